From an optimization exercise on the open Yosys and OpenROAD flow, aimed at small area, a short achievable clock period and few clock cycles; shortcuts taken in it are not production practice. Only simulation tests tie the RTL to the original design; equivalence was not proved. Order is by start time. A run may have started before the one above it ended, and the first run may already hold edits. Some runs may be left out. An edit can pass the tests and still lose a function that they never use. Power is estimated from default activity; no workload was simulated.

==> flow/design.v <==
`default_nettype none
package abe_pkg;
   localparam logic OP_ENCODE = 1'b0;
   localparam logic OP_FINISH = 1'b1;
   localparam logic [1:0] STATUS_OK  = 2'd0;
   localparam logic [1:0] STATUS_BAD = 2'd1;
   localparam logic [1:0] STATUS_OVF = 2'd2;
   localparam logic [1:0] KIND_ENCODE = 2'd0;
   localparam logic [1:0] KIND_BAD    = 2'd1;
   localparam logic [1:0] KIND_FINISH = 2'd2;
   localparam logic [4:0] PREC_MAX   = 5'd30;
   localparam logic [4:0] PREC_RESET = 5'd24;
   localparam int COUNT_WIDTH = 31;
   localparam int QUEUE_DEPTH = 2;
   typedef logic [COUNT_WIDTH-1:0] count_type;
   typedef struct packed {
      logic [1:0] kind;
      count_type  cum_low;
      count_type  cum_upper;
   } abe_entry_type;
   function automatic logic [4:0] clamp_prec(input logic [4:0] prec);
      clamp_prec = (prec > PREC_MAX) ? PREC_MAX : prec;
   endfunction
   function automatic count_type prec_total(input logic [4:0] prec);
      prec_total = count_type'(1) << prec;
   endfunction
endpackage
`default_nettype wire
`default_nettype none
module abe_front
(
   input  wire logic          req_tvalid,
   output logic               req_tready,
   input  wire logic [63:0]   req_tdata,    
   input  wire logic [0:0]    req_tuser,    
   input  wire logic [4:0]    prec,
   output logic               push_valid,
   input  wire logic          push_ready,
   output abe_pkg::abe_entry_type      push_entry
);
   abe_pkg::count_type cum_low;
   abe_pkg::count_type cum_upper;
   abe_pkg::count_type total;
   logic      counts_bad;
   assign cum_low   = req_tdata[abe_pkg::COUNT_WIDTH-1:0];
   assign cum_upper = req_tdata[2*abe_pkg::COUNT_WIDTH-1:abe_pkg::COUNT_WIDTH];
   assign total     = abe_pkg::prec_total(prec);
   assign counts_bad = (cum_low >= cum_upper) || (cum_upper > total);
   always_comb begin
      push_entry.cum_low   = cum_low;
      push_entry.cum_upper = cum_upper;
      priority if (req_tuser[0] == abe_pkg::OP_FINISH) begin
         push_entry.kind = abe_pkg::KIND_FINISH;
      end else if (counts_bad) begin
         push_entry.kind = abe_pkg::KIND_BAD;
      end else begin
         push_entry.kind = abe_pkg::KIND_ENCODE;
      end
   end
   assign push_valid = req_tvalid;
   assign req_tready = push_ready;
endmodule
`default_nettype wire
`default_nettype none
module abe_queue
(
   input  wire logic          clock,
   input  wire logic          reset,
   input  wire logic          push_valid,
   output logic               push_ready,
   input  wire abe_pkg::abe_entry_type push_entry,
   output logic               pop_valid,
   input  wire logic          pop,
   output abe_pkg::abe_entry_type      pop_entry
);
   localparam int PW = (abe_pkg::QUEUE_DEPTH > 1) ? $clog2(abe_pkg::QUEUE_DEPTH) : 1;
   localparam int CW = $clog2(abe_pkg::QUEUE_DEPTH + 1);
   logic [2*abe_pkg::COUNT_WIDTH+1:0] entry_ff [abe_pkg::QUEUE_DEPTH];
   logic [PW-1:0]  wr_ptr_ff, wr_ptr_in;
   logic [PW-1:0]  rd_ptr_ff, rd_ptr_in;
   logic [CW-1:0]  count_ff, count_in;
   logic           do_push;
   logic           do_pop;
   assign push_ready = (count_ff < CW'(abe_pkg::QUEUE_DEPTH));
   assign pop_valid  = (count_ff != '0);
   assign pop_entry  = entry_ff[rd_ptr_ff];
   assign do_push    = push_valid && push_ready;
   assign do_pop     = pop && pop_valid;
   always_comb begin
      wr_ptr_in = wr_ptr_ff;
      rd_ptr_in = rd_ptr_ff;
      count_in  = count_ff;
      if (do_push) begin
         wr_ptr_in = (wr_ptr_ff == PW'(abe_pkg::QUEUE_DEPTH - 1)) ? '0 : wr_ptr_ff + PW'(1);
      end
      if (do_pop) begin
         rd_ptr_in = (rd_ptr_ff == PW'(abe_pkg::QUEUE_DEPTH - 1)) ? '0 : rd_ptr_ff + PW'(1);
      end
      if (do_push && !do_pop) begin
         count_in = count_ff + CW'(1);
      end else if (do_pop && !do_push) begin
         count_in = count_ff - CW'(1);
      end
   end
   always_ff @(posedge clock) begin
      if (reset) begin
         wr_ptr_ff <= '0;
         rd_ptr_ff <= '0;
         count_ff  <= '0;
      end else begin
         wr_ptr_ff <= wr_ptr_in;
         rd_ptr_ff <= rd_ptr_in;
         count_ff  <= count_in;
      end
   end
   always_ff @(posedge clock) begin
      if (do_push) begin
         entry_ff[wr_ptr_ff] <= push_entry;
      end
   end
endmodule
`default_nettype wire
`default_nettype none
module abe_back
#(
   parameter int STATE_WIDTH = 64
)(
   input  wire logic          clock,
   input  wire logic          reset,
   input  wire logic [4:0]    prec,
   input  wire logic          q_valid,
   input  wire abe_pkg::abe_entry_type q_entry,
   output logic               q_pop,
   output logic               rsp_tvalid,
   input  wire logic          rsp_tready,
   output logic [7:0]         rsp_tdata,    
   output logic               rsp_tlast,
   output logic [1:0]         rsp_tuser     
);
   localparam int SW = STATE_WIDTH;
   localparam int TW = $clog2(STATE_WIDTH + 1);
   localparam int IW = $clog2(STATE_WIDTH);
   localparam logic [3:0] ST_IDLE   = 4'd0;
   localparam logic [3:0] ST_WIDEN  = 4'd1;
   localparam logic [3:0] ST_MUL_HI = 4'd2;
   localparam logic [3:0] ST_MUL_LO = 4'd3;
   localparam logic [3:0] ST_NARROW = 4'd4;
   localparam logic [3:0] ST_EMIT   = 4'd5;
   localparam logic [3:0] ST_FLUSH  = 4'd6;
   localparam logic [3:0] ST_PAD    = 4'd7;
   localparam logic [3:0] ST_DONE   = 4'd8;
   logic [3:0]    state_ff, state_in;
   logic [SW-1:0] lo_ff, lo_in;
   logic [SW-1:0] hi_ff, hi_in;
   logic [TW-1:0] tcnt_ff, tcnt_in;         
   logic [SW-1:0] save_lo_ff, save_lo_in;
   logic [SW-1:0] save_hi_ff, save_hi_in;
   logic [TW-1:0] save_tcnt_ff, save_tcnt_in;
   abe_pkg::count_type     cl_ff, cl_in;
   abe_pkg::count_type     ch_ff, ch_in;
   logic [31:0]   rng_ff, rng_in;
   logic [62:0]   prod_ff, prod_in;
   logic [7:0]    pend_bits_ff, pend_bits_in;
   logic [2:0]    pend_cnt_ff, pend_cnt_in;
   logic          hold_valid_ff, hold_valid_in;
   logic [7:0]    hold_byte_ff, hold_byte_in;
   logic          rsp_valid_ff, rsp_valid_in;
   logic [7:0]    rsp_byte_ff, rsp_byte_in;
   logic          rsp_last_ff, rsp_last_in;
   logic [1:0]    rsp_status_ff, rsp_status_in;
   logic [TW-1:0] tcnt_dec;
   logic [IW-1:0] idx;
   logic [SW-1:0] idx_mask;
   abe_pkg::count_type     total;
   logic [SW-1:0] diff;
   logic [31:0]   width_cur;
   abe_pkg::count_type     mul_b;
   logic [31:0]   quot;
   logic          out_free;
   logic          put_req;
   logic          put_bit;
   logic          pad_req;
   logic [7:0]    bits_set;
   logic          byte_done;
   logic [7:0]    byte_val;
   logic          stall;
   assign tcnt_dec  = tcnt_ff - TW'(1);
   assign idx       = tcnt_dec[IW-1:0];
   assign idx_mask  = SW'(1) << idx;
   assign total     = abe_pkg::prec_total(prec);
   assign diff      = hi_ff - lo_ff;
   assign width_cur = diff[31:0] + 32'd1;
   assign out_free  = !rsp_valid_ff || rsp_tready;
   assign mul_b   = (state_ff == ST_MUL_HI) ? ch_ff : cl_ff;
   assign prod_in = 63'(rng_ff) * 63'(mul_b);
   assign quot    = prod_ff[62:31] == '0 ? prod_ff[31:0] >> prec : 32'(prod_ff >> prec);
   always_comb begin
      put_req = 1'b0;
      put_bit = 1'b0;
      pad_req = 1'b0;
      unique case (state_ff)
         ST_EMIT: begin
            if ((tcnt_ff != '0) && (lo_ff[idx] == hi_ff[idx])) begin
               put_req = 1'b1;
               put_bit = lo_ff[idx];
            end
         end
         ST_FLUSH: begin
            if (tcnt_ff != '0) begin
               put_req = 1'b1;
               put_bit = lo_ff[idx];
            end
         end
         ST_PAD: begin
            pad_req = (pend_cnt_ff != 3'd0);
         end
         default: begin
            put_req = 1'b0;
         end
      endcase
   end
   assign bits_set  = pend_bits_ff | (8'(put_bit) << pend_cnt_ff);
   assign byte_done = (put_req && (pend_cnt_ff == 3'd7)) || pad_req;
   assign byte_val  = pad_req ? pend_bits_ff : bits_set;
   assign stall     = byte_done && hold_valid_ff && !out_free;
   always_comb begin
      state_in      = state_ff;
      lo_in         = lo_ff;
      hi_in         = hi_ff;
      tcnt_in       = tcnt_ff;
      save_lo_in    = save_lo_ff;
      save_hi_in    = save_hi_ff;
      save_tcnt_in  = save_tcnt_ff;
      cl_in         = cl_ff;
      ch_in         = ch_ff;
      rng_in        = rng_ff;
      pend_bits_in  = pend_bits_ff;
      pend_cnt_in   = pend_cnt_ff;
      hold_valid_in = hold_valid_ff;
      hold_byte_in  = hold_byte_ff;
      rsp_valid_in  = rsp_valid_ff && !rsp_tready;
      rsp_byte_in   = rsp_byte_ff;
      rsp_last_in   = rsp_last_ff;
      rsp_status_in = rsp_status_ff;
      q_pop         = 1'b0;
      unique case (state_ff)
         ST_IDLE: begin
            if (q_valid) begin
               unique case (q_entry.kind)
                  abe_pkg::KIND_BAD: begin
                     if (out_free) begin
                        q_pop         = 1'b1;
                        rsp_valid_in  = 1'b1;
                        rsp_byte_in   = 8'd0;
                        rsp_last_in   = 1'b1;
                        rsp_status_in = abe_pkg::STATUS_BAD;
                     end
                  end
                  abe_pkg::KIND_FINISH: begin
                     q_pop    = 1'b1;
                     state_in = ST_FLUSH;
                  end
                  default: begin
                     q_pop        = 1'b1;
                     save_lo_in   = lo_ff;
                     save_hi_in   = hi_ff;
                     save_tcnt_in = tcnt_ff;
                     cl_in        = q_entry.cum_low;
                     ch_in        = q_entry.cum_upper;
                     state_in     = ST_WIDEN;
                  end
               endcase
            end
         end
         ST_WIDEN: begin
            if (width_cur < {1'b0, total}) begin
               if (hi_ff[SW-1]) begin
                  if (out_free) begin
                     lo_in         = save_lo_ff;
                     hi_in         = save_hi_ff;
                     tcnt_in       = save_tcnt_ff;
                     rsp_valid_in  = 1'b1;
                     rsp_byte_in   = 8'd0;
                     rsp_last_in   = 1'b1;
                     rsp_status_in = abe_pkg::STATUS_OVF;
                     state_in      = ST_IDLE;
                  end
               end else begin
                  lo_in   = {lo_ff[SW-2:0], 1'b0};
                  hi_in   = {hi_ff[SW-2:0], 1'b1};
                  tcnt_in = tcnt_ff + TW'(1);
               end
            end else begin
               rng_in   = width_cur;
               state_in = ST_MUL_HI;
            end
         end
         ST_MUL_HI: begin
            state_in = ST_MUL_LO;
         end
         ST_MUL_LO: begin
            hi_in    = lo_ff + SW'(quot) - SW'(1);
            state_in = ST_NARROW;
         end
         ST_NARROW: begin
            lo_in    = lo_ff + SW'(quot);
            state_in = ST_EMIT;
         end
         ST_EMIT: begin
            if (put_req) begin
               if (!stall) begin
                  lo_in   = lo_ff & ~idx_mask;
                  hi_in   = hi_ff & ~idx_mask;
                  tcnt_in = tcnt_dec;
               end
            end else begin
               state_in = ST_DONE;
            end
         end
         ST_FLUSH: begin
            if (put_req) begin
               if (!stall) begin
                  tcnt_in = tcnt_dec;
               end
            end else begin
               state_in = ST_PAD;
            end
         end
         ST_PAD: begin
            if (!stall) begin
               lo_in        = '0;
               hi_in        = '0;
               tcnt_in      = '0;
               pend_bits_in = 8'd0;
               pend_cnt_in  = 3'd0;
               state_in     = ST_DONE;
            end
         end
         ST_DONE: begin
            if (hold_valid_ff) begin
               if (out_free) begin
                  rsp_valid_in  = 1'b1;
                  rsp_byte_in   = hold_byte_ff;
                  rsp_last_in   = 1'b1;
                  rsp_status_in = abe_pkg::STATUS_OK;
                  hold_valid_in = 1'b0;
                  state_in      = ST_IDLE;
               end
            end else begin
               state_in = ST_IDLE;
            end
         end
         default: begin
            state_in = ST_IDLE;
         end
      endcase
      if (put_req && !stall) begin
         if (pend_cnt_ff == 3'd7) begin
            pend_bits_in = 8'd0;
            pend_cnt_in  = 3'd0;
         end else begin
            pend_bits_in = bits_set;
            pend_cnt_in  = pend_cnt_ff + 3'd1;
         end
      end
      if (byte_done && !stall) begin
         if (hold_valid_ff) begin
            rsp_valid_in  = 1'b1;
            rsp_byte_in   = hold_byte_ff;
            rsp_last_in   = 1'b0;
            rsp_status_in = abe_pkg::STATUS_OK;
         end
         hold_valid_in = 1'b1;
         hold_byte_in  = byte_val;
      end
   end
   always_ff @(posedge clock) begin
      if (reset) begin
         state_ff      <= ST_IDLE;
         lo_ff         <= '0;
         hi_ff         <= '0;
         tcnt_ff       <= '0;
         pend_bits_ff  <= 8'd0;
         pend_cnt_ff   <= 3'd0;
         hold_valid_ff <= 1'b0;
         rsp_valid_ff  <= 1'b0;
      end else begin
         state_ff      <= state_in;
         lo_ff         <= lo_in;
         hi_ff         <= hi_in;
         tcnt_ff       <= tcnt_in;
         pend_bits_ff  <= pend_bits_in;
         pend_cnt_ff   <= pend_cnt_in;
         hold_valid_ff <= hold_valid_in;
         rsp_valid_ff  <= rsp_valid_in;
      end
   end
   always_ff @(posedge clock) begin
      save_lo_ff    <= save_lo_in;
      save_hi_ff    <= save_hi_in;
      save_tcnt_ff  <= save_tcnt_in;
      cl_ff         <= cl_in;
      ch_ff         <= ch_in;
      rng_ff        <= rng_in;
      prod_ff       <= prod_in;
      hold_byte_ff  <= hold_byte_in;
      rsp_byte_ff   <= rsp_byte_in;
      rsp_last_ff   <= rsp_last_in;
      rsp_status_ff <= rsp_status_in;
   end
   assign rsp_tvalid = rsp_valid_ff;
   assign rsp_tdata  = rsp_byte_ff;
   assign rsp_tlast  = rsp_last_ff;
   assign rsp_tuser  = rsp_status_ff;
endmodule
`default_nettype wire
`default_nettype none
module arithmetic_encoder_bitstream
#(
   parameter int STATE_WIDTH = 64
)(
   input  wire logic        clock,
   input  wire logic        reset,
   input  wire logic        req_tvalid,
   output logic             req_tready,
   input  wire logic [63:0] req_tdata,    
   input  wire logic [0:0]  req_tuser,    
   output logic             rsp_tvalid,
   input  wire logic        rsp_tready,
   output logic [7:0]       rsp_tdata,    
   output logic             rsp_tlast,
   output logic [1:0]       rsp_tuser,    
   input  wire logic        csr_valid,
   output logic             csr_ready,
   input  wire logic [4:0]  csr_wdata
);
   logic [4:0]    prec_ff, prec_in;
   logic [4:0]    prec_eff;
   logic          push_valid;
   logic          push_ready;
   abe_pkg::abe_entry_type push_entry;
   logic          pop_valid;
   logic          pop;
   abe_pkg::abe_entry_type pop_entry;
   assign csr_ready = 1'b1;
   assign prec_in   = (csr_valid && csr_ready) ? csr_wdata : prec_ff;
   assign prec_eff  = abe_pkg::clamp_prec(prec_ff);
   always_ff @(posedge clock) begin
      if (reset) begin
         prec_ff <= abe_pkg::PREC_RESET;
      end else begin
         prec_ff <= prec_in;
      end
   end
   abe_front u_front (
      .req_tvalid (req_tvalid),
      .req_tready (req_tready),
      .req_tdata  (req_tdata),
      .req_tuser  (req_tuser),
      .prec       (prec_eff),
      .push_valid (push_valid),
      .push_ready (push_ready),
      .push_entry (push_entry)
   );
   abe_queue u_queue (
      .clock      (clock),
      .reset      (reset),
      .push_valid (push_valid),
      .push_ready (push_ready),
      .push_entry (push_entry),
      .pop_valid  (pop_valid),
      .pop        (pop),
      .pop_entry  (pop_entry)
   );
   abe_back #(
      .STATE_WIDTH (STATE_WIDTH)
   ) u_back (
      .clock      (clock),
      .reset      (reset),
      .prec       (prec_eff),
      .q_valid    (pop_valid),
      .q_entry    (pop_entry),
      .q_pop      (pop),
      .rsp_tvalid (rsp_tvalid),
      .rsp_tready (rsp_tready),
      .rsp_tdata  (rsp_tdata),
      .rsp_tlast  (rsp_tlast),
      .rsp_tuser  (rsp_tuser)
   );
endmodule
`default_nettype wire
==> flow/run.sh <==
#!/bin/bash
# synth_recipe.tcl (not shown) runs the flow's synth.tcl, then flattens the netlist and writes it again
# the make line also repeats each setting of config.mk as NAME=value (left out here)
make -C /OpenROAD-flow-scripts/flow DESIGN_CONFIG=/design/flow/config.mk WORK_HOME=/design/flow/orfs CLKGATE_MAP_FILE= SYNTH_SCRIPT=/design/flow/synth_recipe.tcl finish
==> flow/config.mk <==
export PLATFORM = sky130hd
export DESIGN_NAME = arithmetic_encoder_bitstream
export DESIGN_NICKNAME = arithmetic_encoder_bitstream
export VERILOG_FILES = /design/flow/design.v
export SDC_FILE = /design/flow/constraint.sdc
export NUM_CORES = 4
export LEC_CHECK = 0
export CAP_MARGIN = 20
export CORE_MARGIN = 2
export CORE_UTILIZATION = 45
export SLEW_MARGIN = 20
==> flow/constraint.sdc <==
create_clock -name core_clock -period 11.0 [get_ports {clock}]
set_input_delay 2.2000 -clock core_clock [delete_from_list [all_inputs] [get_ports {clock}]]
set_output_delay 2.2000 -clock core_clock [all_outputs]
set_load 0.01 [all_outputs]
==> impl_metrics.csv, run 1 <==
group,metric,value,unit
worst_setup_path,crit_path_end_kind,"flip-flop",
placement,place_hpwl,154000,um
clock_tree,cts_tree,"done",
timing,setup_tns,0,ns
worst_setup_path,startpoint_type,"flip-flop",
worst_setup_path,r2r-end,"u_back.prod_ff[55]$_DFF_P_",
detailed_routing,first_pass_iters,7,
logic_synthesis,synth.largest_area_cell,"fa_1",
global_routing,grt_pass1_wl,318000,um
timing,finalMaxSlewViolations,0,
clock_tree,post-cts-setup-buffers,0,
timing,setup_violations,0,
timing,fin_skew,0.0427,ns
logic_synthesis,synth_commonest_cells,"908 x inv_1, 868 x fa_1, 788 x nand2_1, 489 x and2_1, 453 x ha_1",
die,core_area,151000,um2
worst_setup_path,rrSetupSlack,0.88,ns
global_routing,grt_antenna_before_repair,16,
clock_tree,cts_root_buffer,"clkbuf_16",
die,start_util,45.2,%
detailed_routing,wl_per_cell,22.6,um
timing,grt_setup_unrepaired,"no",
logic_synthesis,yosys.area.top_type_share,25.4,%
worst_setup_path,arrival,10.65,ns
worst_setup_path,path_class,"flip-flop to flip-flop",
timing,period_needed,10.12,ns
clock_tree,cts_sinks,601,
global_routing,gr-total-overflow,0,
logic_synthesis,synth_area,68400,um2
detailed_routing,postRouteAntennaNets,0,
run,max_cap_viol_count,0,
logic_synthesis,synthFlopType,"edfxtp_1",
worst_setup_path,reg2reg_from,"u_back.state_ff[1]$_SDFFE_PP0P_",
logic_synthesis,yosysWarnings,4,
global_routing,grt_max_degree,80,
run_status,status,"no timing/DRC/antenna violations",
global_routing,grt_pass1_vias,53782,
placement,io_buffer_count,85,
clock_tree,cts_hold_buf,0,
finish,synthToLayoutAreaGrowth,7.42,%
clock_tree,numCtsBuffers,71,
clock_tree,clock_tree.buffer_depth,3,
logic_synthesis,syn_inst,7129,
detailed_routing,drc_errors,0,
detailed_routing,routed_via_density,5.77,
logic_synthesis,synth_edf_count,365,
die,die_area,155000,um2
hold_path,hold_path_class,"flip-flop to flip-flop",
worst_setup_path,critPathSlowestCell,"mux2_2",
logic_synthesis,yosysMostFrequentCell,"inv_1",
logic_synthesis,yosys-top-cells-area,"fa_1 25%, edfxtp_1 16%, ha_1 8.3%, dfxtp_1 6.9%, inv_1 5.0%",
clock_tree,clk_latency,0.64,ns
timing,hold_viol_final,0,
hold_path,min_path_cells,2,
worst_setup_path,r2r_cells,28,
logic_synthesis,synth_cell_type_count,103,
detailed_routing,dr_total_vias,52165,
detailed_routing,dr.first_iter.drc_count,4311,
worst_setup_path,cpMostUsedCell,"fa_1",
placement,gp_congestion,0.924,
logic_synthesis,yosysSeqAreaShare,22.9,%
finish,final_layout_size_suffix_gt1_share,6.50,%
logic_synthesis,synth-seq-cells,601,
timing,tightestPinTransition,1.14,ns
logic_synthesis,avgSynthCellArea,9.59,um2
die,die_height,394,um
clock_tree,cts_max_level,3,
worst_setup_path,endpoint,"u_back.prod_ff[55]$_DFF_P_",
logic_synthesis,synthArstFlopShare,0,%
worst_setup_path,cpPeakStageDelay,0.67,ns
finish,fillers,14246,
timing,slew_headroom,21.8,%
clock_tree,cts_resized,0,
timing,max_freq,98.8,MHz
die,io-pin-count,89,
worst_setup_path,required,11.53,ns
finish,nNetsFinal,8353,
worst_setup_path,path_max_fanout,32,
global_routing,track_usage,26.2,%
timing,period_share,92.0,%
die,rows,143,
detailed_routing,wl,204000,um
worst_setup_path,startpoint,"u_back.state_ff[1]$_SDFFE_PP0P_",
clock_tree,clk_pin_slew,0.07,ns
die,dieWidth,394,um
[registers in the layout (all words and copies together) (netlist names), named ones only]
register / flops
prec_ff: 5
u_back.ch_ff: 31
u_back.cl_ff: 31
u_back.hi_ff: 64
u_back.hold_byte_ff: 8
u_back.hold_valid_ff: 1
u_back.lo_ff: 64
u_back.pend_bits_ff: 8
u_back.pend_cnt_ff: 3
u_back.prod_ff: 63
u_back.rng_ff: 32
u_back.rsp_byte_ff: 8
u_back.rsp_last_ff: 1
u_back.rsp_status_ff: 2
u_back.rsp_valid_ff: 1
u_back.save_hi_ff: 64
u_back.save_lo_ff: 64
u_back.save_tcnt_ff: 7
u_back.state_ff: 4
u_back.tcnt_ff: 7
u_queue.count_ff: 2
u_queue.entry_ff: 128
u_queue.rd_ptr_ff: 1
u_queue.wr_ptr_ff: 1
[per-stage QoR]
step | area [um2] | cells | hold slack [ns] | util, % | setup slack, ns
detailed placement | 71000 | 8913 | 0.453 | 46.9 | 0.935
finish | 73500 | 9046 | 0.462 | 48.5 | 0.882
global placement | 71000 | 8913 | 0.444 | 46.9 | 1.00
global route | 73500 | 9045 | 0.485 | 48.5 | 0.341
floorplan | 68400 | 7129 | 0.403 | - | 2.20
CTS | 73400 | 9043 | 0.468 | 48.5 | 0.842
[area by class of cell]
class	instances	area, um2	share of cell area [%]
multi-input cells	5184	47800	65.0
flip-flops and latches	601	15700	21.4
inverters	910	3420	4.65
well taps	2030	2540	3.46
clock buffers	93	2040	2.78
repair buffers	189	1660	2.26
clock inverters	37	354	0.482
diodes	2	5.00	0.00681
[kinds of logic after synthesis]
family | synth area share, %
flops | 22.9
compound gates | 11.0
mux | 7.52
other cells | 0.00548
xor+xnor | 2.46
buf+inv | 7.44
simple gates | 15.0
fa+ha+maj | 33.7
[how the worst min path moves through the flow]
stage | from | to | slack, ns
detailed placement | u_back.pend_bits_ff[6]$_SDFFE_PP0P_ | u_back.pend_bits_ff[6]$_SDFFE_PP0P_ | 0.45
global route | u_back.hi_ff[33]$_SDFFE_PP0P_ | u_back.save_hi_ff[33]$_DFFE_PP_ | 0.48
finish | u_back.pend_bits_ff[6]$_SDFFE_PP0P_ | u_back.pend_bits_ff[6]$_SDFFE_PP0P_ | 0.46
CTS | u_back.pend_bits_ff[6]$_SDFFE_PP0P_ | u_back.pend_bits_ff[6]$_SDFFE_PP0P_ | 0.47
floorplan | u_back.lo_ff[48]$_SDFFE_PP0P_ | u_back.save_lo_ff[48]$_DFFE_PP_ | 0.40
global placement | u_back.pend_bits_ff[5]$_SDFFE_PP0P_ | u_back.pend_bits_ff[5]$_SDFFE_PP0P_ | 0.44
[worst max-delay path: cells and delay by family (launching register included)]
kind	cells	cell delay, ns
mux	1	0.67
xor+xnor	1	0.17
fa+ha+maj	9	4.45
flops	1	0.32
compound gates	7	1.88
simple gates	6	1.86
buf+inv	4	0.55
[routing by layer]
| layer | vias up | global-route usage [%] | wire length (um) |
|---|---|---|---|
| met5 | - | 0 | 29 |
| met4 | 4 | 10.1 | 8600 |
| met3 | 407 | 2.73 | 11500 |
| met2 | 1694 | 44.0 | 97600 |
| met1 | 26654 | 35.0 | 86600 |
| li1 | 23406 | - | - |
[placed cells by master, fill, tap and decap left out, types with 44 or more instances in the layout]
cell | netlist | final
inv_1 | 908 | 908
fa_1 | 868 | 868
nand2_1 | 788 | 786
and2_1 | 489 | 487
ha_1 | 453 | 453
edfxtp_1 | 365 | 365
a21oi_1 | 348 | 347
mux2i_1 | 279 | 276
o21ai_0 | 271 | 271
dfxtp_1 | 236 | 230
nor2_1 | 200 | 198
nor2b_1 | 143 | 142
xnor2_1 | 133 | 133
mux2_2 | 120 | 120
buf_4 | 3 | 103
a21o_1 | 103 | 102
nand3_1 | 89 | 89
a31oi_1 | 86 | 86
clkdlybuf4s50_1 | 0 | 84
clkbuf_16 | 0 | 76
o22ai_1 | 71 | 71
nand4_1 | 57 | 57
xor2_1 | 57 | 56
nor3_1 | 55 | 53
and3_1 | 51 | 51
a211oi_1 | 49 | 49
mux4_2 | 44 | 44
Testbench counts, summed over its fixed seeds: cycles 48,234.
Power of run 1 is left out: the tool's default activity adds up to more than one toggle a clock period on the data nets, which glitch-free logic cannot reach.
==> run 2, diff against run 1 <==
==> flow/design.v (replaced) <==
`default_nettype none
package abe_pkg;
   localparam logic OP_ENCODE = 1'b0;
   localparam logic OP_FINISH = 1'b1;
   localparam logic [1:0] STATUS_OK  = 2'd0;
   localparam logic [1:0] STATUS_BAD = 2'd1;
   localparam logic [1:0] STATUS_OVF = 2'd2;
   localparam logic [1:0] KIND_ENCODE = 2'd0;
   localparam logic [1:0] KIND_BAD    = 2'd1;
   localparam logic [1:0] KIND_FINISH = 2'd2;
   localparam logic [1:0] DESC_ENCODE = 2'd0;
   localparam logic [1:0] DESC_BAD    = 2'd1;
   localparam logic [1:0] DESC_OVF    = 2'd2;
   localparam logic [1:0] DESC_FINISH = 2'd3;
   localparam logic [4:0] PREC_MAX   = 5'd30;
   localparam logic [4:0] PREC_RESET = 5'd24;
   function automatic logic [4:0] clamp_prec(input logic [4:0] prec);
      clamp_prec = (prec > PREC_MAX) ? PREC_MAX : prec;
   endfunction
endpackage
`default_nettype wire
`default_nettype none
module abe_front
(
   input  wire logic          clock,
   input  wire logic          reset,
   input  wire logic          req_tvalid,
   output logic               req_tready,
   input  wire logic [63:0]   req_tdata,    
   input  wire logic [0:0]    req_tuser,    
   input  wire logic [4:0]    prec,
   output logic               r_valid,
   output logic [1:0]         r_kind,
   output logic [15:0]        r_cl,        
   output logic [15:0]        r_ch,        
   output logic               r_chn,       
   output logic               r_two,       
   input  wire logic          r_pop,
   input  wire logic          r_chunk
);
   logic [30:0] cl, ch, total;
   logic        bad, chn;
   logic [29:0] ch_adj;
   logic        take;
   logic        valid_ff;
   logic [1:0]  kind_ff;
   logic [29:0] cl_ff, ch_ff;
   logic        chn_ff, two_ff;
   assign cl     = req_tdata[30:0];
   assign ch     = req_tdata[61:31];
   assign total  = 31'd1 << prec;
   assign bad    = (cl >= ch) || (ch > total);
   assign chn    = (ch == total);
   assign ch_adj = chn ? 30'(total - 31'd1) : ch[29:0];
   assign req_tready = !valid_ff || r_pop;
   assign take       = req_tvalid && req_tready;
   always_ff @(posedge clock) begin
      if (reset) begin
         valid_ff <= 1'b0;
      end else if (take) begin
         valid_ff <= 1'b1;
      end else if (r_pop) begin
         valid_ff <= 1'b0;
      end
   end
   always_ff @(posedge clock) begin
      if (take) begin
         kind_ff <= (req_tuser[0] == abe_pkg::OP_FINISH) ? abe_pkg::KIND_FINISH :
                    bad ? abe_pkg::KIND_BAD : abe_pkg::KIND_ENCODE;
         cl_ff   <= cl[29:0];
         ch_ff   <= ch_adj;
         chn_ff  <= chn;
         two_ff  <= (cl[29:16] != '0) || (ch_adj[29:16] != '0);
      end else if (r_chunk) begin
         cl_ff   <= {16'd0, cl_ff[29:16]};
         ch_ff   <= {16'd0, ch_ff[29:16]};
      end
   end
   assign r_valid = valid_ff;
   assign r_kind  = kind_ff;
   assign r_cl    = cl_ff[15:0];
   assign r_ch    = ch_ff[15:0];
   assign r_chn   = chn_ff;
   assign r_two   = two_ff;
endmodule
`default_nettype wire
`default_nettype none
module abe_queue
(
   input  wire logic          clock,
   input  wire logic          reset,
   input  wire logic          d_load,
   input  wire logic [1:0]    d_type,
   input  wire logic [6:0]    d_pos,
   input  wire logic          d_carry,
   input  wire logic [30:0]   lo,
   input  wire logic [6:0]    top,         
   output logic               e_free,
   output logic               rsp_tvalid,
   input  wire logic          rsp_tready,
   output logic [7:0]         rsp_tdata,
   output logic               rsp_tlast,
   output logic [1:0]         rsp_tuser
);
   logic        ev_ff;
   logic [1:0]  et_ff;
   logic [6:0]  pos_ff;
   logic        car_ff;
   logic        first_ff;
   logic [6:0]  pk_ff;
   logic [2:0]  pc_ff;
   logic        ov_ff;
   logic [7:0]  ob_ff;
   logic        ol_ff;
   logic [1:0]  os_ff;
   logic        out_free;
   logic        is_err, is_fin;
   logic        run;
   logic [6:0]  endp;
   logic [6:0]  rem, avail;
   logic [3:0]  t;
   logic [38:0] wsrc;
   logic [38:0] wsh;
   logic [7:0]  wb, rb, bits;
   logic [14:0] merged;
   logic [4:0]  tot;
   logic [6:0]  rem2;
   logic        full, pad, emit;
   logic [7:0]  obyte;
   logic        olast;
   logic        done;
   assign out_free = !ov_ff || rsp_tready;
   assign is_err   = (et_ff == abe_pkg::DESC_BAD) || (et_ff == abe_pkg::DESC_OVF);
   assign is_fin   = (et_ff == abe_pkg::DESC_FINISH);
   assign endp  = top;
   assign run   = (pos_ff >= 7'd32);
   assign rem   = pos_ff - endp;
   assign avail = (run && rem != '0) ? pos_ff - 7'd31 : rem;
   assign t     = (avail > 7'd8) ? 4'd8 : avail[3:0];
   assign wsrc = {lo, 8'd0};
   assign wsh  = wsrc >> pos_ff[4:0];
   always_comb begin
      for (int i = 0; i < 8; i++) begin
         wb[i] = wsh[7 - i];
      end
   end
   always_comb begin
      rb = {8{!car_ff}};
      if (first_ff) rb[0] = car_ff;
   end
   assign bits = (run ? rb : wb) & ~(8'hff << t);
   assign merged = {8'd0, pk_ff} | ({7'd0, bits} << pc_ff);
   assign tot    = {2'b00, pc_ff} + {1'b0, t};
   assign rem2   = rem - {3'd0, t};
   assign full   = (tot >= 5'd8);
   assign pad    = is_fin && (rem2 == '0) && !full && (tot != '0);
   assign emit   = is_err || full || pad;
   assign obyte  = is_err ? 8'd0 : merged[7:0];
   always_comb begin
      if (is_err) begin
         olast = 1'b1;
      end else if (is_fin) begin
         olast = pad || ((tot[2:0] == 3'd0) && (rem2 == '0));
      end else begin
         olast = ({4'd0, tot[2:0]} + rem2) < 7'd8;
      end
   end
   assign done   = ev_ff && (is_err || ((rem2 == '0) && !(is_fin && full && (tot[2:0] != 3'd0))))
                   && (!emit || out_free);
   assign e_free = !ev_ff || done;
   always_ff @(posedge clock) begin
      if (reset) begin
         ev_ff    <= 1'b0;
         pk_ff    <= '0;
         pc_ff    <= '0;
         ov_ff    <= 1'b0;
      end else begin
         if (ev_ff && (!emit || out_free)) begin
            if (!is_err) begin
               if (pad) begin
                  pk_ff <= '0;
                  pc_ff <= '0;
               end else if (full) begin
                  pk_ff <= merged[14:8];
                  pc_ff <= tot[2:0];
               end else begin
                  pk_ff <= merged[6:0];
                  pc_ff <= tot[2:0];
               end
            end
         end
         if (d_load) begin
            ev_ff <= 1'b1;
         end else if (done) begin
            ev_ff <= 1'b0;
         end
         if (ev_ff && emit && out_free) begin
            ov_ff <= 1'b1;
         end else if (rsp_tready) begin
            ov_ff <= 1'b0;
         end
      end
   end
   always_ff @(posedge clock) begin
      if (d_load) begin
         et_ff    <= d_type;
         pos_ff   <= d_pos;
         car_ff   <= d_carry;
         first_ff <= 1'b1;
      end else if (ev_ff && (!emit || out_free)) begin
         pos_ff   <= pos_ff - {3'd0, t};
         first_ff <= 1'b0;
      end
      if (ev_ff && emit && out_free) begin
         ob_ff <= obyte;
         ol_ff <= olast;
         os_ff <= is_err ? ((et_ff == abe_pkg::DESC_BAD) ? abe_pkg::STATUS_BAD
                                                          : abe_pkg::STATUS_OVF)
                         : abe_pkg::STATUS_OK;
      end
   end
   assign rsp_tvalid = ov_ff;
   assign rsp_tdata  = ob_ff;
   assign rsp_tlast  = ol_ff;
   assign rsp_tuser  = os_ff;
endmodule
`default_nettype wire
`default_nettype none
module abe_back
(
   input  wire logic          clock,
   input  wire logic          reset,
   input  wire logic [4:0]    prec,
   input  wire logic          r_valid,
   input  wire logic [1:0]    r_kind,
   input  wire logic [15:0]   r_cl,
   input  wire logic [15:0]   r_ch,
   input  wire logic          r_chn,
   input  wire logic          r_two,
   output logic               r_pop,
   output logic               r_chunk,
   input  wire logic          e_free,
   output logic               d_load,
   output logic [1:0]         d_type,
   output logic [6:0]         d_pos,       
   output logic               d_carry,
   output logic [30:0]        lo_q,
   output logic [6:0]         top_q        
);
   logic [30:0] s_ff, lo_ff, hi_ff;
   logic [6:0]  tw_ff;                     
   logic        strad_ff;
   logic        pass_ff;
   logic [46:0] accl_ff, acch_ff;
   logic [4:0]  m;
   logic [4:0]  bl;
   logic [30:0] dx;
   logic [6:0]  tp1;
   logic        lt;
   logic [4:0]  k, sh;
   logic [5:0]  shamt;
   logic [7:0]  twp1;
   logic        ovf;
   logic [30:0] lw;
   logic [31:0] addl, addh;
   logic [46:0] rl, rh;
   logic [62:0] xl, xh;
   logic [30:0] ql, qh;
   logic [31:0] lsum, hsum;
   logic [30:0] s_new;
   always_comb begin
      m = '0;
      for (int i = 0; i < 31; i++) begin
         if (s_ff[i]) m = 5'(i);
      end
   end
   assign dx = lo_ff ^ hi_ff;
   always_comb begin
      bl = '0;
      for (int i = 0; i < 31; i++) begin
         if (dx[i]) bl = 5'(i + 1);
      end
   end
   assign tp1 = (strad_ff && tw_ff >= 7'd32) ? tw_ff : {2'b00, bl};
   assign lt    = (m < prec);
   assign k     = lt ? prec - m : 5'd0;
   assign sh    = lt ? m : prec;
   assign shamt = pass_ff ? {1'b0, sh} : {1'b0, sh} + 6'd16;
   assign twp1  = {1'b0, tp1} + {3'b000, k};
   assign ovf   = (k != '0) && (twp1 > 8'd64);
   assign lw    = lo_ff << k;
   assign addl = pass_ff ? {1'b0, accl_ff[46:16]} : 32'd0;
   assign addh = pass_ff ? {1'b0, acch_ff[46:16]} : (r_chn ? {1'b0, s_ff} : 32'd0);
   logic [46:0] s_w, cl_w, ch_w;
   logic [62:0] xls, xhs;
   assign s_w  = {16'd0, s_ff};
   assign cl_w = {31'd0, r_cl};
   assign ch_w = {31'd0, r_ch};
   assign rl   = s_w * cl_w + {15'd0, addl};
   assign rh   = s_w * ch_w + {15'd0, addh};
   assign xl   = {rl, pass_ff ? accl_ff[15:0] : 16'd0};
   assign xh   = {rh, pass_ff ? acch_ff[15:0] : 16'd0};
   assign xls  = xl >> shamt;
   assign xhs  = xh >> shamt;
   assign ql   = xls[30:0];
   assign qh   = xhs[30:0];
   assign s_new = qh - ql;
   assign lsum  = {1'b0, lw} + {1'b0, ql};
   assign hsum  = {1'b0, lw} + {1'b0, qh} - 32'd1;
   logic is_enc, is_bad, is_fin, do_pass1, do_enc, do_ovf, do_bad, do_fin;
   assign is_enc   = r_valid && (r_kind == abe_pkg::KIND_ENCODE);
   assign is_bad   = r_valid && (r_kind == abe_pkg::KIND_BAD);
   assign is_fin   = r_valid && (r_kind == abe_pkg::KIND_FINISH);
   assign do_ovf   = is_enc && ovf && e_free;
   assign do_pass1 = is_enc && !ovf && r_two && !pass_ff;
   assign do_enc   = is_enc && !ovf && (!r_two || pass_ff) && e_free;
   assign do_bad   = is_bad && e_free;
   assign do_fin   = is_fin && e_free;
   assign r_pop   = do_ovf || do_enc || do_bad || do_fin;
   assign r_chunk = do_pass1;
   assign d_load  = r_pop;
   assign d_type  = do_fin ? abe_pkg::DESC_FINISH :
                    do_bad ? abe_pkg::DESC_BAD :
                    do_ovf ? abe_pkg::DESC_OVF : abe_pkg::DESC_ENCODE;
   assign d_pos   = do_fin ? tp1 : twp1[6:0];
   assign d_carry = do_fin ? 1'b0 : lsum[31];
   always_ff @(posedge clock) begin
      if (reset) begin
         s_ff     <= 31'd1;
         lo_ff    <= '0;
         hi_ff    <= '0;
         tw_ff    <= '0;
         strad_ff <= 1'b0;
         pass_ff  <= 1'b0;
      end else begin
         if (do_enc) begin
            s_ff     <= s_new;
            lo_ff    <= lsum[30:0];
            hi_ff    <= hsum[30:0];
            tw_ff    <= twp1[6:0];
            strad_ff <= hsum[31] && !lsum[31];
            pass_ff  <= 1'b0;
         end else if (do_fin) begin
            s_ff     <= 31'd1;
            hi_ff    <= lo_ff;
            tw_ff    <= '0;
            strad_ff <= 1'b0;
         end else if (do_pass1) begin
            pass_ff  <= 1'b1;
         end else if (do_ovf) begin
            pass_ff  <= 1'b0;
         end
      end
   end
   always_ff @(posedge clock) begin
      if (do_pass1) begin
         accl_ff <= rl;
         acch_ff <= rh;
      end
   end
   assign lo_q  = lo_ff;
   assign top_q = tp1;
endmodule
`default_nettype wire
`default_nettype none
module arithmetic_encoder_bitstream
(
   input  wire logic        clock,
   input  wire logic        reset,
   input  wire logic        req_tvalid,
   output logic             req_tready,
   input  wire logic [63:0] req_tdata,    
   input  wire logic [0:0]  req_tuser,    
   output logic             rsp_tvalid,
   input  wire logic        rsp_tready,
   output logic [7:0]       rsp_tdata,    
   output logic             rsp_tlast,
   output logic [1:0]       rsp_tuser,    
   input  wire logic        csr_valid,
   output logic             csr_ready,
   input  wire logic [4:0]  csr_wdata
);
   logic [4:0]  prec_ff;
   logic [4:0]  prec_eff;
   logic        r_valid, r_chn, r_two, r_pop, r_chunk;
   logic [1:0]  r_kind;
   logic [15:0] r_cl, r_ch;
   logic        e_free, d_load, d_carry;
   logic [1:0]  d_type;
   logic [6:0]  d_pos, top;
   logic [30:0] lo;
   assign csr_ready = 1'b1;
   assign prec_eff  = abe_pkg::clamp_prec(prec_ff);
   always_ff @(posedge clock) begin
      if (reset) begin
         prec_ff <= abe_pkg::PREC_RESET;
      end else if (csr_valid) begin
         prec_ff <= csr_wdata;
      end
   end
   abe_front u_front (
      .clock      (clock),
      .reset      (reset),
      .req_tvalid (req_tvalid),
      .req_tready (req_tready),
      .req_tdata  (req_tdata),
      .req_tuser  (req_tuser),
      .prec       (prec_eff),
      .r_valid    (r_valid),
      .r_kind     (r_kind),
      .r_cl       (r_cl),
      .r_ch       (r_ch),
      .r_chn      (r_chn),
      .r_two      (r_two),
      .r_pop      (r_pop),
      .r_chunk    (r_chunk)
   );
   abe_back u_back (
      .clock      (clock),
      .reset      (reset),
      .prec       (prec_eff),
      .r_valid    (r_valid),
      .r_kind     (r_kind),
      .r_cl       (r_cl),
      .r_ch       (r_ch),
      .r_chn      (r_chn),
      .r_two      (r_two),
      .r_pop      (r_pop),
      .r_chunk    (r_chunk),
      .e_free     (e_free),
      .d_load     (d_load),
      .d_type     (d_type),
      .d_pos      (d_pos),
      .d_carry    (d_carry),
      .lo_q       (lo),
      .top_q      (top)
   );
   abe_queue u_queue (
      .clock      (clock),
      .reset      (reset),
      .d_load     (d_load),
      .d_type     (d_type),
      .d_pos      (d_pos),
      .d_carry    (d_carry),
      .lo         (lo),
      .top        (top),
      .e_free     (e_free),
      .rsp_tvalid (rsp_tvalid),
      .rsp_tready (rsp_tready),
      .rsp_tdata  (rsp_tdata),
      .rsp_tlast  (rsp_tlast),
      .rsp_tuser  (rsp_tuser)
   );
endmodule
`default_nettype wire
==> run 2 against run 1 <==
Compared with the run above:
- area after synthesis decreased by 2.9%
- fmax down 6.2%
- clock-buffer cell count fell by 46
- via count is 15% higher
- highest routed layer is now met4
==> impl_metrics.csv, run 2 <==
group,metric,value,unit
clock_tree,cts_max_level,2,
detailed_routing,dr.first_iter.drc_count,4636,
global_routing,grt_max_degree,95,
timing,grt_setup_unrepaired,"yes",
global_routing,grt_pass1_wl,356000,um
finish,largestRegisters,"u_back.acch_ff x47, u_back.accl_ff x47",
worst_setup_path,cpMostUsedCell,"buf_4",
global_routing,track_usage,30.2,%
logic_synthesis,synthFlopType,"edfxtp_1",
worst_setup_path,path_class,"flip-flop to flip-flop",
logic_synthesis,synth_xor_area_share,2.51,%
clock_tree,cts_hold_buf,0,
global_routing,gr-total-overflow,0,
worst_setup_path,cpPeakStageDelay,0.59,ns
detailed_routing,first_pass_iters,6,
clock_tree,cts_sinks,300,
detailed_routing,postRouteAntennaNets,0,
timing,setup_tns,0,ns
worst_setup_path,startpoint_type,"flip-flop",
logic_synthesis,yosys.area_share.simple,19.0,%
die,io-pin-count,89,
timing,period_share,98.0,%
logic_synthesis,synth_edf_count,179,
global_routing,grt_pass1_vias,60855,
worst_setup_path,critPathSlowestCell,"fa_2",
timing,max_freq,92.7,MHz
logic_synthesis,synthArstFlopShare,0,%
detailed_routing,dr_total_vias,59835,
clock_tree,cts_root_buffer,"clkbuf_16",
finish,final_common_cell,"inv_1",
detailed_routing,wl,229000,um
worst_setup_path,crit_path_end_kind,"flip-flop",
run_status,status,"no timing/DRC/antenna violations",
clock_tree,clk_pin_slew,0.07,ns
logic_synthesis,synth.largest_area_cell,"fa_1",
clock_tree,clock_tree.buffer_depth,3,
detailed_routing,wl_per_cell,21.5,um
finish,synthToLayoutAreaGrowth,19.8,%
worst_setup_path,required,11.51,ns
logic_synthesis,synth-seq-cells,300,
worst_setup_path,reg2reg_from,"u_back.s_ff[5]$_SDFFE_PP0P_",
logic_synthesis,synth_cell_type_count,116,
timing,setup_violations,0,
finish,nNetsFinal,10084,
worst_setup_path,endpoint,"u_back.lo_ff[30]$_SDFFE_PP0N_",
die,core_area,146000,um2
timing,tightestPinTransition,1.05,ns
run,max_cap_viol_count,0,
timing,hold_viol_final,0,
worst_setup_path,startpoint,"u_back.s_ff[5]$_SDFFE_PP0P_",
die,die_area,151000,um2
logic_synthesis,yosysSeqAreaShare,11.7,%
worst_setup_path,path_max_fanout,24,
logic_synthesis,muxShareOfSynthArea,7.20,%
placement,io_buffer_count,85,
hold_path,hold_path_class,"flip-flop to flip-flop",
die,start_util,45.5,%
worst_setup_path,r2r-end,"u_back.lo_ff[30]$_SDFFE_PP0N_",
logic_synthesis,syn_inst,7976,
logic_synthesis,synth_area,66400,um2
worst_setup_path,r2r_cells,49,
worst_setup_path,arrival,11.29,ns
logic_synthesis,synth_comb_area_leader,"adder cells",
logic_synthesis,yosys.area.top_type_share,26.5,%
clock_tree,cts_tree,"done",
hold_path,min_path_cells,2,
finish,final_cell_mix,"1111 x inv_1, 1013 x buf_4, 912 x nand2_1, 863 x fa_1, 637 x and2_1",
detailed_routing,drc_errors,0,
die,die_height,388,um
clock_tree,clk_latency,0.65,ns
global_routing,grt_antenna_before_repair,3,
timing,period_needed,10.78,ns
clock_tree,numCtsBuffers,42,
placement,place_hpwl,189000,um
die,dieWidth,388,um
detailed_routing,routed_via_density,5.63,
timing,slew_headroom,30.2,%
finish,fillers,13665,
timing,fin_skew,0.0379,ns
logic_synthesis,yosys-top-cells-area,"fa_1 26%, ha_1 8.7%, edfxtp_1 8.1%, inv_1 6.3%, and2_1 6.1%",
logic_synthesis,avgSynthCellArea,8.33,um2
die,rows,140,
logic_synthesis,synth_fa_ha_area_share,35.2,%
timing,finalMaxSlewViolations,0,
logic_synthesis,yosysWarnings,4,
logic_synthesis,synth_compound_area_share,14.8,%
logic_synthesis,yosysMostFrequentCell,"inv_1",
logic_synthesis,synth_commonest_cells,"1118 x inv_1, 916 x nand2_1, 879 x fa_1, 643 x and2_1, 461 x ha_1",
worst_setup_path,rrSetupSlack,0.22,ns
placement,gp_congestion,0.977,
finish,final_layout_size_suffix_gt1_share,18.6,%
run 2: cell types whose count changed after synthesis, moves of 115 or more:
cell / change
edfxtp_1: -186
nand2_1: +128
dfxtp_1: -115
inv_1: +210
nor2_1: +231
and2_1: +154
run 2: per-stage QoR:
| stage | instances | hold WS [ns] | area [um2] | util, % | setup slack, ns |
|---|---|---|---|---|---|
| final | 10622 | 0.458 | 79600 | 54.5 | 0.217 |
| after global routing | 10620 | 0.486 | 79600 | 54.5 | -0.137 |
| after CTS | 10583 | 0.460 | 78100 | 53.4 | 0.00200 |
| after detailed placement | 10495 | 0.450 | 76300 | 52.2 | -0.690 |
| after global placement | 10495 | 0.449 | 76300 | 52.2 | -0.603 |
| after floorplan | 7976 | 0.433 | 66400 | - | 0.700 |
run 2: cell type report:
type | instances | area [um2] | area share [%]
clock inverters | 31 | 282 | 0.354
repair buffers | 1183 | 10000 | 12.6
well taps | 1917 | 2400 | 3.01
inverters | 1123 | 4220 | 5.30
clock buffers | 47 | 1100 | 1.38
diodes | 2 | 5.00 | 0.00629
flip-flops and latches | 300 | 7820 | 9.82
multi-input cells | 6019 | 53700 | 67.5
run 2: logic make-up after synthesis:
group	count (synthesis)
AOI/OAI and AO/OA	1478
adders and majority gates	1340
other	1
buffers and inverters	1657
DFF	300
and+or+nand+nor	2573
muxes	438
xor gates and xnor gates	189
run 2: per-layer routing:
layer	up-vias	global-route usage (%)	share of wire [%]
met5	-	0	0
met4	0	9.66	3.8
met3	347	3.08	6.0
met2	1771	50.1	47
met1	30005	41.2	43
li1	27712	-	-
run 2: how the worst min path moves through the flow:
stage | startpoint | end
6_report | u_queue.first_ff$_SDFFE_PP1P_ | u_queue.first_ff$_SDFFE_PP1P_
2_1_floorplan | u_queue.pk_ff[5]$_SDFFE_PP0P_ | u_queue.pk_ff[5]$_SDFFE_PP0P_
3_3_place_gp | u_queue.first_ff$_SDFFE_PP1P_ | u_queue.first_ff$_SDFFE_PP1P_
4_1_cts | u_queue.first_ff$_SDFFE_PP1P_ | u_queue.first_ff$_SDFFE_PP1P_
3_5_place_dp | u_queue.first_ff$_SDFFE_PP1P_ | u_queue.first_ff$_SDFFE_PP1P_
5_1_grt | u_queue.first_ff$_SDFFE_PP1P_ | u_queue.first_ff$_SDFFE_PP1P_
run 2: worst max-delay path: cells and delay by family, from the launching register on:
family | cells | cell delay, ns
adders and majority gates | 9 | 3.68
AOI/OAI and AO/OA | 15 | 2.84
buffers and inverters | 13 | 1.87
and+or+nand+nor | 9 | 1.13
DFF | 1 | 0.46
muxes | 2 | 0.43
xor gates and xnor gates | 1 | 0.23
run 2: timing repair:
action | in CTS | in global routing
setup buffers | 10 | 33
cloned | 0 | 4
setup endpoints to repair | 24 | 45
pin swaps | 17 | 102
gates resized for setup | 74 | 261
Testbench counts for the RTL of run 2, summed over its fixed seeds: cycles 5,100.
Power of run 2 is left out for the same reason.
==> run 3, diff against run 2 <==
--- a/flow/design.v
+++ b/flow/design.v
@@ -102,6 +102,13 @@
    output logic               rsp_tlast,
    output logic [1:0]         rsp_tuser
 );
+   logic        dv_ff;
+   logic [1:0]  dt_ff;
+   logic [6:0]  dpos_ff;
+   logic        dcar_ff;
+   logic        adv;
+   logic [30:0] elo_ff;
+   logic [6:0]  eend_ff;
    logic        ev_ff;
    logic [1:0]  et_ff;
    logic [6:0]  pos_ff;
@@ -132,12 +139,12 @@
    assign out_free = !ov_ff || rsp_tready;
    assign is_err   = (et_ff == abe_pkg::DESC_BAD) || (et_ff == abe_pkg::DESC_OVF);
    assign is_fin   = (et_ff == abe_pkg::DESC_FINISH);
-   assign endp  = top;
+   assign endp  = eend_ff;
    assign run   = (pos_ff >= 7'd32);
    assign rem   = pos_ff - endp;
    assign avail = (run && rem != '0) ? pos_ff - 7'd31 : rem;
    assign t     = (avail > 7'd8) ? 4'd8 : avail[3:0];
-   assign wsrc = {lo, 8'd0};
+   assign wsrc = {elo_ff, 8'd0};
    assign wsh  = wsrc >> pos_ff[4:0];
    always_comb begin
       for (int i = 0; i < 8; i++) begin
@@ -167,10 +174,12 @@
    end
    assign done   = ev_ff && (is_err || ((rem2 == '0) && !(is_fin && full && (tot[2:0] != 3'd0))))
                    && (!emit || out_free);
-   assign e_free = !ev_ff || done;
+   assign adv    = !ev_ff || done;
+   assign e_free = !dv_ff || adv;
    always_ff @(posedge clock) begin
       if (reset) begin
          ev_ff    <= 1'b0;
+         dv_ff    <= 1'b0;
          pk_ff    <= '0;
          pc_ff    <= '0;
          ov_ff    <= 1'b0;
@@ -190,9 +199,12 @@
             end
          end
          if (d_load) begin
-            ev_ff <= 1'b1;
-         end else if (done) begin
-            ev_ff <= 1'b0;
+            dv_ff <= 1'b1;
+         end else if (adv) begin
+            dv_ff <= 1'b0;
+         end
+         if (adv) begin
+            ev_ff <= dv_ff;
          end
          if (ev_ff && emit && out_free) begin
             ov_ff <= 1'b1;
@@ -203,9 +215,16 @@
    end
    always_ff @(posedge clock) begin
       if (d_load) begin
-         et_ff    <= d_type;
-         pos_ff   <= d_pos;
-         car_ff   <= d_carry;
+         dt_ff    <= d_type;
+         dpos_ff  <= d_pos;
+         dcar_ff  <= d_carry;
+      end
+      if (adv) begin
+         et_ff    <= dt_ff;
+         pos_ff   <= dpos_ff;
+         car_ff   <= dcar_ff;
+         elo_ff   <= lo;
+         eend_ff  <= top;
          first_ff <= 1'b1;
       end else if (ev_ff && (!emit || out_free)) begin
          pos_ff   <= pos_ff - {3'd0, t};
@@ -247,9 +266,9 @@
    output logic [30:0]        lo_q,
    output logic [6:0]         top_q        
 );
-   logic [30:0] s_ff, lo_ff, hi_ff;
+   logic [30:0] s_ff, lo_ff;
+   logic [31:0] hi_sum;
    logic [6:0]  tw_ff;                     
-   logic        strad_ff;
    logic        pass_ff;
    logic [46:0] accl_ff, acch_ff;
    logic [4:0]  m;
@@ -266,7 +285,7 @@
    logic [46:0] rl, rh;
    logic [62:0] xl, xh;
    logic [30:0] ql, qh;
-   logic [31:0] lsum, hsum;
+   logic [31:0] lsum;
    logic [30:0] s_new;
    always_comb begin
       m = '0;
@@ -274,20 +293,21 @@
          if (s_ff[i]) m = 5'(i);
       end
    end
-   assign dx = lo_ff ^ hi_ff;
+   assign hi_sum = {1'b0, lo_ff} + {1'b0, s_ff} - 32'd1;
+   assign dx     = lo_ff ^ hi_sum[30:0];
    always_comb begin
       bl = '0;
       for (int i = 0; i < 31; i++) begin
          if (dx[i]) bl = 5'(i + 1);
       end
    end
-   assign tp1 = (strad_ff && tw_ff >= 7'd32) ? tw_ff : {2'b00, bl};
+   assign tp1 = (hi_sum[31] && tw_ff >= 7'd32) ? tw_ff : {2'b00, bl};
    assign lt    = (m < prec);
    assign k     = lt ? prec - m : 5'd0;
    assign sh    = lt ? m : prec;
    assign shamt = pass_ff ? {1'b0, sh} : {1'b0, sh} + 6'd16;
    assign twp1  = {1'b0, tp1} + {3'b000, k};
-   assign ovf   = (k != '0) && (twp1 > 8'd64);
+   assign ovf   = (k != '0) && hi_sum[31] && ({1'b0, tw_ff} + {3'b000, k} > 8'd64);
    assign lw    = lo_ff << k;
    assign addl = pass_ff ? {1'b0, accl_ff[46:16]} : 32'd0;
    assign addh = pass_ff ? {1'b0, acch_ff[46:16]} : (r_chn ? {1'b0, s_ff} : 32'd0);
@@ -306,17 +326,16 @@
    assign qh   = xhs[30:0];
    assign s_new = qh - ql;
    assign lsum  = {1'b0, lw} + {1'b0, ql};
-   assign hsum  = {1'b0, lw} + {1'b0, qh} - 32'd1;
    logic is_enc, is_bad, is_fin, do_pass1, do_enc, do_ovf, do_bad, do_fin;
    assign is_enc   = r_valid && (r_kind == abe_pkg::KIND_ENCODE);
    assign is_bad   = r_valid && (r_kind == abe_pkg::KIND_BAD);
    assign is_fin   = r_valid && (r_kind == abe_pkg::KIND_FINISH);
-   assign do_ovf   = is_enc && ovf && e_free;
-   assign do_pass1 = is_enc && !ovf && r_two && !pass_ff;
+   assign do_ovf   = is_enc && ovf && (!r_two || pass_ff) && e_free;
+   assign do_pass1 = is_enc && r_two && !pass_ff;
    assign do_enc   = is_enc && !ovf && (!r_two || pass_ff) && e_free;
    assign do_bad   = is_bad && e_free;
    assign do_fin   = is_fin && e_free;
-   assign r_pop   = do_ovf || do_enc || do_bad || do_fin;
+   assign r_pop   = e_free && (is_bad || is_fin || (is_enc && (!r_two || pass_ff)));
    assign r_chunk = do_pass1;
    assign d_load  = r_pop;
    assign d_type  = do_fin ? abe_pkg::DESC_FINISH :
@@ -328,26 +347,20 @@
       if (reset) begin
          s_ff     <= 31'd1;
          lo_ff    <= '0;
-         hi_ff    <= '0;
          tw_ff    <= '0;
-         strad_ff <= 1'b0;
          pass_ff  <= 1'b0;
       end else begin
          if (do_enc) begin
             s_ff     <= s_new;
             lo_ff    <= lsum[30:0];
-            hi_ff    <= hsum[30:0];
             tw_ff    <= twp1[6:0];
-            strad_ff <= hsum[31] && !lsum[31];
             pass_ff  <= 1'b0;
          end else if (do_fin) begin
             s_ff     <= 31'd1;
-            hi_ff    <= lo_ff;
             tw_ff    <= '0;
-            strad_ff <= 1'b0;
          end else if (do_pass1) begin
             pass_ff  <= 1'b1;
-         end else if (do_ovf) begin
+         end else if (r_pop) begin
             pass_ff  <= 1'b0;
          end
       end
==> run 3 against run 2 <==
Compared with the run above:
- still clean
- synthesized cell count about the same
- cell count down 2.5%
- critical path depth down 4
- area after synthesis down 1.0%
- clock-buffer cell count up 6
- non-clock buffer count down 291
- critical path type unchanged
- highest routed layer is now met5
==> impl_metrics.csv, run 3 <==
group,metric,value,unit
hold_path,min_path_cells,0,
logic_synthesis,synth_commonest_cells,"1267 x nand2_1, 1159 x inv_1, 880 x fa_1, 466 x ha_1, 450 x a21oi_1",
detailed_routing,first_pass_iters,6,
finish,stdcell_area,76400,um2
clock_tree,numCtsBuffers,43,
worst_setup_path,startpoint_type,"flip-flop",
timing,fin_skew,0.0221,ns
logic_synthesis,syn_inst,7977,
global_routing,track_usage,30.0,%
worst_setup_path,arrival,11.18,ns
die,die_area,149000,um2
timing,period_needed,10.67,ns
placement,gp_congestion,0.980,
logic_synthesis,yosysMostFrequentCell,"nand2_1",
die,core_area,145000,um2
clock_tree,clk_latency,0.64,ns
clock_tree,cts_sinks,317,
detailed_routing,dr_total_vias,59098,
logic_synthesis,synth_edf_count,227,
clock_tree,cts_tree,"done",
finish,final_cell_mix,"1265 x nand2_1, 1158 x inv_1, 879 x fa_1, 728 x buf_4, 459 x ha_1",
detailed_routing,drc_errors,0,
timing,max_freq,93.7,MHz
run,max_cap_viol_count,0,
die,die_height,386,um
worst_setup_path,cpPeakStageDelay,0.56,ns
detailed_routing,wl_per_cell,21.7,um
worst_setup_path,cpMostUsedCell,"fa_1",
clock_tree,clk_pin_slew,0.06,ns
worst_setup_path,path_class,"flip-flop to flip-flop",
die,dieWidth,386,um
clock_tree,cts_max_level,2,
timing,setup_violations,0,
placement,place_hpwl,186000,um
hold_path,hold_path_class,"flip-flop to flip-flop",
detailed_routing,postRouteAntennaNets,0,
worst_setup_path,crit_path_end_kind,"flip-flop",
run_status,status,"no timing/DRC/antenna violations",
detailed_routing,dr.first_iter.drc_count,4471,
clock_tree,cts_hold_buf,0,
logic_synthesis,synth.largest_area_cell,"fa_1",
worst_setup_path,rrSetupSlack,0.33,ns
finish,largestRegisters,"u_back.acch_ff x47, u_back.accl_ff x47",
placement,post_dp_cell_area,74000,um2
logic_synthesis,synthArstFlopShare,0,%
die,io-pin-count,89,
detailed_routing,routed_via_density,5.71,
logic_synthesis,yosys.area.top_type_share,26.8,%
logic_synthesis,synth_cell_type_count,91,
finish,final_layout_size_suffix_gt1_share,14.3,%
die,rows,140,
logic_synthesis,avgSynthCellArea,8.24,um2
logic_synthesis,synthFlopType,"edfxtp_1",
timing,period_share,97.0,%
die,start_util,45.2,%
clock_tree,cts_root_buffer,"clkbuf_16",
worst_setup_path,critPathSlowestCell,"fa_1",
timing,tightestPinTransition,1.17,ns
clock_tree,clock_tree.buffer_depth,3,
timing,setup_tns,0,ns
global_routing,grt_pass1_wl,347000,um
logic_synthesis,synth_area,65800,um2
logic_synthesis,synth-seq-cells,317,
timing,hold_viol_final,0,
global_routing,grt_antenna_before_repair,6,
finish,final_common_cell,"nand2_1",
worst_setup_path,path_max_fanout,7,
global_routing,gr-total-overflow,0,
worst_setup_path,r2r_cells,45,
logic_synthesis,yosysWarnings,4,
logic_synthesis,yosys-top-cells-area,"fa_1 27%, edfxtp_1 10%, ha_1 8.9%, nand2_1 7.2%, inv_1 6.6%",
logic_synthesis,yosysSeqAreaShare,13.1,%
timing,hold_slack,0.423,ns
global_routing,grt_pass1_vias,59457,
timing,finalMaxSlewViolations,0,
detailed_routing,wl,225000,um
timing,slew_headroom,21.3,%
worst_setup_path,required,11.51,ns
finish,nNetsFinal,9827,
finish,fin_util,52.6,%
finish,synthToLayoutAreaGrowth,16.2,%
global_routing,grt_max_degree,74,
placement,io_buffer_count,85,
[run 3: changes by cell type after synthesis, moves of 23 or more]
cell,delta
a211oi_1,-29
a21oi_1,+27
and2_1,-334
and3_1,+23
buf_2,-57
clkbuf_1,+25
dfxtp_1,-31
edfxtp_1,+48
inv_1,+41
mux2i_1,-75
nand2_1,+351
[run 3: final timing paths]
check / startpoint / end
hold reg to reg: u_queue.dt_ff[1]$_SDFFCE_PP1P_ / u_queue.et_ff[1]$_DFFE_PP_
hold / removal: u_queue.dt_ff[1]$_SDFFCE_PP1P_ / u_queue.et_ff[1]$_DFFE_PP_
setup / recovery: u_front.cl_ff[1]$_DFFE_PP_ / u_back.s_ff[30]$_SDFFE_PP0P_
setup reg to reg: u_front.cl_ff[1]$_DFFE_PP_ / u_back.s_ff[30]$_SDFFE_PP0P_
[run 3: area by class of cell]
type                       count  area (um2)
clock buffer                  53        1140
tap                         1917        2400
sequential                   317        8660
fill                       13942       69000
inverter                    1166        4380
antenna                        1        2.50
multi-input combinational   5986       51700
clock inverter                26         312
timing repair buffer         892        7860
[run 3: logic make-up (layout without fill, tap and decap cells)]
kind of cell,count (synthesis),count (layout),synth area share (%)
simple gates,2577,2577,17.9
compound gates,1513,1513,15.0
other cells,1,2,0.00570
flops,317,317,13.1
buf+inv,1674,2137,9.60
fa+ha+maj,1346,1346,35.7
mux,359,359,6.23
xor+xnor,190,190,2.57
[run 3: repair_timing]
item | in CTS | in global routing
endpoints found under the setup margin | 17 | 28
pin swaps | 0 | 32
gates resized for setup | 28 | 159
cloned | 0 | 3
setup buffers | 1 | 13
[run 3: layer usage]
| layer | vias up | track usage [%] | part of all wire (%) |
|---|---|---|---|
| li1 | 27251 | - | - |
| met1 | 29422 | 40.4 | 42 |
| met2 | 1994 | 49.2 | 47 |
| met3 | 427 | 4.51 | 6.9 |
| met4 | 4 | 10.7 | 4.2 |
| met5 | - | 0 | 0.012 |
[run 3: per-stage QoR]
stage          instances  setup slack, ns
2_1_floorplan       7977            0.435
3_3_place_gp       10261           -0.491
3_5_place_dp       10261           -0.519
4_1_cts            10341          0.00460
5_1_grt            10357          -0.0943
6_report           10358            0.333
[run 3: worst max-delay path: cells and delay by family, from the launching register on]
| family | cells | cell delay, ns |
|---|---|---|
| flip-flops | 1 | 0.38 |
| multiplexers | 1 | 0.54 |
| adder cells (fa/ha/maj) | 8 | 3.75 |
| AND/OR/NAND/NOR | 4 | 0.53 |
| AO/OA/AOI/OAI | 21 | 4.14 |
| buffers and inverters | 11 | 1.17 |
Testbench counts for the RTL of run 3, summed over its fixed seeds: cycles 5,106.
Power of run 3 is left out for the same reason.
==> run 4, diff against run 3 <==
--- a/flow/config.mk
+++ b/flow/config.mk
@@ -7,5 +7,5 @@
 export LEC_CHECK = 0
 export CAP_MARGIN = 20
 export CORE_MARGIN = 2
-export CORE_UTILIZATION = 45
+export CORE_UTILIZATION = 60
 export SLEW_MARGIN = 20
==> run 4 against run 3 <==
Compared with the run above:
- first-iteration DRC count grew 31%
- synthesized cell count is the same
- cell count shrank 4.7%
- routed wire length shrank 2.4%
- worst hold slack gained 0.0041 ns
- sequential share of layout area grew 0.18 points
- clock-buffer cell count grew 3
- global-route usage grew 8.9 points
- fmax shrank 0.75%
- clock skew grew 0.025 ns
- non-clock buffer count grew 17
- critical path type unchanged
- still clean on timing, DRC and antenna
==> impl_metrics.csv, run 4 <==
group,metric,value,unit
run_status,status,"no timing/DRC/antenna violations",
clock_tree,cts_sinks,317,
die,dieWidth,335,um
timing,period_needed,10.75,ns
worst_setup_path,cpPeakStageDelay,0.56,ns
detailed_routing,wl_per_cell,22.2,um
detailed_routing,routed-wl-met3,20500,um
finish,regArea,8680,um2
logic_synthesis,synth_commonest_cells,"1267 x nand2_1, 1159 x inv_1, 880 x fa_1, 466 x ha_1, 450 x a21oi_1",
placement,pre_cts_slack,-0.438,ns
worst_setup_path,path_class,"flip-flop to flip-flop",
worst_setup_path,r2r_cells,40,
worst_setup_path,cpMostUsedCell,"fa_1",
finish,final_common_cell,"nand2_1",
logic_synthesis,synthArstFlopShare,0,%
timing,period_share,97.7,%
placement,place_hpwl,180000,um
detailed_routing,dr_total_vias,60331,
detailed_routing,top_layer,"met5",
clock_tree,cts_max_level,2,
global_routing,gr-total-overflow,0,
logic_synthesis,synthFlopType,"edfxtp_1",
clock_tree,clock_tree.buffer_depth,3,
finish,synthToLayoutAreaGrowth,14.6,%
timing,finalMaxSlewViolations,0,
timing,hold_viol_final,0,
die,core_area,109000,um2
die,rows,121,
global_routing,grt_max_degree,70,
logic_synthesis,synth.largest_area_cell,"fa_1",
placement,io_buffer_count,85,
worst_setup_path,reg2reg_from,"u_front.cl_ff[10]$_DFFE_PP_",
detailed_routing,dr_wl_met2,98500,um
logic_synthesis,synth_area,65800,um2
worst_setup_path,r2r-end,"u_back.s_ff[30]$_SDFFE_PP0P_",
global_routing,grt_pass1_vias,59469,
finish,nNetsFinal,9841,
finish,largestRegisters,"u_back.acch_ff x47, u_back.accl_ff x47",
worst_setup_path,startpoint_type,"flip-flop",
run,max_cap_viol_count,0,
timing,setup_violations,0,
finish,layoutNonFillerInstCount,9870,
die,start_util,60.4,%
clock_tree,clk_latency,0.64,ns
worst_setup_path,arrival,11.28,ns
global_routing,grt_antenna_before_repair,5,
logic_synthesis,synth_edf_count,227,
worst_setup_path,path_max_fanout,27,
finish,final_cell_mix,"1265 x nand2_1, 1158 x inv_1, 880 x fa_1, 767 x buf_4, 459 x ha_1",
detailed_routing,dr.first_iter.drc_count,5837,
logic_synthesis,yosys.area.top_type_share,26.8,%
logic_synthesis,avgSynthCellArea,8.24,um2
finish,fillers,8954,
timing,tightestPinTransition,1.14,ns
clock_tree,cts_root_buffer,"clkbuf_16",
timing,fin_skew,0.0469,ns
logic_synthesis,yosysWarnings,4,
worst_setup_path,crit_path_end_kind,"flip-flop",
logic_synthesis,synth-seq-cells,317,
global_routing,grt_pass1_wl,338000,um
clock_tree,cts_hold_buf,0,
global_routing,track_usage,39.0,%
detailed_routing,drt-met1-wl,88500,um
worst_setup_path,required,11.53,ns
detailed_routing,drc_errors,0,
timing,slew_headroom,24.2,%
detailed_routing,wl,219000,um
clock_tree,numCtsBuffers,40,
die,die_height,335,um
placement,gp_congestion,1.01,
detailed_routing,first_pass_iters,9,
logic_synthesis,yosysSeqAreaShare,13.1,%
placement,dp.cells,9783,
worst_setup_path,startpoint,"u_front.cl_ff[10]$_DFFE_PP_",
logic_synthesis,syn_inst,7977,
worst_setup_path,endpoint,"u_back.s_ff[30]$_SDFFE_PP0P_",
clock_tree,cts_tree,"done",
finish,final_layout_size_suffix_gt1_share,13.9,%
worst_setup_path,critPathSlowestCell,"fa_1",
logic_synthesis,synth_cell_type_count,91,
timing,hold_slack,0.428,ns
die,io-pin-count,89,
detailed_routing,routed_via_density,6.11,
hold_path,hold_path_class,"flip-flop to flip-flop",
logic_synthesis,yosys-top-cells-area,"fa_1 27%, edfxtp_1 10%, ha_1 8.9%, nand2_1 7.2%, inv_1 6.6%",
worst_setup_path,rrSetupSlack,0.25,ns
timing,max_freq,93.0,MHz
clock_tree,clk_pin_slew,0.07,ns
finish,multi_input_area,51400,um2
detailed_routing,postRouteAntennaNets,0,
logic_synthesis,yosysMostFrequentCell,"nand2_1",
die,die_area,112000,um2
timing,fin_ws,0.252,ns
[run 4: cell counts after synthesis]
Identical to the previous run, type by type.
[run 4: critical path, delay by kind of cell, from the launching register on]
kind / cells / cell delay (ns)
mux: 1 / 0.28
buf+inv: 6 / 0.77
simple gates: 6 / 1.38
fa+ha+maj: 8 / 3.63
flops: 1 / 0.42
compound gates: 19 / 4.16
[run 4: kinds of logic (layout without fill, tap and decap cells)]
logic type / after synthesis / after routing / share of synthesized area [%]
AND/OR/NAND/NOR: 2577 / 2577 / 17.9
XOR/XNOR: 190 / 190 / 2.57
adder cells (fa/ha/maj): 1346 / 1346 / 35.7
buffers and inverters: 1674 / 2149 / 9.60
AO/OA/AOI/OAI: 1513 / 1513 / 15.0
other: 1 / 5 / 0.00570
multiplexers: 359 / 359 / 6.23
flip-flops: 317 / 317 / 13.1
[run 4: worst min-delay path by stage]
| stage | from | endpoint | slack [ns] | depth (start not counted) |
|---|---|---|---|---|
| after floorplan | u_queue.dcar_ff$_SDFFCE_PP0P_ | u_queue.car_ff$_DFFE_PP_ | 0.40 | 0 |
| after global placement | u_queue.dt_ff[1]$_SDFFCE_PP1P_ | u_queue.et_ff[1]$_DFFE_PP_ | 0.41 | 0 |
| after detailed placement | u_queue.dt_ff[1]$_SDFFCE_PP1P_ | u_queue.et_ff[1]$_DFFE_PP_ | 0.41 | 0 |
| after CTS | u_queue.dt_ff[1]$_SDFFCE_PP1P_ | u_queue.et_ff[1]$_DFFE_PP_ | 0.43 | 0 |
| after global routing | u_queue.dt_ff[1]$_SDFFCE_PP1P_ | u_queue.et_ff[1]$_DFFE_PP_ | 0.45 | 0 |
| final | u_queue.dt_ff[1]$_SDFFCE_PP1P_ | u_queue.et_ff[1]$_DFFE_PP_ | 0.43 | 0 |
[run 4: through the flow]
stage	util, %	TNS (ns)	instance area, um2
floorplan	-	0	65800
global placement	67.4	-1.32	73400
detailed placement	67.4	-2.10	73400
CTS	68.7	0	74800
global route	69.2	-0.150	75300
finish	69.2	0	75400
[run 4: final cells by class]
cell class / count / share of cell area [%]
diodes: 4 / 0.0133
clock buffers: 56 / 1.49
clock inverters: 18 / 0.312
inverters: 1166 / 5.81
multi-input cells: 5986 / 68.3
flip-flops and latches: 317 / 11.5
well taps: 1414 / 2.35
repair buffers: 909 / 10.2
[run 4: routing by layer]
layer | global-route usage [%] | up-vias
li1 | - | 27283
met1 | 52.9 | 29559
met2 | 61.4 | 2919
met3 | 6.73 | 564
met4 | 17.4 | 6
met5 | 0 | -
[run 4: timing repair]
item / in CTS / in global routing
pin swaps: 1 / 19
gates resized for setup: 27 / 125
endpoints found under the setup margin: 15 / 27
setup buffers: 1 / 8
Power of run 4 is left out for the same reason.
==> run 5, diff against run 4 <==
--- a/flow/design.v
+++ b/flow/design.v
@@ -311,21 +311,14 @@
    assign lw    = lo_ff << k;
    assign addl = pass_ff ? {1'b0, accl_ff[46:16]} : 32'd0;
    assign addh = pass_ff ? {1'b0, acch_ff[46:16]} : (r_chn ? {1'b0, s_ff} : 32'd0);
-   logic [46:0] s_w, cl_w, ch_w;
-   logic [62:0] xls, xhs;
-   assign s_w  = {16'd0, s_ff};
-   assign cl_w = {31'd0, r_cl};
-   assign ch_w = {31'd0, r_ch};
-   assign rl   = s_w * cl_w + {15'd0, addl};
-   assign rh   = s_w * ch_w + {15'd0, addh};
+   abe_mac u_macl (.a(s_ff), .b(r_cl), .c(addl), .r(rl));
+   abe_mac u_mach (.a(s_ff), .b(r_ch), .c(addh), .r(rh));
    assign xl   = {rl, pass_ff ? accl_ff[15:0] : 16'd0};
    assign xh   = {rh, pass_ff ? acch_ff[15:0] : 16'd0};
-   assign xls  = xl >> shamt;
-   assign xhs  = xh >> shamt;
-   assign ql   = xls[30:0];
-   assign qh   = xhs[30:0];
-   assign s_new = qh - ql;
-   assign lsum  = {1'b0, lw} + {1'b0, ql};
+   abe_shr u_shrl (.x(xl), .sh(shamt), .q(ql));
+   abe_shr u_shrh (.x(xh), .sh(shamt), .q(qh));
+   abe_add u_snew (.a(qh), .b(~ql), .cin(1'b1), .s(s_new), .cout());
+   abe_add u_lsum (.a(lw), .b(ql), .cin(1'b0), .s(lsum[30:0]), .cout(lsum[31]));
    logic is_enc, is_bad, is_fin, do_pass1, do_enc, do_ovf, do_bad, do_fin;
    assign is_enc   = r_valid && (r_kind == abe_pkg::KIND_ENCODE);
    assign is_bad   = r_valid && (r_kind == abe_pkg::KIND_BAD);
@@ -376,6 +369,44 @@
 endmodule
 `default_nettype wire
 `default_nettype none
+module abe_mac
+(
+   input  wire logic [30:0]   a,
+   input  wire logic [15:0]   b,
+   input  wire logic [31:0]   c,
+   output logic [46:0]        r
+);
+   logic [46:0] a_w, b_w;
+   assign a_w = {16'd0, a};
+   assign b_w = {31'd0, b};
+   assign r   = a_w * b_w + {15'd0, c};
+endmodule
+`default_nettype wire
+`default_nettype none
+module abe_shr
+(
+   input  wire logic [62:0]   x,
+   input  wire logic [5:0]    sh,
+   output logic [30:0]        q
+);
+   logic [62:0] t;
+   assign t = x >> sh;
+   assign q = t[30:0];
+endmodule
+`default_nettype wire
+`default_nettype none
+module abe_add
+(
+   input  wire logic [30:0]   a,
+   input  wire logic [30:0]   b,
+   input  wire logic          cin,
+   output logic [30:0]        s,
+   output logic               cout
+);
+   assign {cout, s} = {1'b0, a} + {1'b0, b} + {31'd0, cin};
+endmodule
+`default_nettype wire
+`default_nettype none
 module arithmetic_encoder_bitstream
 (
    input  wire logic        clock,
--- a/flow/config.mk
+++ b/flow/config.mk
@@ -7,5 +7,6 @@
 export LEC_CHECK = 0
 export CAP_MARGIN = 20
 export CORE_MARGIN = 2
-export CORE_UTILIZATION = 60
+export CORE_UTILIZATION = 45
 export SLEW_MARGIN = 20
+export SYNTH_HIERARCHICAL = 1
==> run 5 against run 4 <==
Compared with the run above:
- clock skew decreased by 0.0051 ns
- synthesized cell count increased by 1.2%
- critical path depth decreased by 1
- sequential share of layout area decreased by 0.39 points
- core utilization decreased by 19 points
- worst hold slack got worse by 0.0063 ns
- first-iteration DRC count decreased by 11%
- flip-flop and latch count unchanged
==> impl_metrics.csv, run 5 <==
group,metric,value,unit
timing,max_freq,94.3,MHz
finish,fillers,14738,
detailed_routing,postRouteAntennaNets,0,
detailed_routing,dr.first_iter.drc_count,5188,
die,rows,144,
worst_setup_path,required,11.61,ns
placement,place_hpwl,194000,um
global_routing,grt_pass1_vias,61612,
worst_setup_path,critPathSlowestCell,"edfxtp_1",
die,die_area,158000,um2
logic_synthesis,syn_inst,8070,
worst_setup_path,cpPeakStageDelay,0.64,ns
timing,slew_headroom,23.5,%
worst_setup_path,startpoint_type,"flip-flop",
die,core_area,154000,um2
clock_tree,cts_tree,"done",
clock_tree,cts_max_level,2,
logic_synthesis,avgSynthCellArea,8.62,um2
die,dieWidth,397,um
finish,largestRegisters,"u_back.acch_ff x47, u_back.accl_ff x47",
die,start_util,45.2,%
timing,grt_setup_unrepaired,"no",
timing,period_needed,10.61,ns
detailed_routing,first_pass_iters,5,
finish,final_layout_size_suffix_gt1_share,12.8,%
timing,fin_skew,0.0418,ns
finish,multi_input_area,53800,um2
timing,hold_viol_final,0,
placement,io_buffer_count,85,
timing,period_share,96.4,%
detailed_routing,drc_errors,0,
timing,tightestPinTransition,1.14,ns
worst_setup_path,cpMostUsedCell,"fa_1",
finish,nNetsFinal,9747,
worst_setup_path,path_max_fanout,13,
detailed_routing,dr_total_vias,60553,
finish,fin_util,50.4,%
worst_setup_path,path_class,"flip-flop to flip-flop",
finish,antenna_cells,0,
logic_synthesis,synth_area,69600,um2
clock_tree,numCtsBuffers,46,
clock_tree,clk_latency,0.68,ns
timing,setup_violations,0,
global_routing,grt_max_degree,75,
run,max_cap_viol_count,0,
detailed_routing,routed_via_density,5.82,
finish,final_common_cell,"inv_1",
logic_synthesis,yosysWarnings,10,
clock_tree,clock_tree.buffer_depth,3,
timing,finalMaxSlewViolations,0,
run_status,status,"no timing/DRC/antenna violations",
global_routing,grt_antenna_before_repair,5,
die,io-pin-count,89,
global_routing,track_usage,30.8,%
global_routing,gr-total-overflow,0,
die,die_height,397,um
placement,gp_congestion,0.985,
hold_path,hold_path_class,"flip-flop to flip-flop",
global_routing,grt_pass1_wl,373000,um
clock_tree,cts_root_buffer,"clkbuf_16",
finish,synthToLayoutAreaGrowth,11.6,%
worst_setup_path,arrival,11.21,ns
finish,regArea,8640,um2
detailed_routing,wl,242000,um
detailed_routing,wl_per_cell,23.3,um
finish,final_cell_mix,"1298 x inv_1, 1200 x nand2_1, 884 x fa_1, 557 x buf_4, 512 x and2_1",
clock_tree,clk_pin_slew,0.06,ns
clock_tree,cts_sinks,317,
worst_setup_path,crit_path_end_kind,"flip-flop",
timing,setup_tns,0,ns
-- run 5: worst paths after layout --
check	endpoint	slack (ns)	cells past startpoint	start
setup / recovery	u_back.lo_ff[28]$_SDFFE_PP0P_	0.39	39	u_front.cl_ff[13]$_DFFE_PP_
hold reg to reg	u_queue.et_ff[1]$_DFFE_PP_	0.42	0	u_queue.dt_ff[1]$_DFFE_PP_
setup reg to reg	u_back.lo_ff[28]$_SDFFE_PP0P_	0.39	39	u_front.cl_ff[13]$_DFFE_PP_
hold / removal	u_queue.et_ff[1]$_DFFE_PP_	0.42	0	u_queue.dt_ff[1]$_DFFE_PP_
-- run 5: worst max-delay path, delay by kind of cell, from the launching register on --
family                     cells  cell delay [ns]
DFF                            1             0.64
xor gates and xnor gates       1             0.13
buffers and inverters          8             1.10
and+or+nand+nor                4             0.56
adders and majority gates      9             4.24
muxes                          1             0.29
AOI/OAI and AO/OA             16             3.58
-- run 5: timing repair --
action	CTS	global route
endpoints found under the setup margin	0	26
gates resized for setup	0	26
hold buffers	0	0
setup buffers	0	7
-- run 5: routing by layer --
metal  wire [um]  share of wire, %  global-route usage (%)
met1      101000                42                    41.2
met2      112000                46                    50.0
met3       20600               8.5                    6.21
met4        8910               3.7                    10.0
met5           0                 0                       0
-- run 5: per-stage QoR --
| step | cells | hold slack [ns] | setup WS [ns] | area [um2] |
|---|---|---|---|---|
| finish | 10404 | 0.421 | 0.393 | 77600 |
| detailed placement | 10312 | 0.406 | 0.224 | 75900 |
| global placement | 10312 | 0.405 | 0.350 | 75900 |
| CTS | 10397 | 0.421 | 0.157 | 77400 |
| global route | 10404 | 0.430 | 0.00504 | 77600 |
| floorplan | 8072 | 0.400 | 1.41 | 69600 |
-- run 5: final cells by class --
cell class / count / area share (%)
sequential: 317 / 11.1
multi-input combinational: 5954 / 69.4
tap: 2044 / 3.30
timing repair buffer: 695 / 7.80
clock buffer: 54 / 1.57
clock inverter: 31 / 0.474
inverter: 1309 / 6.34
Testbench counts for the RTL of run 5, summed over its fixed seeds: cycles 5,106.
Power of run 5 is left out for the same reason.
==> run 6, diff against run 5 <==
--- a/flow/design.v
+++ b/flow/design.v
@@ -31,12 +31,12 @@
    input  wire logic [4:0]    prec,
    output logic               r_valid,
    output logic [1:0]         r_kind,
-   output logic [15:0]        r_cl,        
-   output logic [15:0]        r_ch,        
+   output logic [29:0]        r_cl,
+   output logic [29:0]        r_ch,
    output logic               r_chn,       
-   output logic               r_two,       
    input  wire logic          r_pop,
-   input  wire logic          r_chunk
+   input  wire logic          r_chunk,
+   input  wire logic          r_dbl
 );
    logic [30:0] cl, ch, total;
    logic        bad, chn;
@@ -45,7 +45,7 @@
    logic        valid_ff;
    logic [1:0]  kind_ff;
    logic [29:0] cl_ff, ch_ff;
-   logic        chn_ff, two_ff;
+   logic        chn_ff;
    assign cl     = req_tdata[30:0];
    assign ch     = req_tdata[61:31];
    assign total  = 31'd1 << prec;
@@ -70,18 +70,19 @@
          cl_ff   <= cl[29:0];
          ch_ff   <= ch_adj;
          chn_ff  <= chn;
-         two_ff  <= (cl[29:16] != '0) || (ch_adj[29:16] != '0);
       end else if (r_chunk) begin
          cl_ff   <= {16'd0, cl_ff[29:16]};
          ch_ff   <= {16'd0, ch_ff[29:16]};
+      end else if (r_dbl) begin
+         cl_ff   <= {cl_ff[28:0], 1'b0};
+         ch_ff   <= {ch_ff[28:0], chn_ff};
       end
    end
    assign r_valid = valid_ff;
    assign r_kind  = kind_ff;
-   assign r_cl    = cl_ff[15:0];
-   assign r_ch    = ch_ff[15:0];
+   assign r_cl    = cl_ff;
+   assign r_ch    = ch_ff;
    assign r_chn   = chn_ff;
-   assign r_two   = two_ff;
 endmodule
 `default_nettype wire
 `default_nettype none
@@ -252,12 +253,12 @@
    input  wire logic [4:0]    prec,
    input  wire logic          r_valid,
    input  wire logic [1:0]    r_kind,
-   input  wire logic [15:0]   r_cl,
-   input  wire logic [15:0]   r_ch,
+   input  wire logic [29:0]   r_cl,
+   input  wire logic [29:0]   r_ch,
    input  wire logic          r_chn,
-   input  wire logic          r_two,
    output logic               r_pop,
    output logic               r_chunk,
+   output logic               r_dbl,
    input  wire logic          e_free,
    output logic               d_load,
    output logic [1:0]         d_type,
@@ -266,33 +267,41 @@
    output logic [30:0]        lo_q,
    output logic [6:0]         top_q        
 );
+   localparam logic [1:0] P0 = 2'd0;       
+   localparam logic [1:0] P1 = 2'd1;       
+   localparam logic [1:0] P2 = 2'd2;       
+   localparam logic [1:0] P3 = 2'd3;       
    logic [30:0] s_ff, lo_ff;
+   logic [4:0]  z_ff;                      
+   logic        a0_ff;                     
+   logic [6:0]  tw_ff;
+   logic        busy_ff;
+   logic [1:0]  ph_ff;
+   logic [4:0]  dcnt_ff;
+   logic [41:0] accl_ff, acch_ff;
    logic [31:0] hi_sum;
-   logic [6:0]  tw_ff;                     
-   logic        pass_ff;
-   logic [46:0] accl_ff, acch_ff;
    logic [4:0]  m;
    logic [4:0]  bl;
    logic [30:0] dx;
    logic [6:0]  tp1;
    logic        lt;
-   logic [4:0]  k, sh;
-   logic [5:0]  shamt;
+   logic [4:0]  k, dd;
+   logic [30:0] st;
+   logic        a0nz, chinz;
+   logic [1:0]  cur, nxt;
+   logic        last;
    logic [7:0]  twp1;
    logic        ovf;
    logic [30:0] lw;
-   logic [31:0] addl, addh;
-   logic [46:0] rl, rh;
-   logic [62:0] xl, xh;
+   logic [24:0] opa;
+   logic [41:0] addl, addh;
+   logic [41:0] rl, rh;
    logic [30:0] ql, qh;
    logic [31:0] lsum;
    logic [30:0] s_new;
-   always_comb begin
-      m = '0;
-      for (int i = 0; i < 31; i++) begin
-         if (s_ff[i]) m = 5'(i);
-      end
-   end
+   logic [4:0]  z;
+   abe_lzc u_lzc (.x(s_new), .z(z));
+   assign m      = 5'd31 - z_ff;
    assign hi_sum = {1'b0, lo_ff} + {1'b0, s_ff} - 32'd1;
    assign dx     = lo_ff ^ hi_sum[30:0];
    always_comb begin
@@ -302,64 +311,108 @@
       end
    end
    assign tp1 = (hi_sum[31] && tw_ff >= 7'd32) ? tw_ff : {2'b00, bl};
-   assign lt    = (m < prec);
-   assign k     = lt ? prec - m : 5'd0;
-   assign sh    = lt ? m : prec;
-   assign shamt = pass_ff ? {1'b0, sh} : {1'b0, sh} + 6'd16;
-   assign twp1  = {1'b0, tp1} + {3'b000, k};
-   assign ovf   = (k != '0) && hi_sum[31] && ({1'b0, tw_ff} + {3'b000, k} > 8'd64);
-   assign lw    = lo_ff << k;
-   assign addl = pass_ff ? {1'b0, accl_ff[46:16]} : 32'd0;
-   assign addh = pass_ff ? {1'b0, acch_ff[46:16]} : (r_chn ? {1'b0, s_ff} : 32'd0);
-   abe_mac u_macl (.a(s_ff), .b(r_cl), .c(addl), .r(rl));
-   abe_mac u_mach (.a(s_ff), .b(r_ch), .c(addh), .r(rh));
-   assign xl   = {rl, pass_ff ? accl_ff[15:0] : 16'd0};
-   assign xh   = {rh, pass_ff ? acch_ff[15:0] : 16'd0};
-   abe_shr u_shrl (.x(xl), .sh(shamt), .q(ql));
-   abe_shr u_shrh (.x(xh), .sh(shamt), .q(qh));
-   abe_add u_snew (.a(qh), .b(~ql), .cin(1'b1), .s(s_new), .cout());
-   abe_add u_lsum (.a(lw), .b(ql), .cin(1'b0), .s(lsum[30:0]), .cout(lsum[31]));
-   logic is_enc, is_bad, is_fin, do_pass1, do_enc, do_ovf, do_bad, do_fin;
-   assign is_enc   = r_valid && (r_kind == abe_pkg::KIND_ENCODE);
-   assign is_bad   = r_valid && (r_kind == abe_pkg::KIND_BAD);
-   assign is_fin   = r_valid && (r_kind == abe_pkg::KIND_FINISH);
-   assign do_ovf   = is_enc && ovf && (!r_two || pass_ff) && e_free;
-   assign do_pass1 = is_enc && r_two && !pass_ff;
-   assign do_enc   = is_enc && !ovf && (!r_two || pass_ff) && e_free;
-   assign do_bad   = is_bad && e_free;
-   assign do_fin   = is_fin && e_free;
-   assign r_pop   = e_free && (is_bad || is_fin || (is_enc && (!r_two || pass_ff)));
-   assign r_chunk = do_pass1;
+   assign lt   = (m < prec);
+   assign k    = lt ? prec - m : 5'd0;
+   assign dd   = lt ? 5'd0 : m - prec;
+   assign twp1 = {1'b0, tp1} + {3'b000, k};
+   assign ovf  = (k != '0) && hi_sum[31] && ({1'b0, tw_ff} + {3'b000, k} > 8'd64);
+   assign lw   = lo_ff << k;
+   abe_shl u_shl (.x(s_ff), .sh(z_ff), .y(st));
+   assign a0nz  = a0_ff;
+   logic a0_new;
+   assign a0_new = (s_new[30] && (s_new[5:0] != '0)) ||
+                   (s_new[30:29] == 2'b01 && (s_new[4:0] != '0)) ||
+                   (s_new[30:28] == 3'b001 && (s_new[3:0] != '0)) ||
+                   (s_new[30:27] == 4'b0001 && (s_new[2:0] != '0)) ||
+                   (s_new[30:26] == 5'b00001 && (s_new[1:0] != '0)) ||
+                   (s_new[30:25] == 6'b000001 && s_new[0]);
+   assign chinz = (r_cl[29:16] != '0) || (r_ch[29:16] != '0);
+   assign cur   = busy_ff ? ph_ff : (a0nz ? P0 : P1);
+   assign last  = (cur == P3) || ((cur == P1) && !chinz);
+   always_comb begin
+      unique case (cur)
+         P0:      nxt = P1;
+         P1:      nxt = a0nz ? P2 : P3;
+         default: nxt = P3;
+      endcase
+   end
+   assign opa = (cur == P0 || cur == P2) ? {19'd0, st[5:0]} : st[30:6];
+   always_comb begin
+      if (!busy_ff) begin
+         addl = '0;
+         addh = !r_chn ? '0 : a0nz ? {11'd0, st} : {17'd0, st[30:6]};
+      end else begin
+         unique case (cur)
+            P1:      begin addl = accl_ff >> 6;  addh = acch_ff >> 6;  end
+            P2:      begin addl = accl_ff >> 10; addh = acch_ff >> 10; end
+            default: begin
+               addl = a0nz ? accl_ff >> 6 : accl_ff >> 16;
+               addh = a0nz ? acch_ff >> 6 : acch_ff >> 16;
+            end
+         endcase
+      end
+   end
+   abe_mac u_macl (.a(opa), .b(r_cl[15:0]), .c(addl), .r(rl));
+   abe_mac u_mach (.a(opa), .b(r_ch[15:0]), .c(addh), .r(rh));
+   assign ql   = (cur == P3) ? rl[38:8] : {13'd0, rl[41:24]};
+   assign qh   = (cur == P3) ? rh[38:8] : {13'd0, rh[41:24]};
+   abe_sub u_snew (.a(qh), .b(ql), .d(s_new));
+   abe_add u_lsum (.a(lw), .b(ql), .s(lsum));
+   logic is_enc, is_bad, is_fin, do_dbl, do_pass, do_enc, do_ovf, do_fin, ready;
+   assign is_enc  = r_valid && (r_kind == abe_pkg::KIND_ENCODE);
+   assign is_bad  = r_valid && (r_kind == abe_pkg::KIND_BAD);
+   assign is_fin  = r_valid && (r_kind == abe_pkg::KIND_FINISH);
+   assign do_dbl  = is_enc && !busy_ff && (dcnt_ff != dd);
+   assign ready   = !do_dbl && last;
+   assign do_pass = is_enc && !do_dbl && !last;
+   assign do_ovf  = is_enc && ready && ovf && e_free;
+   assign do_enc  = is_enc && ready && !ovf && e_free;
+   assign do_fin  = is_fin && e_free;
+   assign r_pop   = e_free && (is_bad || is_fin || (is_enc && ready));
+   assign r_chunk = do_pass && (cur == P1);
+   assign r_dbl   = do_dbl;
    assign d_load  = r_pop;
    assign d_type  = do_fin ? abe_pkg::DESC_FINISH :
-                    do_bad ? abe_pkg::DESC_BAD :
+                    is_bad ? abe_pkg::DESC_BAD :
                     do_ovf ? abe_pkg::DESC_OVF : abe_pkg::DESC_ENCODE;
    assign d_pos   = do_fin ? tp1 : twp1[6:0];
    assign d_carry = do_fin ? 1'b0 : lsum[31];
    always_ff @(posedge clock) begin
       if (reset) begin
          s_ff     <= 31'd1;
+         z_ff     <= 5'd31;
+         a0_ff    <= 1'b0;
          lo_ff    <= '0;
          tw_ff    <= '0;
-         pass_ff  <= 1'b0;
+         busy_ff  <= 1'b0;
+         ph_ff    <= P0;
+         dcnt_ff  <= '0;
       end else begin
          if (do_enc) begin
             s_ff     <= s_new;
+            z_ff     <= z;
+            a0_ff    <= a0_new;
             lo_ff    <= lsum[30:0];
             tw_ff    <= twp1[6:0];
-            pass_ff  <= 1'b0;
          end else if (do_fin) begin
             s_ff     <= 31'd1;
+            z_ff     <= 5'd31;
+            a0_ff    <= 1'b0;
             tw_ff    <= '0;
-         end else if (do_pass1) begin
-            pass_ff  <= 1'b1;
-         end else if (r_pop) begin
-            pass_ff  <= 1'b0;
+         end
+         if (r_pop) begin
+            busy_ff  <= 1'b0;
+            dcnt_ff  <= '0;
+         end else if (do_dbl) begin
+            dcnt_ff  <= dcnt_ff + 5'd1;
+         end else if (do_pass) begin
+            busy_ff  <= 1'b1;
+            ph_ff    <= nxt;
          end
       end
    end
    always_ff @(posedge clock) begin
-      if (do_pass1) begin
+      if (do_pass) begin
          accl_ff <= rl;
          acch_ff <= rh;
       end
@@ -371,27 +424,52 @@
 `default_nettype none
 module abe_mac
 (
-   input  wire logic [30:0]   a,
+   input  wire logic [24:0]   a,
    input  wire logic [15:0]   b,
-   input  wire logic [31:0]   c,
-   output logic [46:0]        r
+   input  wire logic [41:0]   c,
+   output logic [41:0]        r
 );
-   logic [46:0] a_w, b_w;
-   assign a_w = {16'd0, a};
-   assign b_w = {31'd0, b};
-   assign r   = a_w * b_w + {15'd0, c};
+   logic [41:0] a_w, b_w;
+   assign a_w = {17'd0, a};
+   assign b_w = {26'd0, b};
+   assign r   = a_w * b_w + c;
 endmodule
 `default_nettype wire
 `default_nettype none
-module abe_shr
+module abe_shl
 (
-   input  wire logic [62:0]   x,
-   input  wire logic [5:0]    sh,
-   output logic [30:0]        q
+   input  wire logic [30:0]   x,
+   input  wire logic [4:0]    sh,
+   output logic [30:0]        y
 );
-   logic [62:0] t;
-   assign t = x >> sh;
-   assign q = t[30:0];
+   logic [31:0] t;
+   assign t = {1'b0, x} << sh;
+   assign y = t[31:1];
+endmodule
+`default_nettype wire
+`default_nettype none
+module abe_lzc
+(
+   input  wire logic [30:0]   x,
+   output logic [4:0]         z
+);
+   logic [31:0] y0;
+   logic [15:0] y1;
+   logic [7:0]  y2;
+   logic [3:0]  y3;
+   logic [1:0]  y4;
+   logic [4:0]  n;
+   assign y0   = {1'b0, x};
+   assign n[4] = (y0[31:16] == '0);
+   assign y1   = n[4] ? y0[15:0] : y0[31:16];
+   assign n[3] = (y1[15:8] == '0);
+   assign y2   = n[3] ? y1[7:0] : y1[15:8];
+   assign n[2] = (y2[7:4] == '0);
+   assign y3   = n[2] ? y2[3:0] : y2[7:4];
+   assign n[1] = (y3[3:2] == '0);
+   assign y4   = n[1] ? y3[1:0] : y3[3:2];
+   assign n[0] = !y4[1];
+   assign z    = n;
 endmodule
 `default_nettype wire
 `default_nettype none
@@ -399,11 +477,19 @@
 (
    input  wire logic [30:0]   a,
    input  wire logic [30:0]   b,
-   input  wire logic          cin,
-   output logic [30:0]        s,
-   output logic               cout
+   output logic [31:0]        s
 );
-   assign {cout, s} = {1'b0, a} + {1'b0, b} + {31'd0, cin};
+   assign s = {1'b0, a} + {1'b0, b};
+endmodule
+`default_nettype wire
+`default_nettype none
+module abe_sub
+(
+   input  wire logic [30:0]   a,
+   input  wire logic [30:0]   b,
+   output logic [30:0]        d
+);
+   assign d = a - b;
 endmodule
 `default_nettype wire
 `default_nettype none
@@ -426,9 +512,9 @@
 );
    logic [4:0]  prec_ff;
    logic [4:0]  prec_eff;
-   logic        r_valid, r_chn, r_two, r_pop, r_chunk;
+   logic        r_valid, r_chn, r_pop, r_chunk, r_dbl;
    logic [1:0]  r_kind;
-   logic [15:0] r_cl, r_ch;
+   logic [29:0] r_cl, r_ch;
    logic        e_free, d_load, d_carry;
    logic [1:0]  d_type;
    logic [6:0]  d_pos, top;
@@ -455,9 +541,9 @@
       .r_cl       (r_cl),
       .r_ch       (r_ch),
       .r_chn      (r_chn),
-      .r_two      (r_two),
       .r_pop      (r_pop),
-      .r_chunk    (r_chunk)
+      .r_chunk    (r_chunk),
+      .r_dbl      (r_dbl)
    );
    abe_back u_back (
       .clock      (clock),
@@ -468,9 +554,9 @@
       .r_cl       (r_cl),
       .r_ch       (r_ch),
       .r_chn      (r_chn),
-      .r_two      (r_two),
       .r_pop      (r_pop),
       .r_chunk    (r_chunk),
+      .r_dbl      (r_dbl),
       .e_free     (e_free),
       .d_load     (d_load),
       .d_type     (d_type),
==> run 6 against run 5 <==
Compared with the run above:
- the layout now fails its checks (negative setup slack)
- critical endpoint is now u_back.z_ff[0]$_SDFFE_PP1P_
- non-clock buffer count up 250
- critical path type unchanged
- register-to-register slack worse by 0.53 ns
- setup slack worse by 0.53 ns
- worst hold slack worse by 0.00086 ns
- sequential share of layout area up 0.25 points
- core utilization up 4.3 points
- largest cell class unchanged
==> impl_metrics.csv, run 6 <==
group,metric,value,unit
run_status,status,"finished with violations",
run_status,failed_checks,"negative setup slack",
logic_synthesis,yosysWarnings,10,
worst_setup_path,reg2reg_from,"u_back.z_ff[0]$_SDFFE_PP1P_",
detailed_routing,first_pass_iters,6,
logic_synthesis,synth_area,59700,um2
worst_setup_path,critPathSlowestCell,"fa_1",
detailed_routing,routed_via_density,5.59,
run,max_cap_viol_count,0,
die,rows,133,
detailed_routing,wl_per_cell,20.7,um
die,start_util,45.4,%
worst_setup_path,r2r_cells,48,
global_routing,track_usage,28.7,%
worst_setup_path,path_max_fanout,9,
clock_tree,cts_tree,"done",
timing,tightestPinTransition,1.16,ns
timing,max_freq,89.8,MHz
clock_tree,clock_tree.buffer_depth,3,
logic_synthesis,avgSynthCellArea,8.48,um2
clock_tree,cts_hold_buf,0,
placement,io_buffer_count,85,
global_routing,grt_pass1_wl,307000,um
pwr,vdd_drop_max,0.000106,V
clock_tree,cts_max_level,2,
die,io-pin-count,89,
hold_path,hold_path_end,"u_queue.et_ff[0]$_DFFE_PP_",
finish,final_layout_size_suffix_gt1_share,19.2,%
timing,grt_setup_unrepaired,"yes",
worst_setup_path,startpoint_type,"flip-flop",
die,core_area,132000,um2
worst_setup_path,rrSetupSlack,-0.14,ns
global_routing,grt_max_degree,74,
detailed_routing,drc_errors,0,
pwr,p_leak,0.0339,uW
worst_setup_path,startpoint,"u_back.z_ff[0]$_SDFFE_PP1P_",
worst_setup_path,arrival,11.70,ns
pwr,powerDensity,85.1,nW/um2
worst_setup_path,crit_path_end_kind,"flip-flop",
placement,place_hpwl,162000,um
worst_setup_path,path_class,"flip-flop to flip-flop",
finish,synthToLayoutAreaGrowth,20.5,%
hold_path,min_path_cells,0,
detailed_routing,dr.first_iter.drc_count,4398,
clock_tree,clk_pin_slew,0.07,ns
hold_path,hold_path_class,"flip-flop to flip-flop",
detailed_routing,dr_total_vias,53033,
die,die_area,136000,um2
timing,hold_viol_final,0,
clock_tree,cts_root_buffer,"clkbuf_16",
clock_tree,numCtsBuffers,42,
finish,final_common_cell,"inv_1",
global_routing,grt_antenna_before_repair,3,
placement,pre_cts_slack,-0.865,ns
worst_setup_path,cpPeakStageDelay,0.54,ns
placement,post_dp_cell_area,67800,um2
timing,period_needed,11.14,ns
clock_tree,clk_latency,0.66,ns
timing,setup_violations,2,
global_routing,grt_pass1_vias,53546,
finish,stdcell_area,72000,um2
timing,period_share,101,%
clock_tree,cts_sinks,307,
hold_path,hp-start,"u_queue.dt_ff[0]$_DFFE_PP_",
die,die_height,368,um
timing,fin_skew,0.106,ns
timing,fin_ws,-0.135,ns
finish,final_cell_mix,"1265 x inv_1, 908 x nand2_1, 780 x buf_4, 720 x fa_1, 416 x ha_1",
worst_setup_path,r2r-end,"u_back.z_ff[0]$_SDFFE_PP1P_",
placement,gp_congestion,0.962,
finish,largestRegisters,"u_back.acch_ff x36, u_back.accl_ff x36",
detailed_routing,wl,197000,um
timing,finalMaxSlewViolations,0,
global_routing,gr-total-overflow,0,
finish,fillers,12059,
worst_setup_path,required,11.56,ns
logic_synthesis,syn_inst,7043,
timing,slew_headroom,22.7,%
detailed_routing,postRouteAntennaNets,0,
finish,nNetsFinal,8958,
worst_setup_path,cpMostUsedCell,"fa_1",
die,dieWidth,368,um
-- run 6: where the power goes --
group / total (uW) / leakage [uW] / internal, uW / switching (uW)
logic: 3210 / 0.0303 / 1430 / 1770
registers: 1460 / 0.00288 / 1330 / 133
clock network: 1460 / 0.000691 / 835 / 625
-- run 6: per-layer routing --
metal / track usage, % / vias up / wire [um]
met4: 9.21 / 0 / 7050
met1: 39.0 / 26449 / 85200
met2: 47.4 / 1766 / 92800
li1: - / 24499 / -
met3: 3.56 / 319 / 11600
met5: 0 / - / 0
-- run 6: what timing repair did --
item / in CTS / in global routing
hold endpoints to repair: 0 / 0
pin swaps: 110 / 132
gates cloned: 1 / 1
setup buffers: 40 / 34
resized for setup: 264 / 198
setup endpoints to repair: 6 / 5
-- run 6: how the worst max path moves through the flow --
stage / endpoint / cells past startpoint
floorplan: u_back.z_ff[1]$_SDFFE_PP1P_ / 46
global placement: u_back.z_ff[0]$_SDFFE_PP1P_ / 49
detailed placement: u_back.z_ff[0]$_SDFFE_PP1P_ / 50
CTS: u_back.z_ff[0]$_SDFFE_PP1P_ / 52
finish: u_back.z_ff[0]$_SDFFE_PP1P_ / 48
global route: u_back.z_ff[0]$_SDFFE_PP1P_ / 51
-- run 6: layout make-up --
cell class | count | area (um2) | share of cell area, %
multi-input combinational | 5108 | 47300 | 65.7
sequential | 307 | 8200 | 11.4
timing repair buffer | 945 | 8000 | 11.1
inverter | 1288 | 4840 | 6.73
tap | 1755 | 2200 | 3.05
clock buffer | 50 | 1120 | 1.56
clock inverter | 28 | 313 | 0.434
antenna | 1 | 2.50 | 0.00348
-- run 6: metrics by stage --
step	hold slack [ns]	cells	setup TNS (ns)	util (%)	total power, uW
finish	0.420	9482	-0.268	54.7	6130
global route	0.444	9481	-1.20	54.7	6450
CTS	0.421	9446	-0.0158	53.8	5900
detailed placement	0.409	9329	-3.41	51.5	4240
global placement	0.407	9329	-3.93	51.5	4210
floorplan	0.400	7054	0	-	3070
-- run 6: critical path: cells and delay by family, from the launching register on --
family / cells / cell delay [ns]
adders and majority gates: 8 / 3.59
and+or+nand+nor: 10 / 1.77
muxes: 5 / 1.56
AOI/OAI and AO/OA: 10 / 1.91
buffers and inverters: 13 / 1.37
DFF: 1 / 0.39
xor gates and xnor gates: 2 / 0.42
Testbench counts for the RTL of run 6, summed over its fixed seeds: cycles 5,106.
==> run 7, diff against run 6 <==
--- a/flow/design.v
+++ b/flow/design.v
@@ -278,7 +278,7 @@
    logic        busy_ff;
    logic [1:0]  ph_ff;
    logic [4:0]  dcnt_ff;
-   logic [41:0] accl_ff, acch_ff;
+   logic [41:6] accl_ff, acch_ff;          
    logic [31:0] hi_sum;
    logic [4:0]  m;
    logic [4:0]  bl;
@@ -294,14 +294,14 @@
    logic        ovf;
    logic [30:0] lw;
    logic [24:0] opa;
-   logic [41:0] addl, addh;
+   logic [31:0] addl, addh;
    logic [41:0] rl, rh;
    logic [30:0] ql, qh;
    logic [31:0] lsum;
    logic [30:0] s_new;
    logic [4:0]  z;
    abe_lzc u_lzc (.x(s_new), .z(z));
-   assign m      = 5'd31 - z_ff;
+   assign m      = 5'd30 - z_ff;
    assign hi_sum = {1'b0, lo_ff} + {1'b0, s_ff} - 32'd1;
    assign dx     = lo_ff ^ hi_sum[30:0];
    always_comb begin
@@ -340,14 +340,14 @@
    always_comb begin
       if (!busy_ff) begin
          addl = '0;
-         addh = !r_chn ? '0 : a0nz ? {11'd0, st} : {17'd0, st[30:6]};
+         addh = !r_chn ? '0 : a0nz ? {1'b0, st} : {7'd0, st[30:6]};
       end else begin
          unique case (cur)
-            P1:      begin addl = accl_ff >> 6;  addh = acch_ff >> 6;  end
-            P2:      begin addl = accl_ff >> 10; addh = acch_ff >> 10; end
+            P1:      begin addl = accl_ff[37:6];  addh = acch_ff[37:6];  end
+            P2:      begin addl = accl_ff[41:10]; addh = acch_ff[41:10]; end
             default: begin
-               addl = a0nz ? accl_ff >> 6 : accl_ff >> 16;
-               addh = a0nz ? acch_ff >> 6 : acch_ff >> 16;
+               addl = a0nz ? accl_ff[37:6] : {6'd0, accl_ff[41:16]};
+               addh = a0nz ? acch_ff[37:6] : {6'd0, acch_ff[41:16]};
             end
          endcase
       end
@@ -380,7 +380,7 @@
    always_ff @(posedge clock) begin
       if (reset) begin
          s_ff     <= 31'd1;
-         z_ff     <= 5'd31;
+         z_ff     <= 5'd30;
          a0_ff    <= 1'b0;
          lo_ff    <= '0;
          tw_ff    <= '0;
@@ -396,7 +396,7 @@
             tw_ff    <= twp1[6:0];
          end else if (do_fin) begin
             s_ff     <= 31'd1;
-            z_ff     <= 5'd31;
+            z_ff     <= 5'd30;
             a0_ff    <= 1'b0;
             tw_ff    <= '0;
          end
@@ -413,8 +413,8 @@
    end
    always_ff @(posedge clock) begin
       if (do_pass) begin
-         accl_ff <= rl;
-         acch_ff <= rh;
+         accl_ff <= rl[41:6];
+         acch_ff <= rh[41:6];
       end
    end
    assign lo_q  = lo_ff;
@@ -426,13 +426,13 @@
 (
    input  wire logic [24:0]   a,
    input  wire logic [15:0]   b,
-   input  wire logic [41:0]   c,
+   input  wire logic [31:0]   c,
    output logic [41:0]        r
 );
    logic [41:0] a_w, b_w;
    assign a_w = {17'd0, a};
    assign b_w = {26'd0, b};
-   assign r   = a_w * b_w + c;
+   assign r   = a_w * b_w + {10'd0, c};
 endmodule
 `default_nettype wire
 `default_nettype none
@@ -442,9 +442,7 @@
    input  wire logic [4:0]    sh,
    output logic [30:0]        y
 );
-   logic [31:0] t;
-   assign t = {1'b0, x} << sh;
-   assign y = t[31:1];
+   assign y = x << sh;
 endmodule
 `default_nettype wire
 `default_nettype none
@@ -469,7 +467,7 @@
    assign n[1] = (y3[3:2] == '0);
    assign y4   = n[1] ? y3[1:0] : y3[3:2];
    assign n[0] = !y4[1];
-   assign z    = n;
+   assign z    = n - 5'd1;
 endmodule
 `default_nettype wire
 `default_nettype none
==> run 7 against run 6 <==
Compared with the run above:
- the layout still fails its checks (negative setup slack)
- routed wire length down 0.36%
- flip-flop and latch count unchanged
- clock skew down 0.042 ns
- area after synthesis up 0.71%
- die area up 0.70%
- fmax down 1.6%
- clock power up 3%
- sequential power about the same
- non-clock buffer count down 3
- global-route usage down 0.20 points
- cell count about the same
- largest cell class unchanged
==> impl_metrics.csv, run 7 <==
group,metric,value,unit
placement,place_hpwl,160000,um
clock_tree,clock_tree.buffer_depth,3,
pwr,powerDensity,73.2,nW/um2
finish,final_common_cell,"inv_1",
pwr,vdd_drop_max,0.000105,V
worst_setup_path,startpoint_type,"flip-flop",
global_routing,grt_antenna_before_repair,0,
timing,setup_tns,-0.807,ns
timing,period_share,103,%
timing,period_needed,11.32,ns
timing,fin_skew,0.0644,ns
finish,antenna_cells,0,
clock_tree,clk_latency,0.67,ns
hold_path,hold_path_class,"flip-flop to flip-flop",
finish,multi_input_area,48100,um2
worst_setup_path,path_max_fanout,10,
die,die_area,137000,um2
die,start_util,45.2,%
die,core_area,133000,um2
worst_setup_path,crit_path_end_kind,"flip-flop",
global_routing,track_usage,28.5,%
run,max_cap_viol_count,0,
clock_tree,cts_hold_buf,0,
worst_setup_path,reg2reg_from,"u_back.z_ff[0]$_SDFFE_PP0P_",
hold_path,hp-start,"u_queue.dt_ff[1]$_DFFE_PP_",
finish,largestRegisters,"u_back.acch_ff x36, u_back.accl_ff x36",
worst_setup_path,rrSetupSlack,-0.32,ns
timing,setup_violations,3,
finish,synthToLayoutAreaGrowth,19.9,%
timing,slew_headroom,19.5,%
pwr,p_leak,0.0330,uW
detailed_routing,wl,196000,um
finish,fin_util,54.2,%
worst_setup_path,r2r-end,"u_back.z_ff[1]$_SDFFE_PP1P_",
global_routing,grt_max_degree,72,
timing,finalMaxSlewViolations,0,
worst_setup_path,arrival,11.83,ns
detailed_routing,drc_errors,0,
timing,tightestPinTransition,1.21,ns
clock_tree,cts_max_level,2,
logic_synthesis,avgSynthCellArea,8.50,um2
worst_setup_path,critPathSlowestCell,"fa_2",
run_status,failed_checks,"negative setup slack",
timing,grt_setup_unrepaired,"yes",
timing,max_freq,88.4,MHz
finish,final_layout_size_suffix_gt1_share,19.9,%
global_routing,grt_pass1_wl,307000,um
worst_setup_path,path_delay_family,"adder cells",
clock_tree,cts_sinks,307,
hold_path,hold_path_end,"u_queue.et_ff[1]$_DFFE_PP_",
clock_tree,clk_pin_slew,0.06,ns
die,io-pin-count,89,
timing,fin_ws,-0.317,ns
detailed_routing,dr.first_iter.drc_count,4133,
global_routing,grt_pass1_vias,53729,
detailed_routing,wl_per_cell,20.7,um
clock_tree,cts_tree,"done",
worst_setup_path,worst-path-buf-inv,11,
timing,hold_viol_final,0,
global_routing,gr-total-overflow,0,
pwr,p_comb_share,44.1,%
finish,regArea,8200,um2
logic_synthesis,synth_area,60200,um2
logic_synthesis,syn_inst,7075,
pwr,seqPwrFrac,27.4,%
detailed_routing,routed_via_density,5.63,
pwr,power_switching,2100,uW
worst_setup_path,path_class,"flip-flop to flip-flop",
die,die_height,370,um
detailed_routing,first_pass_iters,6,
run_status,status,"finished with violations",
pwr,swShare,39.6,%
placement,gp_congestion,0.991,
finish,nNetsFinal,8947,
worst_setup_path,r2r_cells,45,
finish,final_cell_mix,"1100 x inv_1, 907 x nand2_1, 780 x buf_4, 700 x fa_1, 420 x ha_1",
worst_setup_path,required,11.52,ns
worst_setup_path,cpMostUsedCell,"fa_1",
pwr,clockPowerShare,28.5,%
worst_setup_path,cpPeakStageDelay,0.59,ns
placement,io_buffer_count,85,
hold_path,min_path_cells,0,
clock_tree,cts_root_buffer,"clkbuf_16",
die,rows,134,
pwr,p_int,3190,uW
die,dieWidth,370,um
finish,fillers,12333,
clock_tree,numCtsBuffers,42,
detailed_routing,postRouteAntennaNets,0,
logic_synthesis,yosysWarnings,10,
detailed_routing,dr_total_vias,53420,
-- run 7: cell type report --
cell class              instances  share of cell area (%)
clock inverters                29                   0.531
flip-flops and latches        307                    11.4
multi-input cells            5252                    66.6
repair buffers                942                    10.9
inverters                    1139                    5.96
well taps                    1768                    3.07
clock buffers                  48                    1.53
-- run 7: timing repair --
item | CTS | global route
cloned | 1 | 0
pin swaps | 165 | 162
gates resized for setup | 359 | 173
setup endpoints to repair | 6 | 6
endpoints found under the hold margin | 0 | 0
setup buffers | 53 | 32
-- run 7: how the worst max path moves through the flow --
| stage | startpoint | end | depth (start not counted) |
|---|---|---|---|
| final | u_back.z_ff[0]$_SDFFE_PP0P_ | u_back.z_ff[1]$_SDFFE_PP1P_ | 45 |
| after global routing | u_back.z_ff[0]$_SDFFE_PP0P_ | u_back.z_ff[1]$_SDFFE_PP1P_ | 49 |
| after CTS | u_back.z_ff[0]$_SDFFE_PP0P_ | u_back.z_ff[0]$_SDFFE_PP0P_ | 46 |
| after detailed placement | u_back.z_ff[0]$_SDFFE_PP0P_ | u_back.z_ff[0]$_SDFFE_PP0P_ | 43 |
| after global placement | u_back.z_ff[0]$_SDFFE_PP0P_ | u_back.z_ff[0]$_SDFFE_PP0P_ | 43 |
| after floorplan | u_back.z_ff[1]$_SDFFE_PP1P_ | u_back.z_ff[1]$_SDFFE_PP1P_ | 48 |
-- run 7: through the flow --
stage / setup WS (ns) / hold WS, ns / total power, uW / std cells / cell area (um2)
2_1_floorplan: 0.260 / 0.400 / 2720 / 7075 / 60200
3_3_place_gp: -1.05 / 0.413 / 3530 / 9327 / 67700
3_5_place_dp: -1.12 / 0.412 / 3560 / 9327 / 67700
4_1_cts: -0.0284 / 0.425 / 5180 / 9456 / 71200
5_1_grt: -0.610 / 0.443 / 5550 / 9485 / 72200
6_report: -0.317 / 0.427 / 5290 / 9485 / 72200
-- run 7: power groups by stage --
stage	clock network, uW	logic, uW	registers [uW]
floorplan	0	1340	1380
global placement	0	2060	1470
detailed placement	0	2090	1470
CTS	1530	2200	1450
global route	1570	2520	1460
finish	1500	2330	1450
-- run 7: metal layers --
metal  track usage [%]  up-vias  wire length, um
met4              10.7        0             8400
met2              47.1     1735            91900
met1              38.3    26524            84600
met5                 0        -                0
met3              3.21      371            11100
li1                  -    24790                -
-- run 7: worst register-to-register path, delay by kind of cell (launching register included) --
kind / cells / cell delay [ns]
buffers and inverters: 11 / 1.42
XOR/XNOR: 2 / 0.35
adder cells (fa/ha/maj): 8 / 3.48
AND/OR/NAND/NOR: 5 / 1.42
AO/OA/AOI/OAI: 16 / 3.08
flip-flops: 1 / 0.42
multiplexers: 3 / 1.02
Testbench counts for the RTL of run 7, summed over its fixed seeds: cycles 5,106.
==> run 8, diff against run 7 <==
==> flow/design.v: back to that of run 3 <==
--- a/flow/config.mk
+++ b/flow/config.mk
@@ -5,8 +5,7 @@
 export SDC_FILE = /design/flow/constraint.sdc
 export NUM_CORES = 4
 export LEC_CHECK = 0
-export CAP_MARGIN = 20
+export CAP_MARGIN = 5
 export CORE_MARGIN = 2
 export CORE_UTILIZATION = 45
-export SLEW_MARGIN = 20
-export SYNTH_HIERARCHICAL = 1
+export SLEW_MARGIN = 5
==> run 8 against run 7 <==
Compared with the run above:
- the run now finishes clean
- clock skew down 0.040 ns
- core utilization is 1.7 points lower
- fmax up 6.0%
- register-to-register slack improved by 0.64 ns
- routed wire length is 15% higher
==> impl_metrics.csv, run 8 <==
group,metric,value,unit
logic_synthesis,yosys.area_share.simple,17.9,%
detailed_routing,dr.first_iter.drc_count,4536,
logic_synthesis,synthArstFlopShare,0,%
logic_synthesis,synth-seq-cells,317,
worst_setup_path,path_max_fanout,7,
logic_synthesis,synth_compound_area_share,15.0,%
clock_tree,cts_root_buffer,"clkbuf_16",
detailed_routing,postRouteAntennaNets,0,
run_status,status,"no timing/DRC/antenna violations",
logic_synthesis,yosys-top-cells-area,"fa_1 27%, edfxtp_1 10%, ha_1 8.9%, nand2_1 7.2%, inv_1 6.6%",
worst_setup_path,path_class,"flip-flop to flip-flop",
logic_synthesis,synth_edf_count,227,
detailed_routing,wl_per_cell,21.7,um
finish,synthToLayoutAreaGrowth,16.2,%
logic_synthesis,synth_cell_type_count,91,
clock_tree,cts_tree,"done",
logic_synthesis,yosysSeqAreaShare,13.1,%
logic_synthesis,synth_fa_ha_area_share,35.7,%
timing,period_share,97.0,%
clock_tree,cts_max_level,2,
global_routing,gr-total-overflow,0,
timing,slew_headroom,23.0,%
die,die_area,149000,um2
global_routing,grt_pass1_vias,59457,
logic_synthesis,synth_commonest_cells,"1267 x nand2_1, 1159 x inv_1, 880 x fa_1, 466 x ha_1, 450 x a21oi_1",
timing,setup_violations,0,
worst_setup_path,startpoint_type,"flip-flop",
worst_setup_path,critPathSlowestCell,"fa_1",
die,die_height,386,um
die,core_area,145000,um2
finish,final_common_cell,"nand2_1",
clock_tree,numCtsBuffers,43,
global_routing,grt_antenna_before_repair,6,
logic_synthesis,muxShareOfSynthArea,6.23,%
clock_tree,clk_latency,0.64,ns
worst_setup_path,cpPeakStageDelay,0.56,ns
timing,fin_skew,0.0243,ns
placement,place_hpwl,186000,um
clock_tree,cts_sinks,317,
global_routing,grt_max_degree,74,
run,max_cap_viol_count,0,
detailed_routing,wl,225000,um
detailed_routing,drc_errors,0,
logic_synthesis,synth_comb_area_leader,"adder cells",
clock_tree,clock_tree.buffer_depth,3,
finish,nNetsFinal,9827,
detailed_routing,dr_total_vias,59077,
finish,fin_util,52.6,%
finish,largestRegisters,"u_back.acch_ff x47, u_back.accl_ff x47",
die,dieWidth,386,um
logic_synthesis,synth_xor_area_share,2.57,%
hold_path,hold_path_class,"flip-flop to flip-flop",
timing,finalMaxSlewViolations,0,
worst_setup_path,arrival,11.19,ns
logic_synthesis,yosys.area.top_type_share,26.8,%
logic_synthesis,yosysWarnings,4,
logic_synthesis,syn_inst,7977,
placement,io_buffer_count,85,
global_routing,grt_pass1_wl,347000,um
worst_setup_path,crit_path_end_kind,"flip-flop",
worst_setup_path,required,11.51,ns
logic_synthesis,yosysMostFrequentCell,"nand2_1",
die,rows,140,
worst_setup_path,cpMostUsedCell,"fa_1",
finish,final_layout_size_suffix_gt1_share,14.3,%
timing,period_needed,10.67,ns
logic_synthesis,synthFlopType,"edfxtp_1",
logic_synthesis,avgSynthCellArea,8.24,um2
placement,gp_congestion,0.980,
timing,hold_viol_final,0,
die,io-pin-count,89,
detailed_routing,routed_via_density,5.70,
detailed_routing,first_pass_iters,6,
timing,max_freq,93.7,MHz
global_routing,track_usage,30.0,%
logic_synthesis,synth_area,65800,um2
finish,final_cell_mix,"1265 x nand2_1, 1158 x inv_1, 879 x fa_1, 728 x buf_4, 459 x ha_1",
logic_synthesis,synth.largest_area_cell,"fa_1",
clock_tree,clk_pin_slew,0.06,ns
timing,tightestPinTransition,1.15,ns
die,start_util,45.2,%
-- run 8: final timing paths --
check | start | to | slack [ns] | cells after the start
worst max-delay path | u_front.cl_ff[1]$_DFFE_PP_ | u_back.s_ff[30]$_SDFFE_PP0P_ | 0.33 | 45
worst min-delay path | u_queue.dt_ff[1]$_SDFFCE_PP1P_ | u_queue.et_ff[1]$_DFFE_PP_ | 0.42 | 0
worst max register to register | u_front.cl_ff[1]$_DFFE_PP_ | u_back.s_ff[30]$_SDFFE_PP0P_ | 0.33 | 45
worst min register to register | u_queue.dt_ff[1]$_SDFFCE_PP1P_ | u_queue.et_ff[1]$_DFFE_PP_ | 0.42 | 0
-- run 8: cell families (layout without fill, tap and decap cells) --
logic type / Yosys count / in the layout
flip-flops: 317 / 317
AND/OR/NAND/NOR: 2577 / 2577
other: 1 / 2
AO/OA/AOI/OAI: 1513 / 1513
buffers and inverters: 1674 / 2137
multiplexers: 359 / 359
adder cells (fa/ha/maj): 1346 / 1346
XOR/XNOR: 190 / 190
-- run 8: timing repair --
| action | 4_1_cts | 5_1_grt |
|---|---|---|
| gates resized for setup | 28 | 159 |
| pin swaps | 0 | 32 |
| setup endpoints to repair | 17 | 28 |
| setup buffers | 1 | 13 |
| hold buffers | 0 | 0 |
| cloned | 0 | 3 |
-- run 8: critical path: cells and delay by family, from the launching register on --
family,cells,cell delay (ns)
flip-flops,1,0.38
multiplexers,1,0.54
buffers and inverters,11,1.17
adder cells (fa/ha/maj),8,3.76
AO/OA/AOI/OAI,21,4.15
AND/OR/NAND/NOR,4,0.53
-- run 8: area by class of cell --
type | count | area, um2
clock buffer | 53 | 1140
multi-input combinational | 5986 | 51600
inverter | 1166 | 4380
sequential | 317 | 8660
fill | 13942 | 69000
tap | 1917 | 2400
timing repair buffer | 892 | 7860
clock inverter | 26 | 312
antenna | 1 | 2.50
-- run 8: per-layer routing --
metal  vias up  track usage (%)  part of all wire, %
li1      27253                -                    -
met3       436             4.51                  6.9
met4         4             10.7                  4.2
met1     29438             40.4                   42
met5         -                0                0.012
met2      1946             49.2                   47
-- run 8: per-stage QoR --
stage	instance area, um2	std cells	hold slack (ns)	setup WS, ns	setup TNS [ns]
4_1_cts	75600	10341	0.425	0.00460	0
3_3_place_gp	74000	10261	0.404	-0.491	-3.36
3_5_place_dp	74000	10261	0.407	-0.519	-3.45
2_1_floorplan	65800	7977	0.400	0.435	0
5_1_grt	76400	10357	0.425	-0.0943	-0.403
6_report	76400	10358	0.423	0.328	0
Testbench counts for the RTL of run 8, summed over its fixed seeds: cycles 5,106.
Power of run 8 is not shown: the default activity estimate is doubtful for this run.
==> run 9, diff against run 8 <==
--- a/flow/config.mk
+++ b/flow/config.mk
@@ -5,7 +5,8 @@
 export SDC_FILE = /design/flow/constraint.sdc
 export NUM_CORES = 4
 export LEC_CHECK = 0
-export CAP_MARGIN = 5
+export CAP_MARGIN = 20
 export CORE_MARGIN = 2
 export CORE_UTILIZATION = 45
-export SLEW_MARGIN = 5
+export SLEW_MARGIN = 20
+export TNS_END_PERCENT = 5
==> run 9 against run 8 <==
Compared with the run above:
- clock skew decreased by 0.0046 ns
- non-clock buffer count decreased by 4
- area after synthesis unchanged
- worst hold slack about the same
- first-iteration DRC count increased by 1.4%
- die area unchanged
- via count about the same
- flip-flop and latch count unchanged
- synthesized cell count unchanged
- clock-buffer cell count unchanged
- cell area about the same
- critical path type unchanged
==> impl_metrics.csv, run 9 <==
group,metric,value,unit
logic_synthesis,yosys-top-cells-area,"fa_1 27%, edfxtp_1 10%, ha_1 8.9%, nand2_1 7.2%, inv_1 6.6%",
worst_setup_path,cpPeakStageDelay,0.56,ns
logic_synthesis,synth_compound_area_share,15.0,%
logic_synthesis,synth.largest_area_cell,"fa_1",
clock_tree,cts_hold_buf,0,
run_status,status,"no timing/DRC/antenna violations",
detailed_routing,wl_per_cell,21.7,um
logic_synthesis,avgSynthCellArea,8.24,um2
global_routing,grt_max_degree,74,
worst_setup_path,r2r_cells,43,
worst_setup_path,cpMostUsedCell,"fa_1",
logic_synthesis,synth_cell_type_count,91,
worst_setup_path,worst-path-buf-inv,10,
finish,layoutNonFillerInstCount,10353,
logic_synthesis,muxShareOfSynthArea,6.23,%
logic_synthesis,synth_xor_area_share,2.57,%
logic_synthesis,synth_edf_count,227,
finish,fillers,13938,
clock_tree,cts_tree,"done",
finish,final_cell_mix,"1265 x nand2_1, 1158 x inv_1, 879 x fa_1, 725 x buf_4, 461 x ha_1",
logic_synthesis,yosysSeqAreaShare,13.1,%
worst_setup_path,path_max_fanout,7,
global_routing,grt_pass1_wl,347000,um
logic_synthesis,syn_inst,7977,
clock_tree,cts_max_level,2,
global_routing,gr-total-overflow,0,
timing,setup_tns,0,ns
timing,period_needed,10.65,ns
logic_synthesis,synth_comb_area_leader,"adder cells",
detailed_routing,wl,224000,um
worst_setup_path,crit_cells,43,
worst_setup_path,startpoint_type,"flip-flop",
logic_synthesis,synth_fa_ha_area_share,35.7,%
logic_synthesis,synth_area,65800,um2
worst_setup_path,crit_path_end_kind,"flip-flop",
timing,finalMaxSlewViolations,0,
detailed_routing,dr_total_vias,59023,
clock_tree,clk_pin_slew,0.06,ns
timing,max_freq,93.9,MHz
logic_synthesis,synth-seq-cells,317,
detailed_routing,routed_via_density,5.70,
hold_path,min_path_cells,0,
timing,slew_headroom,23.4,%
logic_synthesis,yosysWarnings,4,
run,max_cap_viol_count,0,
finish,largestRegisters,"u_back.acch_ff x47, u_back.accl_ff x47",
die,start_util,45.2,%
worst_setup_path,path_delay_family,"adder cells",
logic_synthesis,synthArstFlopShare,0,%
timing,period_share,96.8,%
timing,setup_violations,0,
placement,gp_congestion,0.980,
global_routing,track_usage,30.1,%
logic_synthesis,yosysMostFrequentCell,"nand2_1",
placement,dp.cells,10261,
hold_path,hold_path_class,"flip-flop to flip-flop",
die,die_area,149000,um2
detailed_routing,drc_errors,0,
timing,hold_viol_final,0,
detailed_routing,postRouteAntennaNets,0,
timing,fin_ws,0.351,ns
logic_synthesis,synth_commonest_cells,"1267 x nand2_1, 1159 x inv_1, 880 x fa_1, 466 x ha_1, 450 x a21oi_1",
worst_setup_path,path_class,"flip-flop to flip-flop",
die,rows,140,
finish,antenna_cells,0,
clock_tree,numCtsBuffers,43,
clock_tree,cts_root_buffer,"clkbuf_16",
die,core_area,145000,um2
global_routing,grt_pass1_vias,59458,
clock_tree,clk_latency,0.64,ns
finish,final_layout_size_suffix_gt1_share,14.2,%
worst_setup_path,required,11.38,ns
die,io-pin-count,89,
placement,io_buffer_count,85,
placement,pre_cts_slack,-0.519,ns
global_routing,grt_antenna_before_repair,5,
clock_tree,clock_tree.buffer_depth,3,
detailed_routing,dr.first_iter.drc_count,4598,
timing,fin_skew,0.0197,ns
worst_setup_path,arrival,11.03,ns
placement,place_hpwl,186000,um
worst_setup_path,critPathSlowestCell,"fa_1",
finish,nNetsFinal,9823,
clock_tree,cts_sinks,317,
logic_synthesis,synthFlopType,"edfxtp_1",
timing,tightestPinTransition,1.14,ns
finish,final_common_cell,"nand2_1",
logic_synthesis,yosys.area_share.simple,17.9,%
die,die_height,386,um
detailed_routing,first_pass_iters,6,
logic_synthesis,yosys.area.top_type_share,26.8,%
die,dieWidth,386,um
finish,synthToLayoutAreaGrowth,16.1,%
-- run 9: cell count changes in the layout (fill, tap and decap cells not counted) --
cell,delta
or3_1,-1
ha_1,+2
dfxtp_4,-1
a21oi_1,-1
buf_4,-3
ha_4,-1
diode_2,-1
or3_4,+1
a21oi_2,+1
dfxtp_2,+1
ha_2,-1
buf_2,-1
-- run 9: worst paths after layout --
check / startpoint / to / slack (ns)
hold / removal: u_queue.dt_ff[1]$_SDFFCE_PP1P_ / u_queue.et_ff[1]$_DFFE_PP_ / 0.42
hold reg to reg: u_queue.dt_ff[1]$_SDFFCE_PP1P_ / u_queue.et_ff[1]$_DFFE_PP_ / 0.42
setup / recovery: u_front.cl_ff[1]$_DFFE_PP_ / u_queue.dcar_ff$_SDFFCE_PP0P_ / 0.35
setup reg to reg: u_front.cl_ff[1]$_DFFE_PP_ / u_queue.dcar_ff$_SDFFCE_PP0P_ / 0.35
-- run 9: per-layer routing --
| metal | track usage, % | part of all wire, % | routed length, um | vias up |
|---|---|---|---|---|
| met5 | 0 | 0.012 | 27 | - |
| met3 | 4.51 | 6.8 | 15200 | 428 |
| met2 | 49.2 | 47 | 104000 | 1912 |
| li1 | - | - | - | 27248 |
| met1 | 40.4 | 42 | 95300 | 29431 |
| met4 | 10.7 | 4.2 | 9470 | 4 |
-- run 9: timing repair --
| item | CTS | global route |
|---|---|---|
| pin swaps | 0 | 32 |
| gates cloned | 0 | 2 |
| resized for setup | 29 | 156 |
| setup buffers | 0 | 11 |
| setup endpoints to repair | 17 | 28 |
-- run 9: kinds of logic after synthesis --
| kind of cell | count (synthesis) |
|---|---|
| buf+inv | 1674 |
| fa+ha+maj | 1346 |
| other cells | 1 |
| mux | 359 |
| flops | 317 |
| compound gates | 1513 |
| simple gates | 2577 |
| xor+xnor | 190 |
-- run 9: layout make-up --
cell class | instances | area [um2] | share of cell area [%]
inverter | 1166 | 4380 | 5.73
clock buffer | 53 | 1140 | 1.50
sequential | 317 | 8660 | 11.3
timing repair buffer | 888 | 7830 | 10.3
clock inverter | 26 | 312 | 0.408
multi-input combinational | 5986 | 51600 | 67.6
tap | 1917 | 2400 | 3.14
-- run 9: worst reg2reg max path: cells and delay by family, from the launching register on --
kind	cells	cell delay, ns
fa+ha+maj	8	3.73
flops	1	0.38
compound gates	18	3.73
simple gates	7	1.26
buf+inv	10	1.31
-- run 9: metrics by stage --
stage	util, %	hold slack (ns)	cell area [um2]
6_report	52.5	0.424	76400
5_1_grt	52.5	0.425	76400
4_1_cts	52.0	0.425	75600
3_5_place_dp	50.9	0.407	74000
3_3_place_gp	50.9	0.404	74000
2_1_floorplan	-	0.400	65800
Power of run 9 is not shown: default switching activity piles up to over one toggle a cycle in this logic, so the estimate is an artifact.
==> run 10, diff against run 9 <==
--- a/flow/config.mk
+++ b/flow/config.mk
@@ -5,8 +5,8 @@
 export SDC_FILE = /design/flow/constraint.sdc
 export NUM_CORES = 4
 export LEC_CHECK = 0
-export CAP_MARGIN = 20
+export CAP_MARGIN = 5
 export CORE_MARGIN = 2
 export CORE_UTILIZATION = 45
-export SLEW_MARGIN = 20
+export SLEW_MARGIN = 5
 export TNS_END_PERCENT = 5
==> run 10 against run 9 <==
Compared with the run above:
- routed wire length barely moved
- register-to-register slack barely moved
- worst hold slack barely moved
- setup slack improved by 0.0027 ns
- die area did not move
- via count barely moved
- fmax barely moved
- global-route usage did not move
- critical path depth rose by 2
- clock skew barely moved
==> impl_metrics.csv, run 10 <==
group,metric,value,unit
run_status,status,"no timing/DRC/antenna violations",
worst_setup_path,path_class,"flip-flop to flip-flop",
logic_synthesis,synth_area,65800,um2
die,start_util,45.2,%
detailed_routing,routed_via_density,5.70,
worst_setup_path,cpPeakStageDelay,0.56,ns
timing,period_needed,10.65,ns
detailed_routing,drc_errors,0,
clock_tree,clk_pin_slew,0.06,ns
die,die_area,149000,um2
logic_synthesis,yosys-top-cells-area,"fa_1 27%, edfxtp_1 10%, ha_1 8.9%, nand2_1 7.2%, inv_1 6.6%",
die,io-pin-count,89,
logic_synthesis,synthFlopType,"edfxtp_1",
detailed_routing,wl,224000,um
logic_synthesis,syn_inst,7977,
logic_synthesis,yosysWarnings,4,
logic_synthesis,yosys.area_share.simple,17.9,%
finish,final_common_cell,"nand2_1",
finish,synthToLayoutAreaGrowth,16.1,%
global_routing,grt_antenna_before_repair,5,
timing,tightestPinTransition,1.14,ns
timing,max_freq,93.9,MHz
placement,io_buffer_count,85,
clock_tree,clk_latency,0.64,ns
logic_synthesis,yosysSeqAreaShare,13.1,%
logic_synthesis,synthArstFlopShare,0,%
logic_synthesis,synth-seq-cells,317,
finish,final_layout_size_suffix_gt1_share,14.2,%
finish,final_cell_mix,"1265 x nand2_1, 1158 x inv_1, 879 x fa_1, 725 x buf_4, 461 x ha_1",
logic_synthesis,muxShareOfSynthArea,6.23,%
die,dieWidth,386,um
worst_setup_path,path_max_fanout,7,
finish,nNetsFinal,9823,
placement,dp.cells,10261,
logic_synthesis,synth.largest_area_cell,"fa_1",
worst_setup_path,crit_path_end_kind,"flip-flop",
detailed_routing,dr_total_vias,58982,
placement,place_hpwl,186000,um
finish,multi_input_area,51600,um2
finish,fillers,13937,
detailed_routing,wl_per_cell,21.7,um
timing,fin_skew,0.0197,ns
finish,layoutNonFillerInstCount,10354,
die,die_height,386,um
logic_synthesis,synth_cell_type_count,91,
worst_setup_path,arrival,11.16,ns
clock_tree,cts_tree,"done",
global_routing,track_usage,30.1,%
clock_tree,cts_root_buffer,"clkbuf_16",
run,max_cap_viol_count,0,
placement,gp_congestion,0.980,
finish,regArea,8660,um2
clock_tree,cts_sinks,317,
logic_synthesis,yosys.area.top_type_share,26.8,%
timing,fin_ws,0.354,ns
global_routing,gr-total-overflow,0,
global_routing,grt_pass1_wl,347000,um
logic_synthesis,yosysMostFrequentCell,"nand2_1",
timing,setup_violations,0,
global_routing,grt_pass1_vias,59458,
placement,pre_cts_slack,-0.519,ns
timing,slew_headroom,23.3,%
worst_setup_path,startpoint_type,"flip-flop",
logic_synthesis,synth_comb_area_leader,"adder cells",
timing,period_share,96.8,%
detailed_routing,first_pass_iters,6,
clock_tree,cts_hold_buf,0,
detailed_routing,dr.first_iter.drc_count,4626,
logic_synthesis,synth_commonest_cells,"1267 x nand2_1, 1159 x inv_1, 880 x fa_1, 466 x ha_1, 450 x a21oi_1",
timing,finalMaxSlewViolations,0,
worst_setup_path,critPathSlowestCell,"fa_1",
logic_synthesis,synth_compound_area_share,15.0,%
logic_synthesis,synth_fa_ha_area_share,35.7,%
logic_synthesis,synth_edf_count,227,
logic_synthesis,avgSynthCellArea,8.24,um2
clock_tree,numCtsBuffers,43,
finish,largestRegisters,"u_back.acch_ff x47, u_back.accl_ff x47",
logic_synthesis,synth_xor_area_share,2.57,%
die,core_area,145000,um2
die,rows,140,
worst_setup_path,cpMostUsedCell,"fa_1",
hold_path,hold_path_class,"flip-flop to flip-flop",
clock_tree,cts_max_level,2,
worst_setup_path,required,11.52,ns
global_routing,grt_max_degree,74,
clock_tree,clock_tree.buffer_depth,3,
timing,hold_viol_final,0,
timing,hold_slack,0.424,ns
detailed_routing,postRouteAntennaNets,0,
run 10: cell counts after synthesis:
Identical to the previous run, type by type.
run 10: path summary, 6_finish.rpt:
kind,from,to,slack (ns),cells past startpoint
max,u_front.cl_ff[1]$_DFFE_PP_,u_back.s_ff[30]$_SDFFE_PP0P_,0.35,45
min,u_queue.dt_ff[1]$_SDFFCE_PP1P_,u_queue.et_ff[1]$_DFFE_PP_,0.42,0
max reg2reg,u_front.cl_ff[1]$_DFFE_PP_,u_back.s_ff[30]$_SDFFE_PP0P_,0.35,45
min reg2reg,u_queue.dt_ff[1]$_SDFFCE_PP1P_,u_queue.et_ff[1]$_DFFE_PP_,0.42,0
run 10: cell families after synthesis:
logic type	after synthesis
AND/OR/NAND/NOR	2577
XOR/XNOR	190
adder cells (fa/ha/maj)	1346
flip-flops	317
buffers and inverters	1674
AO/OA/AOI/OAI	1513
other	1
multiplexers	359
run 10: layout make-up:
cell class | instances | share of cell area [%]
clock inverters | 26 | 0.408
flip-flops and latches | 317 | 11.3
diodes | 1 | 0.00328
multi-input cells | 5986 | 67.6
well taps | 1917 | 3.14
repair buffers | 888 | 10.3
inverters | 1166 | 5.73
clock buffers | 53 | 1.50
run 10: per-stage QoR:
step | instance area, um2 | setup TNS (ns) | util [%]
3_5_place_dp | 74000 | -3.45 | 50.9
3_3_place_gp | 74000 | -3.36 | 50.9
2_1_floorplan | 65800 | 0 | -
6_report | 76400 | 0 | 52.5
4_1_cts | 75600 | 0 | 52.0
5_1_grt | 76400 | -0.381 | 52.5
run 10: what timing repair did:
action | CTS | global route
pin swaps | 0 | 32
endpoints found under the hold margin | 0 | 0
setup buffers | 0 | 11
endpoints found under the setup margin | 17 | 28
cloned | 0 | 2
gates resized for setup | 29 | 156
run 10: critical path, delay by kind of cell (launching register included):
family	cells	cell delay (ns)
AO/OA/AOI/OAI	21	4.14
adder cells (fa/ha/maj)	8	3.76
buffers and inverters	11	1.18
flip-flops	1	0.38
multiplexers	1	0.54
AND/OR/NAND/NOR	4	0.52
run 10: layer usage:
metal / track usage (%) / wire length (um)
met5: 0 / 27
met3: 4.51 / 15000
met1: 40.4 / 95500
met4: 10.7 / 9400
met2: 49.2 / 105000
Power of run 10 is left out for the same reason.
==> run 11, diff against run 10 <==
--- a/flow/config.mk
+++ b/flow/config.mk
@@ -8,5 +8,5 @@
 export CAP_MARGIN = 5
 export CORE_MARGIN = 2
 export CORE_UTILIZATION = 45
+export PLACE_DENSITY = 0.75
 export SLEW_MARGIN = 5
-export TNS_END_PERCENT = 5
==> run 11 against run 10 <==
Compared with the run above:
- still clean on timing, DRC and antenna
- routed wire length down 3.7%
- synthesized cell count unchanged
- via count up 1.6%
- critical endpoint is now u_back.s_ff[29]$_SDFFE_PP0P_
- largest cell class unchanged
==> impl_metrics.csv, run 11 <==
group,metric,value,unit
clock_tree,cts_sinks,317,
finish,fin_util,52.2,%
worst_setup_path,path_class,"flip-flop to flip-flop",
global_routing,grt_max_degree,87,
die,io-pin-count,89,
logic_synthesis,synth.largest_area_cell,"fa_1",
timing,fin_ws,0.273,ns
timing,hold_slack,0.427,ns
run,max_cap_viol_count,0,
worst_setup_path,required,11.53,ns
worst_setup_path,startpoint_type,"flip-flop",
clock_tree,clk_latency,0.64,ns
worst_setup_path,path_max_fanout,8,
detailed_routing,postRouteAntennaNets,0,
global_routing,grt-busiest-layer,"met2",
worst_setup_path,arrival,11.26,ns
global_routing,gr-total-overflow,0,
finish,final_layout_size_suffix_gt1_share,13.5,%
clock_tree,cts_max_level,2,
logic_synthesis,synth_edf_count,227,
global_routing,grt_antenna_before_repair,3,
detailed_routing,first_pass_iters,7,
timing,tightestPinTransition,1.11,ns
hold_path,min_path_cells,0,
detailed_routing,wl,216000,um
timing,period_share,97.5,%
die,core_area,145000,um2
global_routing,grt_pass1_vias,60389,
logic_synthesis,yosysSeqAreaShare,13.1,%
logic_synthesis,synthFlopType,"edfxtp_1",
logic_synthesis,synth_cell_type_count,91,
timing,hold_viol_final,0,
finish,largestRegisters,"u_back.acch_ff x47, u_back.accl_ff x47",
clock_tree,numCtsBuffers,41,
logic_synthesis,yosys-top-cells-area,"fa_1 27%, edfxtp_1 10%, ha_1 8.9%, nand2_1 7.2%, inv_1 6.6%",
worst_setup_path,cpMostUsedCell,"buf_4",
logic_synthesis,avgSynthCellArea,8.24,um2
detailed_routing,dr.first_iter.drc_count,5687,
logic_synthesis,synth_commonest_cells,"1267 x nand2_1, 1159 x inv_1, 880 x fa_1, 466 x ha_1, 450 x a21oi_1",
logic_synthesis,synth_area,65800,um2
timing,setup_violations,0,
global_routing,grt_pass1_wl,339000,um
global_routing,grt_use_met1,38.8,%
clock_tree,cts_root_buffer,"clkbuf_16",
worst_setup_path,cpPeakStageDelay,0.54,ns
detailed_routing,wl_per_cell,20.9,um
placement,io_buffer_count,85,
placement,pre_cts_slack,-0.647,ns
clock_tree,clock_tree.buffer_depth,3,
die,start_util,45.2,%
detailed_routing,dr_total_vias,59942,
timing,finalMaxSlewViolations,0,
detailed_routing,drc_errors,0,
finish,final_cell_mix,"1264 x nand2_1, 1158 x inv_1, 880 x fa_1, 690 x buf_4, 455 x ha_1",
clock_tree,cts_hold_buf,0,
die,die_height,386,um
logic_synthesis,synthArstFlopShare,0,%
timing,max_freq,93.2,MHz
global_routing,use_met2,45.9,%
finish,nNetsFinal,9789,
logic_synthesis,synth-seq-cells,317,
logic_synthesis,yosysMostFrequentCell,"nand2_1",
logic_synthesis,yosysWarnings,4,
clock_tree,cts_tree,"done",
die,rows,140,
die,die_area,149000,um2
run_status,status,"no timing/DRC/antenna violations",
die,dieWidth,386,um
global_routing,met3_usage,4.58,%
worst_setup_path,crit_path_end_kind,"flip-flop",
timing,slew_headroom,26.3,%
timing,period_needed,10.73,ns
hold_path,hold_path_class,"flip-flop to flip-flop",
finish,synthToLayoutAreaGrowth,15.4,%
global_routing,track_usage,28.8,%
worst_setup_path,r2r_cells,43,
detailed_routing,routed_via_density,5.81,
clock_tree,clk_pin_slew,0.07,ns
logic_synthesis,yosys.area.top_type_share,26.8,%
placement,place_hpwl,177000,um
finish,final_common_cell,"nand2_1",
timing,fin_skew,0.0294,ns
placement,gp_congestion,1.01,
worst_setup_path,critPathSlowestCell,"fa_1",
logic_synthesis,syn_inst,7977,
==> run 11: cell counts after synthesis <==
Identical to the previous run, type by type.
==> run 11: stage by stage <==
stage	std cells	instance area (um2)	TNS [ns]
after CTS	10308	75300	-0.0104
after global placement	10232	73800	-3.51
after global routing	10318	75900	-0.248
after detailed placement	10232	73800	-4.42
final	10319	75900	0
after floorplan	7977	65800	0
==> run 11: routing by layer <==
layer / part of all wire (%) / up-vias / wire length (um)
met5: 0.010 / - / 22
met2: 45 / 2661 / 98300
met3: 8.5 / 519 / 18400
li1: - / 27160 / -
met1: 41 / 29598 / 88200
met4: 5.2 / 4 / 11200
==> run 11: final timing paths <==
path                            slack, ns                            to                      startpoint
worst max-delay path                 0.27  u_back.s_ff[29]$_SDFFE_PP0P_     u_back.s_ff[7]$_SDFFE_PP0P_
worst min-delay path                 0.43    u_queue.et_ff[1]$_DFFE_PP_  u_queue.dt_ff[1]$_SDFFCE_PP1P_
worst max register to register       0.27  u_back.s_ff[29]$_SDFFE_PP0P_     u_back.s_ff[7]$_SDFFE_PP0P_
worst min register to register       0.43    u_queue.et_ff[1]$_DFFE_PP_  u_queue.dt_ff[1]$_SDFFCE_PP1P_
==> run 11: logic make-up (layout without fill, tap and decap cells) <==
| logic type | Yosys count | after routing | share of synthesized area (%) |
|---|---|---|---|
| and+or+nand+nor | 2577 | 2577 | 17.9 |
| muxes | 359 | 359 | 6.23 |
| buffers and inverters | 1674 | 2098 | 9.60 |
| other | 1 | 2 | 0.00570 |
| DFF | 317 | 317 | 13.1 |
| xor gates and xnor gates | 190 | 190 | 2.57 |
| adders and majority gates | 1346 | 1346 | 35.7 |
| AOI/OAI and AO/OA | 1513 | 1513 | 15.0 |
==> run 11: area by class of cell <==
class                           count  area (um2)
Clock buffer                       49        1100
Fill cell                       13423       69500
Tap cell                         1917        2400
Inverter                         1166        4380
Sequential cell                   317        8660
Antenna cell                        1        2.50
Multi-Input combinational cell   5986       51500
Timing Repair Buffer              856        7600
Clock inverter                     27         290
==> run 11: what timing repair did <==
action,CTS,global route
setup endpoints to repair,21,27
pin swaps,1,25
gates resized for setup,31,125
setup buffers,0,10
==> run 11: critical path, delay by kind of cell (launching register included) <==
family,cells,cell delay [ns]
adders and majority gates,8,3.61
buffers and inverters,11,1.52
AOI/OAI and AO/OA,12,2.50
and+or+nand+nor,11,2.04
muxes,1,0.51
DFF,1,0.44
Power of run 11 is left out for the same reason.

static timing again, ports no longer ideal:
The flow's constraints put no driver on any port. The routed layouts listed below were extracted and timed again, unchanged, in two steps. Step 1 (the two cells are an assumption about what drives the block):
set clk [get_ports {clock}]
set_driving_cell -lib_cell sky130_fd_sc_hd__clkbuf_16 $clk
set_driving_cell -lib_cell sky130_fd_sc_hd__buf_2 [delete_from_list [all_inputs] $clk]
Step 2 times the ports against the registers' clock, not the clock port: input delays grow and output delays shrink by t, the midpoint of the rising clock arrivals with the driver on. Slacks: ideal / step 1 / step 2; pairs: ideal / step 1.
| run | t, ns | setup slack, ns | clock arrival spread, ns |
|---|---|---|---|
| run 1 | 0.696 | 0.882 / 0.882 / 0.882 | 0.043 / 0.042 |
| run 2 | 0.702 | 0.217 / 0.217 / 0.217 | 0.038 / 0.038 |
| run 3 | 0.704 | 0.333 / 0.333 / 0.333 | 0.022 / 0.022 |
| run 4 | 0.691 | 0.252 / 0.252 / 0.252 | 0.047 / 0.047 |
| run 5 | 0.744 | 0.393 / 0.393 / 0.393 | 0.042 / 0.042 |
| run 6 | 0.690 | -0.135 / -0.135 / -0.135 | 0.107 / 0.108 |
| run 7 | 0.720 | -0.317 / -0.317 / -0.317 | 0.064 / 0.064 |
| run 8 | 0.702 | 0.328 / 0.328 / 0.328 | 0.024 / 0.024 |
| run 9 | 0.704 | 0.351 / 0.351 / 0.351 | 0.020 / 0.020 |
| run 10 | 0.704 | 0.354 / 0.354 / 0.354 | 0.020 / 0.020 |
| run 11 | 0.695 | 0.273 / 0.273 / 0.273 | 0.030 / 0.029 |
